From an optimization exercise on the open Yosys and OpenROAD flow, aimed at small area; shortcuts taken in it are not production practice. Where RTL was checked, it was by simulation tests only, not by an equivalence proof against the original. The runs stand in the order in which they began. Some may have run side by side, so a run need not build on the results above it, and the first need not be the original design. Some runs may be left out. An edit can pass the tests and still lose a function that they never use. Function not checked in runs 3 to 5 and 8: the RTL went through the layout flow alone. The flow treats the clock pin as an ideal source, which a real chip does not have.

==> flow/design.v <==
module m24aa01_eeprom #(
  parameter int          MEM_DEPTH  = 128,
  parameter int          PAGE_SIZE  = 8,
  parameter int          TWC_CYCLES = 5000,
  parameter logic [7:0]  INIT_VALUE = 8'hFF
) (
  input  logic clock,
  input  logic rst_n,
  input  logic a0,
  input  logic a1,
  input  logic a2,
  input  logic wp,
  input  logic scl_i,
  input  logic sda_i,
  output logic sda_oe,
  output logic busy
);
  localparam int AW   = $clog2(MEM_DEPTH);
  localparam int OFFW = $clog2(PAGE_SIZE);
  localparam int CW   = (TWC_CYCLES > 1) ? $clog2(TWC_CYCLES) : 1;
  typedef enum logic [3:0] {
    S_IDLE,
    S_DEV_ADDR,
    S_DEV_ACK,
    S_WORD_ADDR,
    S_WORD_ACK,
    S_WR_DATA,
    S_WR_ACK,
    S_RD_DATA,
    S_RD_ACK
  } state_t;
  logic unused_pins;
  assign unused_pins = a0 ^ a1 ^ a2;
  logic scl_s1_q, scl_s2_q, scl_prev_q;
  logic sda_s1_q, sda_s2_q, sda_prev_q;
  always_ff @(posedge clock or negedge rst_n) begin
    if (!rst_n) begin
      scl_s1_q   <= 1'b1;
      scl_s2_q   <= 1'b1;
      scl_prev_q <= 1'b1;
      sda_s1_q   <= 1'b1;
      sda_s2_q   <= 1'b1;
      sda_prev_q <= 1'b1;
    end else begin
      scl_s1_q   <= scl_i;
      scl_s2_q   <= scl_s1_q;
      scl_prev_q <= scl_s2_q;
      sda_s1_q   <= sda_i;
      sda_s2_q   <= sda_s1_q;
      sda_prev_q <= sda_s2_q;
    end
  end
  logic scl_rise, scl_fall, start_det, stop_det;
  assign scl_rise  = scl_s2_q & ~scl_prev_q;
  assign scl_fall  = ~scl_s2_q & scl_prev_q;
  assign start_det = scl_s2_q & scl_prev_q & sda_prev_q & ~sda_s2_q;
  assign stop_det  = scl_s2_q & scl_prev_q & ~sda_prev_q & sda_s2_q;
  state_t              state_q;
  logic [3:0]          bit_cnt_q;
  logic [7:0]          shift_q;
  logic                rw_q;
  logic                master_ack_q;
  logic [AW-1:0]       pointer_q;
  logic                sda_oe_q;
  logic [PAGE_SIZE-1:0] valid_q;
  logic [7:0]          page_buf_q [PAGE_SIZE];
  logic [7:0]          mem_q [MEM_DEPTH];
  logic                busy_q;
  logic [CW-1:0]       busy_cnt_q;
  logic [7:0]          mem_rd;
  logic [AW-1:0]       ptr_inc;
  logic [OFFW-1:0]     ptr_off;
  logic [OFFW-1:0]     ptr_off_inc;
  logic                byte_done;
  logic                commit_d;
  assign mem_rd      = mem_q[pointer_q];
  assign ptr_inc     = (pointer_q == AW'(MEM_DEPTH - 1)) ? '0 : pointer_q + AW'(1);
  assign ptr_off     = pointer_q[OFFW-1:0];
  assign ptr_off_inc = ptr_off + OFFW'(1);
  assign byte_done   = scl_fall && (bit_cnt_q == 4'd8);
  assign commit_d = stop_det && (state_q == S_WR_DATA) && (bit_cnt_q <= 4'd1)
                    && (|valid_q) && !wp;
  always_ff @(posedge clock or negedge rst_n) begin
    if (!rst_n) begin
      state_q      <= S_IDLE;
      bit_cnt_q    <= '0;
      shift_q      <= '0;
      rw_q         <= 1'b0;
      master_ack_q <= 1'b0;
      pointer_q    <= '0;
      sda_oe_q     <= 1'b0;
      valid_q      <= '0;
      for (int i = 0; i < PAGE_SIZE; i++) begin
        page_buf_q[i] <= '0;
      end
    end else if (start_det) begin
      state_q   <= S_DEV_ADDR;
      bit_cnt_q <= '0;
      sda_oe_q  <= 1'b0;
      valid_q   <= '0;
    end else if (stop_det) begin
      state_q   <= S_IDLE;
      bit_cnt_q <= '0;
      sda_oe_q  <= 1'b0;
      valid_q   <= '0;
    end else begin
      case (state_q)
        S_IDLE: begin
          sda_oe_q <= 1'b0;
        end
        S_DEV_ADDR: begin
          if (scl_rise) begin
            shift_q   <= {shift_q[6:0], sda_s2_q};
            bit_cnt_q <= bit_cnt_q + 4'd1;
          end else if (byte_done) begin
            bit_cnt_q <= '0;
            if (shift_q[7:4] == 4'b1010 && !busy_q) begin
              sda_oe_q <= 1'b1;
              rw_q     <= shift_q[0];
              state_q  <= S_DEV_ACK;
            end else begin
              sda_oe_q <= 1'b0;
              state_q  <= S_IDLE;
            end
          end
        end
        S_DEV_ACK: begin
          if (scl_fall) begin
            bit_cnt_q <= '0;
            if (rw_q) begin
              shift_q  <= mem_rd;
              sda_oe_q <= ~mem_rd[7];
              state_q  <= S_RD_DATA;
            end else begin
              sda_oe_q <= 1'b0;
              state_q  <= S_WORD_ADDR;
            end
          end
        end
        S_WORD_ADDR: begin
          if (scl_rise) begin
            shift_q   <= {shift_q[6:0], sda_s2_q};
            bit_cnt_q <= bit_cnt_q + 4'd1;
          end else if (byte_done) begin
            bit_cnt_q <= '0;
            pointer_q <= shift_q[AW-1:0];
            sda_oe_q  <= 1'b1;
            state_q   <= S_WORD_ACK;
          end
        end
        S_WORD_ACK: begin
          if (scl_fall) begin
            bit_cnt_q <= '0;
            sda_oe_q  <= 1'b0;
            state_q   <= S_WR_DATA;
          end
        end
        S_WR_DATA: begin
          if (scl_rise) begin
            shift_q   <= {shift_q[6:0], sda_s2_q};
            bit_cnt_q <= bit_cnt_q + 4'd1;
          end else if (byte_done) begin
            bit_cnt_q           <= '0;
            page_buf_q[ptr_off] <= shift_q;
            valid_q[ptr_off]    <= 1'b1;
            pointer_q           <= {pointer_q[AW-1:OFFW], ptr_off_inc};
            sda_oe_q            <= 1'b1;
            state_q             <= S_WR_ACK;
          end
        end
        S_WR_ACK: begin
          if (scl_fall) begin
            bit_cnt_q <= '0;
            sda_oe_q  <= 1'b0;
            state_q   <= S_WR_DATA;
          end
        end
        S_RD_DATA: begin
          if (scl_rise) begin
            bit_cnt_q <= bit_cnt_q + 4'd1;
          end else if (scl_fall) begin
            if (bit_cnt_q == 4'd8) begin
              sda_oe_q  <= 1'b0;
              pointer_q <= ptr_inc;
              state_q   <= S_RD_ACK;
            end else begin
              sda_oe_q <= ~shift_q[6];
              shift_q  <= {shift_q[6:0], 1'b0};
            end
          end
        end
        S_RD_ACK: begin
          if (scl_rise) begin
            master_ack_q <= ~sda_s2_q;
          end else if (scl_fall) begin
            bit_cnt_q <= '0;
            if (master_ack_q) begin
              shift_q  <= mem_rd;
              sda_oe_q <= ~mem_rd[7];
              state_q  <= S_RD_DATA;
            end else begin
              sda_oe_q <= 1'b0;
              state_q  <= S_IDLE;
            end
          end
        end
        default: begin
          state_q  <= S_IDLE;
          sda_oe_q <= 1'b0;
        end
      endcase
    end
  end
  always_ff @(posedge clock or negedge rst_n) begin
    if (!rst_n) begin
      for (int i = 0; i < MEM_DEPTH; i++) begin
        mem_q[i] <= INIT_VALUE;
      end
    end else if (commit_d) begin
      for (int j = 0; j < PAGE_SIZE; j++) begin
        if (valid_q[j]) begin
          mem_q[{pointer_q[AW-1:OFFW], OFFW'(j)}] <= page_buf_q[j];
        end
      end
    end
  end
  always_ff @(posedge clock or negedge rst_n) begin
    if (!rst_n) begin
      busy_q     <= 1'b0;
      busy_cnt_q <= '0;
    end else if (commit_d) begin
      busy_q     <= 1'b1;
      busy_cnt_q <= CW'(TWC_CYCLES - 1);
    end else if (busy_q) begin
      if (busy_cnt_q == '0) begin
        busy_q <= 1'b0;
      end else begin
        busy_cnt_q <= busy_cnt_q - CW'(1);
      end
    end
  end
  assign sda_oe = sda_oe_q;
  assign busy   = busy_q;
endmodule
==> flow/run.sh <==
#!/bin/bash
# synth_recipe.tcl (not shown) runs the flow's synth.tcl, then flattens the netlist and writes it again
# the make line also repeats each setting of config.mk as NAME=value (left out here)
make -C /OpenROAD-flow-scripts/flow DESIGN_CONFIG=/design/flow/config.mk WORK_HOME=/design/flow/orfs CLKGATE_MAP_FILE= SYNTH_SCRIPT=/design/flow/synth_recipe.tcl finish
==> flow/config.mk <==
export PLATFORM = sky130hd
export DESIGN_NAME = m24aa01_eeprom
export DESIGN_NICKNAME = m24aa01_eeprom
export VERILOG_FILES = /design/flow/design.v
export SDC_FILE = /design/flow/constraint.sdc
export NUM_CORES = 4
export LEC_CHECK = 0
export CAP_MARGIN = 20
export CORE_MARGIN = 2
export CORE_UTILIZATION = 40
export SLEW_MARGIN = 20
==> flow/constraint.sdc <==
create_clock -name core_clock -period 6.0 [get_ports {clock}]
set_input_delay 1.2000 -clock core_clock [delete_from_list [all_inputs] [get_ports {clock}]]
set_output_delay 1.2000 -clock core_clock [all_outputs]
set_load 0.01 [all_outputs]
==> run summary, run 1 <==
- The top cell type by area accounts for 52.1% of the synthesized area.
- For this run, the detailed router's first-pass iteration total came to 6.
- The number of clock buffers inserted by TritonCTS is 135.
- The global routing stage identified its most utilized layer as met2.
- The class of the worst hold path is flop to flop.
- The most used flip-flop cell after synthesis is sky130_fd_sc_hd__dfstp_2.
- The global routing met1 resource utilization is 62.0%.
- Of the available clock period, the critical path in the final layout requires 91.8%.
- Entering global routing, the biggest net connects 127 pins.
- Along the worst path, the maximum fanout reaches 12.
- The total of warnings raised by yosys is 3.
- The HPWL after detailed placement is 235000 um.
- Gates resized during post-CTS repair numbered 0.
- The data arrival time of the worst path is 6180 ps.
- The sequential element share of the synthesized area is 57.5%.
- The standard cell core area is 129000 um^2.
- The routability congestion estimate from global placement is 1.09.
- The global-route wire length before repair is 426000 um.
- The proportion of layout cells with a drive suffix above 1 is 66.5%.
- The xor and xnor area share after synthesis is 0.185%.
- Grouping stages by cell kind, the critical path spends the most delay in simple AND/OR/NAND/NOR gates.
- The count of unique library cells instantiated by Yosys is 80.
- Summing every instance area after synthesis gives 51900 um^2.
- The biggest area contributor in the post-synthesis netlist is sky130_fd_sc_hd__dfstp_2.
- The effective utilization at floorplan is 40.2%.
- Among the stages of the critical path, the cell type that occurs most often is sky130_fd_sc_hd__buf_4.
- Global routing used 66.6% of the available met2 tracks.
- The largest individual stage delay along the critical path comes from the cell sky130_fd_sc_hd__a2111oi_0.
- The clock tree from TritonCTS is built.
- The insertion delay to the later sink of the worst-skew pair is 810 ps.
- The number of buffers on the longest clock path is 3.
- Buffers added to address setup during post-CTS repair amount to 0.
- The worst clock skew is 39.5 ps.
- The number of design-rule violations left by the first detailed-router iteration is 7701.
- The critical path class is flop to flop.
- The maximum operating frequency is 0.182 GHz.
- Buffers inserted to repair hold after CTS numbered 0.
- The critical path data required time is 6680 ps.
- The number of buffers inserted by port buffering is 6.
- The via count of the first global-routing pass came to 39700.
- After synthesis, the share of flip-flops with an asynchronous set or reset is 100%.
- Of the post-synthesis cell area, the part taken by muxes is 23.7%.
- The number of antenna-violating nets in the routed design is 0.
- The number of I/O pins is 10.
- For this run, the post-layout net count is 4320.
- Summing the areas of all fa, ha and maj instances in the mapped netlist gives 0.265% of the synthesized area.
- Headroom to the max-slew limit came out at 14.2%.
- The wire length reported by the detailed router is 337000 um.
- The actual transition at the worst max-transition pin is 1250 ps.
- The width of the die is 364 um.
- The count of filler cells inserted in the layout is 11700.
- The number of enable-type register cells in the synthesized netlist is 0.
- The synthesized design contains 1142 register bits.
- The met3 track utilization from global routing is 24.1%.
- For the final routed database, the setup TNS stands at 0 ps.
- The largest family of logic cells by synthesized area is multiplexers.
- After clock tree synthesis, the clock-pin slew on the worst setup and hold paths is 60 ps.
- STA classifies the critical path startpoint as a flop.
- Setup repair after global routing left no endpoint under its margin.
- The total of endpoints with negative setup slack in the final report is 0.
- On the worst path, the slowest cell contributes a delay of 1110 ps.
- For this run the aggregate overflow at the end of global routing stands at 0.
- The detailed router placed 43300 vias in this run.
- The maximum level of the CTS H-tree is 4.
- The overall routing resource usage is 50.5%.
- The clock drives 1142 sinks.
- After detailed routing, the average wire length per cell comes to 54.4 um.
- The reported max-cap violation count is 0.
- The root buffer cell is sky130_fd_sc_hd__clkbuf_16.
- Measured along the y axis, the die boundary spans 364 um.
- Counting every net in the synthesized netlist gives 3902.
- Summing the areas of all compound-gate instances in the mapped netlist gives 8.64% of the synthesized area.
- The final non-filler cell area is 61900 um^2.
- The synthesized-area fraction occupied by and/or/nand/nor cells is 7.91%.
- The per-cell via count in the routed design is 6.99.
- Compared with the post-synthesis result, the final layout area differs by 19.1%.
- The number of hold-slack violations in the final timing report is 0.
- Summing all multi-input logic gate instances after layout gives 21500 um^2.
- Yosys attributes the largest share of cell area to sky130_fd_sc_hd__dfstp_2 (52%), sky130_fd_sc_hd__mux2_2 (24%), sky130_fd_sc_hd__a22oi_1 (6.2%), sky130_fd_sc_hd__dfrtp_1 (5.4%), sky130_fd_sc_hd__nand2_1 (2.2%).
- The total area of sequential cells is 29900 um^2.
- The initial antenna violation count is 82.
- After layout, the minimum clock period comes to 5510 ps.
- The worst setup path is captured at a flop.
- The floorplan row count is 132.
- The average footprint of a synthesized cell is 13.4 um^2.
- Walking the worst path, the cells encountered are inv_1 > ha_1 > or4b_2 > nor2_4 > nor4_1 > nand4_1 > nor4_4 > buf_4 > a2111oi_0 > buf_4 > o21ai_1 > mux2_2.
- The max-slew violation count came to 0.
- The post-detailed-route DRC marker count is 0.
- The die covers 133000 um^2.
- After technology mapping, the gate count stands at 3883.
- The run finished with no timing, DRC or antenna violations.
- The cell area reported after detailed placement is 57300 um^2.
- The total buffers and inverters traversed by the critical path is 3.
## layer usage
layer,routed length [um],vias to the layer above
li1,-,15500
met1,126000,22900
met2,132000,3753
met3,46800,1170
met4,32600,24
met5,215,-
## synth_stat cells (all sizes together) (9+ instances only)
master / number
dfstp: 1030
buf: 63
nand3: 42
inv: 30
and3: 14
a21oi: 39
nor2: 139
and2: 9
nand4: 70
o21ai: 39
nor3: 105
a222oi: 11
clkbuf: 108
a22o: 13
mux2: 1087
a2111oi: 14
a22oi: 432
nand2: 310
nor4: 50
ha: 11
dfrtp: 112
nand2b: 12
a221oi: 14
## registers in the layout, summed over array words and instances (netlist names), 4 cells and up
signal and count:
bit_cnt_q 4, state_q 4, mem_q 1024, valid_q 8
pointer_q 7, shift_q 8, busy_cnt_q 13, page_buf_q 64
## path summary, 6_finish.rpt
| path | startpoint | to | slack, ps | cells after the start |
|---|---|---|---|---|
| worst max-delay path | pointer_q[0] | shift_q[0] | 490 | 12 |
| worst min-delay path | scl_s1_q | scl_s2_q | 360 | 0 |
| worst max register to register | pointer_q[0] | shift_q[0] | 490 | 12 |
| worst min register to register | scl_s1_q | scl_s2_q | 360 | 0 |
| max in group asynchronous | rst_n | mem_q[71][5] | 3930 | 3 |
| min in group asynchronous | rst_n | mem_q[51][2] | 770 | 1 |
## layout by cell type, fill, tap and decap left out, types with 14 or more instances in the layout
master	Yosys	layout
sky130_fd_sc_hd__a221oi_1	14	14
sky130_fd_sc_hd__inv_1	30	30
sky130_fd_sc_hd__dfrtp_1	112	61
sky130_fd_sc_hd__dfstp_2	1030	1030
sky130_fd_sc_hd__nor4_1	48	46
sky130_fd_sc_hd__and3_1	14	14
sky130_fd_sc_hd__nor3_1	87	73
sky130_fd_sc_hd__nand4_1	69	69
sky130_fd_sc_hd__o21ai_0	36	36
sky130_fd_sc_hd__clkbuf_16	0	135
sky130_fd_sc_hd__nor2_1	127	88
sky130_fd_sc_hd__clkbuf_1	107	47
sky130_fd_sc_hd__a22oi_1	432	432
sky130_fd_sc_hd__diode_2	0	56
sky130_fd_sc_hd__nand2_1	307	306
sky130_fd_sc_hd__dfrtp_2	0	50
sky130_fd_sc_hd__buf_4	11	429
sky130_fd_sc_hd__nor3_4	0	16
sky130_fd_sc_hd__clkbuf_8	0	23
sky130_fd_sc_hd__a21oi_1	39	39
sky130_fd_sc_hd__mux2_2	1086	1086
sky130_fd_sc_hd__nand3_1	42	42
sky130_fd_sc_hd__nor3_2	18	16
sky130_fd_sc_hd__nor2_2	12	46
## layout make-up
class | count | area share [%]
Clock inverter | 34 | 0.948
Multi-Input combinational cell | 2540 | 34.7
Clock buffer | 205 | 6.26
Antenna cell | 56 | 0.226
Sequential cell | 1142 | 48.4
Tap cell | 1742 | 3.52
Timing Repair Buffer | 452 | 5.78
Inverter | 30 | 0.182
## cells by family (layout without fill, tap and decap cells)
group | count (synthesis) | after routing
mux | 1092 | 1092
buf+inv | 201 | 721
compound gates | 610 | 610
fa+ha+maj | 11 | 11
other cells | 0 | 56
xor+xnor | 11 | 11
simple gates | 816 | 816
flops | 1142 | 1142
## stage by stage
| stage | hold slack [ps] | instances | util (%) | setup WS (ps) |
|---|---|---|---|---|
| floorplan | 345 | 3883 | - | 2870 |
| global placement | 347 | 5900 | 44.3 | 845 |
| detailed placement | 348 | 5903 | 44.3 | 794 |
| CTS | 357 | 6142 | 47.8 | 757 |
| global route | 364 | 6156 | 47.8 | 707 |
| finish | 356 | 6201 | 47.9 | 495 |
Power of run 1 is not shown: the default activity estimate is doubtful for this run.
==> run 2, diff against run 1 <==
--- a/flow/design.v
+++ b/flow/design.v
@@ -1,9 +1,4 @@
-module m24aa01_eeprom #(
-  parameter int          MEM_DEPTH  = 128,
-  parameter int          PAGE_SIZE  = 8,
-  parameter int          TWC_CYCLES = 5000,
-  parameter logic [7:0]  INIT_VALUE = 8'hFF
-) (
+module m24aa01_eeprom (
   input  logic clock,
   input  logic rst_n,
   input  logic a0,
@@ -15,9 +10,13 @@
   output logic sda_oe,
   output logic busy
 );
-  localparam int AW   = $clog2(MEM_DEPTH);
-  localparam int OFFW = $clog2(PAGE_SIZE);
-  localparam int CW   = (TWC_CYCLES > 1) ? $clog2(TWC_CYCLES) : 1;
+  localparam int          AW         = 7;
+  localparam int          OFFW       = 3;
+  localparam int          PAGE_SIZE  = 8;
+  localparam int          NPAGES     = 16;
+  localparam int          TWC_CYCLES = 5000;
+  localparam int          CW         = 13;
+  localparam logic [7:0]  INIT_VALUE = 8'hFF;
   typedef enum logic [3:0] {
     S_IDLE,
     S_DEV_ADDR,
@@ -64,7 +63,6 @@
   logic                sda_oe_q;
   logic [PAGE_SIZE-1:0] valid_q;
   logic [7:0]          page_buf_q [PAGE_SIZE];
-  logic [7:0]          mem_q [MEM_DEPTH];
   logic                busy_q;
   logic [CW-1:0]       busy_cnt_q;
   logic [7:0]          mem_rd;
@@ -73,13 +71,29 @@
   logic [OFFW-1:0]     ptr_off_inc;
   logic                byte_done;
   logic                commit_d;
-  assign mem_rd      = mem_q[pointer_q];
-  assign ptr_inc     = (pointer_q == AW'(MEM_DEPTH - 1)) ? '0 : pointer_q + AW'(1);
+  logic [15:0][7:0]    ring_q [PAGE_SIZE];
+  logic [3:0]          phase_q;      
+  logic                init_q;       
+  logic                wr_act_q;     
+  logic                wr_hit;
+  logic [7:0]          rd_a_q;       
+  logic [7:0]          rd_b_q;       
+  logic                a_ok_q;       
+  logic [AW-1:0]       fetch_addr;
+  logic                fetch_hit;
+  logic [7:0]          fetch_data;
+  logic                ptr_load;
+  logic                ptr_step;
+  assign mem_rd      = rd_a_q;
+  assign ptr_inc     = pointer_q + AW'(1);
   assign ptr_off     = pointer_q[OFFW-1:0];
   assign ptr_off_inc = ptr_off + OFFW'(1);
   assign byte_done   = scl_fall && (bit_cnt_q == 4'd8);
   assign commit_d = stop_det && (state_q == S_WR_DATA) && (bit_cnt_q <= 4'd1)
                     && (|valid_q) && !wp;
+  assign ptr_step = !start_det && !stop_det && (state_q == S_RD_DATA) && byte_done;
+  assign ptr_load = !start_det && !stop_det && byte_done &&
+                    ((state_q == S_WORD_ADDR) || (state_q == S_WR_DATA));
   always_ff @(posedge clock or negedge rst_n) begin
     if (!rst_n) begin
       state_q      <= S_IDLE;
@@ -90,20 +104,18 @@
       pointer_q    <= '0;
       sda_oe_q     <= 1'b0;
       valid_q      <= '0;
-      for (int i = 0; i < PAGE_SIZE; i++) begin
-        page_buf_q[i] <= '0;
-      end
     end else if (start_det) begin
       state_q   <= S_DEV_ADDR;
       bit_cnt_q <= '0;
       sda_oe_q  <= 1'b0;
-      valid_q   <= '0;
+      if (!(wr_act_q && !wr_hit)) valid_q <= '0;
     end else if (stop_det) begin
       state_q   <= S_IDLE;
       bit_cnt_q <= '0;
       sda_oe_q  <= 1'b0;
-      valid_q   <= '0;
-    end else begin
+      if (!(wr_act_q && !wr_hit) && !commit_d) valid_q <= '0;
+    end else begin
+      if (wr_hit) valid_q <= '0;
       case (state_q)
         S_IDLE: begin
           sda_oe_q <= 1'b0;
@@ -161,7 +173,6 @@
             bit_cnt_q <= bit_cnt_q + 4'd1;
           end else if (byte_done) begin
             bit_cnt_q           <= '0;
-            page_buf_q[ptr_off] <= shift_q;
             valid_q[ptr_off]    <= 1'b1;
             pointer_q           <= {pointer_q[AW-1:OFFW], ptr_off_inc};
             sda_oe_q            <= 1'b1;
@@ -211,17 +222,49 @@
       endcase
     end
   end
-  always_ff @(posedge clock or negedge rst_n) begin
-    if (!rst_n) begin
-      for (int i = 0; i < MEM_DEPTH; i++) begin
-        mem_q[i] <= INIT_VALUE;
+  always_ff @(posedge clock) begin
+    if (!start_det && !stop_det && (state_q == S_WR_DATA) && !scl_rise && byte_done) begin
+      page_buf_q[ptr_off] <= shift_q;
+    end
+  end
+  always_ff @(posedge clock or negedge rst_n) begin
+    if (!rst_n) begin
+      phase_q  <= '0;
+      init_q   <= 1'b1;
+      wr_act_q <= 1'b0;
+    end else begin
+      phase_q <= phase_q + 4'd1;
+      if (phase_q == 4'd15) init_q <= 1'b0;
+      if (commit_d)         wr_act_q <= 1'b1;
+      else if (wr_hit)      wr_act_q <= 1'b0;
+    end
+  end
+  assign wr_hit = wr_act_q && (phase_q == pointer_q[AW-1:OFFW]);
+  for (genvar r = 0; r < PAGE_SIZE; r++) begin : g_ring
+    logic [7:0] ins;
+    assign ins = init_q                ? INIT_VALUE    :
+                 (wr_hit && valid_q[r]) ? page_buf_q[r] : ring_q[r][0];
+    always_ff @(posedge clock) begin
+      ring_q[r] <= {ins, ring_q[r][15:1]};
+    end
+  end
+  assign fetch_addr = a_ok_q ? ptr_inc : pointer_q;
+  assign fetch_hit  = !init_q && (phase_q == fetch_addr[AW-1:OFFW]);
+  assign fetch_data = ring_q[fetch_addr[OFFW-1:0]][0];
+  always_ff @(posedge clock or negedge rst_n) begin
+    if (!rst_n) begin
+      rd_a_q <= INIT_VALUE;
+      rd_b_q <= INIT_VALUE;
+      a_ok_q <= 1'b1;
+    end else begin
+      if (ptr_load || wr_hit) begin
+        a_ok_q <= 1'b0;
+      end else if (fetch_hit && !a_ok_q) begin
+        rd_a_q <= fetch_data;
+        a_ok_q <= 1'b1;
       end
-    end else if (commit_d) begin
-      for (int j = 0; j < PAGE_SIZE; j++) begin
-        if (valid_q[j]) begin
-          mem_q[{pointer_q[AW-1:OFFW], OFFW'(j)}] <= page_buf_q[j];
-        end
-      end
+      if (ptr_step)                rd_a_q <= rd_b_q;
+      if (fetch_hit && a_ok_q)     rd_b_q <= fetch_data;
     end
   end
   always_ff @(posedge clock or negedge rst_n) begin
==> run 2 against run 1 <==
Critical endpoint is now page_buf_q[5][3]. Synthesized cell count shrank 53%. First-iteration DRC count shrank 91%. Area after synthesis shrank 45%. Critical path type unchanged.
==> run summary, run 2 <==
- Setup repair after global routing left no endpoint under its margin.
- The number of clock buffers inserted by TritonCTS is 101.
- The via count of the first global-routing pass was 12700.
- After Yosys synthesis, and, or, nand and nor cells account for 5.46% of the synthesized area.
- The post-synthesis instance total is 1836.
- The library cells used most frequently in the layout, excluding fill and tap cells, are sky130_fd_sc_hd__dfxtp_1 (1024), sky130_fd_sc_hd__nand2_1 (143), sky130_fd_sc_hd__clkbuf_16 (107).
- The number of antenna diodes in the final layout is 0.
- The kind of start point of the critical path is a flop.
- The clock tree from TritonCTS is built.
- The count of unique library cells instantiated by Yosys is 77.
- The initial antenna violation count was 0.
- The clock tree synthesis step divided the H-tree into 3 levels.
- The effective utilization at floorplan is 40.2%.
- The critical path class is flop to flop.
- The width of the die is 272 um.
- The largest family of logic cells by synthesized area is simple AND/OR/NAND/NOR gates.
- For this run, the slowest stage of the critical path takes 740 ps.
- Walking the worst path, the cells encountered are and2b_1 > nand2_1 > or3_1 > or2_2 > nor2_1.
- In this run, post-CTS hold repair placed 0 buffers.
- The longest clock path from root to sink contains 3 buffers.
- The number of cells upsized or downsized after cts is 0.
- By area the synthesized netlist is led by sky130_fd_sc_hd__dfxtp_1 (72%), sky130_fd_sc_hd__edfxtp_1 (6.7%), sky130_fd_sc_hd__dfrtp_1 (4.6%), sky130_fd_sc_hd__mux2i_1 (2.4%), sky130_fd_sc_hd__dfstp_2 (2.2%).
- The Yosys step of the flow raised 2 warnings.
- The tool flagged a number of max-cap violations equal to 0.
- The commonest non-fill, non-tap cell in the layout is sky130_fd_sc_hd__dfxtp_1.
- The first detailed-routing pass ran for 5 iterations.
- Timing would allow up to 0.265 GHz.
- The register with the most flip-flops in the layout has 1024 of them.
- Entering global routing, the biggest net connects 71 pins.
- The number of hold-slack violations in the final timing report is 0.
- The final layout net count is 1930.
- Compared with the post-synthesis result, the final layout area differs by 15.8%.
- The min-delay analysis places its worst path in the category flop to flop.
- For the final database, setup skew stands at 31.5 ps.
- The setup slack after layout is 2220 ps.
- The wire length reported by the detailed router is 45400 um.
- The standard cell core area is 71100 um^2.
- The adder-cell area share of the yosys netlist is 0.393%.
- Yosys mapped a number of flops with a built-in enable equal to 64.
- The total overflow reported by the global router is 0.
- The count of filler cells inserted in the layout is 6159.
- The sink count of the clock tree is 1165.
- Global routing consumed, on the met2 layer, 18.6% of the routing resources.
- After synthesis, the share of flip-flops with an asynchronous set or reset is 6.61%.
- Headroom to the max-slew limit came out at 38.3%.
- The routed layout has 12800 vias.
- After clock tree synthesis, the setup repair step added 0 buffers.
- The critical path data required time is 6260 ps.
- The largest registers in the layout are ring_q: 1024 flops, page_buf_q: 64 flops, busy_cnt_q: 13 flops.
- After synthesis, the most frequently instantiated cells are sky130_fd_sc_hd__dfxtp_1 (1024), sky130_fd_sc_hd__nand2_1 (143), sky130_fd_sc_hd__mux2i_1 (68).
- The insertion delay to the later sink of the worst-skew pair is 660 ps.
- The total die area is 73700 um^2.
- The synthesized design devotes to its leading area cell type 71.6% of total area.
- The average footprint of a synthesized cell is 15.6 um^2.
- Of all nets on the critical path, the largest fanout is 19.
- The multiplexer share of the synthesized area is 3.01%.
- The number of design-rule violations left by the first detailed-router iteration is 720.
- The number of I/O pins is 10.
- In this run the most used layer during global routing was met2.
- The leading cell type by number of instances after synthesis is sky130_fd_sc_hd__dfxtp_1.
- For met1 alone, demand over resource in global routing was 17.3%.
- The netlist area before placement is 28600 um^2.
- The max-slew violation count is 0.
- The total half-perimeter wirelength after legalization and detailed placement is 28000 um.
- The post-route netlist has 12.1% of its cells at a drive strength greater than 1.
- The routed length per instance is 15.4 um.
- The floorplan row count is 98.
- Data arrives at the worst endpoint at 4040 ps.
- At the pin with the least slew margin, the transition time is 925 ps.
- The total of endpoints with negative setup slack in the final report is 0.
- The number of antenna-violating nets in the routed design is 0.
- The post-detailed-route DRC marker count is 0.
- The per-cell via count in the routed design is 4.35.
- The clock slew at the register clock pins of the worst setup and hold paths is 60 ps.
- The synthesized design contains 1165 register bits.
- Summing the areas of all compound-gate instances in the mapped netlist gives 4.24% of the synthesized area.
- The routability congestion estimate from global placement is 0.821.
- The first global-routing pass estimated 70900 um of wire.
- The root buffer cell chosen for the clock tree is sky130_fd_sc_hd__clkbuf_16.
- For this run, global-route usage on met3 was measured as 3.31%.
- The flow ran to the end and the layout has no timing, DRC or antenna violations.
- The minimum setup slack after placement is 2190 ps.
- The number of buffers inserted by port buffering is 6.
- The die is 272 um tall.
- In the global route stage, overall resource usage came out at 12.5%.
- For this run, the leading register cell type out of synthesis is sky130_fd_sc_hd__dfxtp_1.
- When the netlist entered floorplanning its net count stood at 1853.
- The largest total area in the synthesized netlist belongs to sky130_fd_sc_hd__dfxtp_1.
- The sequential element share of the synthesized area is 85.2%.
- The xor and xnor area share after synthesis is 0.791%.
- The worst path in the final design needs a cycle of 3780 ps, including I/O delays and setup.
- The summed negative setup slack over all endpoints is 0 ps.
- The worst setup path is captured at a flop.
- Ranked by flip-flop count, first place goes to ring_q.
- The worst path uses 63.0% of the clock period.
- The slowest stage of the critical path is the sky130_fd_sc_hd__and2b_1 cell.
run 2: cell types whose count changed in the layout (fill, tap and decap cells not counted), moves of 63 or more:
cell / change
sky130_fd_sc_hd__dfstp_2: -1006
sky130_fd_sc_hd__mux2_2: -1070
sky130_fd_sc_hd__edfxtp_1: +64
sky130_fd_sc_hd__a22oi_1: -426
sky130_fd_sc_hd__mux2i_1: +63
sky130_fd_sc_hd__buf_4: -418
sky130_fd_sc_hd__nand2_1: -163
sky130_fd_sc_hd__dfxtp_1: +1024
run 2: final timing paths:
| check | end | from | cells past startpoint | slack (ps) |
|---|---|---|---|---|
| worst max-delay path | page_buf_q[5][3] | state_q[3] | 5 | 2220 |
| worst min-delay path | ring_q[5][6] | ring_q[5][14] | 0 | 310 |
| worst max register to register | page_buf_q[5][3] | state_q[3] | 5 | 2220 |
| worst min register to register | ring_q[5][6] | ring_q[5][14] | 0 | 310 |
| max in group asynchronous | shift_q[1] | rst_n | 2 | 4490 |
| min in group asynchronous | sda_oe_q | rst_n | 1 | 370 |
run 2: area by class of cell:
class                      instances  area, um^2  area share (%)
clock buffer                     153        3050            9.20
sequential                      1165       24400            73.5
multi-input combinational        616        4000            12.1
tap                              950        1190            3.59
timing repair buffer              17         138           0.415
clock inverter                    33         358            1.08
inverter                          12        45.0           0.136
run 2: metrics by stage:
stage / instances / util (%) / area, um^2 / hold slack [ps]
3_5_place_dp: 2760 / 41.8 / 29700 / 312
2_1_floorplan: 1836 / - / 28600 / 310
6_report: 2946 / 46.6 / 33200 / 307
4_1_cts: 2946 / 46.6 / 33100 / 302
3_3_place_gp: 2759 / 41.8 / 29700 / 310
5_1_grt: 2946 / 46.6 / 33200 / 305
run 2: cell families after synthesis:
group           count (synthesis)
compound gates                169
flops                        1165
simple gates                  329
mux                            84
buf+inv                        55
xor+xnor                       25
fa+ha+maj                       9
run 2: worst max-delay path: cells and delay by family, from the launching register on:
kind	cells	cell delay, ps
flops	1	550
simple gates	5	2830
run 2: metal layers:
| layer | vias up | share of wire (%) |
|---|---|---|
| met3 | 99 | 4.5 |
| met1 | 6180 | 49 |
| met5 | - | 0 |
| li1 | 6313 | - |
| met2 | 229 | 43 |
| met4 | 0 | 3.0 |
Power of run 2 is not shown: the default activity estimate is doubtful for this run.
==> run 3, diff against run 2 <==
--- a/flow/design.v
+++ b/flow/design.v
@@ -77,8 +77,9 @@
   logic                wr_act_q;     
   logic                wr_hit;
   logic [7:0]          rd_a_q;       
-  logic [7:0]          rd_b_q;       
   logic                a_ok_q;       
+  logic                ahead_q;      
+  logic                rd_load;
   logic [AW-1:0]       fetch_addr;
   logic                fetch_hit;
   logic [7:0]          fetch_data;
@@ -91,6 +92,9 @@
   assign byte_done   = scl_fall && (bit_cnt_q == 4'd8);
   assign commit_d = stop_det && (state_q == S_WR_DATA) && (bit_cnt_q <= 4'd1)
                     && (|valid_q) && !wp;
+  assign rd_load  = !start_det && !stop_det && scl_fall &&
+                    (((state_q == S_DEV_ACK) && rw_q) ||
+                     ((state_q == S_RD_ACK) && master_ack_q));
   assign ptr_step = !start_det && !stop_det && (state_q == S_RD_DATA) && byte_done;
   assign ptr_load = !start_det && !stop_det && byte_done &&
                     ((state_q == S_WORD_ADDR) || (state_q == S_WR_DATA));
@@ -248,23 +252,26 @@
       ring_q[r] <= {ins, ring_q[r][15:1]};
     end
   end
-  assign fetch_addr = a_ok_q ? ptr_inc : pointer_q;
+  assign fetch_addr = ahead_q ? ptr_inc : pointer_q;
   assign fetch_hit  = !init_q && (phase_q == fetch_addr[AW-1:OFFW]);
   assign fetch_data = ring_q[fetch_addr[OFFW-1:0]][0];
   always_ff @(posedge clock or negedge rst_n) begin
     if (!rst_n) begin
-      rd_a_q <= INIT_VALUE;
-      rd_b_q <= INIT_VALUE;
-      a_ok_q <= 1'b1;
-    end else begin
-      if (ptr_load || wr_hit) begin
+      rd_a_q  <= INIT_VALUE;
+      a_ok_q  <= 1'b1;
+      ahead_q <= 1'b0;
+    end else begin
+      if (rd_load) begin
+        ahead_q <= 1'b1;
+      end else if (ptr_step || ((start_det || stop_det) && ahead_q)) begin
+        ahead_q <= 1'b0;
+      end
+      if (ptr_load || wr_hit || rd_load || ((start_det || stop_det) && ahead_q)) begin
         a_ok_q <= 1'b0;
       end else if (fetch_hit && !a_ok_q) begin
         rd_a_q <= fetch_data;
         a_ok_q <= 1'b1;
       end
-      if (ptr_step)                rd_a_q <= rd_b_q;
-      if (fetch_hit && a_ok_q)     rd_b_q <= fetch_data;
     end
   end
   always_ff @(posedge clock or negedge rst_n) begin
--- a/flow/config.mk
+++ b/flow/config.mk
@@ -7,5 +7,9 @@
 export LEC_CHECK = 0
 export CAP_MARGIN = 20
 export CORE_MARGIN = 2
-export CORE_UTILIZATION = 40
+export CORE_UTILIZATION = 70
+export CTS_BUF_LIST = sky130_fd_sc_hd__clkbuf_8 sky130_fd_sc_hd__clkbuf_16
+export CTS_CLUSTER_DIAMETER = 50
+export CTS_CLUSTER_SIZE = 16
+export PLACE_DENSITY = 0.8
 export SLEW_MARGIN = 20
==> run 3 against run 2 <==
First-iteration DRC count up 83%. Synthesized cell count down 2.1%. Design area down 6.6%. Fmax up 3.9%. Core utilization up 31 points. Critical path type unchanged. Largest cell class unchanged.
==> run summary, run 3 <==
- In the synthesized netlist the dominant register cell turns out to be sky130_fd_sc_hd__dfxtp_1.
- The min-delay analysis places its worst path in the category flop to flop.
- The worst slew margin relative to its limit is 32.5%.
- The depth of the most critical reg-to-reg path is 5.
- The wire length reported by the detailed router is 50300 um.
- The via count of the first global-routing pass is 13400.
- Setup violations remaining at the end of the flow were counted as 0.
- The top cell types in the final layout, fill and taps aside, are sky130_fd_sc_hd__dfxtp_1 (1024), sky130_fd_sc_hd__clkbuf_16 (88), sky130_fd_sc_hd__nor2_1 (87).
- For this run, global-route usage on met2 was measured as 41.8%.
- The later pin in the worst-skew pair is clocked with a latency of 630 ps.
- The tree built by TritonCTS fans out to 1158 sinks.
- The worst setup path is launched from a flop.
- The max-slew violation count was 0.
- Across all layers, the routed design uses 13000 vias.
- The floorplan row count is 73.
- The global routing met1 resource utilization is 32.8%.
- By count the netlist is led by sky130_fd_sc_hd__dfxtp_1 (1024), sky130_fd_sc_hd__nor2_1 (87), sky130_fd_sc_hd__nand2_1 (80).
- The netlist area before placement is 28000 um^2.
- The global-route wire length before repair is 77600 um.
- The post-synthesis instance total is 1798.
- The origin of the worst setup path is state_q[2].
- Timing analysis after detailed placement gives a worst setup slack of 2480 ps.
- The length of the first detailed-routing pass in iterations is 6.
- The standard cell core area is 39600 um^2.
- The summed negative setup slack over all endpoints is 0 ps.
- Entering global routing, the biggest net connects 71 pins.
- Setup repair after global routing left no endpoint under its margin.
- In the global route stage, overall resource usage came out at 25.0%.
- The effective utilization at floorplan is 70.7%.
- Yosys mapped a number of flops with a built-in enable equal to 64.
- The most used routing layer is met2.
- The final critical path takes up 60.6% of the cycle.
- The setup slack after layout is 2360 ps.
- The signed area change from the synthesized netlist to the final layout is 10.5%.
- After synthesis the netlist holds a flip-flop and latch count of 1158.
- The final layout net count is 1867.
- With fillers left out, the area of the finished cells amounts to 31000 um^2.
- Cells with a size suffix above 1 make up 8.26% of the layout.
- The routed length per instance is 20.9 um.
- The number of I/O pins is 10.
- The signal on the critical path passes through nand3b_1 > a211oi_1 > o2111ai_1 > o21ai_1 > a22o_1.
- The most flop-heavy register is ring_q.
- After synthesis, the largest area contributor takes up 73.2% of total cell area.
- The number of design-rule violations left by the first detailed-router iteration is 1314.
- Routability-driven placement finished with a final weighted congestion of 0.862.
- Gates resized during post-CTS repair numbered 0.
- The number of buffers inserted by port buffering is 6.
- Data on the critical path is required at its endpoint by 6560 ps.
- The number of clock buffers added by TritonCTS is 84.
- The number of hold-slack violations in the final timing report is 0.
- The tree is rooted in a sky130_fd_sc_hd__clkbuf_16.
- The number of buffers on the longest clock path is 3.
- The register with the most flip-flops in the layout has 1024 of them.
- sky130_fd_sc_hd__dfxtp_1 takes more of the synthesized area than any other cell.
- At the pin with the least slew margin, the transition time is 1000 ps.
- In this run the worst path has a maximum fanout of 26.
- Post-CTS timing repair inserted 0 buffers for setup.
- The fraction of registers with async set or reset after synthesis is 6.04%.
- The commonest non-fill, non-tap cell in the layout is sky130_fd_sc_hd__dfxtp_1.
- The total die area is 41600 um^2.
- In the global route stage, met3 resource usage came out at 4.53%.
- The clock slew at the register clock pins of the worst setup and hold paths is 70 ps.
- The reported max-cap violation count is 0.
- The flow ran to the end and the layout has no timing, DRC or antenna violations.
- The count of cells along the worst hold path is 0.
- The number of hold buffers added after CTS was 0.
- The critical path ends at valid_q[3].
- The delay contributed by the slowest stage of the critical path is 880 ps.
- The sequential element share of the synthesized area is 86.4%.
- The endpoint class of the critical path is a flop.
- In the routed design, unresolved DRC markers number 0.
- In this run the critical register-to-register path is launched from state_q[2].
- The number of antenna-violating nets in the routed design is 0.
- The initial antenna violation count came to 2.
- Summed over all nets, the half-perimeter wirelength after detailed placement is 28000 um.
- sky130_fd_sc_hd__dfxtp_1 is the most common cell in the netlist.
- Using the TritonRoute via totals, the vias-per-cell ratio works out to 5.41.
- TritonCTS built the clock tree.
- The maximum operating frequency is 0.275 GHz.
- The worst clock skew is 20.5 ps.
- A synthesized cell averages 15.6 um^2.
- The capturing point of the worst reg2reg path is valid_q[3].
- In this run, distinct cell masters in the synthesized netlist total 75.
- The width of the die is 204 um.
- The maximum level of the CTS H-tree is 3.
- The time the worst path needs with I/O delays and setup is 3640 ps.
- The total nets after synthesis is 1816.
- During synthesis, Yosys emitted a total of 2 warnings.
- The repair_antennas step left the layout with diodes totalling 0.
- The total overflow reported by the global router is 0.
- The cell area reported after detailed placement is 28600 um^2.
- The critical path class is flop to flop.
- The data arrival time of the worst path is 4190 ps.
- In the final layout, the registers with the most flip-flops are ring_q: 1024 flops, page_buf_q: 64 flops, busy_cnt_q: 13 flops.
- The floorplan step set the die height to 204 um.
- The setup check on the worst reg-to-reg path leaves a slack of 2360 ps.
- Sorting the synthesized cells by area gives the leading types as sky130_fd_sc_hd__dfxtp_1 (73%), sky130_fd_sc_hd__edfxtp_1 (6.9%), sky130_fd_sc_hd__dfrtp_1 (4.8%), sky130_fd_sc_hd__dfstp_2 (1.5%), sky130_fd_sc_hd__o21ai_0 (1.4%).
- Among all stages on the critical path, the largest delay is contributed by sky130_fd_sc_hd__dfrtp_1.
## run 3: changes by cell type in the layout (fill, tap and decap cells not counted), sizes merged, moves of 8 or more
cell    previous run  this run
clkbuf           153        88
clkinv            23         3
nor2              59        88
o31ai             14         4
a22oi              6        21
nand2            149        81
dfstp             24        16
a31oi             17         5
mux2i             68        28
a21oi             33        69
o21ai             32        79
inv               16        33
## run 3: stage by stage
stage / utilization (%) / hold slack (ps) / cells
after global placement: 72.1 / 310 / 2288
after CTS: 78.1 / 316 / 2401
final: 78.1 / 315 / 2401
after floorplan: - / 310 / 1798
after detailed placement: 72.1 / 312 / 2288
after global routing: 78.1 / 324 / 2401
## run 3: logic make-up after synthesis
group | share of synthesized area (%)
buf+inv | 0.875
fa+ha+maj | 0.447
flops | 86.4
mux | 1.80
simple gates | 4.75
compound gates | 5.26
xor+xnor | 0.500
## run 3: layout make-up
type / instances / area (um^2)
sequential: 1158 / 24200
fill: 2111 / 8690
multi-input combinational: 580 / 3590
clock buffer: 88 / 2200
tap: 525 / 657
clock inverter: 25 / 160
timing repair buffer: 13 / 108
inverter: 12 / 45.0
## run 3: critical path: cells and delay by family, from the launching register on
kind             cells  cell delay [ps]
AO/OA/AOI/OAI        4             2040
flip-flops           1              880
AND/OR/NAND/NOR      1              640
## run 3: routing by layer
metal	vias up	routed length (um)	share of wire (%)
met2	466	24700	49
met3	133	2640	5.3
met4	4	1740	3.5
li1	6072	-	-
met1	6318	21200	42
met5	-	14	0.028
## run 3: worst min-delay path by stage
stage / start / end / slack [ps]
final: ring_q[5][11] / ring_q[5][3] / 310
after global placement: ring_q[4][78] / ring_q[4][70] / 310
after CTS: ring_q[7][38] / ring_q[7][30] / 320
after global routing: ring_q[1][96] / ring_q[1][88] / 320
after floorplan: ring_q[0][8] / ring_q[0][0] / 310
after detailed placement: ring_q[3][9] / ring_q[3][1] / 310
Power of run 3 is not shown: the default activity estimate is doubtful for this run.
==> run 4, diff against run 3 <==
--- a/flow/config.mk
+++ b/flow/config.mk
@@ -8,8 +8,8 @@
 export CAP_MARGIN = 20
 export CORE_MARGIN = 2
 export CORE_UTILIZATION = 70
-export CTS_BUF_LIST = sky130_fd_sc_hd__clkbuf_8 sky130_fd_sc_hd__clkbuf_16
-export CTS_CLUSTER_DIAMETER = 50
-export CTS_CLUSTER_SIZE = 16
+export CTS_BUF_LIST = sky130_fd_sc_hd__clkbuf_16
+export CTS_CLUSTER_DIAMETER = 100
+export CTS_CLUSTER_SIZE = 28
 export PLACE_DENSITY = 0.8
 export SLEW_MARGIN = 20
==> run 4 against run 3 <==
Still clean on timing, DRC and antenna. Non-clock buffer count did not move. Area after synthesis did not move. Register-to-register slack improved by 20 ps. Highest routed layer is now met4. Critical path type unchanged. Clock-buffer cell count is 41 lower.
==> run summary, run 4 <==
- The total via count after detailed routing is 12500.
- The number of clock buffers inserted by TritonCTS is 47.
- Sorting the synthesized cells by area gives the leading types as sky130_fd_sc_hd__dfxtp_1 (73%), sky130_fd_sc_hd__edfxtp_1 (6.9%), sky130_fd_sc_hd__dfrtp_1 (4.8%), sky130_fd_sc_hd__dfstp_2 (1.5%), sky130_fd_sc_hd__o21ai_0 (1.4%).
- Setup repair after global routing left no endpoint under its margin.
- At the pin with the least slew margin, the transition time is 967 ps.
- The total overflow reported by the global router is 0.
- On the worst path, the slowest cell contributes a delay of 870 ps.
- The number of buffers inserted by port buffering is 6.
- The tree is rooted in a sky130_fd_sc_hd__clkbuf_16.
- The first global-routing pass estimated 70500 um of wire.
- Counting cells, the worst reg-to-reg path comes to 5.
- The routability congestion estimate from global placement is 0.862.
- TritonCTS built the clock tree.
- The worst clock skew is 28.2 ps.
- Max-cap violations in this run came to 0.
- The leading cell type by number of instances after synthesis is sky130_fd_sc_hd__dfxtp_1.
- The detailed router finished its first iteration with 1210 violations.
- The number of nets handed over by synthesis was 1816.
- At the worst endpoint, the required time is 6560 ps.
- The wire length reported by the detailed router is 45800 um.
- The flip-flop and latch count after synthesis is 1158.
- The critical path in this run is classified as flop to flop.
- In this run the cell area of the synthesized design comes to 28000 um^2.
- The count of nets left with antenna violations once routing finished came out at 0.
- The fraction of registers with async set or reset after synthesis is 6.04%.
- The sequential element share of the synthesized area is 86.4%.
- In the global route stage, overall resource usage came out at 22.6%.
- The total half-perimeter wirelength after legalization and detailed placement is 28000 um.
- The maximum operating frequency is 0.276 GHz.
- STA classifies the critical path startpoint as a flop.
- The via count of the first global-routing pass is 12400.
- The post-synthesis instance total is 1798.
- Among all flip-flop cells after synthesis, the most frequent one is sky130_fd_sc_hd__dfxtp_1.
- The total of warnings raised by yosys is 2.
- The initial antenna violation count came to 0.
- The sink count of the clock tree is 1158.
- The flip-flop count of the largest register, all copies and words added is 1024.
- The maximum net fanout on the critical path is 26.
- The number of hold-slack violations in the final timing report is 0.
- Summed over all failing endpoints, the final setup total negative slack is 0 ps.
- Of all cell types, the one taking the most synthesized area is sky130_fd_sc_hd__dfxtp_1.
- After layout, the worst path uses 60.3% of the clock period.
- Post-CTS repair changed the size of 0 cells.
- The area share of the leading cell type in the synthesized netlist is 73.2%.
- The floorplan step defined a core boundary enclosing 39600 um^2.
- The proportion of layout cells with a drive suffix above 1 is 5.91%.
- STA classifies the critical path endpoint as a flop.
- The class of the worst hold path is flop to flop.
- The data arrival time of the worst path is 4180 ps.
- No sink is reached through more buffers than the 3 on the longest clock path.
- Traced cell by cell, the critical path runs through nand3b_1 > a211oi_1 > o2111ai_1 > o21ai_1 > a22o_1.
- The floorplan has 73 rows.
- The clock slew at the register clock pins of the worst setup and hold paths is 100 ps.
- Grouping stages by cell kind, the critical path spends the most delay in compound AO/OA/AOI/OAI gates.
- Counting flops with a built-in enable in the synthesized netlist gives 64.
- The average footprint of a synthesized cell is 15.6 um^2.
- The worst slew margin relative to its limit is 35.0%.
- Synthesis instantiated 75 different standard cells from the library.
- In the layout the commonest cells are sky130_fd_sc_hd__dfxtp_1 (1024), sky130_fd_sc_hd__nor2_1 (87), sky130_fd_sc_hd__nand2_1 (80).
- The max-slew violation count is 0.
- The total of endpoints with negative setup slack in the final report is 0.
- The count of hold-fix buffers inserted at cts is 0.
- In this run the post-CTS setup repair buffer count came out at 0.
- The routed length per instance is 19.5 um.
- The later pin in the worst-skew pair is clocked with a latency of 620 ps.
- The signed area change from the synthesized netlist to the final layout is 6.61%.
- The length of the first detailed-routing pass in iterations is 5.
- The largest registers in the layout are ring_q: 1024 flops, page_buf_q: 64 flops, busy_cnt_q: 13 flops.
- The width of the die is 204 um.
- The per-cell via count in the routed design is 5.34.
- The number of I/O pins is 10.
- The final non-filler cell area is 29900 um^2.
- ring_q holds more flip-flops than any other register.
- The layout has 2303 filler cells.
- For this run, design rule violations remaining after detail routing come to 0.
- The time the worst path needs with I/O delays and setup is 3620 ps.
- The number of inserted diodes is 0.
- The slowest library cell on the worst path is sky130_fd_sc_hd__dfrtp_1.
- At the end of the flow, the number of nets in the layout was 1830.
- The commonest non-fill, non-tap cell in the layout is sky130_fd_sc_hd__dfxtp_1.
- The total buffers and inverters traversed by the critical path is 0.
- In this run the number of H-tree levels came out at 2.
- Sorting the synthesized cells by how often they occur yields sky130_fd_sc_hd__dfxtp_1 (1024), sky130_fd_sc_hd__nor2_1 (87), sky130_fd_sc_hd__nand2_1 (80).
- The effective utilization at floorplan is 70.7%.
- The cell area reported after detailed placement is 28600 um^2.
- The flow ran to the end and the layout has no timing, DRC or antenna violations.
- The critical path crosses 5 cells after its start point.
- The floorplan die height is 204 um.
- The maximum number of pins on one net before global-route repair is 71.
- The total die area is 41600 um^2.
- Along the worst hold path, the cell count comes to 0.
-- run 4: cell counts after synthesis --
Identical to the previous run, type by type.
-- run 4: layout make-up --
| cell class | count | area, um^2 | share of cell area (%) |
|---|---|---|---|
| Clock buffer | 47 | 1180 | 3.94 |
| Clock inverter | 16 | 97.6 | 0.327 |
| Inverter | 12 | 45.0 | 0.151 |
| Multi-Input combinational cell | 580 | 3590 | 12.0 |
| Sequential cell | 1158 | 24200 | 81.0 |
| Tap cell | 525 | 657 | 2.20 |
| Timing Repair Buffer | 13 | 108 | 0.360 |
-- run 4: worst register-to-register path: stages (launching register included) --
cell	delay [ps]
sky130_fd_sc_hd__dfrtp_1	870
sky130_fd_sc_hd__nand3b_1	660
sky130_fd_sc_hd__a211oi_1	620
sky130_fd_sc_hd__o2111ai_1	590
sky130_fd_sc_hd__o21ai_1	590
sky130_fd_sc_hd__a22o_1	240
-- run 4: kinds of logic (layout without fill, tap and decap cells) --
family | Yosys count | after routing | share of synthesized area [%]
flip-flops | 1158 | 1158 | 86.4
buffers and inverters | 60 | 88 | 0.875
AO/OA/AOI/OAI | 233 | 233 | 5.26
multiplexers | 48 | 48 | 1.80
adder cells (fa/ha/maj) | 10 | 10 | 0.447
XOR/XNOR | 16 | 16 | 0.500
AND/OR/NAND/NOR | 273 | 273 | 4.75
-- run 4: path summary, 6_finish.rpt --
kind,start,slack (ps),end
setup / recovery,state_q[2],2380,valid_q[3]
hold / removal,ring_q[0][107],320,ring_q[0][99]
setup reg to reg,state_q[2],2380,valid_q[3]
hold reg to reg,ring_q[0][107],320,ring_q[0][99]
max in group asynchronous,rst_n,4590,busy_q
min in group asynchronous,rst_n,810,phase_q[0]
-- run 4: per-layer routing --
layer,global-route usage (%),up-vias,wire length (um)
met2,37.1,401,21900
met5,0,-,0
met1,31.4,6053,20400
met4,8.54,0,1500
met3,2.95,102,2070
li1,-,5987,-
-- run 4: stage by stage --
step	setup slack, ps	hold slack [ps]	utilization [%]	cells
2_1_floorplan	3190	310	-	1798
3_3_place_gp	2520	310	72.1	2288
3_5_place_dp	2480	312	72.1	2288
4_1_cts	2430	319	75.3	2351
5_1_grt	2100	321	75.3	2351
6_report	2380	316	75.3	2351
Power of run 4 is not shown: the default activity estimate is doubtful for this run.
==> run 5, diff against run 4 <==
--- a/flow/config.mk
+++ b/flow/config.mk
@@ -9,7 +9,7 @@
 export CORE_MARGIN = 2
 export CORE_UTILIZATION = 70
 export CTS_BUF_LIST = sky130_fd_sc_hd__clkbuf_16
-export CTS_CLUSTER_DIAMETER = 100
-export CTS_CLUSTER_SIZE = 28
+export CTS_CLUSTER_DIAMETER = 80
+export CTS_CLUSTER_SIZE = 32
 export PLACE_DENSITY = 0.8
 export SLEW_MARGIN = 20
==> run 5 against run 4 <==
Via count down 0.93%. Critical path depth unchanged. Design area down 0.12%. Still clean on timing, DRC and antenna. Critical endpoint unchanged. Fmax up 0.50%. Synthesized cell count unchanged.
==> run summary, run 5 <==
- The max-slew violation count is 0.
- The global-route wire length before repair is 69300 um.
- The number of buffers inserted by port buffering is 6.
- The total half-perimeter wirelength after legalization and detailed placement is 28000 um.
- Yosys attributes the largest share of cell area to sky130_fd_sc_hd__dfxtp_1 (73%), sky130_fd_sc_hd__edfxtp_1 (6.9%), sky130_fd_sc_hd__dfrtp_1 (4.8%), sky130_fd_sc_hd__dfstp_2 (1.5%), sky130_fd_sc_hd__o21ai_0 (1.4%).
- The maximum net fanout on the critical path is 26.
- The most area-hungry cell type in the Yosys netlist is sky130_fd_sc_hd__dfxtp_1.
- CTS built an H-tree with a depth of 2.
- The initial utilization of the core area, before any placement, comes to 70.7%.
- The final route contains 12400 vias.
- Pin placement for this block handled 10 I/O pins.
- Ranked by instance count, the synthesized netlist is headed by sky130_fd_sc_hd__dfxtp_1 (1024), sky130_fd_sc_hd__nor2_1 (87), sky130_fd_sc_hd__nand2_1 (80).
- The summed negative setup slack over all endpoints is 0 ps.
- For this run the aggregate overflow at the end of global routing stands at 0.
- After clock tree synthesis, the setup repair step added 0 buffers.
- The routability congestion estimate from global placement is 0.862.
- Clock tree synthesis found a total of 1158 sinks.
- Dividing the final minimum period by the clock period gives 60.0%.
- STA classifies the critical path startpoint as a flop.
- Of all flip-flops after synthesis, the portion carrying an async set or reset was 6.04%.
- The initial antenna violation count is 0.
- The filler cells instantiated in the layout total 2299.
- Setup repair after global routing left no endpoint under its margin.
- The smallest clock period supported by the final layout is computed as 3600 ps.
- The count of hold-fix buffers inserted at cts is 0.
- In the layout the commonest cells are sky130_fd_sc_hd__dfxtp_1 (1024), sky130_fd_sc_hd__nor2_1 (87), sky130_fd_sc_hd__nand2_1 (80).
- Synthesis produced 1798 cells.
- The most frequently used flop master after synthesis is sky130_fd_sc_hd__dfxtp_1.
- The worst path meets setup with 2400 ps of slack.
- Once detail routing completed, the nets flagged for antenna violations numbered 0.
- Synthesis produced a netlist with a net count of 1816.
- The area share of the leading cell type in the synthesized netlist is 73.2%.
- The insertion delay to the later sink of the worst-skew pair is 620 ps.
- Averaged over all synthesized cells, the footprint is 15.6 um^2.
- After detailed routing, the average wire length per cell comes to 19.3 um.
- The number of buffers on the longest clock path is 3.
- The floorplan step defined a die boundary enclosing 41600 um^2.
- After detailed routing, the number of vias per cell comes to 5.29.
- The die is 204 um wide.
- After clock tree synthesis, the repair step resized 0 gates.
- The sequential element share of the synthesized area is 86.4%.
- The synthesized netlist occupies a cell area of 28000 um^2.
- The standard cell core area is 39600 um^2.
- The commonest non-fill, non-tap cell in the layout is sky130_fd_sc_hd__dfxtp_1.
- The data arrival time of the worst path is 4160 ps.
- In the routed design, unresolved DRC markers number 0.
- Counting distinct cell types in the post-synthesis netlist gives 75.
- Derived from the worst setup path, the maximum achievable clock frequency is 0.278 GHz.
- The post-route non-filler standard cell count is 2347.
- After clock tree synthesis, the clock-pin slew on the worst setup and hold paths is 110 ps.
- The worst setup path is captured at a flop.
- The length of the first detailed-routing pass in iterations is 6.
- The floorplan row count is 73.
- By startpoint and endpoint, the worst setup path is classified as flop to flop.
- Synthesis inferred 1158 register bits.
- Entering global routing, the biggest net connects 71 pins.
- The root buffer cell chosen for the clock tree is sky130_fd_sc_hd__clkbuf_16.
- The worst clock skew is 27.3 ps.
- The reported max-cap violation count is 0.
- The register with the most flip-flops in the layout has 1024 of them.
- The number of antenna diodes in the final layout is 0.
- The most common cell in the synthesized netlist is sky130_fd_sc_hd__dfxtp_1.
- The proportion of layout cells with a drive suffix above 1 is 5.98%.
- The worst slew margin relative to its limit is 31.2%.
- Prior to clock tree synthesis, the placed netlist has a worst setup slack of 2480 ps.
- In this run, the number of DRC markers left after iteration 0 of detailed routing was 1260.
- The number of clock buffers inserted by TritonCTS is 43.
- The critical path data required time is 6560 ps.
- The clock tree from TritonCTS is built.
- Yosys mapped a number of flops with a built-in enable equal to 64.
- The via count of the first global-routing pass is 12200.
- The total of endpoints with negative setup slack in the final report is 0.
- Wires add up to 45200 um.
- Counting flops per register, the top entry is ring_q.
- The signed area change from the synthesized netlist to the final layout is 6.48%.
- In this run, placement finished with an instance count of 2288.
- The overall routing resource usage is 22.3%.
- The flow ran to the end and the layout has no timing, DRC or antenna violations.
- The largest registers in the layout are ring_q: 1024 flops, page_buf_q: 64 flops, busy_cnt_q: 13 flops.
- The class of the worst hold path is flop to flop.
- The number of hold-slack violations in the final timing report is 0.
- From bottom edge to top edge, the die measures 204 um.
- During synthesis, Yosys emitted a total of 2 warnings.
- The final layout net count is 1826.
- At the pin with the least slew margin, the transition time is 1020 ps.
==> run 5: cell types whose count changed in the layout (fill, tap and decap cells not counted) <==
cell,change
sky130_fd_sc_hd__inv_16,-1
sky130_fd_sc_hd__clkbuf_16,-2
sky130_fd_sc_hd__inv_8,+1
sky130_fd_sc_hd__inv_12,+2
sky130_fd_sc_hd__inv_1,-5
sky130_fd_sc_hd__inv_6,+1
==> run 5: metrics by stage <==
| stage | utilization, % | instance area [um^2] | hold slack (ps) |
|---|---|---|---|
| after global routing | 75.2 | 29800 | 323 |
| after global placement | 72.1 | 28600 | 310 |
| after detailed placement | 72.1 | 28600 | 312 |
| after floorplan | - | 28000 | 310 |
| after CTS | 75.2 | 29800 | 320 |
| final | 75.2 | 29800 | 319 |
==> run 5: area by class of cell <==
class / instances / area, um^2 / area share (%)
Multi-Input combinational cell: 580 / 3590 / 12.0
Sequential cell: 1158 / 24200 / 81.1
Timing Repair Buffer: 13 / 108 / 0.361
Clock inverter: 14 / 111 / 0.373
Tap cell: 525 / 657 / 2.20
Inverter: 12 / 45.0 / 0.151
Clock buffer: 45 / 1130 / 3.78
==> run 5: path summary, 6_finish.rpt <==
path / from / end / slack (ps) / cells after the start
max reg2reg: state_q[2] / valid_q[3] / 2400 / 5
min: ring_q[7][54] / ring_q[7][46] / 320 / 0
max in group asynchronous: rst_n / bit_cnt_q[2] / 4580 / 2
min reg2reg: ring_q[7][54] / ring_q[7][46] / 320 / 0
min in group asynchronous: rst_n / phase_q[2] / 810 / 2
max: state_q[2] / valid_q[3] / 2400 / 5
==> run 5: routing by layer <==
layer	vias up	GRT usage [%]	share of wire (%)
li1	5969	-	-
met1	5973	30.9	45
met2	375	36.3	47
met3	109	3.08	5.1
met4	0	8.51	3.2
met5	-	0	0
==> run 5: cells by family after synthesis <==
group | share of synthesized area [%]
AOI/OAI and AO/OA | 5.26
muxes | 1.80
xor gates and xnor gates | 0.500
and+or+nand+nor | 4.75
adders and majority gates | 0.447
DFF | 86.4
buffers and inverters | 0.875
==> run 5: worst max-delay path: stages (launching register included) <==
cell	delay, ps
sky130_fd_sc_hd__dfrtp_1	870
sky130_fd_sc_hd__nand3b_1	620
sky130_fd_sc_hd__a211oi_1	620
sky130_fd_sc_hd__o2111ai_1	600
sky130_fd_sc_hd__o21ai_1	600
sky130_fd_sc_hd__a22o_1	240
Power of run 5 is not shown: the default activity estimate is doubtful for this run.
==> run 6, diff against run 5 <==
--- a/flow/design.v
+++ b/flow/design.v
@@ -274,18 +274,21 @@
       end
     end
   end
+  localparam logic [CW-1:0] LFSR_START = 13'h1FFF;
+  localparam logic [CW-1:0] LFSR_END   = 13'h193E;
+  logic [CW-1:0] busy_cnt_next;
+  assign busy_cnt_next = {busy_cnt_q[CW-2:0],
+                          busy_cnt_q[12] ^ busy_cnt_q[3] ^ busy_cnt_q[2] ^ busy_cnt_q[0]};
   always_ff @(posedge clock or negedge rst_n) begin
     if (!rst_n) begin
       busy_q     <= 1'b0;
-      busy_cnt_q <= '0;
-    end else if (commit_d) begin
-      busy_q     <= 1'b1;
-      busy_cnt_q <= CW'(TWC_CYCLES - 1);
-    end else if (busy_q) begin
-      if (busy_cnt_q == '0) begin
+      busy_cnt_q <= LFSR_START;
+    end else begin
+      busy_cnt_q <= commit_d ? LFSR_START : busy_cnt_next;
+      if (commit_d) begin
+        busy_q <= 1'b1;
+      end else if (busy_q && (busy_cnt_q == LFSR_END)) begin
         busy_q <= 1'b0;
-      end else begin
-        busy_cnt_q <= busy_cnt_q - CW'(1);
       end
     end
   end
==> run 6 against run 5 <==
Setup slack better by 220 ps. Non-clock buffer count down 3. Sequential cell count stayed put. First-iteration DRC count is 20% lower. Hold slack improved by 4.1 ps. Synthesized cell count increased by 0.39%. Design area fell by 0.26%. Largest cell class unchanged. Sequential share of layout area grew 0.26 points. Critical path type unchanged. Clock-buffer cell count is 2 lower. Critical path depth up 3. Global-route usage rose by 0.44 points.
==> run summary, run 6 <==
- The leading cell type by number of instances after synthesis is sky130_fd_sc_hd__dfxtp_1.
- Once detail routing completed, the nets flagged for antenna violations numbered 0.
- The max-slew violation count is 0.
- The first routing iteration left 1009 violations.
- The post-detailed-route DRC marker count is 0.
- The total of warnings raised by yosys is 2.
- The effective utilization at floorplan is 70.8%.
- Data arrives at the worst endpoint at 3920 ps.
- Buffers added to address setup during post-CTS repair amount to 0.
- Counting every net in the synthesized netlist gives 1820.
- The length of the first detailed-routing pass in iterations is 7.
- The worst register-to-register path begins at pointer_q[0].
- The number of buffers inserted by port buffering is 6.
- Summed over all layers, the global routing overflow is 0.
- The class of the worst hold path is flop to flop.
- Of the synthesized area, sequential elements account for 86.2%.
- The worst hold path terminates at ring_q[5][69].
- The summed negative setup slack over all endpoints is 0 ps.
- The average instance in the mapped netlist occupies 15.6 um^2.
- The setup slack of the worst register-to-register path is 2620 ps.
- Between clock sinks in the finished design, the worst skew comes to 20.0 ps.
- The floorplan step defined a die boundary enclosing 41700 um^2.
- Setup repair after global routing left no endpoint under its margin.
- The netlist area before placement is 28100 um^2.
- The reported max-cap violation count is 0.
- For this run, asynchronously set or reset flops after synthesis account for 6.04%.
- The number of cells upsized or downsized after cts is 0.
- The global-route wire length before repair is 70500 um.
- For this design, the CTS-stage hold fixing added 0 buffers.
- The post-synthesis instance total is 1805.
- For this design the top-level I/O count stands at 10.
- The routed design has 46000 um of wire.
- Yosys attributes the largest share of cell area to sky130_fd_sc_hd__dfxtp_1 (73%), sky130_fd_sc_hd__edfxtp_1 (6.8%), sky130_fd_sc_hd__dfrtp_1 (3.7%), sky130_fd_sc_hd__dfstp_2 (2.7%), sky130_fd_sc_hd__nand3_1 (2.7%).
- The congestion estimate from routability-driven global placement came to 0.858.
- The total half-perimeter wirelength after legalization and detailed placement is 28800 um.
- The overall routing resource usage is 22.7%.
- For this run, the post-layout net count is 1823.
- The flow ran to the end and the layout has no timing, DRC or antenna violations.
- The worst hold path begins at ring_q[5][77].
- The number of hold-slack violations in the final timing report is 0.
- The core region is 39600 um^2.
- The capturing point of the worst reg2reg path is rd_a_q[0].
- TritonCTS built the clock tree.
- The proportion of layout cells with a drive suffix above 1 is 6.76%.
- The most flop-heavy register is ring_q.
- The worst pin sits at a relative slew slack of 39.8%.
- The critical path class is flop to flop.
- The flip-flop and latch count after synthesis is 1158.
- The initial antenna violation count was 0.
- The maximum level of the CTS H-tree is 2.
- The signed area change from the synthesized netlist to the final layout is 5.94%.
- In the layout the commonest cells are sky130_fd_sc_hd__dfxtp_1 (1024), sky130_fd_sc_hd__nand3_1 (151), sky130_fd_sc_hd__nand2_1 (125).
- 0 antenna diodes ended up in the layout.
- The area share of the leading cell type in the synthesized netlist is 73.0%.
- Entering global routing, the biggest net connects 71 pins.
- The root buffer cell is sky130_fd_sc_hd__clkbuf_16.
- In the finished design, the share of the clock period the worst path needs comes to 56.4%.
- The number of buffers on the longest clock path is 3.
- Timing would allow up to 0.296 GHz.
- Along the worst hold path, the cell count comes to 0.
- Measured along the x axis, the die boundary spans 204 um.
- The endpoint class of the critical path is a flop.
- The number of different library cells used by synthesis comes to 77.
- The die is 204 um tall.
- The most frequently used flop master after synthesis is sky130_fd_sc_hd__dfxtp_1.
- The floorplan row count is 73.
- The register with the most flip-flops in the layout has 1024 of them.
- The critical path data required time is 6540 ps.
- The commonest cells after synthesis are sky130_fd_sc_hd__dfxtp_1 (1024), sky130_fd_sc_hd__nand3_1 (151), sky130_fd_sc_hd__nand2_1 (125).
- Clock latency on the worst-skew pair, taken at its later pin, is 610 ps.
- The depth of the most critical reg-to-reg path is 8.
- The total via count after detailed routing is 12500.
- The kind of start point of the critical path is a flop.
- The time the worst path needs with I/O delays and setup is 3380 ps.
- In the final layout, the registers with the most flip-flops are ring_q: 1024 flops, page_buf_q: 64 flops, busy_cnt_q: 13 flops.
- Counting every sink on the clock net gives 1158.
- The clock slew at the register clock pins of the worst setup and hold paths is 120 ps.
- The number of clock buffers inserted by TritonCTS is 42.
- The most area-hungry cell type in the Yosys netlist is sky130_fd_sc_hd__dfxtp_1.
- The via count of the first global-routing pass is 12700.
- The number of enable-type register cells in the synthesized netlist is 64.
- Dividing the detail-routed wire length by the instance count gives 19.6 um.
- The per-cell via count in the routed design is 5.31.
- The total of endpoints with negative setup slack in the final report is 0.
- At the pin with the least slew margin, the transition time is 902 ps.
- The library cell used most frequently in the layout, excluding fill and tap cells, is sky130_fd_sc_hd__dfxtp_1.
- The maximum net fanout on the critical path is 18.
-- run 6: cell types whose count changed after synthesis, moves of 10 or more --
| cell | before | now |
|---|---|---|
| sky130_fd_sc_hd__dfrtp_1 | 54 | 41 |
| sky130_fd_sc_hd__nand2b_1 | 7 | 17 |
| sky130_fd_sc_hd__nand3_1 | 18 | 151 |
| sky130_fd_sc_hd__mux2i_1 | 28 | 11 |
| sky130_fd_sc_hd__a22oi_1 | 21 | 11 |
| sky130_fd_sc_hd__a21oi_1 | 69 | 26 |
| sky130_fd_sc_hd__o21ai_0 | 76 | 27 |
| sky130_fd_sc_hd__dfstp_2 | 16 | 29 |
| sky130_fd_sc_hd__nand2_1 | 80 | 125 |
| sky130_fd_sc_hd__nor2_1 | 87 | 28 |
-- run 6: kinds of logic (layout without fill, tap and decap cells) --
family,Yosys count,in the layout,share of synthesized area [%]
flops,1158,1158,86.2
simple gates,390,390,6.89
compound gates,123,123,3.07
buf+inv,74,89,1.17
mux,37,37,1.86
xor+xnor,16,16,0.499
fa+ha+maj,7,7,0.312
-- run 6: worst max-delay path, stage by stage, from the launching register on --
cell and delay, ps:
sky130_fd_sc_hd__dfrtp_1 690, sky130_fd_sc_hd__inv_1 150, sky130_fd_sc_hd__ha_1 650, sky130_fd_sc_hd__inv_1 180, sky130_fd_sc_hd__a32oi_1 520, sky130_fd_sc_hd__nor2_1 210
sky130_fd_sc_hd__a222oi_1 430, sky130_fd_sc_hd__nand3_1 190, sky130_fd_sc_hd__mux2_2 300
-- run 6: stage by stage --
step                      cell area [um^2]  hold WS, ps  util (%)  setup slack [ps]  cells
after global routing                 29800          330      75.1              2420   2345
after global placement               28600          310      72.1              2790   2289
after CTS                            29700          321      75.0              2670   2345
final                                29800          323      75.1              2620   2345
after detailed placement             28600          312      72.1              2700   2289
after floorplan                      28100          310         -              3540   1805
-- run 6: how the worst max path moves through the flow --
stage | start | to | slack (ps) | cells after the start
2_1_floorplan | pointer_q[0] | rd_a_q[0] | 3540 | 9
3_3_place_gp | state_q[2] | page_buf_q[1][5] | 2790 | 5
3_5_place_dp | pointer_q[0] | rd_a_q[0] | 2700 | 8
4_1_cts | pointer_q[0] | rd_a_q[0] | 2670 | 8
5_1_grt | pointer_q[0] | rd_a_q[0] | 2420 | 8
6_report | pointer_q[0] | rd_a_q[0] | 2620 | 8
-- run 6: final cells by class --
cell class                      count  area [um^2]
Clock buffer                       43         1080
Clock inverter                     13         73.8
Fill cell                        2367         9890
Multi-Input combinational cell    573         3560
Sequential cell                  1158        24200
Tap cell                          525          657
Timing Repair Buffer               10         85.1
Inverter                           23         86.3
-- run 6: routing by layer --
metal | track usage (%) | vias up | part of all wire [%]
li1 | - | 5980 | -
met4 | 8.98 | 0 | 3.9
met3 | 3.83 | 122 | 4.3
met5 | 0 | - | 0
met1 | 30.1 | 5985 | 44
met2 | 37.8 | 374 | 48
Power of run 6 is not shown: the default activity estimate is doubtful for this run.
==> run 7, diff against run 6 <==
--- a/flow/config.mk
+++ b/flow/config.mk
@@ -9,7 +9,7 @@
 export CORE_MARGIN = 2
 export CORE_UTILIZATION = 70
 export CTS_BUF_LIST = sky130_fd_sc_hd__clkbuf_16
-export CTS_CLUSTER_DIAMETER = 80
-export CTS_CLUSTER_SIZE = 32
+export CTS_CLUSTER_DIAMETER = 45
+export CTS_CLUSTER_SIZE = 38
 export PLACE_DENSITY = 0.8
 export SLEW_MARGIN = 20
==> run 7 against run 6 <==
Design area rose by 3.5%. Sequential share of layout area shrank 2.8 points. Core utilization increased by 2.6 points. Critical path type unchanged. Global-route usage grew 1.0 points. Area after synthesis is the same.
==> run summary, run 7 <==
- The origin of the worst setup path is pointer_q[0].
- The number of hold-slack violations in the final timing report is 0.
- Hold repair after CTS inserted 0 buffers.
- The proportion of layout cells with a drive suffix above 1 is 9.69%.
- The maximum level of the CTS H-tree is 2.
- The routed layout has 12700 vias.
- The synthesized design spends more area on one cell type than any other, namely sky130_fd_sc_hd__dfxtp_1.
- The first global-routing pass estimated 73800 um of wire.
- After filler insertion, the fill cell instance count of the layout stands at 2196.
- The number of cells on the critical path is 8.
- Leaving out fill and tap cells, the most frequent cells in the layout are sky130_fd_sc_hd__dfxtp_1 (1024), sky130_fd_sc_hd__nand3_1 (151), sky130_fd_sc_hd__nand2_1 (125).
- The flow ran to the end and the layout has no timing, DRC or antenna violations.
- The final layout net count is 1841.
- Static timing analysis puts the maximum clock frequency at 0.301 GHz.
- The total nets after synthesis is 1820.
- The average footprint of a synthesized cell is 15.6 um^2.
- The maximum number of pins on one net before global-route repair is 71.
- The time the worst path needs with I/O delays and setup is 3330 ps.
- The number of cells upsized or downsized after cts is 0.
- The routed length per instance is 19.8 um.
- The class of the worst hold path is flop to flop.
- The commonest cells after synthesis are sky130_fd_sc_hd__dfxtp_1 (1024), sky130_fd_sc_hd__nand3_1 (151), sky130_fd_sc_hd__nand2_1 (125).
- On the worst path, the slowest cell contributes a delay of 680 ps.
- The number of clock buffers inserted by TritonCTS is 60.
- The floorplan row count is 73.
- The finished layout holds 2403 standard cells, fillers aside.
- After synthesis, flip-flops and latches occupy 86.2% of the total area.
- The root buffer cell is sky130_fd_sc_hd__clkbuf_16.
- The worst register-to-register path begins at pointer_q[0].
- The cell family contributing the most delay on the critical path is compound AO/OA/AOI/OAI gates.
- Of the post-synthesis cell area, the dominant cell type holds 73.0%.
- The overall routing resource usage is 23.7%.
- The leading cell type by number of instances after synthesis is sky130_fd_sc_hd__dfxtp_1.
- The part of the cycle the worst path needs is 55.4%.
- In the final layout, the multi-input gates occupy 3560 um^2.
- The library cell used most frequently in the layout, excluding fill and tap cells, is sky130_fd_sc_hd__dfxtp_1.
- For the worst setup path, the data required time is 6580 ps.
- The count of cells along the worst hold path is 0.
- After global routing the overflow that remains totals 0.
- The kind of start point of the critical path is a flop.
- The cell count after placement is 2289.
- Setup repair after global routing left no endpoint under its margin.
- In the post-synthesis netlist, the biggest area contributors are sky130_fd_sc_hd__dfxtp_1 (73%), sky130_fd_sc_hd__edfxtp_1 (6.8%), sky130_fd_sc_hd__dfrtp_1 (3.7%), sky130_fd_sc_hd__dfstp_2 (2.7%), sky130_fd_sc_hd__nand3_1 (2.7%).
- The maximum net fanout on the critical path is 18.
- The die is 204 um tall.
- The final non-filler cell area is 30800 um^2.
- After legalization and detailed placement, the total HPWL measured 28800 um.
- The total area of sequential cells is 24200 um^2.
- For this configuration, the core starts out at a cell density of 70.8%.
- In this run, synthesis produced a sequential element count of 1158.
- The endpoint identified for the worst register-to-register timing path is rd_a_q[0].
- The post-synthesis instance total is 1805.
- The data arrival time of the worst path is 3900 ps.
- During placement, the flow inserted port buffers numbering 6.
- For this run, asynchronously set or reset flops after synthesis account for 6.04%.
- For the pin with the worst max-slew slack, the measured transition is 896 ps.
- The number of design-rule violations left by the first detailed-router iteration is 1142.
- The critical path class is flop to flop.
- After detailed routing, the number of remaining DRC violations is 0.
- The via count of the first global-routing pass is 13100.
- The initial antenna violation count was 2.
- The count of unique library cells instantiated by Yosys is 77.
- Across the routed clock network, the largest skew measured is 28.0 ps.
- The flip-flop count of the largest register, all copies and words added is 1024.
- More flip-flops sit in one register than any other, and that register is ring_q.
- The max-slew violation count is 0.
- The die covers 41700 um^2.
- The netlist area before placement is 28100 um^2.
- Setup slack on the worst reg-to-reg path comes out at 2670 ps.
- Among all stages on the critical path, the largest delay is contributed by sky130_fd_sc_hd__dfrtp_1.
- Once the clock tree was built, the setup fixing pass inserted 0 buffers.
- The signal on the critical path passes through inv_1 > ha_1 > inv_1 > a32oi_1 > nor2_1 > a222oi_1 > nand3_1 > mux2_2.
- The endpoint class of the critical path is a flop.
- The length of the first detailed-routing pass in iterations is 7.
- Once detail routing completed, the nets flagged for antenna violations numbered 0.
- The worst slew margin relative to its limit is 40.3%.
- The dominant cell type by count on the critical path is sky130_fd_sc_hd__inv_1.
- Setup violations remaining at the end of the flow were counted as 0.
- The largest registers in the layout are ring_q: 1024 flops, page_buf_q: 64 flops, busy_cnt_q: 13 flops.
- The insertion delay to the later sink of the worst-skew pair is 650 ps.
- The cell area reported after detailed placement is 28600 um^2.
- Pin placement for this block handled 10 I/O pins.
- The congestion estimate from routability-driven global placement came to 0.858.
- The end point of the critical path is rd_a_q[0].
- Dividing the detail-routed via count by the number of cells gives 5.30.
- After detailed routing, the total wire length is 47500 um.
- The number of buffers on the longest clock path is 3.
- Adding up every negative setup slack in the final design gives 0 ps.
- The signed area change from the synthesized netlist to the final layout is 9.66%.
- Across the run, the number of max-cap violations was 0.
- TritonCTS built the clock tree.
- The total of warnings raised by yosys is 2.
- Yosys mapped a number of flops with a built-in enable equal to 64.
- Counting every sink on the clock net gives 1158.
- Clock-pin slew was measured on the worst setup and hold paths at 110 ps.
- The number of buffers and inverters on the critical path is 2.
- The depth of the most critical reg-to-reg path is 8.
- The width of the die is 204 um.
- The floorplan step defined a core boundary enclosing 39600 um^2.
- 0 antenna diodes ended up in the layout.
- On the final layout, the worst hold slack is 315 ps.
- The most frequently used flop master after synthesis is sky130_fd_sc_hd__dfxtp_1.
-- run 7: kinds of logic (layout without fill, tap and decap cells) --
logic type,after synthesis,after routing,share of synthesized area [%]
adder cells (fa/ha/maj),7,7,0.312
AND/OR/NAND/NOR,390,390,6.89
AO/OA/AOI/OAI,123,123,3.07
multiplexers,37,37,1.86
flip-flops,1158,1158,86.2
buffers and inverters,74,147,1.17
XOR/XNOR,16,16,0.499
-- run 7: per-layer routing --
| layer | global-route usage, % | wire [um] | vias to the layer above |
|---|---|---|---|
| li1 | - | - | 6061 |
| met1 | 30.9 | 20100 | 6109 |
| met2 | 39.8 | 23000 | 419 |
| met3 | 3.73 | 2370 | 140 |
| met4 | 10.3 | 1980 | 4 |
| met5 | 0 | 21 | - |
-- run 7: through the flow --
step | util [%] | worst slack, ps
4_1_cts | 77.7 | 2710
3_3_place_gp | 72.1 | 2790
6_report | 77.7 | 2670
2_1_floorplan | - | 3540
3_5_place_dp | 72.1 | 2700
5_1_grt | 77.7 | 2480
-- run 7: worst min-delay path by stage --
stage,slack (ps),from,to
after floorplan,310,ring_q[0][8],ring_q[0][0]
after global placement,310,ring_q[3][118],ring_q[3][110]
after detailed placement,310,ring_q[0][125],ring_q[0][117]
after CTS,320,ring_q[6][85],ring_q[6][77]
after global routing,320,ring_q[6][106],ring_q[6][98]
final,310,ring_q[6][85],ring_q[6][77]
-- run 7: area by class of cell --
type	count	share of cell area [%]
Clock inverter	54	2.25
Sequential cell	1158	78.6
Timing Repair Buffer	10	0.276
Tap cell	525	2.13
Inverter	23	0.280
Multi-Input combinational cell	573	11.6
Clock buffer	60	4.88
Power of run 7 is not shown: the default activity estimate is doubtful for this run.
==> run 8, diff against run 7 <==
--- a/flow/design.v
+++ b/flow/design.v
@@ -279,12 +279,13 @@
   logic [CW-1:0] busy_cnt_next;
   assign busy_cnt_next = {busy_cnt_q[CW-2:0],
                           busy_cnt_q[12] ^ busy_cnt_q[3] ^ busy_cnt_q[2] ^ busy_cnt_q[0]};
+  always_ff @(posedge clock) begin
+    busy_cnt_q <= commit_d ? LFSR_START : busy_cnt_next;
+  end
   always_ff @(posedge clock or negedge rst_n) begin
     if (!rst_n) begin
       busy_q     <= 1'b0;
-      busy_cnt_q <= LFSR_START;
-    end else begin
-      busy_cnt_q <= commit_d ? LFSR_START : busy_cnt_next;
+    end else begin
       if (commit_d) begin
         busy_q <= 1'b1;
       end else if (busy_q && (busy_cnt_q == LFSR_END)) begin
--- a/flow/config.mk
+++ b/flow/config.mk
@@ -7,9 +7,9 @@
 export LEC_CHECK = 0
 export CAP_MARGIN = 20
 export CORE_MARGIN = 2
-export CORE_UTILIZATION = 70
+export CORE_UTILIZATION = 85
 export CTS_BUF_LIST = sky130_fd_sc_hd__clkbuf_16
-export CTS_CLUSTER_DIAMETER = 45
-export CTS_CLUSTER_SIZE = 38
-export PLACE_DENSITY = 0.8
+export CTS_CLUSTER_DIAMETER = 80
+export CTS_CLUSTER_SIZE = 32
+export PLACE_DENSITY = 0.92
 export SLEW_MARGIN = 20
==> run 8 against run 7 <==
The run now fails in 3_5_place_dp. Synthesized cell count is 0.22% higher. Area after synthesis is 0.57% lower.
==> run summary, run 8 <==
- The total of warnings raised by yosys is 2.
- The most frequently used flop master after synthesis is sky130_fd_sc_hd__dfxtp_1.
- The most area-hungry cell type in the Yosys netlist is sky130_fd_sc_hd__dfxtp_1.
- The synthesized netlist contains 71 unique library cells.
- The die is 185 um tall.
- The post-synthesis instance total is 1809.
- Yosys mapped a number of flops with a built-in enable equal to 64.
- The average footprint of a synthesized cell is 15.4 um^2.
- The area share of the leading cell type in the synthesized netlist is 74.3%.
- The flow did not finish.
- The initial utilization of the core area, before any placement, comes to 86.0%.
- By area the synthesized netlist is led by sky130_fd_sc_hd__dfxtp_1 (74%), sky130_fd_sc_hd__edfxtp_1 (6.9%), sky130_fd_sc_hd__dfrtp_1 (3.7%), sky130_fd_sc_hd__nand2_1 (2.6%), sky130_fd_sc_hd__dfstp_2 (1.5%).
- Counting every net in the synthesized netlist gives 1824.
- Sorting the synthesized cells by how often they occur yields sky130_fd_sc_hd__dfxtp_1 (1037), sky130_fd_sc_hd__nand2_1 (190), sky130_fd_sc_hd__nand3_1 (79).
- The congestion estimate from routability-driven global placement came to 0.889.
- The floorplan row count is 66.
- The total half-perimeter wirelength after legalization and detailed placement is 37900 um.
- The tool reported: "[ERROR DPL-0033] detailed placement checks failed during check placement".
- The width of the die is 185 um.
- The number of buffers inserted by port buffering is 6.
- Counting flops and latches in the post-synthesis netlist gives 1158.
- It got as far as 3_5_place_dp and failed there.
- The leading cell type by number of instances after synthesis is sky130_fd_sc_hd__dfxtp_1.
- The netlist area before placement is 27900 um^2.
- After synthesis, the share of flip-flops with an asynchronous set or reset is 4.92%.
- The number of I/O pins is 10.
- The sequential element share of the synthesized area is 86.4%.
-- run 8: changes by cell type after synthesis, moves of 12 or more --
| cell | before | now |
|---|---|---|
| sky130_fd_sc_hd__clkbuf_1 | 28 | 41 |
| sky130_fd_sc_hd__mux2_2 | 8 | 24 |
| sky130_fd_sc_hd__nand2_1 | 125 | 190 |
| sky130_fd_sc_hd__nand3_1 | 151 | 79 |
| sky130_fd_sc_hd__buf_2 | 15 | 3 |
| sky130_fd_sc_hd__dfxtp_1 | 1024 | 1037 |
| sky130_fd_sc_hd__dfstp_2 | 29 | 16 |
-- run 8: stage by stage --
stage / hold slack [ps] / cells / setup WS (ps) / cell area (um^2)
3_3_place_gp: 310 / 2214 / 2570 / 28300
2_1_floorplan: 310 / 1809 / 3460 / 27900
-- run 8: worst max-delay path by stage --
| stage | end | from | slack (ps) |
|---|---|---|---|
| floorplan | rd_a_q[7] | pointer_q[0] | 3460 |
| global placement | rd_a_q[6] | pointer_q[0] | 2570 |
-- run 8: logic make-up after synthesis --
kind of cell    count (synthesis)  synth area share [%]
compound gates                134                  3.55
xor+xnor                       15                 0.470
fa+ha+maj                       7                 0.314
buf+inv                        66                  1.11
flops                        1158                  86.4
mux                            38                  1.49
simple gates                  391                  6.65
==> run 9, diff against run 8 <==
--- a/flow/design.v
+++ b/flow/design.v
@@ -102,9 +102,6 @@
     if (!rst_n) begin
       state_q      <= S_IDLE;
       bit_cnt_q    <= '0;
-      shift_q      <= '0;
-      rw_q         <= 1'b0;
-      master_ack_q <= 1'b0;
       pointer_q    <= '0;
       sda_oe_q     <= 1'b0;
       valid_q      <= '0;
@@ -126,13 +123,11 @@
         end
         S_DEV_ADDR: begin
           if (scl_rise) begin
-            shift_q   <= {shift_q[6:0], sda_s2_q};
             bit_cnt_q <= bit_cnt_q + 4'd1;
           end else if (byte_done) begin
             bit_cnt_q <= '0;
             if (shift_q[7:4] == 4'b1010 && !busy_q) begin
               sda_oe_q <= 1'b1;
-              rw_q     <= shift_q[0];
               state_q  <= S_DEV_ACK;
             end else begin
               sda_oe_q <= 1'b0;
@@ -144,7 +139,6 @@
           if (scl_fall) begin
             bit_cnt_q <= '0;
             if (rw_q) begin
-              shift_q  <= mem_rd;
               sda_oe_q <= ~mem_rd[7];
               state_q  <= S_RD_DATA;
             end else begin
@@ -155,7 +149,6 @@
         end
         S_WORD_ADDR: begin
           if (scl_rise) begin
-            shift_q   <= {shift_q[6:0], sda_s2_q};
             bit_cnt_q <= bit_cnt_q + 4'd1;
           end else if (byte_done) begin
             bit_cnt_q <= '0;
@@ -173,7 +166,6 @@
         end
         S_WR_DATA: begin
           if (scl_rise) begin
-            shift_q   <= {shift_q[6:0], sda_s2_q};
             bit_cnt_q <= bit_cnt_q + 4'd1;
           end else if (byte_done) begin
             bit_cnt_q           <= '0;
@@ -200,17 +192,13 @@
               state_q   <= S_RD_ACK;
             end else begin
               sda_oe_q <= ~shift_q[6];
-              shift_q  <= {shift_q[6:0], 1'b0};
             end
           end
         end
         S_RD_ACK: begin
-          if (scl_rise) begin
-            master_ack_q <= ~sda_s2_q;
-          end else if (scl_fall) begin
+          if (scl_fall) begin
             bit_cnt_q <= '0;
             if (master_ack_q) begin
-              shift_q  <= mem_rd;
               sda_oe_q <= ~mem_rd[7];
               state_q  <= S_RD_DATA;
             end else begin
@@ -226,6 +214,36 @@
       endcase
     end
   end
+  always_ff @(posedge clock) begin
+    if (!start_det && !stop_det) begin
+      case (state_q)
+        S_DEV_ADDR: begin
+          if (scl_rise) begin
+            shift_q <= {shift_q[6:0], sda_s2_q};
+          end else if (byte_done && shift_q[7:4] == 4'b1010 && !busy_q) begin
+            rw_q <= shift_q[0];
+          end
+        end
+        S_WORD_ADDR, S_WR_DATA: begin
+          if (scl_rise) shift_q <= {shift_q[6:0], sda_s2_q};
+        end
+        S_DEV_ACK: begin
+          if (scl_fall && rw_q) shift_q <= mem_rd;
+        end
+        S_RD_DATA: begin
+          if (!scl_rise && scl_fall && bit_cnt_q != 4'd8) shift_q <= {shift_q[6:0], 1'b0};
+        end
+        S_RD_ACK: begin
+          if (scl_rise) begin
+            master_ack_q <= ~sda_s2_q;
+          end else if (scl_fall && master_ack_q) begin
+            shift_q <= mem_rd;
+          end
+        end
+        default: ;
+      endcase
+    end
+  end
   always_ff @(posedge clock) begin
     if (!start_det && !stop_det && (state_q == S_WR_DATA) && !scl_rise && byte_done) begin
       page_buf_q[ptr_off] <= shift_q;
--- a/flow/config.mk
+++ b/flow/config.mk
@@ -7,9 +7,9 @@
 export LEC_CHECK = 0
 export CAP_MARGIN = 20
 export CORE_MARGIN = 2
-export CORE_UTILIZATION = 85
+export CORE_UTILIZATION = 70
 export CTS_BUF_LIST = sky130_fd_sc_hd__clkbuf_16
 export CTS_CLUSTER_DIAMETER = 80
 export CTS_CLUSTER_SIZE = 32
-export PLACE_DENSITY = 0.92
+export PLACE_DENSITY = 0.8
 export SLEW_MARGIN = 20
==> run 9 against run 8 <==
Now clean on timing, DRC and antenna. Synthesized cell count rose by 3.3%. Area after synthesis rose by 0.77%.
==> run summary, run 9 <==
- The first global-routing pass estimated 77300 um of wire.
- The global-route track usage on met2 is 42.8%.
- Summing the areas of all and, or, nand and nor instances in the mapped netlist gives 7.86% of the synthesized area.
- The commonest non-fill, non-tap cell in the layout is sky130_fd_sc_hd__dfxtp_1.
- The detailed router placed 13000 vias in this run.
- Setup violations remaining at the end of the flow were counted as 0.
- Measured along the x axis, the die boundary spans 204 um.
- The multiplexer share of the synthesized area is 0.698%.
- The number of design-rule violations left by the first detailed-router iteration is 1024.
- The flow ran to the end and the layout has no timing, DRC or antenna violations.
- The count of filler cells inserted in the layout is 2270.
- The floorplan step set the die height to 204 um.
- The length of the first detailed-routing pass in iterations is 5.
- Global routing finished with a remaining overflow of 0.
- The xor and xnor area share after synthesis is 0.667%.
- The congestion estimate from routability-driven global placement came to 0.920.
- In the final timing run, aggregate negative setup slack is 0 ps.
- Among all cell types in the netlist, the one instantiated most often is sky130_fd_sc_hd__dfxtp_1.
- The number of enable-type register cells in the synthesized netlist is 74.
- CTS placed an instance of sky130_fd_sc_hd__clkbuf_16 at the clock tree root.
- The worst setup path is captured at a flop.
- The number of antenna-violating nets in the routed design is 0.
- The via count of the first global-routing pass is 13100.
- The flip-flop count of the largest register, all copies and words added is 1024.
- The setup path with the least slack is of type flop to flop.
- After synthesis, the cell types taking the most area are sky130_fd_sc_hd__dfxtp_1 (74%), sky130_fd_sc_hd__edfxtp_1 (7.9%), sky130_fd_sc_hd__nand3_1 (2.8%), sky130_fd_sc_hd__dfrtp_1 (2.8%), sky130_fd_sc_hd__nand2_1 (1.5%).
- For met1 alone, demand over resource in global routing was 32.6%.
- The tree built by TritonCTS fans out to 1158 sinks.
- In the synthesized netlist the dominant register cell turns out to be sky130_fd_sc_hd__dfxtp_1.
- The total die area is 41800 um^2.
- The post-CTS setup repair buffer count is 0.
- The number of clock buffers inserted by TritonCTS is 42.
- 10 I/O pins were placed.
- The average footprint of a synthesized cell is 15.1 um^2.
- Across the run, the number of max-cap violations was 0.
- When the netlist entered floorplanning its net count stood at 1885.
- The most flop-heavy register is ring_q.
- The floorplan row count is 73.
- By area, the combinational part of the netlist is dominated by simple AND/OR/NAND/NOR gates.
- In the synthesized netlist the async set-or-reset flop fraction comes to 4.06%.
- The multi-input combinational cell area is 3640 um^2.
- For this design, the CTS-stage hold fixing added 0 buffers.
- 0 antenna diodes ended up in the layout.
- The post-synthesis compound-gate area fraction is 3.33%.
- Static timing analysis puts the maximum clock frequency at 0.266 GHz.
- The clock tree from TritonCTS is built.
- The worst setup path is launched from a flop.
- In the routed design, unresolved DRC markers number 0.
- Clock latency on the worst-skew pair, taken at its later pin, is 610 ps.
- Entering global routing, the biggest net connects 76 pins.
- At the worst endpoint, the arrival time is 4310 ps.
- The HPWL after detailed placement is 31300 um.
- The routed length per instance is 21.3 um.
- The clock arrives with 19.5 ps of skew.
- The signed area change from the synthesized netlist to the final layout is 5.95%.
- The count of unique library cells instantiated by Yosys is 73.
- After layout, the minimum clock period comes to 3760 ps.
- The number of hold-slack violations in the final timing report is 0.
- The adder-cell area share of the yosys netlist is 0.356%.
- In the final design database the tool counted 1882 nets.
- The setup slack of the worst register-to-register path is 2240 ps.
- The total area of sequential cells is 24200 um^2.
- The max-slew violation count was 0.
- The overall routing resource usage is 25.1%.
- After detailed routing, the number of vias per cell comes to 5.39.
- The most used routing layer is met2.
- The library cells used most frequently in the layout, excluding fill and tap cells, are sky130_fd_sc_hd__dfxtp_1 (1037), sky130_fd_sc_hd__nand3_1 (157), sky130_fd_sc_hd__nand2_1 (116).
- The proportion of layout cells with a drive suffix above 1 is 5.27%.
- Dividing the final minimum period by the clock period gives 62.6%.
- The number of cells upsized or downsized after cts is 0.
- The post-synthesis instance total is 1869.
- The standard cell core area is 39700 um^2.
- The synthesized design spends more area on one cell type than any other, namely sky130_fd_sc_hd__dfxtp_1.
- The number of buffers inserted by port buffering is 6.
- Sorting the synthesized cells by how often they occur yields sky130_fd_sc_hd__dfxtp_1 (1037), sky130_fd_sc_hd__nand3_1 (157), sky130_fd_sc_hd__nand2_1 (116).
- Sequential cells were found to cover 85.9% of the synthesized design area.
- The worst pin sits at a relative slew slack of 28.3%.
- The area share of the leading cell type in the synthesized netlist is 73.8%.
- Setup repair after global routing left no endpoint under its margin.
- The initial antenna violation count is 1.
- For the pin with the worst max-slew slack, the measured transition is 1070 ps.
- The class of the worst hold path is flop to flop.
- The total of warnings raised by yosys is 2.
- In this run the deepest clock path goes through 3 buffers.
- The largest registers in the layout are ring_q: 1024 flops, page_buf_q: 64 flops, busy_cnt_q: 13 flops.
- The final layout contains routed wiring with a total length of 51200 um.
- The maximum level of the CTS H-tree is 2.
- The effective utilization at floorplan is 70.8%.
- The clock slew at the register clock pins of the worst setup and hold paths is 120 ps.
- The met3 track utilization from global routing is 4.25%.
- The netlist area before placement is 28100 um^2.
- The flip-flop and latch count after synthesis is 1158.
- Data on the critical path is required at its endpoint by 6560 ps.
- The maximum net fanout on the critical path is 27.
run 9: critical path, cell delays in order, from the launching register on:
cell	delay (ps)
sky130_fd_sc_hd__dfrtp_1	830
sky130_fd_sc_hd__inv_1	190
sky130_fd_sc_hd__ha_1	920
sky130_fd_sc_hd__nor4b_1	120
sky130_fd_sc_hd__a2111oi_0	850
sky130_fd_sc_hd__nand3_1	130
sky130_fd_sc_hd__or3_1	400
sky130_fd_sc_hd__mux2_2	270
run 9: layout make-up:
class	count	area share (%)
clock inverter	15	0.273
multi-input combinational	635	12.2
tap	525	2.20
clock buffer	43	3.61
inverter	15	0.193
sequential	1158	81.1
timing repair buffer	14	0.395
run 9: worst paths after layout:
| path | startpoint | endpoint | depth (start not counted) |
|---|---|---|---|
| max | pointer_q[1] | rd_a_q[3] | 7 |
| min | ring_q[6][91] | ring_q[6][83] | 0 |
| max reg2reg | pointer_q[1] | rd_a_q[3] | 7 |
| min reg2reg | ring_q[6][91] | ring_q[6][83] | 0 |
| max in group asynchronous | rst_n | pointer_q[3] | 1 |
| min in group asynchronous | rst_n | state_q[0] | 1 |
run 9: logic make-up (layout without fill, tap and decap cells):
group	after synthesis	in the layout
mux	18	18
buf+inv	76	87
compound gates	152	152
flops	1158	1158
xor+xnor	18	18
fa+ha+maj	8	8
simple gates	439	439
run 9: through the flow:
step | util (%) | hold slack [ps] | instances | area (um^2) | worst slack, ps
floorplan | - | 310 | 1869 | 28100 | 3260
global placement | 72.1 | 310 | 2347 | 28600 | 2190
detailed placement | 72.1 | 312 | 2347 | 28600 | 2280
CTS | 75.0 | 324 | 2405 | 29800 | 2250
global route | 75.0 | 331 | 2405 | 29800 | 1990
finish | 75.0 | 324 | 2405 | 29800 | 2240
run 9: metal layers:
| layer | vias up | share of wire (%) |
|---|---|---|
| met1 | 6276 | 42 |
| met2 | 379 | 50 |
| met5 | - | 0.014 |
| met3 | 119 | 4.5 |
| li1 | 6185 | - |
| met4 | 2 | 3.4 |
Power of run 9 is not shown: the default activity estimate is doubtful for this run.
==> run 10, diff against run 9 <==
--- a/flow/design.v
+++ b/flow/design.v
@@ -62,7 +62,7 @@
   logic [AW-1:0]       pointer_q;
   logic                sda_oe_q;
   logic [PAGE_SIZE-1:0] valid_q;
-  logic [7:0]          page_buf_q [PAGE_SIZE];
+  logic [PAGE_SIZE-1:0][7:0] page_buf_q;
   logic                busy_q;
   logic [CW-1:0]       busy_cnt_q;
   logic [7:0]          mem_rd;
@@ -76,16 +76,16 @@
   logic                init_q;       
   logic                wr_act_q;     
   logic                wr_hit;
-  logic [7:0]          rd_a_q;       
   logic                a_ok_q;       
   logic                ahead_q;      
+  logic                fetch_cap;
   logic                rd_load;
   logic [AW-1:0]       fetch_addr;
   logic                fetch_hit;
   logic [7:0]          fetch_data;
   logic                ptr_load;
   logic                ptr_step;
-  assign mem_rd      = rd_a_q;
+  assign mem_rd      = page_buf_q[0];
   assign ptr_inc     = pointer_q + AW'(1);
   assign ptr_off     = pointer_q[OFFW-1:0];
   assign ptr_off_inc = ptr_off + OFFW'(1);
@@ -244,9 +244,15 @@
       endcase
     end
   end
-  always_ff @(posedge clock) begin
-    if (!start_det && !stop_det && (state_q == S_WR_DATA) && !scl_rise && byte_done) begin
-      page_buf_q[ptr_off] <= shift_q;
+  logic pb_write;
+  assign pb_write = !start_det && !stop_det && (state_q == S_WR_DATA) && !scl_rise && byte_done;
+  for (genvar r = 0; r < PAGE_SIZE; r++) begin : g_pb
+    always_ff @(posedge clock) begin
+      if (pb_write && (ptr_off == OFFW'(r))) begin
+        page_buf_q[r] <= shift_q;
+      end else if ((r == 0) && fetch_cap) begin
+        page_buf_q[r] <= fetch_data;
+      end
     end
   end
   always_ff @(posedge clock or negedge rst_n) begin
@@ -272,11 +278,21 @@
   end
   assign fetch_addr = ahead_q ? ptr_inc : pointer_q;
   assign fetch_hit  = !init_q && (phase_q == fetch_addr[AW-1:OFFW]);
-  assign fetch_data = ring_q[fetch_addr[OFFW-1:0]][0];
+  logic [PAGE_SIZE-1:0][7:0] taps;
+  logic [PAGE_SIZE-1:0]      fetch_oh;
+  for (genvar r = 0; r < PAGE_SIZE; r++) begin : g_tap
+    assign taps[r]     = ring_q[r][0];
+    assign fetch_oh[r] = (fetch_addr[OFFW-1:0] == OFFW'(r));
+  end
+  m24aa01_eeprom_tap_mux u_tap_mux (
+    .taps (taps),
+    .sel  (fetch_oh),
+    .data (fetch_data)
+  );
+  assign fetch_cap = fetch_hit && !a_ok_q && !(|valid_q);
   always_ff @(posedge clock or negedge rst_n) begin
     if (!rst_n) begin
-      rd_a_q  <= INIT_VALUE;
-      a_ok_q  <= 1'b1;
+      a_ok_q  <= 1'b0;
       ahead_q <= 1'b0;
     end else begin
       if (rd_load) begin
@@ -286,8 +302,7 @@
       end
       if (ptr_load || wr_hit || rd_load || ((start_det || stop_det) && ahead_q)) begin
         a_ok_q <= 1'b0;
-      end else if (fetch_hit && !a_ok_q) begin
-        rd_a_q <= fetch_data;
+      end else if (fetch_cap) begin
         a_ok_q <= 1'b1;
       end
     end
@@ -314,3 +329,13 @@
   assign sda_oe = sda_oe_q;
   assign busy   = busy_q;
 endmodule
+module m24aa01_eeprom_tap_mux (
+  input  logic [7:0][7:0] taps,
+  input  logic [7:0]      sel,
+  output logic [7:0]      data
+);
+  always_comb begin
+    data = '0;
+    for (int r = 0; r < 8; r++) data |= {8{sel[r]}} & taps[r];
+  end
+endmodule
==> run 10 against run 9 <==
Still clean on timing, DRC and antenna. Core utilization rose by 0.57 points. Fmax rose by 21%. Design area fell by 1.8%. Sequential cell count fell by 8. Critical endpoint is now page_buf_q[1].
==> run summary, run 10 <==
- The length of the first detailed-routing pass in iterations is 6.
- The clock slew at the register clock pins of the worst setup and hold paths is 120 ps.
- The total of endpoints with negative setup slack in the final report is 0.
- The clock tree from TritonCTS is built.
- The setup slack after layout is 2910 ps.
- After synthesis, the cell types taking the most area are sky130_fd_sc_hd__dfxtp_1 (76%), sky130_fd_sc_hd__edfxtp_1 (8.1%), sky130_fd_sc_hd__dfrtp_1 (2.9%), sky130_fd_sc_hd__mux2i_1 (2.4%), sky130_fd_sc_hd__nand2_1 (1.3%).
- The tightest min-delay check is of the flop to flop type.
- The repair_antennas step left the layout with diodes totalling 0.
- The commonest non-fill, non-tap cell in the layout is sky130_fd_sc_hd__dfxtp_1.
- The final critical path takes up 51.6% of the cycle.
- The kind of start point of the critical path is a flop.
- Summing all placed instances gives a cell area of 28100 um^2.
- Global routing finished with a remaining overflow of 0.
- The flip-flop count of the largest register, all copies and words added is 1024.
- STA classifies the critical path endpoint as a flop.
- Buffers inserted during clock tree synthesis total 43.
- The final layout net count is 1705.
- The die is 202 um tall.
- The global routing met1 resource utilization is 30.1%.
- Relative to the synthesized area, the layout overhead comes to 6.55%.
- The number of design-rule violations left by the first detailed-router iteration is 845.
- The slowest library cell on the worst path is sky130_fd_sc_hd__dfrtp_1.
- In this run the count of I/O pins placed on the die edge is 10.
- The data arrival time of the worst path is 3560 ps.
- The critical path data required time is 6460 ps.
- The number of hold-slack violations in the final timing report was 0.
- Max-cap violations in this run came to 0.
- The time the worst path needs with I/O delays and setup is 3090 ps.
- For the final routed database, the setup TNS stands at 0 ps.
- The routability congestion estimate from global placement is 0.871.
- In the global route stage, met2 resource usage came out at 34.6%.
- The finished layout holds 2215 standard cells, fillers aside.
- The total via count after detailed routing is 11600.
- The count of filler cells inserted in the layout is 2213.
- The per-cell via count in the routed design is 5.24.
- On the final layout, the worst clock skew is 38.9 ps.
- The root buffer cell is sky130_fd_sc_hd__clkbuf_16.
- The routed length per instance is 19.4 um.
- The flip-flop and latch count after synthesis is 1150.
- The area share of the leading cell type in the synthesized netlist is 75.5%.
- In the layout the commonest cells are sky130_fd_sc_hd__dfxtp_1 (1037), sky130_fd_sc_hd__nand2_1 (92), sky130_fd_sc_hd__edfxtp_1 (74).
- The mapped netlist covers 27500 um^2.
- The number of enable-type register cells in the synthesized netlist is 74.
- The dominant cell type by count on the critical path is sky130_fd_sc_hd__ha_1.
- The initial antenna violation count came to 0.
- The worst slew margin relative to its limit is 34.5%.
- The total die area is 40900 um^2.
- After detailed routing, the number of remaining DRC violations is 0.
- The multi-input combinational cells in the finished layout cover a total of 3350 um^2.
- For this run, asynchronously set or reset flops after synthesis account for 3.39%.
- The later pin in the worst-skew pair is clocked with a latency of 610 ps.
- In this run the worst path has a maximum fanout of 17.
- The most area-hungry cell type in the Yosys netlist is sky130_fd_sc_hd__dfxtp_1.
- The run finished with no timing, DRC or antenna violations.
- The first global-routing pass estimated 65800 um of wire.
- The most used routing layer is met2.
- The number of hold buffers added after CTS was 0.
- The tree built by TritonCTS fans out to 1150 sinks.
- The number of cells upsized or downsized after cts is 0.
- The post-synthesis instance total is 1655.
- The floorplan step set the die width to 202 um.
- The total half-perimeter wirelength after legalization and detailed placement is 26400 um.
- The proportion of layout cells with a drive suffix above 1 is 5.72%.
- Global routing used 21.5% of the available tracks across all layers.
- The most flop-heavy register is ring_q.
- The number of antenna-violating nets in the routed design is 0.
- The minimum setup slack after placement is 3060 ps.
- The total nets after synthesis is 1677.
- In this run the number of H-tree levels came out at 2.
- The maximum number of pins on one net before global-route repair is 66.
- sky130_fd_sc_hd__dfxtp_1 is the most common cell in the netlist.
- The standard cell core area is 38700 um^2.
- By count the netlist is led by sky130_fd_sc_hd__dfxtp_1 (1037), sky130_fd_sc_hd__nand2_1 (92), sky130_fd_sc_hd__edfxtp_1 (74).
- The max-slew violation count is 0.
- The number of setup buffers added after CTS is 0.
- Timing would allow up to 0.323 GHz.
- Setup repair after global routing left no endpoint under its margin.
- The total area of sequential cells is 24000 um^2.
- The signal on the critical path passes through ha_1 > ha_1 > nand2b_1 > o22ai_1 > a22oi_1 > and4_1 > a21oi_1.
- The delay contributed by the slowest stage of the critical path is 710 ps.
- In this run the core area contains 72 standard-cell rows.
- Input and output buffers added on the ports amount to 6.
- The clock passes through at most 3 buffers.
- Averaged over all synthesized cells, the footprint is 16.6 um^2.
- The number of placed instances, taps included, is 2156.
- At the pin with the least slew margin, the transition time is 983 ps.
- The effective utilization at floorplan is 70.9%.
- Sequential cells were found to cover 87.2% of the synthesized design area.
- The critical path class is flop to flop.
- The most frequently used flop master after synthesis is sky130_fd_sc_hd__dfxtp_1.
- The Yosys step of the flow raised 3 warnings.
- Global routing used 3.13% of the available met3 tracks.
- In the final layout, the registers with the most flip-flops are ring_q: 1024 flops, page_buf_q: 64 flops, busy_cnt_q: 13 flops.
- The via count of the first global-routing pass was 11600.
- Counting distinct cell types in the post-synthesis netlist gives 79.
- For this block, the routed nets add up to 43000 um of wire.
- Summing all non-filler instances in the final layout gives an area of 29300 um^2.
run 10: worst paths after layout:
check / from / endpoint / slack, ps / cells after the start
setup / recovery: pointer_q[0] / page_buf_q[1] / 2910 / 7
hold / removal: ring_q[7][110] / ring_q[7][102] / 310 / 0
setup reg to reg: pointer_q[0] / page_buf_q[1] / 2910 / 7
hold reg to reg: ring_q[7][110] / ring_q[7][102] / 310 / 0
max in group asynchronous: rst_n / valid_q[4] / 4710 / 1
min in group asynchronous: rst_n / pointer_q[2] / 710 / 1
run 10: critical path, delay by kind of cell, from the launching register on:
family,cells,cell delay (ps)
compound gates,3,1110
fa+ha+maj,2,610
flops,1,710
simple gates,2,520
run 10: routing by layer:
metal	part of all wire, %	vias up
li1	-	5534
met1	45	5644
met2	47	320
met3	4.2	104
met4	3.5	0
met5	0	-
run 10: cell type report:
class                   instances  area share [%]
flip-flops and latches       1150            81.8
multi-input cells             467            11.4
clock buffers                  43            3.67
well taps                     518            2.21
clock inverters                16           0.414
repair buffers                  9           0.265
inverters                      12           0.158
run 10: cell families after synthesis:
logic type               share of synthesized area, %
flip-flops                                       87.2
AND/OR/NAND/NOR                                  4.72
AO/OA/AOI/OAI                                    3.51
multiplexers                                     2.89
buffers and inverters                           0.646
adder cells (fa/ha/maj)                         0.637
XOR/XNOR                                        0.382
run 10: through the flow:
stage          utilization, %  hold WS, ps
2_1_floorplan               -          310
3_3_place_gp             72.5          310
3_5_place_dp             72.5          312
4_1_cts                  75.6          313
5_1_grt                  75.6          308
6_report                 75.6          309
Power of run 10 is not shown: the default activity estimate is doubtful for this run.
==> run 11, diff against run 10 <==
==> flow/flow/run.sh (new file) <==
#!/bin/bash
# The standard layout (standard.sh), with clock tree synthesis run
# without dummy loads. Each tool's full log stays in orfs/logs/; the make
# output is kept in flow_make.log.
set -euo pipefail
export CTS_ARGS="-sink_clustering_enable -repair_clock_nets -dont_use_dummy_load -sink_clustering_size 32 -sink_clustering_max_diameter 80 -buf_list sky130_fd_sc_hd__clkbuf_16"
bash standard.sh finish > flow_make.log 2>&1
==> flow/standard.sh (new file) <==
#!/bin/bash
# synth_recipe.tcl (not shown) runs the flow's synth.tcl, then flattens the netlist and writes it again
# the make line also repeats each setting of config.mk as NAME=value (left out here)
make -C /OpenROAD-flow-scripts/flow DESIGN_CONFIG=/design/flow/config.mk WORK_HOME=/design/flow/orfs CLKGATE_MAP_FILE= SYNTH_SCRIPT=/design/flow/synth_recipe.tcl "${@:-finish}"
removed: flow/run.sh
==> run 11 against run 10 <==
Fmax fell by 1.1%. Design area fell by 0.41%. Clock-buffer cell count did not move. Final cell count fell by 0.72%. Global-route usage fell by 0.059 points. Still clean on timing, DRC and antenna. Non-clock buffer count did not move. Via count fell by 0.68%. Area after synthesis did not move. Critical endpoint unchanged.
==> run summary, run 11 <==
- The total overflow left after global routing is 0.
- By area the synthesized netlist is led by sky130_fd_sc_hd__dfxtp_1 (76%), sky130_fd_sc_hd__edfxtp_1 (8.1%), sky130_fd_sc_hd__dfrtp_1 (2.9%), sky130_fd_sc_hd__mux2i_1 (2.4%), sky130_fd_sc_hd__nand2_1 (1.3%).
- The overall routing resource usage is 21.5%.
- The worst setup path is captured at a flop.
- Yosys mapped the design onto 79 distinct sky130hd cell types.
- For the finished layout, the period the worst path requires is 3130 ps.
- The number of buffers on the longest clock path is 3.
- In this run the number of H-tree levels came out at 2.
- The sink count of the clock tree is 1150.
- Sorting the synthesized cells by how often they occur yields sky130_fd_sc_hd__dfxtp_1 (1037), sky130_fd_sc_hd__nand2_1 (92), sky130_fd_sc_hd__edfxtp_1 (74).
- The maximum net fanout on the critical path is 17.
- For this run, design rule violations remaining after detail routing come to 0.
- The most area-hungry cell type in the Yosys netlist is sky130_fd_sc_hd__dfxtp_1.
- The synthesized design contains 1150 register bits.
- Setup repair after global routing left no endpoint under its margin.
- The critical hold path startpoint is ring_q[7][110].
- The max-slew violation count is 0.
- The critical path class is flop to flop.
- The total via count after detailed routing is 11500.
- The netlist area before placement is 27500 um^2.
- In the final layout, the share of cells above drive strength 1 is 5.47%.
- The worst slew margin relative to its limit is 34.8%.
- Measured against the total synthesized area, the mux share comes to 2.89%.
- The area share of the leading cell type in the synthesized netlist is 75.5%.
- The depth of the most critical reg-to-reg path is 7.
- The routability congestion estimate from global placement is 0.871.
- The leading cell type by number of instances after synthesis is sky130_fd_sc_hd__dfxtp_1.
- Summing the areas of all compound-gate instances in the mapped netlist gives 3.51% of the synthesized area.
- The floorplan row count is 72.
- Dividing the detail-routed via count by the number of cells gives 5.24.
- The reported max-cap violation count is 0.
- The part of the cycle the worst path needs is 52.1%.
- The sequential element share of the synthesized area is 87.2%.
- For this run, asynchronously set or reset flops after synthesis account for 3.39%.
- The routed length per instance is 19.4 um.
- The number of antenna diodes in the final layout is 0.
- Data arrives at the worst endpoint at 3590 ps.
- The kind of start point of the critical path is a flop.
- The critical path data required time is 6460 ps.
- The most frequently used flop master after synthesis is sky130_fd_sc_hd__dfxtp_1.
- TritonCTS built the clock tree.
- The number of buffers inserted by port buffering is 6.
- The die covers 40900 um^2.
- The setup slack of the worst register-to-register path is 2870 ps.
- The root buffer cell chosen for the clock tree is sky130_fd_sc_hd__clkbuf_16.
- After clock tree synthesis, the setup repair step added 0 buffers.
- The layout has 2226 filler cells.
- The class of the worst hold path is flop to flop.
- Summing the areas of all fa, ha and maj instances in the mapped netlist gives 0.637% of the synthesized area.
- The routed design has 42800 um of wire.
- In the final layout, the registers with the most flip-flops are ring_q: 1024 flops, page_buf_q: 64 flops, busy_cnt_q: 13 flops.
- The synthesized design contains 74 enable-type register cells.
- For this run, the detailed router's first-pass iteration total came to 7.
- The floorplan step set the die height to 202 um.
- The global-route wire length before repair is 65600 um.
- The number of I/O pins is 10.
- Of the total synthesized cell area, the portion taken by XOR and XNOR cells is 0.382%.
- The initial antenna violation count is 0.
- The number of antenna-violating nets in the routed design is 0.
- The library cell used most frequently in the layout, excluding fill and tap cells, is sky130_fd_sc_hd__dfxtp_1.
- The synthesized-area fraction occupied by and/or/nand/nor cells is 4.72%.
- The die is 202 um wide.
- The run finished with no timing, DRC or antenna violations.
- The number of cells upsized or downsized after cts is 0.
- The number of design-rule violations left by the first detailed-router iteration is 899.
- Entering global routing, the biggest net connects 66 pins.
- The most flop-heavy register is ring_q.
- The number of hold-slack violations in the final timing report was 0.
- The insertion delay to the later sink of the worst-skew pair is 600 ps.
- The register with the most flip-flops in the layout has 1024 of them.
- The via count of the first global-routing pass is 11500.
- The total nets after synthesis is 1677.
- Setup violations remaining at the end of the flow were counted as 0.
- The count of hold-fix buffers inserted at cts is 0.
- The worst register-to-register path ends at page_buf_q[1].
- The signed area change from the synthesized netlist to the final layout is 6.11%.
- The total of warnings raised by yosys is 3.
- The maximum operating frequency is 0.320 GHz.
- The cell count after synthesis came out at 1655.
- The effective utilization at floorplan is 70.9%.
- On the final layout, the worst clock skew is 73.4 ps.
- After routing, the total negative slack on setup checks comes to 0 ps.
- The actual transition at the worst max-transition pin is 978 ps.
- The origin of the worst setup path is pointer_q[0].
- The average footprint of a synthesized cell is 16.6 um^2.
- The worst reg2reg path startpoint is pointer_q[0].
- Buffers inserted during clock tree synthesis total 43.
- After floorplanning, the core was sized to cover 38700 um^2.
- The largest family of logic cells by synthesized area is simple AND/OR/NAND/NOR gates.
- The clock slew at the register clock pins of the worst setup and hold paths is 110 ps.
- The total half-perimeter wirelength after legalization and detailed placement is 26400 um.
- The final layout net count is 1705.
- Leaving out fill and tap cells, the most frequent cells in the layout are sky130_fd_sc_hd__dfxtp_1 (1037), sky130_fd_sc_hd__nand2_1 (92), sky130_fd_sc_hd__edfxtp_1 (74).
- The end point of the critical path is page_buf_q[1].
run 11: metrics by stage:
step | cell area, um^2 | hold WS [ps] | worst slack, ps | std cells | utilization (%)
3_3_place_gp | 28100 | 310 | 3120 | 2156 | 72.5
6_report | 29200 | 273 | 2870 | 2199 | 75.3
5_1_grt | 29200 | 270 | 2780 | 2199 | 75.3
3_5_place_dp | 28100 | 312 | 3060 | 2156 | 72.5
4_1_cts | 29200 | 275 | 3030 | 2199 | 75.3
2_1_floorplan | 27500 | 310 | 3530 | 1655 | -
run 11: worst min path at each step:
| stage | to | cells past startpoint |
|---|---|---|
| 2_1_floorplan | ring_q[0][0] | 0 |
| 3_3_place_gp | ring_q[0][106] | 0 |
| 3_5_place_dp | ring_q[2][1] | 0 |
| 4_1_cts | ring_q[7][102] | 0 |
| 5_1_grt | ring_q[7][102] | 0 |
| 6_report | ring_q[7][102] | 0 |
run 11: layout make-up:
class / instances / area (um^2) / share of cell area (%)
Sequential cell: 1150 / 24000 / 82.2
Inverter: 12 / 46.3 / 0.159
Tap cell: 518 / 648 / 2.22
Multi-Input combinational cell: 467 / 3350 / 11.5
Timing Repair Buffer: 9 / 77.6 / 0.266
Clock buffer: 43 / 1080 / 3.69
run 11: kinds of logic (layout without fill, tap and decap cells):
logic type | Yosys count | in the layout
AOI/OAI and AO/OA | 133 | 133
xor gates and xnor gates | 12 | 12
adders and majority gates | 14 | 14
buffers and inverters | 38 | 64
DFF | 1150 | 1150
muxes | 78 | 78
and+or+nand+nor | 230 | 230
run 11: critical path, stage by stage (launching register included):
cell and delay, ps:
sky130_fd_sc_hd__dfrtp_1 720, sky130_fd_sc_hd__ha_1 340, sky130_fd_sc_hd__ha_1 280, sky130_fd_sc_hd__nand2b_1 240, sky130_fd_sc_hd__o22ai_1 740, sky130_fd_sc_hd__a22oi_1 270, sky130_fd_sc_hd__and4_1 270, sky130_fd_sc_hd__a21oi_1 130
run 11: layer usage:
metal | routed length, um | global-route usage, % | part of all wire (%)
met3 | 1770 | 3.03 | 4.1
met1 | 19500 | 30.0 | 46
met2 | 19900 | 34.4 | 47
met5 | 0 | 0 | 0
met4 | 1560 | 8.65 | 3.6
Power of run 11 is not shown: the default activity estimate is doubtful for this run.
==> run 12, diff against run 11 <==
==> flow/flow/run.sh (replaced) <==
#!/bin/bash
# The standard layout (standard.sh), with clock tree synthesis run
# without dummy loads. Each tool's full log stays in orfs/logs/; the make
# output is kept in flow_make.log.
set -euo pipefail
export CTS_ARGS="-sink_clustering_enable -repair_clock_nets -dont_use_dummy_load -sink_clustering_size 34 -sink_clustering_max_diameter 80 -buf_list sky130_fd_sc_hd__clkbuf_16"
bash standard.sh finish > flow_make.log 2>&1
==> run 12 against run 11 <==
Still clean on timing, DRC and antenna. Hold slack better by 2.0 ps. Via count is 0.80% lower. Sequential cell count unchanged. Critical path type unchanged.
==> run summary, run 12 <==
- The synthesized-area fraction occupied by and/or/nand/nor cells is 4.72%.
- Global routing finished with a remaining overflow of 0.
- The global-route wire length before repair is 64000 um.
- The proportion of layout cells with a drive suffix above 1 is 5.36%.
- The kind of start point of the critical path is a flop.
- The maximum operating frequency is 0.315 GHz.
- The width of the die is 202 um.
- The worst clock skew is 59.6 ps.
- Summing every instance area after synthesis gives 27500 um^2.
- The slowest stage of the critical path is the sky130_fd_sc_hd__dfrtp_1 cell.
- Counting along the longest clock path gives a buffer depth of 3.
- The pre-antenna-repair detailed-routing pass consisted of 5 iterations.
- Counting instances, the worst hold path has a depth of 0.
- The delay contributed by the slowest stage of the critical path is 730 ps.
- Counting flops with an async set or reset pin after synthesis yields a share of 3.39%.
- Pin placement for this block handled 10 I/O pins.
- The per-cell via count in the routed design is 5.20.
- The critical path in this run is classified as flop to flop.
- The largest family of logic cells by synthesized area is simple AND/OR/NAND/NOR gates.
- The post-synthesis instance total is 1655.
- For this run, design rule violations remaining after detail routing come to 0.
- The top cell types in the final layout, fill and taps aside, are sky130_fd_sc_hd__dfxtp_1 (1037), sky130_fd_sc_hd__nand2_1 (92), sky130_fd_sc_hd__edfxtp_1 (74).
- After the flow finishes, the layout carries non-filler instances totaling 2197.
- The startpoint identified for the worst hold timing path is ring_q[6][36].
- The total half-perimeter wirelength after legalization and detailed placement is 26400 um.
- The critical path data required time is 6430 ps.
- For flop-to-flop paths, the worst setup slack is 2830 ps.
- The depth of the most critical reg-to-reg path is 7.
- The xor and xnor area share after synthesis is 0.382%.
- The number of hold-slack violations in the final timing report was 0.
- The flow ran to the end and the layout has no timing, DRC or antenna violations.
- The part of the cycle the worst path needs is 52.8%.
- The worst register-to-register path begins at pointer_q[0].
- The worst-case hold path end point is ring_q[6][28].
- After clock tree synthesis, the clock-pin slew on the worst setup and hold paths is 110 ps.
- Walking the worst path, the cells encountered are inv_1 > ha_1 > nand2_1 > o22ai_1 > a22oi_1 > and4_1 > a21oi_1.
- The routability congestion estimate from global placement is 0.871.
- The clock tree from TritonCTS is built.
- The number of cells upsized or downsized after cts is 0.
- The number of enable-type register cells in the synthesized netlist is 74.
- The max-slew violation count is 0.
- The maximum number of pins on one net before global-route repair is 66.
- The most frequently used flop master after synthesis is sky130_fd_sc_hd__dfxtp_1.
- The tool flagged a number of max-cap violations equal to 0.
- The total die area is 40900 um^2.
- The total of warnings raised by yosys is 3.
- The average footprint of a synthesized cell is 16.6 um^2.
- The time the worst path needs with I/O delays and setup is 3170 ps.
- The maximum level of the CTS H-tree is 2.
- The summed negative setup slack over all endpoints is 0 ps.
- At the pin with the least slew margin, the transition time is 980 ps.
- The insertion delay to the later sink of the worst-skew pair is 590 ps.
- The initial antenna violation count is 1.
- Headroom to the max-slew limit came out at 34.7%.
- The maximum net fanout on the critical path is 17.
- For this configuration, the core starts out at a cell density of 70.9%.
- In this run the vertical extent of the chip is 202 um.
- The total of endpoints with negative setup slack in the final report is 0.
- The signed area change from the synthesized netlist to the final layout is 5.93%.
- The multiplexer share of the synthesized area is 2.89%.
- The class of the worst hold path is flop to flop.
- The total via count after detailed routing is 11400.
- The final layout net count is 1703.
- The total nets after synthesis is 1677.
- Summed over all instances, the cell type with the most area after synthesis is sky130_fd_sc_hd__dfxtp_1.
- Sorting the synthesized cells by area gives the leading types as sky130_fd_sc_hd__dfxtp_1 (76%), sky130_fd_sc_hd__edfxtp_1 (8.1%), sky130_fd_sc_hd__dfrtp_1 (2.9%), sky130_fd_sc_hd__mux2i_1 (2.4%), sky130_fd_sc_hd__nand2_1 (1.3%).
- The via count of the first global-routing pass was 11400.
- More flip-flops sit in one register than any other, and that register is ring_q.
- The number of hold buffers added after CTS was 0.
- Global routing used 20.9% of the available tracks.
- The cell count after placement is 2156.
- During placement, the flow inserted port buffers numbering 6.
- The number of clock buffers added by TritonCTS is 41.
- The floorplan row count is 72.
- For this design, the sink count on the clock tree is 1150.
- The root buffer cell chosen for the clock tree is sky130_fd_sc_hd__clkbuf_16.
- The flip-flop and latch count after synthesis is 1150.
- The repair_antennas step left the layout with diodes totalling 0.
- The standard cell core area is 38700 um^2.
- The adder-cell area share of the yosys netlist is 0.637%.
- The largest registers in the layout are ring_q: 1024 flops, page_buf_q: 64 flops, busy_cnt_q: 13 flops.
- The sequential element share of the synthesized area is 87.2%.
- The number of design-rule violations left by the first detailed-router iteration is 934.
- The commonest non-fill, non-tap cell in the layout is sky130_fd_sc_hd__dfxtp_1.
- By instance count, the leading cell after synthesis is sky130_fd_sc_hd__dfxtp_1.
- The routed length per instance is 19.1 um.
- The wire length reported by the detailed router is 41900 um.
- Setup repair after global routing left no endpoint under its margin.
- The number of antenna-violating nets in the routed design is 0.
- The register with the most flip-flops in the layout has 1024 of them.
- STA classifies the critical path endpoint as a flop.
- The area share of the leading cell type in the synthesized netlist is 75.5%.
- After clock tree synthesis, the setup repair step added 0 buffers.
- The commonest cells after synthesis are sky130_fd_sc_hd__dfxtp_1 (1037), sky130_fd_sc_hd__nand2_1 (92), sky130_fd_sc_hd__edfxtp_1 (74).
- The post-synthesis compound-gate area fraction is 3.51%.
- The capturing point of the worst reg2reg path is page_buf_q[1].
- The data arrival time of the worst path is 3600 ps.
- The synthesized netlist contains 79 unique library cells.
==> run 12: kinds of logic (layout without fill, tap and decap cells) <==
| family | Yosys count | after routing |
|---|---|---|
| buf+inv | 38 | 62 |
| simple gates | 230 | 230 |
| compound gates | 133 | 133 |
| flops | 1150 | 1150 |
| mux | 78 | 78 |
| fa+ha+maj | 14 | 14 |
| xor+xnor | 12 | 12 |
==> run 12: layer usage <==
metal  vias up  GRT usage, %  routed length (um)
met5         -             0                   0
met3        93          2.85                1720
li1       5520             -                   -
met4         0          7.61                1370
met2       287          33.6               19300
met1      5531          29.7               19500
==> run 12: cell type report <==
class / instances / area, um^2
flip-flops and latches: 1150 / 24000
fillers: 2236 / 9630
multi-input cells: 467 / 3350
clock buffers: 41 / 1030
well taps: 518 / 648
repair buffers: 9 / 77.6
inverters: 12 / 46.3
==> run 12: how the worst max path moves through the flow <==
stage / startpoint / endpoint / cells past startpoint
6_report: pointer_q[0] / page_buf_q[1] / 7
5_1_grt: pointer_q[0] / page_buf_q[7] / 7
4_1_cts: pointer_q[0] / page_buf_q[1] / 7
3_5_place_dp: pointer_q[0] / page_buf_q[6] / 7
3_3_place_gp: pointer_q[0] / page_buf_q[6] / 7
2_1_floorplan: state_q[1] / shift_q[0] / 4
==> run 12: metrics by stage <==
step | setup WS [ps] | util (%) | hold WS, ps | cell area (um^2)
finish | 2830 | 75.2 | 275 | 29100
global route | 2770 | 75.2 | 280 | 29100
CTS | 3020 | 75.1 | 283 | 29100
detailed placement | 3060 | 72.5 | 312 | 28100
global placement | 3120 | 72.5 | 310 | 28100
floorplan | 3530 | - | 310 | 27500
==> run 12: critical path, delay by kind of cell (launching register included) <==
kind | cells | cell delay [ps]
and+or+nand+nor | 2 | 430
buffers and inverters | 1 | 230
DFF | 1 | 730
adders and majority gates | 1 | 530
AOI/OAI and AO/OA | 3 | 1130
Power of run 12 is not shown: the default activity estimate is doubtful for this run.
==> run 13, diff against run 12 <==
==> flow/flow/run.sh (replaced) <==
#!/bin/bash
# The standard layout (standard.sh) with two changes:
#  * synthesis runs flow/synth_area.tcl, the standard flow's synthesis script with ABC's
#    final mapping done by the area-oriented flow/abc_area.script;
#  * clock tree synthesis inserts no dummy loads.
# Each tool's full log is under orfs/logs/; make's output goes to
# flow_synth.log and flow_make.log in this folder.
set -euo pipefail
here=$(pwd)
export MY_ABC_SCRIPT="$here/flow/abc_area.script"
bash standard.sh "SYNTH_SCRIPT=$here/flow/synth_area.tcl" synth > flow_synth.log 2>&1
export CTS_ARGS="-sink_clustering_enable -repair_clock_nets -dont_use_dummy_load -sink_clustering_size 34 -sink_clustering_max_diameter 80 -buf_list sky130_fd_sc_hd__clkbuf_16"
bash standard.sh finish > flow_make.log 2>&1
==> flow/flow/abc_area.script (new file) <==
strash
balance
rewrite
refactor
balance
rewrite
rewrite -z
balance
refactor -z
rewrite -z
balance
dch
amap
topo
stime -c
==> flow/flow/synth_area.tcl (new file) <==
# The standard synthesis script (synth_recipe.tcl), except that the final
# ABC technology mapping uses the area-oriented script in $MY_ABC_SCRIPT in
# place of ORFS's speed script. Flip-flop mapping (dfflibmap) is unchanged,
# so the registers are those of the standard synthesis.
proc synth {args} { yosys synth -nofsm -noshare {*}$args }
proc abc {args} {
  set i [lsearch -exact $args -script]
  if {$i >= 0} { lset args [expr {$i + 1}] $::env(MY_ABC_SCRIPT) }
  yosys abc {*}$args
}
source $::env(SCRIPTS_DIR)/synth.tcl
# left out here: clear keep_hierarchy, flatten, clean up, hide names made inside functions, write 1_2_yosys.v
==> run 13 against run 12 <==
Via count shrank 1.1%. Sequential share of layout area is 2.0 points higher. Highest routed layer is now met5. Clock-buffer cell count stayed put. Still clean on timing, DRC and antenna. Sequential cell count unchanged. Critical endpoint is now page_buf_q[6]. Hold slack got worse by 5.0 ps.
==> run summary, run 13 <==
- The flow ran to the end and the layout has no timing, DRC or antenna violations.
- The final layout net count is 1670.
- The netlist area before placement is 26700 um^2.
- The per-cell via count in the routed design is 5.24.
- The insertion delay to the later sink of the worst-skew pair is 610 ps.
- The clock tree synthesis step divided the H-tree into 2 levels.
- The post-synthesis instance total is 1597.
- The clock period could shrink to 3730 ps.
- The number of nets in the synthesized netlist is 1619.
- By count the netlist is led by sky130_fd_sc_hd__dfxtp_1 (1037), sky130_fd_sc_hd__clkinv_1 (91), sky130_fd_sc_hd__edfxtp_1 (74).
- The commonest non-fill, non-tap cell in the layout is sky130_fd_sc_hd__dfxtp_1.
- After routing the design area is 28400 um^2.
- 10 I/O pins were placed.
- The signal on the critical path passes through clkinv_1 > ha_1 > o22ai_1 > clkinv_1 > nor3_1 > clkinv_1 > o22ai_1 > a211oi_1 > a32oi_1.
- The number of clock buffers inserted by TritonCTS is 41.
- After synthesis, the largest area contributor takes up 77.9% of total cell area.
- The sink count of the clock tree is 1150.
- The width of the die is 199 um.
- The most frequently used flop master after synthesis is sky130_fd_sc_hd__dfxtp_1.
- Setup repair after global routing left no endpoint under its margin.
- By startpoint and endpoint, the worst setup path is classified as flop to flop.
- The origin of the worst setup path is pointer_q[2].
- The multi-input combinational cell area is 2370 um^2.
- In this run the tightest slew margin relative to its limit is 32.3%.
- At the pin with the least slew margin, the transition time is 1010 ps.
- Together, buffers and inverters on the worst path number 3.
- Counting flops and latches in the post-synthesis netlist gives 1150.
- The root buffer cell is sky130_fd_sc_hd__clkbuf_16.
- The critical hold path startpoint is ring_q[2][93].
- After synthesis, the cell types taking the most area are sky130_fd_sc_hd__dfxtp_1 (78%), sky130_fd_sc_hd__edfxtp_1 (8.3%), sky130_fd_sc_hd__dfrtp_1 (3.0%), sky130_fd_sc_hd__a221o_1 (2.0%), sky130_fd_sc_hd__clkinv_1 (1.3%).
- The biggest area contributor in the post-synthesis netlist is sky130_fd_sc_hd__dfxtp_1.
- For this run, the register share of the synthesized area comes to 89.9%.
- On the critical path the largest part of the delay comes from compound AO/OA/AOI/OAI gates.
- The summed negative setup slack over all endpoints is 0 ps.
- The number of hold buffers added after CTS was 0.
- Between clock sinks in the finished design, the worst skew comes to 68.0 ps.
- After global routing the overflow that remains totals 0.
- The routability congestion estimate from global placement is 0.889.
- The worst reg2reg path startpoint is pointer_q[2].
- Clock-pin slew was measured on the worst setup and hold paths at 110 ps.
- Summed over all layers, the routed wires come to 43500 um.
- The first detailed-routing pass took 5 iterations.
- After synthesis, the share of flip-flops with an asynchronous set or reset is 3.39%.
- The number of design-rule violations left by the first detailed-router iteration is 731.
- Yosys instantiated no cell more often than sky130_fd_sc_hd__dfxtp_1.
- The proportion of layout cells with a drive suffix above 1 is 3.40%.
- In this run the mean area of a mapped cell was 16.7 um^2.
- Leaving out fill and tap cells, the most frequent cells in the layout are sky130_fd_sc_hd__dfxtp_1 (1037), sky130_fd_sc_hd__clkinv_1 (91), sky130_fd_sc_hd__edfxtp_1 (74).
- The number of buffers on the longest clock path is 3.
- In this run the post-CTS setup repair buffer count came out at 0.
- In the final layout, the registers with the most flip-flops are ring_q: 1024 flops, page_buf_q: 64 flops, busy_cnt_q: 13 flops.
- The delay contributed by the slowest stage of the critical path is 720 ps.
- The clock tree from TritonCTS is built.
- The most flop-heavy register is ring_q.
- Counting flops with a built-in enable in the synthesized netlist gives 74.
- During placement, the flow inserted port buffers numbering 6.
- The number of cells upsized or downsized after cts is 0.
- Data arrives at the worst endpoint at 4120 ps.
- The reported max-cap violation count is 0.
- The number of antenna diodes in the final layout is 0.
- After legalization and detailed placement, the total HPWL measured 27300 um.
- The number of antenna-violating nets in the routed design is 0.
- Setup violations remaining at the end of the flow were counted as 0.
- The total of warnings raised by yosys is 3.
- The floorplan has 71 rows.
- The routed length per instance is 20.2 um.
- The register with the most flip-flops in the layout has 1024 of them.
- The slowest library cell on the worst path is sky130_fd_sc_hd__nor3_1.
- The kind of start point of the critical path is a flop.
- The maximum number of pins on one net before global-route repair is 59.
- The total area of sequential cells is 24000 um^2.
- The floorplan step defined a die boundary enclosing 39700 um^2.
- The synthesized netlist contains 45 unique library cells.
- Along the worst path, the maximum fanout reaches 8.
- The class of the worst hold path is flop to flop.
- The via count of the first global-routing pass is 11300.
- The final route contains 11300 vias.
- The initial utilization of the core area, before any placement, comes to 70.9%.
- For the worst setup path, the data required time is 6380 ps.
- The cell area reported after detailed placement is 27400 um^2.
- Relative to the synthesized area, the layout overhead comes to 6.62%.
- The part of the cycle the worst path needs is 62.2%.
- The floorplan die height is 199 um.
- In the routed design, unresolved DRC markers number 0.
- The standard cell core area is 37600 um^2.
- The maximum operating frequency is 0.268 GHz.
- The number of hold-slack violations in the final timing report is 0.
- The endpoint class of the critical path is a flop.
- For this run, the total global-route usage over all layers was measured as 22.6%.
- The initial antenna violation count is 6.
- The count of filler cells inserted in the layout is 2118.
- The max-slew violation count is 0.
- Among the stages of the critical path, the cell type that occurs most often is sky130_fd_sc_hd__clkinv_1.
- The first global-routing pass estimated 64800 um of wire.
## run 13: cell count changes after synthesis, moves of 25 or more
cell	change
sky130_fd_sc_hd__nand2b_1	-25
sky130_fd_sc_hd__clkinv_1	+91
sky130_fd_sc_hd__nor2_1	+33
sky130_fd_sc_hd__mux2i_1	-67
sky130_fd_sc_hd__a221o_1	+54
sky130_fd_sc_hd__a22oi_1	-27
sky130_fd_sc_hd__nand2_1	-68
## run 13: cell families after synthesis
group / share of synthesized area, %
adders and majority gates: 0.657
and+or+nand+nor: 2.65
AOI/OAI and AO/OA: 5.50
DFF: 89.9
buffers and inverters: 1.28
## run 13: path summary, 6_finish.rpt
kind / cells after the start / endpoint / slack [ps]
setup / recovery: 9 / page_buf_q[6] / 2270
hold / removal: 0 / ring_q[2][85] / 270
setup reg to reg: 9 / page_buf_q[6] / 2270
hold reg to reg: 0 / ring_q[2][85] / 270
max in group asynchronous: 1 / valid_q[1] / 4630
min in group asynchronous: 1 / valid_q[4] / 740
## run 13: cell type report
cell class | count | share of cell area [%]
inverters | 91 | 1.20
multi-input cells | 356 | 8.35
repair buffers | 8 | 0.247
flip-flops and latches | 1150 | 84.3
clock buffers | 41 | 3.61
well taps | 511 | 2.25
## run 13: stage by stage
step | worst slack, ps | util, % | hold slack [ps] | instances
after global routing | 2010 | 75.6 | 270 | 2157
after CTS | 2230 | 75.6 | 272 | 2157
after global placement | 2310 | 72.8 | 309 | 2116
after detailed placement | 2230 | 72.9 | 312 | 2116
final | 2270 | 75.6 | 270 | 2157
after floorplan | 2720 | - | 310 | 1597
## run 13: worst reg2reg max path: stages, from the launching register on
cell and delay, ps:
sky130_fd_sc_hd__dfrtp_1 560, sky130_fd_sc_hd__clkinv_1 370, sky130_fd_sc_hd__ha_1 420, sky130_fd_sc_hd__o22ai_1 440, sky130_fd_sc_hd__clkinv_1 270, sky130_fd_sc_hd__nor3_1 720, sky130_fd_sc_hd__clkinv_1 200, sky130_fd_sc_hd__o22ai_1 280
sky130_fd_sc_hd__a211oi_1 90, sky130_fd_sc_hd__a32oi_1 210
## run 13: metal layers
layer	part of all wire [%]	vias to the layer above	wire length (um)	global-route usage, %
met5	0.030	-	13	0
met4	4.0	2	1730	9.09
met3	5.0	105	2180	4.10
met2	48	321	20800	37.8
met1	43	5459	18700	29.6
li1	-	5420	-	-
Power of run 13 is not shown: the default activity estimate is doubtful for this run.
==> run 14, diff against run 13 <==
--- a/flow/flow/run.sh
+++ b/flow/flow/run.sh
@@ -9,5 +9,5 @@
 here=$(pwd)
 export MY_ABC_SCRIPT="$here/flow/abc_area.script"
 bash standard.sh "SYNTH_SCRIPT=$here/flow/synth_area.tcl" synth > flow_synth.log 2>&1
-export CTS_ARGS="-sink_clustering_enable -repair_clock_nets -dont_use_dummy_load -sink_clustering_size 34 -sink_clustering_max_diameter 80 -buf_list sky130_fd_sc_hd__clkbuf_16"
+export CTS_ARGS="-sink_clustering_enable -repair_clock_nets -dont_use_dummy_load -sink_clustering_size 35 -sink_clustering_max_diameter 80 -buf_list sky130_fd_sc_hd__clkbuf_16"
 bash standard.sh finish > flow_make.log 2>&1
==> run 14 against run 13 <==
Still clean on timing, DRC and antenna. Global-route usage is 0.49 points lower. Final cell count is essentially flat. Hold slack gained 58 ps. Design area down 0.16%. Sequential cell count did not move. Core utilization is 0.12 points lower. Setup slack worse by 48 ps. Synthesized cell count did not move. Register-to-register slack worse by 50 ps.
==> run summary, run 14 <==
- The worst clock skew is 49.2 ps.
- Entering global routing, the biggest net connects 59 pins.
- The count of filler cells inserted in the layout is 2117.
- The congestion estimate from routability-driven global placement came to 0.889.
- The part of the cycle the worst path needs is 63.0%.
- The signal on the critical path passes through clkinv_1 > ha_1 > o22ai_1 > clkinv_1 > nor3_1 > clkinv_1 > o22ai_1 > a211oi_1 > a32oi_1.
- The number of buffers on the longest clock path is 3.
- The floorplan step defined a die boundary enclosing 39700 um^2.
- The number of buffers inserted by port buffering is 6.
- The library cells used most frequently in the layout, excluding fill and tap cells, are sky130_fd_sc_hd__dfxtp_1 (1037), sky130_fd_sc_hd__clkinv_1 (91), sky130_fd_sc_hd__edfxtp_1 (74).
- Among all stages on the critical path, the largest delay is contributed by sky130_fd_sc_hd__nor3_1.
- After detailed routing, the average wire length per cell comes to 19.7 um.
- The area growth from synthesis to layout is 6.45%.
- The final layout contains 1668 nets.
- The proportion of layout cells with a drive suffix above 1 is 3.35%.
- The number of enable-type register cells in the synthesized netlist is 74.
- The post-detailed-route DRC marker count is 0.
- The per-cell via count in the routed design is 5.25.
- In this run the core area contains 71 standard-cell rows.
- The summed negative setup slack over all endpoints is 0 ps.
- The max-slew violation count was 0.
- The total overflow reported by the global router is 0.
- Summing every instance area after synthesis gives 26700 um^2.
- The kind of cell with the highest combined delay along the critical path is compound AO/OA/AOI/OAI gates.
- The length of the first detailed-routing pass in iterations is 5.
- Leaving out fill and tap cells, the most frequent cell in the layout is sky130_fd_sc_hd__dfxtp_1.
- The most flop-heavy register is ring_q.
- At the end of the flow the core is filled with cells to 75.5%.
- For the worst setup path, the data required time is 6390 ps.
- Clock tree synthesis found a total of 1150 sinks.
- 10 I/O pins were placed.
- The detailed router finished its first iteration with 901 violations.
- In this run the worst path has a maximum fanout of 8.
- The floorplan step set the die width to 199 um.
- The maximum level of the CTS H-tree is 2.
- For the pin with the worst max-slew slack, the measured transition is 922 ps.
- By area the synthesized netlist is led by sky130_fd_sc_hd__dfxtp_1 (78%), sky130_fd_sc_hd__edfxtp_1 (8.3%), sky130_fd_sc_hd__dfrtp_1 (3.0%), sky130_fd_sc_hd__a221o_1 (2.0%), sky130_fd_sc_hd__clkinv_1 (1.3%).
- The total nets after synthesis is 1619.
- For this run, the top clock speed supported by timing is 0.264 GHz.
- For this run, asynchronously set or reset flops after synthesis account for 3.39%.
- Subtracting the final worst setup slack from the clock period gives 3780 ps.
- CTS placed an instance of sky130_fd_sc_hd__clkbuf_16 at the clock tree root.
- The overall routing resource usage is 22.1%.
- The number of hold buffers added after CTS was 0.
- The number of clock buffers inserted by TritonCTS is 39.
- The total half-perimeter wirelength after legalization and detailed placement is 27300 um.
- After detailed routing, the total wire length is 42500 um.
- The number of inserted diodes is 0.
- The run finished with no timing, DRC or antenna violations.
- The most frequently used flop master after synthesis is sky130_fd_sc_hd__dfxtp_1.
- For this configuration, the core starts out at a cell density of 70.9%.
- The number of hold-slack violations in the final timing report is 0.
- The initial antenna violation count was 2.
- Setup repair after global routing left no endpoint under its margin.
- The clock tree from TritonCTS is built.
- The total of warnings raised by yosys is 3.
- The total buffers and inverters traversed by the critical path is 3.
- Counting instances in the post-synthesis netlist gives the leading cell types as sky130_fd_sc_hd__dfxtp_1 (1037), sky130_fd_sc_hd__clkinv_1 (91), sky130_fd_sc_hd__edfxtp_1 (74).
- The sequential cells in the finished layout cover a total of 24000 um^2.
- Setup violations remaining at the end of the flow were counted as 0.
- The synthesized design contains 1150 register bits.
- The kind of start point of the critical path is a flop.
- At the later pin of the worst-skew pair, clock insertion delay measures 590 ps.
- The largest registers in the layout are ring_q: 1024 flops, page_buf_q: 64 flops, busy_cnt_q: 13 flops.
- The region available for standard cell placement spans 37600 um^2.
- Counting every instance in the synthesized netlist gives 1597.
- sky130_fd_sc_hd__dfxtp_1 is the most common cell in the netlist.
- Once detail routing completed, the nets flagged for antenna violations numbered 0.
- The final route contains 11300 vias.
- The via count of the first global-routing pass was 11200.
- By instance count, the cell type seen most on the critical path is sky130_fd_sc_hd__clkinv_1.
- For this run, the slowest stage of the critical path takes 750 ps.
- The floorplan die height is 199 um.
- The multi-input combinational cells in the finished layout cover a total of 2380 um^2.
- The first global-routing pass estimated 63800 um of wire.
- The count of unique library cells instantiated by Yosys is 45.
- The class of the worst hold path is flop to flop.
- The most area-hungry cell type in the Yosys netlist is sky130_fd_sc_hd__dfxtp_1.
- The share of the Yosys chip area taken by registers is 89.9%.
- The synthesized design devotes to its leading area cell type 77.9% of total area.
- The reported max-cap violation count is 0.
- The post-CTS setup repair buffer count is 0.
- STA classifies the critical path endpoint as a flop.
- The number of cells upsized or downsized after cts is 0.
- After synthesis, the mean cell area works out to 16.7 um^2.
- The register with the most flip-flops in the layout has 1024 of them.
- After clock tree synthesis, the clock-pin slew on the worst setup and hold paths is 110 ps.
- The critical path class is flop to flop.
- The data arrival time of the worst path is 4170 ps.
- In this run the tightest slew margin relative to its limit is 38.6%.
## run 14: cell counts after synthesis
Identical to the previous run, type by type.
## run 14: final timing paths
kind | to | start | slack [ps] | depth (start not counted)
max | page_buf_q[6] | pointer_q[2] | 2220 | 9
min in group asynchronous | bit_cnt_q[0] | rst_n | 750 | 1
min | ring_q[3][114] | ring_q[3][122] | 330 | 0
min reg2reg | ring_q[3][114] | ring_q[3][122] | 330 | 0
max in group asynchronous | valid_q[1] | rst_n | 4640 | 1
max reg2reg | page_buf_q[6] | pointer_q[2] | 2220 | 9
## run 14: kinds of logic after synthesis
| kind of cell | after synthesis | synth area share (%) |
|---|---|---|
| AND/OR/NAND/NOR | 153 | 2.65 |
| flip-flops | 1150 | 89.9 |
| adder cells (fa/ha/maj) | 14 | 0.657 |
| buffers and inverters | 91 | 1.28 |
| AO/OA/AOI/OAI | 189 | 5.50 |
## run 14: metal layers
metal,track usage (%),share of wire [%],vias to the layer above,wire (um)
met4,9.54,3.8,0,1610
met5,0,0,-,0
met2,36.6,47,348,20100
met1,29.7,44,5463,18800
li1,-,-,5405,-
met3,3.02,4.9,97,2100
## run 14: metrics by stage
stage | std cells | instance area [um^2] | hold slack, ps | worst slack (ps)
6_report | 2155 | 28400 | 328 | 2220
5_1_grt | 2155 | 28400 | 332 | 1950
3_3_place_gp | 2116 | 27400 | 309 | 2310
4_1_cts | 2155 | 28400 | 329 | 2200
2_1_floorplan | 1597 | 26700 | 310 | 2720
3_5_place_dp | 2116 | 27400 | 312 | 2230
## run 14: cell type report
type	count	share of cell area, %
clock buffers	39	3.44
inverters	91	1.20
flip-flops and latches	1150	84.5
multi-input cells	356	8.38
well taps	511	2.25
repair buffers	8	0.247
## run 14: worst reg2reg max path, delay by kind of cell (launching register included)
| family | cells | cell delay (ps) |
|---|---|---|
| flops | 1 | 540 |
| buf+inv | 3 | 860 |
| fa+ha+maj | 1 | 420 |
| simple gates | 1 | 750 |
| compound gates | 4 | 1040 |
Power of run 14 is not shown: the default activity estimate is doubtful for this run.

-- separate check: timing with driven ports --
The flow's constraints put no driver on any port. The routed layouts listed below were extracted and timed again, unchanged, in two steps.
Step 1 (the two cells are an assumption about what drives the block):
set clk [get_ports {clock}]
set_driving_cell -lib_cell sky130_fd_sc_hd__clkbuf_16 $clk
set_driving_cell -lib_cell sky130_fd_sc_hd__buf_2 [delete_from_list [all_inputs] $clk]
Step 2 adds t to the input delays and takes it off the output delays; t is the mean of the earliest and latest rising clock arrival at the registers after step 1. Input paths then give back, and output paths get back, about the clock's delay inside the block.
a / b / c = no drivers / after step 1 / after step 2; a / b = the first two.
run	t (ns)	setup slack, ns	hold WS [ns]	clock arrival spread, ns	worst data-port slew with drivers (ns)
run 1	0.867	0.495 / 0.495 / 0.495	0.356 / 0.356 / 0.356	0.040 / 0.040	0.05
run 2	0.702	2.221 / 2.221 / 2.221	0.307 / 0.307 / 0.307	0.033 / 0.033	0.04
run 3	0.671	2.364 / 2.364 / 2.364	0.315 / 0.315 / 0.315	0.023 / 0.023	0.03
run 4	0.663	2.381 / 2.381 / 2.381	0.316 / 0.316 / 0.316	0.029 / 0.029	0.03
run 5	0.659	2.399 / 2.399 / 2.399	0.319 / 0.319 / 0.319	0.030 / 0.030	0.03
run 6	0.651	2.618 / 2.618 / 2.618	0.323 / 0.323 / 0.323	0.023 / 0.023	0.03
run 7	0.695	2.674 / 2.674 / 2.674	0.315 / 0.315 / 0.315	0.030 / 0.029	0.03
run 9	0.655	2.242 / 2.242 / 2.242	0.324 / 0.324 / 0.324	0.026 / 0.026	0.04
run 10	0.641	2.906 / 2.906 / 2.906	0.309 / 0.309 / 0.309	0.039 / 0.039	0.03
run 11	0.619	2.872 / 2.872 / 2.872	0.273 / 0.273 / 0.273	0.074 / 0.074	0.03
run 12	0.623	2.829 / 2.829 / 2.829	0.275 / 0.275 / 0.275	0.068 / 0.067	0.03
run 13	0.629	2.266 / 2.266 / 2.266	0.270 / 0.270 / 0.270	0.072 / 0.071	0.03
run 14	0.623	2.217 / 2.217 / 2.217	0.328 / 0.328 / 0.328	0.053 / 0.053	0.03
After both steps every run listed still meets setup and hold.
